This is an optimization exercise on Yosys and OpenROAD, whose aim is small area and a short achievable clock period, not a production implementation. RTL that was checked went through simulation tests only; none was proved equivalent to the original. Runs are listed by start time; runs that overlapped did not see each other's results, and the first one shown may already differ from the original design. Some runs may be left out. An edit can pass the tests and still lose a function that they never use. Function not checked in runs 1 and 2: the RTL went through the layout flow alone.

### flow/config.mk
export PLATFORM = sky130hd
export DESIGN_NAME = sdram_host_responder
export DESIGN_NICKNAME = sdram_host_responder
export VERILOG_FILES = /design/flow/design.v
export SDC_FILE = /design/flow/constraint.sdc
export NUM_CORES = 4
export LEC_CHECK = 0
export CAP_MARGIN = 20
export CORE_MARGIN = 2
export CORE_UTILIZATION = 40
export SETUP_SLACK_MARGIN = 0.2
export SLEW_MARGIN = 20
### flow/constraint.sdc
create_clock -name core_clock -period 5.8 [get_ports {CLOCK_50}]
set_input_delay 1.1600 -clock core_clock [delete_from_list [all_inputs] [get_ports {CLOCK_50}]]
set_output_delay 1.1600 -clock core_clock [all_outputs]
set_load 0.01 [all_outputs]
### flow/design.v
module sdram_host_responder #(
   parameter int unsigned ACK_LAT    = 3,
   parameter logic [22:0] FAULT_ADDR = 23'h000010,
   parameter logic [15:0] FAULT_XOR  = 16'h0001
) (
   input  logic        CLOCK_50,
   input  logic        RESET,
   input  logic [22:0] ADDR,
   input  logic        WR,
   input  logic        RD,
   input  logic [7:0]  LENGTH,
   input  logic [1:0]  DM,
   input  logic [15:0] DATAIN,
   output logic [15:0] DATAOUT,
   output logic        ACT,
   output logic        DONE,
   output logic        IN_REQ,
   output logic        OUT_VALID
);
   localparam logic [14:0] FA_HI   = FAULT_ADDR[22:8];
   localparam logic [14:0] FA_HIM1 = FAULT_ADDR[22:8] - 15'd1;
   localparam logic [7:0]  FA_LO   = FAULT_ADDR[7:0];
   logic       busy_q;                
   logic       w1_q, w2_q, act_q;     
   logic       wb_q, rb_q, rl_q;      
   logic       done_q, rel_q;
   logic       valid_q;
   logic [15:0] dout_q;
   logic       wr_q;
   logic [7:0] len_q;                 
   logic [1:0] dm_q;
   logic [7:0] lo_q;                  
   logic       hz_q, ho_q;            
   logic [8:0] oa_q;                  
   logic       req, last;
   assign req  = WR | RD;
   assign last = (len_q[7:1] == 7'd0);
   always_ff @(posedge CLOCK_50 or posedge RESET) begin
      if (RESET) begin
         busy_q  <= 1'b0;
         w1_q    <= 1'b0;
         w2_q    <= 1'b0;
         act_q   <= 1'b0;
         wb_q    <= 1'b0;
         rb_q    <= 1'b0;
         rl_q    <= 1'b0;
         done_q  <= 1'b0;
         rel_q   <= 1'b0;
         valid_q <= 1'b0;
      end else begin
         busy_q  <= busy_q ? !(rel_q && !req) : req;
         w1_q    <= !busy_q && req;
         w2_q    <= w1_q;
         act_q   <= w2_q;
         wb_q    <= (act_q && wr_q) || (wb_q && !last);
         rb_q    <= (act_q && !wr_q) || (rb_q && !last);
         rl_q    <= rb_q && last;
         done_q  <= (wb_q && last) || rl_q;
         rel_q   <= done_q || (rel_q && req);
         valid_q <= rb_q;
      end
   end
   always_ff @(posedge CLOCK_50) begin
      if (!busy_q) begin
         wr_q  <= WR;
         len_q <= LENGTH;
         dm_q  <= DM;
         lo_q  <= ADDR[7:0];
         hz_q  <= (ADDR[22:8] == FA_HI);
         ho_q  <= (ADDR[22:8] == FA_HIM1);
      end else if (wb_q || rb_q) begin
         len_q <= len_q - 8'd1;
      end
   end
   logic [1:0]  ph;                   
   always_ff @(posedge CLOCK_50) ph <= ph + 2'd1;
   logic [15:0] wd_q [4];
   logic [1:0]  wbe_q [4];
   logic [1:0]  wsel_q;               
   logic [5:0]  wring_q;              
   logic [15:0] wdat;
   logic [1:0]  wbe;
   always_ff @(posedge CLOCK_50) begin
      wd_q[0]  <= DATAIN;
      wbe_q[0] <= wb_q ? ~dm_q : 2'b00;
      for (int k = 1; k < 4; k++) begin
         wd_q[k]  <= wd_q[k-1];
         wbe_q[k] <= wbe_q[k-1];
      end
   end
   logic [1:0] wsel_d;
   logic [7:0] wa0;
   assign wsel_d = lo_q[1:0] - ph + 2'd1;
   assign wa0    = lo_q - {6'd0, wsel_d} - 8'd1;
   always_ff @(posedge CLOCK_50) begin
      if (act_q) begin
         wsel_q  <= wsel_d;
         wring_q <= wa0[7:2];
      end else if (ph == 2'd2) begin
         wring_q <= wring_q + 6'd1;
      end
   end
   assign wdat = wd_q[wsel_q];
   assign wbe  = wbe_q[wsel_q];
   logic [15:0] s0 [64];
   logic [15:0] s1 [64];
   logic [15:0] s2 [64];
   logic [15:0] s3 [64];
   for (genvar r = 0; r < 64; r++) begin : g_ring
      logic hit;
      assign hit = (wring_q == 6'(r));
      always_ff @(posedge CLOCK_50) begin
         s0[r][15:8] <= (hit && wbe[1]) ? wdat[15:8] : s3[r][15:8];
         s0[r][7:0]  <= (hit && wbe[0]) ? wdat[7:0]  : s3[r][7:0];
         s1[r] <= s0[r];
         s2[r] <= s1[r];
         s3[r] <= s2[r];
      end
   end
   logic [5:0]  rr_q;
   logic [1:0]  dsel_q;
   logic [1:0]  ph1;
   logic [15:0] tap;
   logic [15:0] p_q [1:3];
   logic [15:0] rdat;
   logic        fault;
   assign ph1 = ph + 2'd1;
   always_ff @(posedge CLOCK_50) begin
      if (!busy_q) begin
         rr_q   <= ADDR[7:2] - {5'd0, (ph1 > ADDR[1:0])};
         dsel_q <= ph - ADDR[1:0];
      end else if (ph == 2'd3) begin
         rr_q   <= rr_q + 6'd1;
      end
   end
   always_comb begin
      tap = '0;
      for (int r = 0; r < 64; r++)
         tap = tap | ({16{rr_q == 6'(r)}} & s0[r]);
   end
   always_ff @(posedge CLOCK_50) begin
      p_q[1] <= tap;
      p_q[2] <= p_q[1];
      p_q[3] <= p_q[2];
   end
   always_comb begin
      case (dsel_q)
         2'd0:    rdat = tap;
         2'd1:    rdat = p_q[1];
         2'd2:    rdat = p_q[2];
         default: rdat = p_q[3];
      endcase
   end
   always_ff @(posedge CLOCK_50) begin
      if (act_q)     oa_q <= {1'b0, lo_q};
      else if (rb_q) oa_q <= oa_q + 9'd1;
   end
   assign fault = (hz_q && oa_q == {1'b0, FA_LO}) || (ho_q && oa_q == {1'b1, FA_LO});
   always_ff @(posedge CLOCK_50 or posedge RESET) begin
      if (RESET)     dout_q <= '0;
      else if (rb_q) dout_q <= rdat ^ (fault ? FAULT_XOR : 16'h0000);
   end
   assign ACT       = act_q;
   assign IN_REQ    = wb_q;
   assign DONE      = done_q;
   assign OUT_VALID = valid_q;
   assign DATAOUT   = dout_q;
endmodule
### flow/run.sh
#!/bin/bash
# synth_recipe.tcl (not shown) runs the flow's synth.tcl, then flattens the netlist and writes it again
# the make line also repeats each setting of config.mk as NAME=value (left out here)
make -C /OpenROAD-flow-scripts/flow DESIGN_CONFIG=/design/flow/config.mk WORK_HOME=/design/flow/orfs CLKGATE_MAP_FILE= SYNTH_SCRIPT=/design/flow/synth_recipe.tcl finish
==> flow_summary.yaml, run 1 <==
outcome:
  status: "complete, no violations"
floorplanning:
  die-area_mm2: 0.274
  rows: 190
  start_util: 0.403
  die_height_um: 524
  core_mm2: 0.268
  die_w_um: 524
  num_io_pins: 73
synth:
  ys.warnings.count: 8
  synth_edf_count: 45
  synth_area_leaders: "dfxtp_1 78%, o21ai_0 4.8%, nand2_1 4.2%, nand3_1 4.2%, nand4_1 1.4%"
  synth_fa_ha_area_frac: 0.00250
  synth_mux_area_frac: 0.00710
  synth-simple-area-share: 0.112
  synth_xor_area_frac: 0.00267
  yosysSeqAreaShare: 0.800
  ys_seq_elements: 4290
  synth-compound-area-share: 0.0570
  synth_comb_area_leader: "simple AND/OR/NAND/NOR gates"
  async_flop_share: 0.00606
  syn_inst: 8700
  yosysTopAreaCell: "dfxtp_1"
  synth_area_per_cell_um2: 12.4
  synth_top_area_frac: 0.781
  synthesis.area_mm2: 0.108
  syn_nets: 8774
  ys_types: 66
  synth_flop_cell: "dfxtp_1"
clocking:
  cts-root-buf: "clkbuf_16"
  cts_tree: "built"
  clock_sinks: 4290
  clk_pin_slew_worst_paths_ns: 0.07
  cts_max_path_buffers: 4
  postCtsSetupBuffers: 0
  cts_buffers: 381
  htreeDepth: 5
  hold_buffers: 0
  clk_latency_ns: 0.91
  post_cts_resized: 0
hold_path:
  hold_path.class: "reg2reg"
cells_and_area:
  final_common_cell: "dfxtp_1"
  layout.nets: 8826
  layout_common_cells: "4219 x dfxtp_1, 1203 x nand2_1, 1042 x o21ai_0, 900 x nand3_1, 387 x clkbuf_16"
  fin_util: 0.467
  syn_to_final_growth_pct: 16.1
  drive_above_1_share: 0.0887
critical_path:
  cp.arrival_ns: 4.73
  worst_ep_required_time_ns: 6.57
  path_class: "reg2reg"
  start_kind: "flip-flop"
  cp-end-kind: "flip-flop"
  worstPathMaxFanout: 42
sta:
  slew-limit-headroom: 0.171
  setup_violations: 0
  tightest_slew_ns: 1.24
  maxSlewViolCount: 0
  period_needed_ns: 3.96
  rsz0062_at_grt: "no"
  fmax_mhz: 253
  min_period_over_period: 0.682
  hold_viol: 0
  setup_tns_ns: 0
  finClkSkew_ns: 0.0587
drt:
  ant_nets: 0
  route.met3.wl_mm: 34.9
  vias: 65085
  wl_per_cell_um: 26.1
  drt_first_iter_violations: 8573
  drc: 0
  wl_met1_mm: 155
  postRouteWirelength_mm: 330
  highest_layer: "met5"
  dr.pass1.iters: 11
  viasPerCell: 5.16
  dr_wl_met2_mm: 129
placed_design:
  place_hpwl_mm: 215
  portBuffers: 72
  place_congestion: 0.975
grt:
  grt_overflow: 0
  grt_pass1_vias: 61470
  grt_first_pass_wirelength_mm: 461
  grt_max_degree: 85
  grtUsageTotal: 0.235
  antenna_found_initial: 26
flow_run:
  cap_violations: 0
final cells by class:
| type | count | area [um^2] |
|---|---|---|
| timing repair buffer | 172 | 1560 |
| clock inverter | 157 | 2060 |
| tap | 3552 | 4440 |
| inverter | 26 | 97.6 |
| clock buffer | 532 | 10900 |
| fill | 23554 | 143000 |
| antenna | 15 | 37.5 |
| sequential | 4290 | 86500 |
| multi-input combinational | 3881 | 19900 |
flip-flops by register name, summed over array words and instances (netlist names), 8 cells and up:
| signal | count |
|---|---|
| dout_q | 16 |
| len_q | 8 |
| lo_q | 8 |
| oa_q | 9 |
| p_q | 48 |
| s0 | 1024 |
| s1 | 1024 |
| s2 | 1024 |
| s3 | 1024 |
| wbe_q | 8 |
| wd_q | 64 |
stage by stage:
stage               hold WS [ns]  cells  worst slack [ns]  cell area, um^2
finish                     0.284  12625              1.84           125000
global route               0.282  12611              1.72           125000
CTS                        0.278  12609              2.00           125000
detailed placement         0.312  11920              2.01           112000
global placement           0.310  11919              1.94           112000
floorplan                  0.310   8700              3.12           108000
worst max-delay path, stage by stage (launching register included):
cell	delay, ns
edfxtp_1	0.96
and3b_4	0.53
buf_4	0.36
nand3_1	0.13
nand4_1	0.18
nor4_1	0.95
nand4_1	0.36
o21ai_0	0.25
a21oi_1	0.09
final timing paths:
| kind | start | endpoint | slack, ns | depth (start not counted) |
|---|---|---|---|---|
| worst max-delay path | rr_q[5]$_DFFE_PP_ | dout_q[15]$_DFFE_PP0P_ | 1.84 | 8 |
| worst min-delay path | s2[17][7]$_DFF_P_ | s3[17][7]$_DFF_P_ | 0.28 | 0 |
| worst max register to register | rr_q[5]$_DFFE_PP_ | dout_q[15]$_DFFE_PP0P_ | 1.84 | 8 |
| worst min register to register | s2[17][7]$_DFF_P_ | s3[17][7]$_DFF_P_ | 0.28 | 0 |
| max in group asynchronous | RESET | rb_q$_DFF_PP0_ | 4.18 | 2 |
| min in group asynchronous | RESET | rel_q$_DFF_PP0_ | 0.83 | 2 |
per-layer routing:
layer / up-vias / track usage
met1: 31870 / 0.354
met3: 644 / 0.0665
met5: - / 0
met4: 10 / 0.0770
met2: 3289 / 0.319
li1: 29272 / -
cell families (layout without fill, tap and decap cells):
kind of cell             after synthesis  after routing
flip-flops                          4290           4290
AND/OR/NAND/NOR                     2586           2586
AO/OA/AOI/OAI                       1171           1171
buffers and inverters                529            887
multiplexers                          70             70
XOR/XNOR                              33             33
adder cells (fa/ha/maj)               21             21
other                                  0             15
cell usage after synthesis (all sizes together) (5+ instances only):
master and number:
nor2b 9, and2 29, nor4 59, o221ai 12
nor3b 10, and3b 14, nand4 243, a22oi 6
nor3 7, dfxtp 4219, clkbuf 386, and3 35
xor2 16, edfxtp 45, buf 117, and4 5
ha 20, a21oi 25, a32oi 22, inv 25
nand3 900, a31oi 8, dfrtp 26, or4 9
xnor2 17, a32o 6, o21ai 1058, a22o 6
nand2 1211, mux2 23, nor2 36, mux2i 44
Power of run 1 is not shown: the default activity estimate is doubtful for this run.
==> run 2, diff against run 1 <==
==> flow/design.v (replaced) <==
module sdram_host_responder #(
   parameter int unsigned ACK_LAT    = 3,
   parameter logic [22:0] FAULT_ADDR = 23'h000010,
   parameter logic [15:0] FAULT_XOR  = 16'h0001
) (
   input  logic        CLOCK_50,
   input  logic        RESET,
   input  logic [22:0] ADDR,
   input  logic        WR,
   input  logic        RD,
   input  logic [7:0]  LENGTH,
   input  logic [1:0]  DM,
   input  logic [15:0] DATAIN,
   output logic [15:0] DATAOUT,
   output logic        ACT,
   output logic        DONE,
   output logic        IN_REQ,
   output logic        OUT_VALID
);
   localparam logic [14:0] FA_HI   = FAULT_ADDR[22:8];
   localparam logic [14:0] FA_HIM1 = FAULT_ADDR[22:8] - 15'd1;
   localparam logic [7:0]  FA_LO   = FAULT_ADDR[7:0];
   logic       busy_q;                
   logic       w1_q, w2_q, act_q;     
   logic       wb_q, rb_q, rl_q;      
   logic       done_q, rel_q;
   logic       act_o, inreq_o, done_o, valid_o;
   logic [15:0] dout_o;
   logic       wr_q;
   logic [7:0] len_q;                 
   logic [1:0] dm_q;
   logic [7:0] lo_q;                  
   logic       hz_q, ho_q;            
   logic [8:0] oa_q;                  
   logic       req, last;
   logic       wb_d, rb_d, done_d;
   assign req    = WR | RD;
   assign last   = (len_q[7:1] == 7'd0);
   assign wb_d   = (act_q && wr_q) || (wb_q && !last);
   assign rb_d   = (act_q && !wr_q) || (rb_q && !last);
   assign done_d = (wb_q && last) || rl_q;
   always_ff @(posedge CLOCK_50 or posedge RESET) begin
      if (RESET) begin
         busy_q  <= 1'b0;
         w1_q    <= 1'b0;
         w2_q    <= 1'b0;
         act_q   <= 1'b0;
         wb_q    <= 1'b0;
         rb_q    <= 1'b0;
         rl_q    <= 1'b0;
         done_q  <= 1'b0;
         rel_q   <= 1'b0;
         act_o   <= 1'b0;
         inreq_o <= 1'b0;
         done_o  <= 1'b0;
         valid_o <= 1'b0;
      end else begin
         busy_q  <= busy_q ? !(rel_q && !req) : req;
         w1_q    <= !busy_q && req;
         w2_q    <= w1_q;
         act_q   <= w2_q;
         wb_q    <= wb_d;
         rb_q    <= rb_d;
         rl_q    <= rb_q && last;
         done_q  <= done_d;
         rel_q   <= done_q || (rel_q && req);
         act_o   <= w2_q;
         inreq_o <= wb_d;
         done_o  <= done_d;
         valid_o <= rb_q;
      end
   end
   always_ff @(posedge CLOCK_50) begin
      if (!busy_q) begin
         wr_q  <= WR;
         len_q <= LENGTH;
         dm_q  <= DM;
         lo_q  <= ADDR[7:0];
         hz_q  <= (ADDR[22:8] == FA_HI);
         ho_q  <= (ADDR[22:8] == FA_HIM1);
      end else if (wb_q || rb_q) begin
         len_q <= len_q - 8'd1;
      end
   end
   logic [2:0] ph;                    
   always_ff @(posedge CLOCK_50) ph <= ph + 3'd1;
   logic [15:0] wd_q [4];
   logic [1:0]  wbe_q [4];
   logic [1:0]  wsel_q;               
   logic [7:0]  wlo_q, whi_q;         
   logic [15:0] wdat, wx;
   logic [1:0]  wbe;
   always_ff @(posedge CLOCK_50) begin
      wd_q[0]  <= DATAIN;
      wbe_q[0] <= wb_q ? ~dm_q : 2'b00;
      for (int k = 1; k < 4; k++) begin
         wd_q[k]  <= wd_q[k-1];
         wbe_q[k] <= wbe_q[k-1];
      end
   end
   logic [1:0] wsel_d;
   logic [7:0] wa0;
   assign wsel_d = lo_q[1:0] - ph[1:0] + 2'd1;
   assign wa0    = lo_q - {6'd0, wsel_d} - 8'd1;
   always_ff @(posedge CLOCK_50) begin
      if (act_q) begin
         wsel_q <= wsel_d;
         wlo_q  <= 8'd1 << wa0[4:2];
         whi_q  <= 8'd1 << wa0[7:5];
      end else if (ph[1:0] == 2'd2) begin
         wlo_q  <= {wlo_q[6:0], wlo_q[7]};
         if (wlo_q[7]) whi_q <= {whi_q[6:0], whi_q[7]};
      end
   end
   assign wdat = wd_q[wsel_q];
   assign wbe  = wbe_q[wsel_q];
   assign wx   = {wbe[1] ? ~(wdat[15:8] ^ {8{ph[2]}}) : 8'hFF,
                  wbe[0] ? ~(wdat[7:0]  ^ {8{ph[2]}}) : 8'hFF};
   logic [15:0] s0 [64];
   logic [15:0] s1 [64];
   logic [15:0] s2 [64];
   logic [15:0] s3 [64];
   for (genvar r = 0; r < 64; r++) begin : g_ring
      logic hit, g_hi, g_lo;
      assign hit  = whi_q[r / 8] && wlo_q[r % 8];
      assign g_hi = hit && wbe[1];
      assign g_lo = hit && wbe[0];
      always_ff @(posedge CLOCK_50) begin
         s0[r][15:8] <= ~((s3[r][15:8] | {8{g_hi}}) & (wx[15:8] | {8{!hit}}));
         s0[r][7:0]  <= ~((s3[r][7:0]  | {8{g_lo}}) & (wx[7:0]  | {8{!hit}}));
         s1[r] <= s0[r];
         s2[r] <= s1[r];
         s3[r] <= s2[r];
      end
   end
   logic [7:0]  rlo_q, rhi_q;
   logic [1:0]  dsel_q;
   logic [1:0]  ph1;
   logic [5:0]  rr0;
   logic        pol_q;                
   logic [15:0] tap, tapt;
   logic [15:0] p_q [1:3];
   logic [15:0] rdat;
   logic        fault;
   assign ph1 = ph[1:0] + 2'd1;
   assign rr0 = ADDR[7:2] - {5'd0, (ph1 > ADDR[1:0])};
   always_ff @(posedge CLOCK_50) begin
      pol_q <= ph[2];
      if (!busy_q) begin
         rlo_q  <= 8'd1 << rr0[2:0];
         rhi_q  <= 8'd1 << rr0[5:3];
         dsel_q <= ph[1:0] - ADDR[1:0];
      end else if (ph[1:0] == 2'd3) begin
         rlo_q  <= {rlo_q[6:0], rlo_q[7]};
         if (rlo_q[7]) rhi_q <= {rhi_q[6:0], rhi_q[7]};
      end
   end
   always_comb begin
      tap = '0;
      for (int r = 0; r < 64; r++)
         tap = tap | ({16{rhi_q[r / 8] && rlo_q[r % 8]}} & s0[r]);
   end
   assign tapt = tap ^ {16{pol_q}};
   always_ff @(posedge CLOCK_50) begin
      p_q[1] <= tapt;
      p_q[2] <= p_q[1];
      p_q[3] <= p_q[2];
   end
   always_comb begin
      case (dsel_q)
         2'd0:    rdat = tapt;
         2'd1:    rdat = p_q[1];
         2'd2:    rdat = p_q[2];
         default: rdat = p_q[3];
      endcase
   end
   always_ff @(posedge CLOCK_50) begin
      if (act_q)     oa_q <= {1'b0, lo_q};
      else if (rb_q) oa_q <= oa_q + 9'd1;
   end
   assign fault = (hz_q && oa_q == {1'b0, FA_LO}) || (ho_q && oa_q == {1'b1, FA_LO});
   always_ff @(posedge CLOCK_50 or posedge RESET) begin
      if (RESET)     dout_o <= '0;
      else if (rb_q) dout_o <= rdat ^ (fault ? FAULT_XOR : 16'h0000);
   end
   assign ACT       = act_o;
   assign IN_REQ    = inreq_o;
   assign DONE      = done_o;
   assign OUT_VALID = valid_o;
   assign DATAOUT   = dout_o;
endmodule
--- a/flow/config.mk
+++ b/flow/config.mk
@@ -8,5 +8,5 @@
 export CAP_MARGIN = 20
 export CORE_MARGIN = 2
 export CORE_UTILIZATION = 40
-export SETUP_SLACK_MARGIN = 0.2
+export SETUP_SLACK_MARGIN = 3.0
 export SLEW_MARGIN = 20
==> run 2 against run 1 <==
  * Global-route usage increased by 1.9 points
  * Still clean on timing, DRC and antenna
  * First-iteration DRC count increased by 0.15%
  * Highest routed layer unchanged
  * Clock skew increased by 0.011 ns
  * Register-to-register slack improved by 0.61 ns
  * Setup slack improved by 0.61 ns
  * Count of clock-buffer cells in the layout increased by 28
==> flow_summary.yaml, run 2 <==
placed_design:
  place_hpwl_mm: 207
  dp.cells: 10634
  place_congestion: 0.897
  pre_cts_slack_ns: 1.55
  portBuffers: 72
sta:
  min_period_over_period: 0.577
  holdWs_ns: 0.288
  setup_violations: 0
  finClkSkew_ns: 0.0696
  tightest_slew_ns: 1.21
  slew-limit-headroom: 0.196
  hold_viol: 0
  setup_tns_ns: 0
  rsz0062_at_grt: "yes"
  maxSlewViolCount: 0
  period_needed_ns: 3.35
  fmax_mhz: 299
  fin_ws_ns: 2.45
floorplanning:
  num_io_pins: 73
  die-area_mm2: 0.266
  start_util: 0.403
  die_height_um: 516
  rows: 187
  die_w_um: 516
  core_mm2: 0.260
critical_path:
  slowest_delay_ns: 0.90
  worst_ep_required_time_ns: 6.69
  reg2reg_from: "rhi_q[6]$_DFFE_PP_"
  path_depth: 8
  cp-end-kind: "flip-flop"
  setup.worst_path.end: "dout_o[3]$_DFFE_PP0P_"
  path_cells: "buf_12 > a222oi_1 > nor2_1 > nor3_1 > nand4_1 > xnor2_1 > mux4_2 > mux2_2"
  r2r_slack_ns: 2.45
  start_kind: "flip-flop"
  worstPathMaxFanout: 13
  crit_start: "rhi_q[6]$_DFFE_PP_"
  rr_endpoint: "dout_o[3]$_DFFE_PP0P_"
  cp.arrival_ns: 4.24
  reg2reg_depth: 8
  path_class: "reg2reg"
  crit_buf_inv: 1
  path_delay_family: "compound AO/OA/AOI/OAI gates"
  cp_slowest_cell: "a222oi_1"
synth:
  ys_seq_elements: 4312
  synth_area_leaders: "dfxtp_1 81%, o22ai_1 6.5%, a22oi_1 2.1%, edfxtp_1 1.9%, clkbuf_1 1.2%"
  syn_nets: 7335
  synthesis.area_mm2: 0.105
  ys_top_cells_by_count: "4221 x dfxtp_1, 1092 x o22ai_1, 327 x clkbuf_1"
  async_flop_share: 0.00603
  synth_flop_cell: "dfxtp_1"
  synth_area_per_cell_um2: 14.4
  yosysMostFrequentCell: "dfxtp_1"
  ys_types: 69
  ys.warnings.count: 8
  synth_edf_count: 65
  syn_inst: 7269
  yosysSeqAreaShare: 0.831
  synth_top_area_frac: 0.806
  yosysTopAreaCell: "dfxtp_1"
grt:
  grt_pass1_vias: 61566
  grt_first_pass_wirelength_mm: 478
  grt_max_degree: 49
  antenna_found_initial: 15
  grtUsageTotal: 0.254
  grt_overflow: 0
drt:
  viasPerCell: 5.55
  dr.pass1.iters: 9
  drt_first_iter_violations: 8586
  drc: 0
  postRouteWirelength_mm: 352
  vias: 63736
  wl_per_cell_um: 30.7
  ant_nets: 0
cells_and_area:
  drive_above_1_share: 0.164
  finalNonFillerCells: 11490
  layout_common_cells: "4218 x dfxtp_1, 1080 x o22ai_1, 396 x clkbuf_16, 252 x a22oi_1, 242 x buf_4"
  layout.nets: 7761
  syn_to_final_growth_pct: 21.0
  final_common_cell: "dfxtp_1"
clocking:
  htreeDepth: 5
  clk_pin_slew_worst_paths_ns: 0.07
  hold_buffers: 0
  cts_buffers: 385
  cts_max_path_buffers: 4
  clk_latency_ns: 1.01
  cts-root-buf: "clkbuf_16"
  cts_tree: "built"
  clock_sinks: 4312
hold_path:
  hold_path.class: "reg2reg"
  min_path_cells: 0
outcome:
  status: "complete, no violations"
flow_run:
  cap_violations: 0
run 2: cell types whose count changed in the layout (fill, tap and decap cells not counted), moves of 41 or more:
cell      delta
mux2i_1     -41
nand3_1    -712
buf_6       +51
o22ai_1   +1079
nor2_1     +110
a21oi_1     +63
a222oi_1    +52
a22oi_1    +246
nand2_1   -1093
nand4_1    -190
buf_4      +151
o21ai_0   -1020
nor4_1      -48
run 2: area by class of cell:
cell class / instances / area [um^2]
fill: 22087 / 133000
sequential: 4312 / 87100
multi-input combinational: 2542 / 18000
clock buffer: 560 / 11400
tap: 3496 / 4370
timing repair buffer: 414 / 4320
clock inverter: 125 / 1520
inverter: 40 / 210
antenna: 1 / 2.50
run 2: cells by family (layout without fill, tap and decap cells):
group / count (synthesis) / in the layout / synth area share
flops: 4312 / 4312 / 0.831
compound gates: 1729 / 1729 / 0.110
simple gates: 703 / 711 / 0.0321
buf+inv: 423 / 1139 / 0.0156
xor+xnor: 47 / 47 / 0.00392
mux: 42 / 42 / 0.00630
fa+ha+maj: 13 / 13 / 0.00162
other cells: 0 / 1 / 0
run 2: how the worst min path moves through the flow:
stage                  startpoint                  to  slack [ns]
2_1_floorplan    s1[0][0]$_DFF_P_    s2[0][0]$_DFF_P_        0.31
3_3_place_gp    s1[3][13]$_DFF_P_   s2[3][13]$_DFF_P_        0.31
3_5_place_dp   s1[10][12]$_DFF_P_  s2[10][12]$_DFF_P_        0.31
4_1_cts        s1[53][13]$_DFF_P_  s2[53][13]$_DFF_P_        0.29
5_1_grt        s1[53][13]$_DFF_P_  s2[53][13]$_DFF_P_        0.30
6_report       s1[53][13]$_DFF_P_  s2[53][13]$_DFF_P_        0.29
run 2: per-layer routing:
layer  track usage  wire length [um]  up-vias
met5             0                72        -
met4         0.116             16100       10
met3        0.0579             37400      703
met2         0.366            149000     3807
met1         0.360            150000    32300
li1              -                 -    26916
run 2: worst reg2reg max path: stages, from the launching register on:
cell and delay, ns:
edfxtp_1 0.50, buf_12 0.24, a222oi_1 0.93, nor2_1 0.13, nor3_1 0.18, nand4_1 0.25
xnor2_1 0.25, mux4_2 0.49, mux2_2 0.27
run 2: through the flow:
step,cell area [um^2],util
2_1_floorplan,105000,-
3_3_place_gp,110000,0.423
3_5_place_dp,110000,0.423
4_1_cts,126000,0.484
5_1_grt,127000,0.488
6_report,127000,0.488
run 2: repair_timing:
item                       4_1_cts  5_1_grt
resized for setup              404      114
gates cloned                    20        6
pin swaps                      103       65
setup endpoints to repair     1095      323
setup buffers                   97       44
Power of run 2 is not shown: the default activity estimate is doubtful for this run.
==> run 3, diff against run 2 <==
--- a/flow/design.v
+++ b/flow/design.v
@@ -31,7 +31,6 @@
    logic [1:0] dm_q;
    logic [7:0] lo_q;                  
    logic       hz_q, ho_q;            
-   logic [8:0] oa_q;                  
    logic       req, last;
    logic       wb_d, rb_d, done_d;
    assign req    = WR | RD;
@@ -84,38 +83,44 @@
    end
    logic [2:0] ph;                    
    always_ff @(posedge CLOCK_50) ph <= ph + 3'd1;
-   logic [15:0] wd_q [4];
+   logic [2:0]  wj_q;                 
+   logic [15:0] wx_q [4];
    logic [1:0]  wbe_q [4];
-   logic [1:0]  wsel_q;               
-   logic [7:0]  wlo_q, whi_q;         
-   logic [15:0] wdat, wx;
-   logic [1:0]  wbe;
+   logic [1:0]  be_in;
+   logic [15:0] wx_in;
+   logic [2:0]  phj;
+   assign phj   = ph + wj_q;
+   assign be_in = wb_q ? ~dm_q : 2'b00;
+   assign wx_in = {be_in[1] ? ~(DATAIN[15:8] ^ {8{phj[2]}}) : 8'hFF,
+                   be_in[0] ? ~(DATAIN[7:0]  ^ {8{phj[2]}}) : 8'hFF};
    always_ff @(posedge CLOCK_50) begin
-      wd_q[0]  <= DATAIN;
-      wbe_q[0] <= wb_q ? ~dm_q : 2'b00;
+      wx_q[0]  <= wx_in;
+      wbe_q[0] <= be_in;
       for (int k = 1; k < 4; k++) begin
-         wd_q[k]  <= wd_q[k-1];
-         wbe_q[k] <= wbe_q[k-1];
+         wx_q[k]  <= (wj_q == 3'(4 - k)) ? wx_in : wx_q[k-1];
+         wbe_q[k] <= (wj_q == 3'(4 - k)) ? be_in : wbe_q[k-1];
       end
    end
-   logic [1:0] wsel_d;
+   logic [1:0] jm1;
    logic [7:0] wa0;
-   assign wsel_d = lo_q[1:0] - ph[1:0] + 2'd1;
-   assign wa0    = lo_q - {6'd0, wsel_d} - 8'd1;
+   logic [5:0] wptr_q, wptr_d;
+   logic [7:0] wlo_q, whi_q;          
+   assign jm1    = lo_q[1:0] - ph[1:0] + 2'd1;
+   assign wa0    = lo_q - {6'd0, jm1} - 8'd1;
+   assign wptr_d = act_q            ? wa0[7:2] :
+                   (ph[1:0] == 2'd2) ? wptr_q + 6'd1 : wptr_q;
    always_ff @(posedge CLOCK_50) begin
-      if (act_q) begin
-         wsel_q <= wsel_d;
-         wlo_q  <= 8'd1 << wa0[4:2];
-         whi_q  <= 8'd1 << wa0[7:5];
-      end else if (ph[1:0] == 2'd2) begin
-         wlo_q  <= {wlo_q[6:0], wlo_q[7]};
-         if (wlo_q[7]) whi_q <= {whi_q[6:0], whi_q[7]};
+      wptr_q <= wptr_d;
+      if (act_q) wj_q <= {1'b0, jm1} + 3'd1;
+      for (int b = 0; b < 8; b++) begin
+         wlo_q[b] <= (wptr_d[2:0] == 3'(b));
+         whi_q[b] <= (wptr_d[5:3] == 3'(b));
       end
    end
-   assign wdat = wd_q[wsel_q];
-   assign wbe  = wbe_q[wsel_q];
-   assign wx   = {wbe[1] ? ~(wdat[15:8] ^ {8{ph[2]}}) : 8'hFF,
-                  wbe[0] ? ~(wdat[7:0]  ^ {8{ph[2]}}) : 8'hFF};
+   logic [15:0] wx;
+   logic [1:0]  wbe;
+   assign wx  = wx_q[3];
+   assign wbe = wbe_q[3];
    logic [15:0] s0 [64];
    logic [15:0] s1 [64];
    logic [15:0] s2 [64];
@@ -133,32 +138,31 @@
          s3[r] <= s2[r];
       end
    end
-   logic [7:0]  rlo_q, rhi_q;
+   logic [5:0]  rptr_q, rptr_d, rr0;
+   logic [63:0] rsel_q;
    logic [1:0]  dsel_q;
    logic [1:0]  ph1;
-   logic [5:0]  rr0;
    logic        pol_q;                
    logic [15:0] tap, tapt;
    logic [15:0] p_q [1:3];
-   logic [15:0] rdat;
-   logic        fault;
-   assign ph1 = ph[1:0] + 2'd1;
-   assign rr0 = ADDR[7:2] - {5'd0, (ph1 > ADDR[1:0])};
+   logic [15:0] pd;
+   logic [8:0]  oa_q, oa_d;           
+   logic        fault_q;
+   logic [15:0] fx;
+   assign ph1    = ph[1:0] + 2'd1;
+   assign rr0    = ADDR[7:2] - {5'd0, (ph1 > ADDR[1:0])};
+   assign rptr_d = !busy_q           ? rr0 :
+                   (ph[1:0] == 2'd3) ? rptr_q + 6'd1 : rptr_q;
    always_ff @(posedge CLOCK_50) begin
-      pol_q <= ph[2];
-      if (!busy_q) begin
-         rlo_q  <= 8'd1 << rr0[2:0];
-         rhi_q  <= 8'd1 << rr0[5:3];
-         dsel_q <= ph[1:0] - ADDR[1:0];
-      end else if (ph[1:0] == 2'd3) begin
-         rlo_q  <= {rlo_q[6:0], rlo_q[7]};
-         if (rlo_q[7]) rhi_q <= {rhi_q[6:0], rhi_q[7]};
-      end
+      pol_q  <= ph[2];
+      rptr_q <= rptr_d;
+      for (int r = 0; r < 64; r++) rsel_q[r] <= (rptr_d == 6'(r));
+      if (!busy_q) dsel_q <= ph[1:0] - ADDR[1:0];
    end
    always_comb begin
       tap = '0;
       for (int r = 0; r < 64; r++)
-         tap = tap | ({16{rhi_q[r / 8] && rlo_q[r % 8]}} & s0[r]);
+         tap = tap | ({16{rsel_q[r]}} & s0[r]);
    end
    assign tapt = tap ^ {16{pol_q}};
    always_ff @(posedge CLOCK_50) begin
@@ -168,20 +172,20 @@
    end
    always_comb begin
       case (dsel_q)
-         2'd0:    rdat = tapt;
-         2'd1:    rdat = p_q[1];
-         2'd2:    rdat = p_q[2];
-         default: rdat = p_q[3];
+         2'd1:    pd = p_q[1];
+         2'd2:    pd = p_q[2];
+         default: pd = p_q[3];
       endcase
    end
+   assign oa_d = act_q ? {1'b0, lo_q} : rb_q ? oa_q + 9'd1 : oa_q;
    always_ff @(posedge CLOCK_50) begin
-      if (act_q)     oa_q <= {1'b0, lo_q};
-      else if (rb_q) oa_q <= oa_q + 9'd1;
+      oa_q    <= oa_d;
+      fault_q <= (hz_q && oa_d == {1'b0, FA_LO}) || (ho_q && oa_d == {1'b1, FA_LO});
    end
-   assign fault = (hz_q && oa_q == {1'b0, FA_LO}) || (ho_q && oa_q == {1'b1, FA_LO});
+   assign fx = fault_q ? FAULT_XOR : 16'h0000;
    always_ff @(posedge CLOCK_50 or posedge RESET) begin
       if (RESET)     dout_o <= '0;
-      else if (rb_q) dout_o <= rdat ^ (fault ? FAULT_XOR : 16'h0000);
+      else if (rb_q) dout_o <= ((dsel_q == 2'd0) ? tapt : pd) ^ fx;
    end
    assign ACT       = act_o;
    assign IN_REQ    = inreq_o;
--- a/flow/config.mk
+++ b/flow/config.mk
@@ -7,6 +7,8 @@
 export LEC_CHECK = 0
 export CAP_MARGIN = 20
 export CORE_MARGIN = 2
-export CORE_UTILIZATION = 40
-export SETUP_SLACK_MARGIN = 3.0
+export CORE_UTILIZATION = 55
+export CTS_CLUSTER_DIAMETER = 80
+export CTS_CLUSTER_SIZE = 24
+export SETUP_SLACK_MARGIN = 3.2
 export SLEW_MARGIN = 20
==> run 3 against run 2 <==
  * Still clean on timing, DRC and antenna
  * Sequential share of layout area rose by 5.6 points
  * Setup slack improved by 0.37 ns
  * Non-clock buffer count fell by 76
  * Global-route usage rose by 10 points
  * Utilization rose by 13 points
==> flow_summary.yaml, run 3 <==
floorplanning:
  core_mm2: 0.192
  die-area_mm2: 0.197
  die_height_um: 444
  die_w_um: 444
  rows: 161
  start_util: 0.554
  num_io_pins: 73
synth:
  synth_edf_count: 26
  syn_inst: 7281
  synth_flop_cell: "dfxtp_1"
  yosysTopAreaCell: "dfxtp_1"
  yosysMostFrequentCell: "dfxtp_1"
  ys.warnings.count: 8
  async_flop_share: 0.00594
  synth_area_leaders: "dfxtp_1 81%, o22ai_1 6.0%, a22o_1 2.2%, a221oi_1 1.9%, clkbuf_1 1.4%"
  synth_top_area_frac: 0.813
  synth_area_per_cell_um2: 14.6
  ys_top_cells_by_count: "4322 x dfxtp_1, 1025 x o22ai_1, 383 x clkbuf_1"
  ys_seq_elements: 4374
  yosysSeqAreaShare: 0.826
  synthesis.area_mm2: 0.106
  syn_nets: 7353
  ys_types: 56
drt:
  vias: 60851
  dr.pass1.iters: 8
  wl_per_cell_um: 36.3
  drt_first_iter_violations: 8406
  postRouteWirelength_mm: 359
  drc: 0
  viasPerCell: 6.16
  ant_nets: 0
cells_and_area:
  design_area_mm2: 0.119
  layout_common_cells: "4261 x dfxtp_1, 1025 x o22ai_1, 240 x a22o_1, 209 x clkbuf_16, 166 x buf_4"
  syn_to_final_growth_pct: 11.4
  drive_above_1_share: 0.123
  final_common_cell: "dfxtp_1"
  fin_util: 0.617
  layout.nets: 7380
hold_path:
  hold_path.class: "reg2reg"
placed_design:
  place_congestion: 0.933
  placed_area_mm2: 0.109
  place_hpwl_mm: 221
  portBuffers: 72
sta:
  fmax_mhz: 336
  maxSlewViolCount: 0
  period_needed_ns: 2.97
  hold_viol: 0
  holdWs_ns: 0.303
  setup_violations: 0
  rsz0062_at_grt: "yes"
  min_period_over_period: 0.513
  slew-limit-headroom: 0.0969
  finClkSkew_ns: 0.0334
  tightest_slew_ns: 1.35
  setup_tns_ns: 0
grt:
  grt_first_pass_wirelength_mm: 478
  grt_max_degree: 58
  grt_pass1_vias: 56494
  antenna_found_initial: 20
  grtUsageTotal: 0.354
  grt_overflow: 0
clocking:
  clk_latency_ns: 0.90
  clock_sinks: 4374
  clk_pin_slew_worst_paths_ns: 0.10
  cts_tree: "built"
  cts_max_path_buffers: 3
  cts-root-buf: "clkbuf_16"
  hold_buffers: 0
  htreeDepth: 4
  cts_buffers: 201
critical_path:
  worstPathMaxFanout: 7
  cp-end-kind: "flip-flop"
  crit_buf_inv: 1
  worst_ep_required_time_ns: 6.58
  path_delay_family: "simple AND/OR/NAND/NOR gates"
  cp_slowest_cell: "nor4_4"
  start_kind: "flip-flop"
  path_class: "reg2reg"
  slowest_delay_ns: 0.94
  path_cells: "buf_12 > a22o_1 > a221oi_4 > nand4_1 > nor4_4 > xnor2_1 > a31o_1"
  cp.arrival_ns: 3.76
outcome:
  status: "complete, no violations"
flow_run:
  cap_violations: 0
[run 3: cell types whose count changed after synthesis, moves of 60 or more]
cell and delta:
a21oi_1 -79, a22o_1 +237, and3_1 +120, dfxtp_1 +101
a22oi_1 -268, buf_6 +60, nand3_1 -193, o22ai_1 -67
a221oi_1 +219
[run 3: what timing repair did]
action / in CTS / in global routing
pin swaps: 62 / 80
resized for setup: 407 / 218
setup buffers: 83 / 47
setup endpoints to repair: 147 / 143
gates cloned: 5 / 1
[run 3: layout make-up]
type / count / area [um^2]
inverter: 38 / 155
clock buffer: 218 / 5240
tap: 2526 / 3160
fill: 14376 / 73800
multi-input combinational: 2355 / 18100
sequential: 4374 / 88100
clock inverter: 13 / 138
antenna: 15 / 37.5
timing repair buffer: 338 / 3620
[run 3: per-stage QoR]
step | cells | setup WS (ns)
global route | 9864 | 2.75
finish | 9877 | 2.83
CTS | 9813 | 2.94
global placement | 9489 | 1.42
detailed placement | 9494 | 1.51
floorplan | 7281 | 2.73
[run 3: worst register-to-register path, cell delays in order (launching register included)]
cell and delay, ns:
dfxtp_2 0.34, buf_12 0.15, a22o_1 0.26, a221oi_4 0.38
nand4_1 0.26, nor4_4 0.94, xnor2_1 0.25, a31o_1 0.28
[run 3: path summary, 6_finish.rpt]
path                                     from               endpoint  slack, ns  depth (start not counted)
setup / recovery           rsel_q[62]$_DFF_P_  dout_o[7]$_DFFE_PP0P_       2.83                          7
hold / removal               s2[0][2]$_DFF_P_       s3[0][2]$_DFF_P_       0.30                          0
setup reg to reg           rsel_q[62]$_DFF_P_  dout_o[7]$_DFFE_PP0P_       2.83                          7
hold reg to reg              s2[0][2]$_DFF_P_       s3[0][2]$_DFF_P_       0.30                          0
max in group asynchronous               RESET         rb_q$_DFF_PP0_       4.70                          2
min in group asynchronous               RESET         w2_q$_DFF_PP0_       0.65                          2
[run 3: per-layer routing]
metal | wire (um) | vias to the layer above | track usage
li1 | - | 25644 | -
met4 | 16500 | 10 | 0.151
met1 | 155000 | 30996 | 0.524
met3 | 41300 | 676 | 0.0919
met2 | 146000 | 3525 | 0.490
met5 | 63 | - | 0
[run 3: kinds of logic after synthesis]
group,Yosys count,share of synthesized area
AOI/OAI and AO/OA,1689,0.113
xor gates and xnor gates,71,0.00604
buffers and inverters,556,0.0248
muxes,9,0.000881
and+or+nand+nor,563,0.0274
adders and majority gates,19,0.00230
DFF,4374,0.826
Power of run 3 is not shown: the default activity estimate is doubtful for this run.
==> run 4, diff against run 3 <==
--- a/flow/design.v
+++ b/flow/design.v
@@ -138,35 +138,42 @@
          s3[r] <= s2[r];
       end
    end
-   logic [5:0]  rptr_q, rptr_d, rr0;
-   logic [63:0] rsel_q;
+   logic [63:0] rsel_q, rsel_d, adec;
    logic [1:0]  dsel_q;
+   logic        d0_q;                 
    logic [1:0]  ph1;
-   logic        pol_q;                
-   logic [15:0] tap, tapt;
+   logic        borrow;
+   logic [15:0] tap;
    logic [15:0] p_q [1:3];
    logic [15:0] pd;
    logic [8:0]  oa_q, oa_d;           
-   logic        fault_q;
-   logic [15:0] fx;
+   logic        fault_d;
+   logic [15:0] m0_q, m1_q;           
+   logic [2:0]  phs;
    assign ph1    = ph[1:0] + 2'd1;
-   assign rr0    = ADDR[7:2] - {5'd0, (ph1 > ADDR[1:0])};
-   assign rptr_d = !busy_q           ? rr0 :
-                   (ph[1:0] == 2'd3) ? rptr_q + 6'd1 : rptr_q;
-   always_ff @(posedge CLOCK_50) begin
-      pol_q  <= ph[2];
-      rptr_q <= rptr_d;
-      for (int r = 0; r < 64; r++) rsel_q[r] <= (rptr_d == 6'(r));
-      if (!busy_q) dsel_q <= ph[1:0] - ADDR[1:0];
+   assign borrow = (ph1 > ADDR[1:0]);
+   always_comb begin
+      for (int r = 0; r < 64; r++) adec[r] = (ADDR[7:2] == 6'(r));
+      for (int r = 0; r < 64; r++) begin
+         if (!busy_q)               rsel_d[r] = borrow ? adec[(r + 1) % 64] : adec[r];
+         else if (ph[1:0] == 2'd3)  rsel_d[r] = rsel_q[(r + 63) % 64];
+         else                       rsel_d[r] = rsel_q[r];
+      end
+   end
+   always_ff @(posedge CLOCK_50) begin
+      rsel_q <= rsel_d;
+      if (!busy_q) begin
+         dsel_q <= ph[1:0] - ADDR[1:0];
+         d0_q   <= (ph[1:0] == ADDR[1:0]);
+      end
    end
    always_comb begin
       tap = '0;
       for (int r = 0; r < 64; r++)
          tap = tap | ({16{rsel_q[r]}} & s0[r]);
    end
-   assign tapt = tap ^ {16{pol_q}};
-   always_ff @(posedge CLOCK_50) begin
-      p_q[1] <= tapt;
+   always_ff @(posedge CLOCK_50) begin
+      p_q[1] <= tap;
       p_q[2] <= p_q[1];
       p_q[3] <= p_q[2];
    end
@@ -177,15 +184,17 @@
          default: pd = p_q[3];
       endcase
    end
-   assign oa_d = act_q ? {1'b0, lo_q} : rb_q ? oa_q + 9'd1 : oa_q;
-   always_ff @(posedge CLOCK_50) begin
-      oa_q    <= oa_d;
-      fault_q <= (hz_q && oa_d == {1'b0, FA_LO}) || (ho_q && oa_d == {1'b1, FA_LO});
-   end
-   assign fx = fault_q ? FAULT_XOR : 16'h0000;
+   assign oa_d    = act_q ? {1'b0, lo_q} : rb_q ? oa_q + 9'd1 : oa_q;
+   assign fault_d = (hz_q && oa_d == {1'b0, FA_LO}) || (ho_q && oa_d == {1'b1, FA_LO});
+   assign phs     = ph - {1'b0, dsel_q};
+   always_ff @(posedge CLOCK_50) begin
+      oa_q <= oa_d;
+      m0_q <= {16{ph[2]}} ^ (fault_d ? FAULT_XOR : 16'h0000);
+      m1_q <= {16{phs[2]}} ^ (fault_d ? FAULT_XOR : 16'h0000);
+   end
    always_ff @(posedge CLOCK_50 or posedge RESET) begin
       if (RESET)     dout_o <= '0;
-      else if (rb_q) dout_o <= ((dsel_q == 2'd0) ? tapt : pd) ^ fx;
+      else if (rb_q) dout_o <= d0_q ? (tap ^ m0_q) : (pd ^ m1_q);
    end
    assign ACT       = act_o;
    assign IN_REQ    = inreq_o;
--- a/flow/config.mk
+++ b/flow/config.mk
@@ -7,7 +7,7 @@
 export LEC_CHECK = 0
 export CAP_MARGIN = 20
 export CORE_MARGIN = 2
-export CORE_UTILIZATION = 55
+export CORE_UTILIZATION = 70
 export CTS_CLUSTER_DIAMETER = 80
 export CTS_CLUSTER_SIZE = 24
 export SETUP_SLACK_MARGIN = 3.2
==> run 4 against run 3 <==
  * Still clean
  * Non-clock buffer count shrank 21
  * Sequential share of layout area rose by 0.96 points
  * Routed wire length up 3.5%
  * Global-route usage is 11 points higher
  * Critical path type unchanged
  * Highest routed layer unchanged
==> flow_summary.yaml, run 4 <==
outcome:
  status: "complete, no violations"
drt:
  drt_first_iter_violations: 11434
  ant_nets: 0
  drc: 0
  postRouteWirelength_mm: 371
  wl_per_cell_um: 39.0
  vias: 65757
  viasPerCell: 6.92
  dr.pass1.iters: 10
clocking:
  clk_latency_ns: 0.88
  cts_max_path_buffers: 3
  cts_buffers: 201
  cts_tree: "built"
  hold_buffers: 0
  clock_sinks: 4371
  cts-root-buf: "clkbuf_16"
  clk_pin_slew_worst_paths_ns: 0.10
  htreeDepth: 4
placed_design:
  place_hpwl_mm: 238
  portBuffers: 72
  place_congestion: 1.04
  placed_area_mm2: 0.110
  pre_cts_slack_ns: 1.90
floorplanning:
  rows: 143
  die-area_mm2: 0.157
  num_io_pins: 73
  die_w_um: 396
  die_height_um: 396
  core_mm2: 0.152
  start_util: 0.706
cells_and_area:
  drive_above_1_share: 0.103
  syn_to_final_growth_pct: 9.70
  layout_common_cells: "4230 x dfxtp_1, 1024 x o22ai_1, 247 x a22o_1, 205 x clkbuf_16, 202 x nand2_1"
  seq_area_mm2: 0.0886
  multi_input_comb_area_mm2: 0.0181
  layout.nets: 7487
  fill_cells: 9115
  design_area_mm2: 0.118
  final_common_cell: "dfxtp_1"
synth:
  synthesis.area_mm2: 0.107
  ys_top_cells_by_count: "4254 x dfxtp_1, 1024 x o22ai_1, 441 x clkbuf_1"
  yosysTopAreaCell: "dfxtp_1"
  synth_top_area_frac: 0.793
  yosysMostFrequentCell: "dfxtp_1"
  ys.warnings.count: 8
  syn_nets: 7501
  async_flop_share: 0.00595
  synth_area_leaders: "dfxtp_1 79%, o22ai_1 6.0%, edfxtp_1 2.5%, a22o_1 2.1%, a221oi_1 2.1%"
  synth_flop_cell: "dfxtp_1"
  syn_inst: 7432
  yosysSeqAreaShare: 0.825
  ys_types: 53
  synth_edf_count: 91
  ys_seq_elements: 4371
  synth_area_per_cell_um2: 14.4
critical_path:
  rr_endpoint: "dout_o[10]$_DFFE_PP0P_"
  cp_slowest_cell: "or4_4"
  crit_buf_inv: 1
  reg2reg_from: "rsel_q[34]$_DFFE_PP_"
  path_delay_family: "simple AND/OR/NAND/NOR gates"
  worst_ep_required_time_ns: 6.55
  start_kind: "flip-flop"
  worstPathMaxFanout: 16
  path_class: "reg2reg"
  reg2reg_depth: 7
  path_cells: "buf_4 > a22o_1 > a221oi_4 > nand4_1 > or4_4 > xnor2_1 > o21ai_1"
  cp-end-kind: "flip-flop"
  r2r_slack_ns: 2.75
  slowest_delay_ns: 0.78
  cp.arrival_ns: 3.81
hold_path:
  hp-start: "s1[0][10]$_DFF_P_"
  hold_path.class: "reg2reg"
  min_path_cells: 0
  min_to: "s2[0][10]$_DFF_P_"
flow_run:
  cap_violations: 0
grt:
  grtUsageTotal: 0.463
  grt_max_degree: 75
  grt_first_pass_wirelength_mm: 494
  antenna_found_initial: 40
  grt_pass1_vias: 60398
  grt_overflow: 0
sta:
  fin_ws_ns: 2.75
  rsz0062_at_grt: "yes"
  hold_viol: 0
  period_needed_ns: 3.05
  setup_tns_ns: 0
  finClkSkew_ns: 0.0488
  maxSlewViolCount: 0
  setup_violations: 0
  holdWs_ns: 0.293
  fmax_mhz: 328
  slew-limit-headroom: 0.0804
  tightest_slew_ns: 1.37
  min_period_over_period: 0.526
run 4: worst max-delay path by stage:
stage                          from                      to  slack (ns)  cells after the start
2_1_floorplan               ADDR[1]    rsel_q[28]$_DFFE_PP_        3.15                      8
3_3_place_gp                ADDR[1]     rsel_q[5]$_DFFE_PP_        1.75                      8
3_5_place_dp                ADDR[1]    rsel_q[37]$_DFFE_PP_        1.90                      8
4_1_cts         rsel_q[5]$_DFFE_PP_   dout_o[8]$_DFFE_PP0P_        2.94                      8
5_1_grt         rsel_q[5]$_DFFE_PP_   dout_o[8]$_DFFE_PP0P_        2.86                      8
6_report       rsel_q[34]$_DFFE_PP_  dout_o[10]$_DFFE_PP0P_        2.75                      7
run 4: cell families (layout without fill, tap and decap cells):
group / Yosys count / after routing / synth area share
xor gates and xnor gates: 77 / 77 / 0.00635
and+or+nand+nor: 580 / 581 / 0.0273
other: 0 / 17 / 0
DFF: 4371 / 4371 / 0.825
buffers and inverters: 568 / 597 / 0.0218
AOI/OAI and AO/OA: 1797 / 1797 / 0.116
adders and majority gates: 16 / 16 / 0.00193
muxes: 23 / 23 / 0.00221
run 4: metal layers:
metal  routed length, um  vias up  track usage
met4               25200       50        0.254
met2              144000     5861        0.611
met3               62800     1321        0.225
li1                    -    26211            -
met5                 839        -       0.0163
met1              138000    32314        0.621
run 4: cell type report:
cell class	count	area share
Timing Repair Buffer	317	0.0245
Sequential cell	4371	0.752
Antenna cell	17	0.000361
Clock buffer	233	0.0445
Inverter	33	0.00121
Tap cell	2030	0.0216
Clock inverter	14	0.00192
Multi-Input combinational cell	2494	0.154
run 4: through the flow:
step / std cells / util
finish: 9509 / 0.775
global route: 9493 / 0.774
CTS: 9471 / 0.770
detailed placement: 9161 / 0.723
global placement: 9155 / 0.723
floorplan: 7432 / -
run 4: timing repair:
item	4_1_cts	5_1_grt
setup buffers	62	21
hold endpoints to repair	0	0
cloned	1	0
endpoints found under the setup margin	141	119
resized for setup	289	97
pin swaps	40	33
Power of run 4 is not shown: the default activity estimate is doubtful for this run.
==> run 5, diff against run 4 <==
--- a/flow/design.v
+++ b/flow/design.v
@@ -21,9 +21,11 @@
    localparam logic [14:0] FA_HIM1 = FAULT_ADDR[22:8] - 15'd1;
    localparam logic [7:0]  FA_LO   = FAULT_ADDR[7:0];
    logic       busy_q;                
-   logic       w1_q, w2_q, act_q;     
+   logic       w1_q, w2_q;            
+   logic       w3w_q, w3r_q;          
    logic       wb_q, rb_q, rl_q;      
-   logic       done_q, rel_q;
+   logic       wl_q, rd2_q, rel_q;    
+   logic       done_i;
    logic       act_o, inreq_o, done_o, valid_o;
    logic [15:0] dout_o;
    logic       wr_q;
@@ -35,19 +37,22 @@
    logic       wb_d, rb_d, done_d;
    assign req    = WR | RD;
    assign last   = (len_q[7:1] == 7'd0);
-   assign wb_d   = (act_q && wr_q) || (wb_q && !last);
-   assign rb_d   = (act_q && !wr_q) || (rb_q && !last);
+   assign wb_d   = w3w_q || (wb_q && !last);
+   assign rb_d   = w3r_q || (rb_q && !last);
    assign done_d = (wb_q && last) || rl_q;
+   assign done_i = wl_q || rd2_q;
    always_ff @(posedge CLOCK_50 or posedge RESET) begin
       if (RESET) begin
          busy_q  <= 1'b0;
          w1_q    <= 1'b0;
          w2_q    <= 1'b0;
-         act_q   <= 1'b0;
+         w3w_q   <= 1'b0;
+         w3r_q   <= 1'b0;
          wb_q    <= 1'b0;
          rb_q    <= 1'b0;
          rl_q    <= 1'b0;
-         done_q  <= 1'b0;
+         wl_q    <= 1'b0;
+         rd2_q   <= 1'b0;
          rel_q   <= 1'b0;
          act_o   <= 1'b0;
          inreq_o <= 1'b0;
@@ -57,14 +62,16 @@
          busy_q  <= busy_q ? !(rel_q && !req) : req;
          w1_q    <= !busy_q && req;
          w2_q    <= w1_q;
-         act_q   <= w2_q;
+         w3w_q   <= w2_q && wr_q;
+         w3r_q   <= w2_q && !wr_q;
          wb_q    <= wb_d;
          rb_q    <= rb_d;
          rl_q    <= rb_q && last;
-         done_q  <= done_d;
-         rel_q   <= done_q || (rel_q && req);
+         wl_q    <= wb_q && last;
+         rd2_q   <= rl_q;
+         rel_q   <= done_i || (rel_q && req);
          act_o   <= w2_q;
-         inreq_o <= wb_d;
+         inreq_o <= w3w_q || (inreq_o && !last);
          done_o  <= done_d;
          valid_o <= rb_q;
       end
@@ -83,23 +90,29 @@
    end
    logic [2:0] ph;                    
    always_ff @(posedge CLOCK_50) ph <= ph + 3'd1;
+   logic        rdmode;
+   logic [15:0] tap;
    logic [2:0]  wj_q;                 
-   logic [15:0] wx_q [4];
-   logic [1:0]  wbe_q [4];
+   logic [15:0] c_q [4];
+   logic [1:0]  cb_q [4];
    logic [1:0]  be_in;
    logic [15:0] wx_in;
    logic [2:0]  phj;
-   assign phj   = ph + wj_q;
-   assign be_in = wb_q ? ~dm_q : 2'b00;
-   assign wx_in = {be_in[1] ? ~(DATAIN[15:8] ^ {8{phj[2]}}) : 8'hFF,
-                   be_in[0] ? ~(DATAIN[7:0]  ^ {8{phj[2]}}) : 8'hFF};
-   always_ff @(posedge CLOCK_50) begin
-      wx_q[0]  <= wx_in;
-      wbe_q[0] <= be_in;
-      for (int k = 1; k < 4; k++) begin
-         wx_q[k]  <= (wj_q == 3'(4 - k)) ? wx_in : wx_q[k-1];
-         wbe_q[k] <= (wj_q == 3'(4 - k)) ? be_in : wbe_q[k-1];
-      end
+   assign rdmode = busy_q && !wr_q;
+   assign phj    = ph + wj_q;
+   assign be_in  = wb_q ? ~dm_q : 2'b00;
+   assign wx_in  = {be_in[1] ? ~(DATAIN[15:8] ^ {8{phj[2]}}) : 8'hFF,
+                    be_in[0] ? ~(DATAIN[7:0]  ^ {8{phj[2]}}) : 8'hFF};
+   always_ff @(posedge CLOCK_50) begin
+      c_q[0]  <= rdmode ? tap : wx_in;
+      cb_q[0] <= (wj_q == 3'd4) ? be_in : 2'b00;
+      for (int k = 1; k < 3; k++) begin
+         c_q[k]  <= (!rdmode && wj_q == 3'(4 - k)) ? wx_in : c_q[k-1];
+         cb_q[k] <= (!rdmode && wj_q == 3'(4 - k)) ? be_in : cb_q[k-1];
+      end
+      c_q[3]  <= (!rdmode && wj_q == 3'd1) ? wx_in
+                 : c_q[2] | {{8{!cb_q[2][1]}}, {8{!cb_q[2][0]}}};
+      cb_q[3] <= (!rdmode && wj_q == 3'd1) ? be_in : cb_q[2];
    end
    logic [1:0] jm1;
    logic [7:0] wa0;
@@ -107,11 +120,11 @@
    logic [7:0] wlo_q, whi_q;          
    assign jm1    = lo_q[1:0] - ph[1:0] + 2'd1;
    assign wa0    = lo_q - {6'd0, jm1} - 8'd1;
-   assign wptr_d = act_q            ? wa0[7:2] :
+   assign wptr_d = w3w_q             ? wa0[7:2] :
                    (ph[1:0] == 2'd2) ? wptr_q + 6'd1 : wptr_q;
    always_ff @(posedge CLOCK_50) begin
       wptr_q <= wptr_d;
-      if (act_q) wj_q <= {1'b0, jm1} + 3'd1;
+      if (w3w_q) wj_q <= {1'b0, jm1} + 3'd1;
       for (int b = 0; b < 8; b++) begin
          wlo_q[b] <= (wptr_d[2:0] == 3'(b));
          whi_q[b] <= (wptr_d[5:3] == 3'(b));
@@ -119,8 +132,8 @@
    end
    logic [15:0] wx;
    logic [1:0]  wbe;
-   assign wx  = wx_q[3];
-   assign wbe = wbe_q[3];
+   assign wbe = cb_q[3];
+   assign wx  = c_q[3];
    logic [15:0] s0 [64];
    logic [15:0] s1 [64];
    logic [15:0] s2 [64];
@@ -143,8 +156,6 @@
    logic        d0_q;                 
    logic [1:0]  ph1;
    logic        borrow;
-   logic [15:0] tap;
-   logic [15:0] p_q [1:3];
    logic [15:0] pd;
    logic [8:0]  oa_q, oa_d;           
    logic        fault_d;
@@ -172,19 +183,14 @@
       for (int r = 0; r < 64; r++)
          tap = tap | ({16{rsel_q[r]}} & s0[r]);
    end
-   always_ff @(posedge CLOCK_50) begin
-      p_q[1] <= tap;
-      p_q[2] <= p_q[1];
-      p_q[3] <= p_q[2];
-   end
    always_comb begin
       case (dsel_q)
-         2'd1:    pd = p_q[1];
-         2'd2:    pd = p_q[2];
-         default: pd = p_q[3];
+         2'd1:    pd = c_q[0];
+         2'd2:    pd = c_q[1];
+         default: pd = c_q[2];
       endcase
    end
-   assign oa_d    = act_q ? {1'b0, lo_q} : rb_q ? oa_q + 9'd1 : oa_q;
+   assign oa_d    = w3r_q ? {1'b0, lo_q} : rb_q ? oa_q + 9'd1 : oa_q;
    assign fault_d = (hz_q && oa_d == {1'b0, FA_LO}) || (ho_q && oa_d == {1'b1, FA_LO});
    assign phs     = ph - {1'b0, dsel_q};
    always_ff @(posedge CLOCK_50) begin
--- a/flow/config.mk
+++ b/flow/config.mk
@@ -7,7 +7,7 @@
 export LEC_CHECK = 0
 export CAP_MARGIN = 20
 export CORE_MARGIN = 2
-export CORE_UTILIZATION = 70
+export CORE_UTILIZATION = 55
 export CTS_CLUSTER_DIAMETER = 80
 export CTS_CLUSTER_SIZE = 24
 export SETUP_SLACK_MARGIN = 3.2
==> run 5 against run 4 <==
  * Area after synthesis down 0.71%
  * Highest routed layer unchanged
  * Utilization down 15 points
  * Still clean
  * Count of clock-buffer cells in the layout down 4
==> flow_summary.yaml, run 5 <==
outcome:
  status: "complete, no violations"
critical_path:
  worst_ep_required_time_ns: 6.54
  worstPathMaxFanout: 6
  path_class: "reg2reg"
  reg2reg_depth: 7
  r2r_slack_ns: 2.92
  rr_endpoint: "dout_o[3]$_DFFE_PP0P_"
  reg2reg_from: "rsel_q[54]$_DFFE_PP_"
  start_kind: "flip-flop"
  cp_slowest_cell: "or4_4"
  path_delay_family: "simple AND/OR/NAND/NOR gates"
  cp.arrival_ns: 3.62
  crit_buf_inv: 1
  cp-end-kind: "flip-flop"
  path_cells: "buf_12 > a22o_1 > a221oi_2 > nand4_1 > or4_4 > xnor2_1 > o21ai_1"
  crit_start: "rsel_q[54]$_DFFE_PP_"
  slowest_delay_ns: 0.78
floorplanning:
  start_util: 0.554
  num_io_pins: 73
  die_height_um: 444
  die-area_mm2: 0.197
  rows: 161
  core_mm2: 0.193
  die_w_um: 444
grt:
  grt_overflow: 0
  grtUsageTotal: 0.384
  grt_pass1_vias: 58974
  grt_max_degree: 65
  antenna_found_initial: 41
  grt_first_pass_wirelength_mm: 514
synth:
  ys_types: 49
  yosysMostFrequentCell: "dfxtp_1"
  syn_nets: 7486
  synth_xor_area_frac: 0.00640
  synthesis.area_mm2: 0.107
  ys_top_cells_by_count: "4206 x dfxtp_1, 1024 x o22ai_1, 476 x clkbuf_1"
  ys_seq_elements: 4328
  yosysSeqAreaShare: 0.823
  synth_flop_cell: "dfxtp_1"
  synth_fa_ha_area_frac: 0.00195
  synth_top_area_frac: 0.790
  syn_inst: 7417
  synth-compound-area-share: 0.117
  synth_area_leaders: "dfxtp_1 79%, o22ai_1 6.0%, edfxtp_1 2.6%, a221oi_1 2.1%, a22o_1 2.1%"
  yosysTopAreaCell: "dfxtp_1"
  synth_comb_area_leader: "compound AO/OA/AOI/OAI gates"
  synth-simple-area-share: 0.0290
  ys.warnings.count: 7
  synth_area_per_cell_um2: 14.4
  async_flop_share: 0.00716
  synth_mux_area_frac: 0.00222
  synth_edf_count: 91
sta:
  slew-limit-headroom: 0.162
  maxSlewViolCount: 0
  min_period_over_period: 0.496
  finClkSkew_ns: 0.0406
  hold_viol: 0
  fmax_mhz: 348
  setup_violations: 0
  period_needed_ns: 2.88
  tightest_slew_ns: 1.26
  setup_tns_ns: 0
  rsz0062_at_grt: "yes"
cells_and_area:
  multi_input_comb_area_mm2: 0.0189
  seq_area_mm2: 0.0878
  final_common_cell: "dfxtp_1"
  fin_util: 0.621
  layout_common_cells: "4181 x dfxtp_1, 1024 x o22ai_1, 232 x a22o_1, 214 x buf_4, 206 x clkbuf_16"
  layout.nets: 7541
  fill_cells: 14416
  syn_to_final_growth_pct: 12.1
  drive_above_1_share: 0.121
clocking:
  cts_buffers: 200
  clk_latency_ns: 0.90
  clock_sinks: 4328
  htreeDepth: 4
  cts_tree: "built"
  clk_pin_slew_worst_paths_ns: 0.10
  cts-root-buf: "clkbuf_16"
  cts_max_path_buffers: 3
flow_run:
  cap_violations: 0
drt:
  dr.pass1.iters: 27
  ant_nets: 0
  wl_per_cell_um: 38.7
  viasPerCell: 6.40
  drc: 0
  postRouteWirelength_mm: 389
  drt_first_iter_violations: 10533
  vias: 64413
placed_design:
  portBuffers: 72
  place_hpwl_mm: 249
  place_congestion: 0.996
hold_path:
  min_path_cells: 0
  hold_path.class: "reg2reg"
  min_to: "s2[55][9]$_DFF_P_"
  hp-start: "s1[55][9]$_DFF_P_"
## run 5: how the worst max path moves through the flow
| stage | end | cells past startpoint |
|---|---|---|
| 4_1_cts | dout_o[13]$_DFFE_PP0P_ | 7 |
| 2_1_floorplan | rsel_q[56]$_DFFE_PP_ | 8 |
| 5_1_grt | dout_o[14]$_DFFE_PP0P_ | 8 |
| 6_report | dout_o[3]$_DFFE_PP0P_ | 7 |
| 3_5_place_dp | rsel_q[16]$_DFFE_PP_ | 8 |
| 3_3_place_gp | rsel_q[20]$_DFFE_PP_ | 8 |
## run 5: worst reg2reg max path, cell delays in order, from the launching register on
cell,delay [ns]
edfxtp_1,0.53
buf_12,0.21
a22o_1,0.23
a221oi_2,0.25
nand4_1,0.41
or4_4,0.78
xnor2_1,0.22
o21ai_1,0.08
## run 5: layout make-up
class / count / area share
diodes: 18 / 0.000377
clock buffers: 229 / 0.0438
clock inverters: 16 / 0.00161
inverters: 15 / 0.000597
multi-input cells: 2536 / 0.158
flip-flops and latches: 4328 / 0.735
well taps: 2526 / 0.0264
repair buffers: 391 / 0.0341
## run 5: cells by family (layout without fill, tap and decap cells)
| logic type | after synthesis | in the layout |
|---|---|---|
| other | 0 | 18 |
| flip-flops | 4328 | 4328 |
| XOR/XNOR | 77 | 77 |
| multiplexers | 23 | 23 |
| AND/OR/NAND/NOR | 608 | 608 |
| AO/OA/AOI/OAI | 1812 | 1812 |
| buffers and inverters | 553 | 651 |
| adder cells (fa/ha/maj) | 16 | 16 |
## run 5: per-layer routing
layer	GRT usage	vias up	share of wire
met2	0.521	4672	0.40
li1	-	26394	-
met3	0.134	996	0.14
met1	0.541	32331	0.41
met5	0	-	0.00041
met4	0.195	20	0.057
## run 5: per-stage QoR
stage | cells | setup WS (ns) | hold slack [ns] | instance area (um^2)
6_report | 10059 | 2.92 | 0.307 | 120000
5_1_grt | 10042 | 2.99 | 0.321 | 119000
4_1_cts | 9985 | 2.95 | 0.312 | 118000
3_5_place_dp | 9657 | 1.89 | 0.312 | 110000
3_3_place_gp | 9650 | 1.85 | 0.310 | 110000
2_1_floorplan | 7417 | 3.12 | 0.310 | 107000
## run 5: repair_timing
action	CTS	global route
hold buffers	0	0
pin swaps	56	53
endpoints found under the hold margin	0	0
gates cloned	0	1
gates resized for setup	452	145
setup buffers	83	55
endpoints found under the setup margin	190	165
Power of run 5 is not shown: the default activity estimate is doubtful for this run.
==> run 6, diff against run 5 <==
--- a/flow/config.mk
+++ b/flow/config.mk
@@ -7,7 +7,7 @@
 export LEC_CHECK = 0
 export CAP_MARGIN = 20
 export CORE_MARGIN = 2
-export CORE_UTILIZATION = 55
+export CORE_UTILIZATION = 45
 export CTS_CLUSTER_DIAMETER = 80
 export CTS_CLUSTER_SIZE = 24
 export SETUP_SLACK_MARGIN = 3.2
==> run 6 against run 5 <==
  * Still clean on timing, DRC and antenna
  * Non-clock buffer count decreased by 23
  * Cell area increased by 0.27%
  * Die area increased by 22%
  * Utilization decreased by 11 points
  * Critical path type unchanged
  * Largest cell class unchanged
  * Highest routed layer unchanged
==> flow_summary.yaml, run 6 <==
drt:
  wl_per_cell_um: 36.0
  drc: 0
  postRouteWirelength_mm: 384
  drt_first_iter_violations: 9975
  vias: 64280
  viasPerCell: 6.03
  ant_nets: 0
  dr.pass1.iters: 8
synth:
  synth_flop_cell: "dfxtp_1"
  synth_area_per_cell_um2: 14.4
  synth_area_leaders: "dfxtp_1 79%, o22ai_1 6.0%, edfxtp_1 2.6%, a221oi_1 2.1%, a22o_1 2.1%"
  synthesis.area_mm2: 0.107
  syn_inst: 7417
  synth_edf_count: 91
  yosysTopAreaCell: "dfxtp_1"
  ys.warnings.count: 7
  async_flop_share: 0.00716
  ys_types: 49
  syn_nets: 7486
  yosysMostFrequentCell: "dfxtp_1"
  ys_seq_elements: 4328
  yosysSeqAreaShare: 0.823
  synth_top_area_frac: 0.790
  ys_top_cells_by_count: "4206 x dfxtp_1, 1024 x o22ai_1, 476 x clkbuf_1"
grt:
  grt_overflow: 0
  grt_pass1_vias: 59366
  antenna_found_initial: 28
  grt_first_pass_wirelength_mm: 512
  grt_max_degree: 79
  grtUsageTotal: 0.307
sta:
  maxSlewViolCount: 0
  slew-limit-headroom: 0.197
  setup_violations: 0
  finClkSkew_ns: 0.0720
  min_period_over_period: 0.501
  hold_viol: 0
  fmax_mhz: 344
  rsz0062_at_grt: "yes"
  tightest_slew_ns: 1.21
  setup_tns_ns: 0
  period_needed_ns: 2.90
  holdWs_ns: 0.294
cells_and_area:
  syn_to_final_growth_pct: 12.4
  fill_cells: 19593
  layout_common_cells: "4185 x dfxtp_1, 1024 x o22ai_1, 240 x a22o_1, 213 x buf_4, 205 x clkbuf_16"
  layout.nets: 7519
  fin_util: 0.509
  drive_above_1_share: 0.115
  finalNonFillerCells: 10661
  final_common_cell: "dfxtp_1"
critical_path:
  cp.arrival_ns: 3.72
  slowest_delay_ns: 0.76
  worstPathMaxFanout: 5
  path_cells: "buf_12 > buf_4 > a221oi_2 > nand4_1 > or4_4 > xnor2_1 > o21ai_1"
  path_class: "reg2reg"
  cp_slowest_cell: "or4_4"
  worst_ep_required_time_ns: 6.62
  cp-end-kind: "flip-flop"
  start_kind: "flip-flop"
clocking:
  htreeDepth: 4
  cts_buffers: 201
  cts-root-buf: "clkbuf_16"
  clock_sinks: 4328
  clk_latency_ns: 0.94
  clk_pin_slew_worst_paths_ns: 0.10
  cts_max_path_buffers: 3
  cts_tree: "built"
flow_run:
  cap_violations: 0
floorplanning:
  core_mm2: 0.235
  rows: 178
  die_height_um: 491
  start_util: 0.453
  num_io_pins: 73
  die-area_mm2: 0.241
  die_w_um: 491
placed_design:
  portBuffers: 72
  dp.cells: 10262
  place_congestion: 0.987
  place_hpwl_mm: 245
hold_path:
  hold_path.class: "reg2reg"
outcome:
  status: "complete, no violations"
[run 6: layout make-up]
| cell class | count | area, um^2 | area share |
|---|---|---|---|
| inverter | 15 | 73.8 | 0.000616 |
| clock buffer | 220 | 5120 | 0.0428 |
| clock inverter | 24 | 407 | 0.00339 |
| timing repair buffer | 368 | 3600 | 0.0301 |
| tap | 3150 | 3940 | 0.0329 |
| antenna | 20 | 50.0 | 0.000418 |
| sequential | 4328 | 87800 | 0.733 |
| multi-input combinational | 2536 | 18800 | 0.157 |
[run 6: stage by stage]
step	instance area [um^2]	setup slack [ns]
2_1_floorplan	107000	3.12
3_3_place_gp	111000	1.81
3_5_place_dp	111000	1.82
4_1_cts	119000	3.07
5_1_grt	120000	2.97
6_report	120000	2.90
[run 6: per-layer routing]
metal  wire, um  global-route usage
met1     156000               0.429
met3      49800              0.0984
met4      21700               0.151
met5        169                   0
met2     156000               0.428
[run 6: worst paths after layout]
path / from / to / slack, ns / cells past startpoint
setup / recovery: rsel_q[31]$_DFFE_PP_ / dout_o[3]$_DFFE_PP0P_ / 2.90 / 7
hold / removal: s2[29][3]$_DFF_P_ / s3[29][3]$_DFF_P_ / 0.29 / 0
setup reg to reg: rsel_q[31]$_DFFE_PP_ / dout_o[3]$_DFFE_PP0P_ / 2.90 / 7
hold reg to reg: s2[29][3]$_DFF_P_ / s3[29][3]$_DFF_P_ / 0.29 / 0
max in group asynchronous: RESET / dout_o[4]$_DFFE_PP0P_ / 4.73 / 3
min in group asynchronous: RESET / dout_o[8]$_DFFE_PP0P_ / 0.69 / 3
[run 6: critical path, delay by kind of cell, from the launching register on]
family	cells	cell delay, ns
buffers and inverters	2	0.43
XOR/XNOR	1	0.16
AO/OA/AOI/OAI	2	0.48
flip-flops	1	0.48
AND/OR/NAND/NOR	2	1.22
[run 6: repair_timing]
action | CTS | global route
pin swaps | 47 | 49
hold endpoints to repair | 0 | 0
setup endpoints to repair | 159 | 103
setup buffers | 85 | 47
hold buffers | 0 | 0
gates resized for setup | 389 | 126
gates cloned | 0 | 3
[run 6: logic make-up after synthesis]
group,count (synthesis),share of synthesized area
flip-flops,4328,0.823
AO/OA/AOI/OAI,1812,0.117
multiplexers,23,0.00222
adder cells (fa/ha/maj),16,0.00195
AND/OR/NAND/NOR,608,0.0290
XOR/XNOR,77,0.00640
buffers and inverters,553,0.0206
Power of run 6 is not shown: the default activity estimate is doubtful for this run.
==> run 7, diff against run 6 <==
--- a/flow/design.v
+++ b/flow/design.v
@@ -156,6 +156,7 @@
    logic        d0_q;                 
    logic [1:0]  ph1;
    logic        borrow;
+   logic        step;
    logic [15:0] pd;
    logic [8:0]  oa_q, oa_d;           
    logic        fault_d;
@@ -163,13 +164,12 @@
    logic [2:0]  phs;
    assign ph1    = ph[1:0] + 2'd1;
    assign borrow = (ph1 > ADDR[1:0]);
+   assign step   = (ph[1:0] == 2'd3);
    always_comb begin
       for (int r = 0; r < 64; r++) adec[r] = (ADDR[7:2] == 6'(r));
-      for (int r = 0; r < 64; r++) begin
-         if (!busy_q)               rsel_d[r] = borrow ? adec[(r + 1) % 64] : adec[r];
-         else if (ph[1:0] == 2'd3)  rsel_d[r] = rsel_q[(r + 63) % 64];
-         else                       rsel_d[r] = rsel_q[r];
-      end
+      for (int r = 0; r < 64; r++)
+         rsel_d[r] = (!busy_q && !borrow && adec[r]) || (!busy_q && borrow && adec[(r + 1) % 64]) ||
+                     (busy_q && step && rsel_q[(r + 63) % 64]) || (busy_q && !step && rsel_q[r]);
    end
    always_ff @(posedge CLOCK_50) begin
       rsel_q <= rsel_d;
--- a/flow/config.mk
+++ b/flow/config.mk
@@ -7,7 +7,7 @@
 export LEC_CHECK = 0
 export CAP_MARGIN = 20
 export CORE_MARGIN = 2
-export CORE_UTILIZATION = 45
+export CORE_UTILIZATION = 55
 export CTS_CLUSTER_DIAMETER = 80
 export CTS_CLUSTER_SIZE = 24
 export SETUP_SLACK_MARGIN = 3.2
==> run 7 against run 6 <==
  * Still clean
  * Critical path type unchanged
  * Critical path depth is the same
  * Worst hold slack gained 0.0053 ns
  * Sequential share of layout area grew 0.72 points
  * Cell area shrank 1.6%
  * Highest routed layer unchanged
==> flow_summary.yaml, run 7 <==
critical_path:
  cp_slowest_cell: "or4_4"
  reg2reg_from: "rsel_q[32]$_DFF_P_"
  rr_endpoint: "dout_o[4]$_DFFE_PP0P_"
  reg2reg_depth: 7
  worst_ep_required_time_ns: 6.56
  path_class: "reg2reg"
  start_kind: "flip-flop"
  path_depth: 7
  r2r_slack_ns: 3.01
  cp.arrival_ns: 3.55
  slowest_delay_ns: 0.71
  cp-end-kind: "flip-flop"
  path_cells: "buf_12 > a22o_4 > a221oi_4 > nand4_1 > or4_4 > xnor2_1 > o21ai_1"
  crit_buf_inv: 1
  path_delay_family: "simple AND/OR/NAND/NOR gates"
  worstPathMaxFanout: 15
  crit_start: "rsel_q[32]$_DFF_P_"
  setup.worst_path.end: "dout_o[4]$_DFFE_PP0P_"
flow_run:
  cap_violations: 0
drt:
  ant_nets: 0
  vias: 63813
  drt_first_iter_violations: 9666
  postRouteWirelength_mm: 382
  wl_per_cell_um: 38.6
  viasPerCell: 6.43
  dr.pass1.iters: 7
  drc: 0
synth:
  async_flop_share: 0.00716
  yosysTopAreaCell: "dfxtp_1"
  synthesis.area_mm2: 0.106
  synth_flop_cell: "dfxtp_1"
  synth_area_per_cell_um2: 14.4
  synth_top_area_frac: 0.804
  ys_types: 67
  ys_top_cells_by_count: "4270 x dfxtp_1, 1052 x o22ai_1, 410 x clkbuf_1"
  yosysMostFrequentCell: "dfxtp_1"
  synth_area_leaders: "dfxtp_1 80%, o22ai_1 6.2%, a22o_1 2.1%, a221oi_1 2.1%, clkbuf_1 1.4%"
  syn_nets: 7430
  ys.warnings.count: 7
  synth_edf_count: 27
  ys_seq_elements: 4328
  yosysSeqAreaShare: 0.819
  syn_inst: 7361
sta:
  fmax_mhz: 358
  setup_violations: 0
  rsz0062_at_grt: "yes"
  setup_tns_ns: 0
  slew-limit-headroom: 0.175
  tightest_slew_ns: 1.24
  hold_viol: 0
  maxSlewViolCount: 0
  period_needed_ns: 2.79
  finClkSkew_ns: 0.0386
  min_period_over_period: 0.481
cells_and_area:
  multi_input_comb_area_mm2: 0.0189
  final_common_cell: "dfxtp_1"
  drive_above_1_share: 0.115
  seq_area_mm2: 0.0873
  layout_common_cells: "4209 x dfxtp_1, 1051 x o22ai_1, 238 x a22o_1, 206 x clkbuf_16, 183 x buf_4"
  fill_cells: 14468
  layout.nets: 7414
  syn_to_final_growth_pct: 10.9
clocking:
  clk_latency_ns: 0.91
  cts_tree: "built"
  cts_buffers: 200
  clk_pin_slew_worst_paths_ns: 0.09
  cts_max_path_buffers: 3
  htreeDepth: 4
  cts-root-buf: "clkbuf_16"
  clock_sinks: 4328
floorplanning:
  die_w_um: 444
  core_mm2: 0.192
  rows: 161
  num_io_pins: 73
  die-area_mm2: 0.197
  start_util: 0.553
  die_height_um: 444
placed_design:
  portBuffers: 72
  place_hpwl_mm: 246
  place_congestion: 0.984
grt:
  grt_first_pass_wirelength_mm: 507
  grt_overflow: 0
  grt_pass1_vias: 58176
  grtUsageTotal: 0.378
  antenna_found_initial: 26
  grt_max_degree: 65
outcome:
  status: "complete, no violations"
hold_path:
  hold_path.class: "reg2reg"
[run 7: cell types whose count changed after synthesis, moves of 32 or more]
cell and delta:
o21ai_0 -96, clkbuf_1 -66, a22oi_1 -64, buf_2 +64, dfxtp_1 +64, edfxtp_1 -64, mux2i_1 +63, nand2_1 -63
o21ai_1 +37, o32ai_1 +32
[run 7: timing repair]
item | in CTS | in global routing
cloned | 1 | 2
setup buffers | 40 | 38
pin swaps | 42 | 48
hold buffers | 0 | 0
gates resized for setup | 365 | 148
setup endpoints to repair | 212 | 151
[run 7: cell type report]
| type | count | share of cell area |
|---|---|---|
| inverters | 15 | 0.000583 |
| flip-flops and latches | 4328 | 0.740 |
| well taps | 2526 | 0.0268 |
| multi-input cells | 2474 | 0.160 |
| clock buffers | 216 | 0.0439 |
| diodes | 17 | 0.000361 |
| repair buffers | 326 | 0.0266 |
| clock inverters | 15 | 0.00164 |
[run 7: worst min-delay path by stage]
stage | cells after the start | slack [ns] | start | to
after floorplan | 0 | 0.31 | s1[0][0]$_DFF_P_ | s2[0][0]$_DFF_P_
after global placement | 0 | 0.31 | s1[54][5]$_DFF_P_ | s2[54][5]$_DFF_P_
after detailed placement | 0 | 0.31 | s1[0][3]$_DFF_P_ | s2[0][3]$_DFF_P_
after CTS | 0 | 0.31 | s2[61][11]$_DFF_P_ | s3[61][11]$_DFF_P_
after global routing | 0 | 0.32 | s1[42][11]$_DFF_P_ | s2[42][11]$_DFF_P_
final | 0 | 0.30 | s2[61][11]$_DFF_P_ | s3[61][11]$_DFF_P_
[run 7: worst reg2reg max path, stage by stage, from the launching register on]
cell and delay, ns:
dfxtp_1 0.34, buf_12 0.18, a22o_4 0.33, a221oi_4 0.40, nand4_1 0.43, or4_4 0.71
xnor2_1 0.18, o21ai_1 0.07
[run 7: metal layers]
metal / share of wire / GRT usage
met5: 0.00031 / 0
met4: 0.059 / 0.199
met3: 0.14 / 0.130
met2: 0.39 / 0.505
met1: 0.41 / 0.538
[run 7: kinds of logic (layout without fill, tap and decap cells)]
kind of cell / Yosys count / in the layout / share of synthesized area
fa+ha+maj: 16 / 16 / 0.00195
xor+xnor: 78 / 78 / 0.00649
compound gates: 1754 / 1754 / 0.115
buf+inv: 560 / 572 / 0.0220
flops: 4328 / 4328 / 0.819
other cells: 0 / 17 / 0
mux: 85 / 85 / 0.00808
simple gates: 540 / 541 / 0.0275
[run 7: through the flow]
stage	hold WS (ns)	util	setup WS [ns]	area (um^2)	std cells
floorplan	0.310	-	3.01	107000	7361
global placement	0.310	0.570	1.92	110000	9584
detailed placement	0.312	0.570	1.85	110000	9587
CTS	0.307	0.607	3.08	117000	9859
global route	0.316	0.613	3.07	118000	9902
finish	0.299	0.613	3.01	118000	9917
Power of run 7 is not shown: the default activity estimate is doubtful for this run.
==> run 8, diff against run 7 <==
--- a/flow/design.v
+++ b/flow/design.v
@@ -151,56 +151,64 @@
          s3[r] <= s2[r];
       end
    end
-   logic [63:0] rsel_q, rsel_d, adec;
-   logic [1:0]  dsel_q;
-   logic        d0_q;                 
+   logic [63:0] rsel_q, rsel_d, adec, sel1;
+   logic [1:0]  t0_q;
    logic [1:0]  ph1;
-   logic        borrow;
-   logic        step;
+   logic        up, down, step;
+   logic [15:0] rp_q [4];
+   logic [15:0] rt, rtc;
+   logic        pa_q, pb_q;           
    logic [15:0] pd;
    logic [8:0]  oa_q, oa_d;           
    logic        fault_d;
-   logic [15:0] m0_q, m1_q;           
-   logic [2:0]  phs;
-   assign ph1    = ph[1:0] + 2'd1;
-   assign borrow = (ph1 > ADDR[1:0]);
-   assign step   = (ph[1:0] == 2'd3);
+   logic [15:0] md_q, mf_q;           
+   assign ph1  = ph[1:0] + 2'd1;
+   assign up   = (ADDR[1:0] == 2'd3) && (ph1 == 2'd0);
+   assign down = ({1'b0, ph1} > {1'b0, ADDR[1:0]} + 3'd1);
+   assign step = (ph[1:0] == 2'd3);
    always_comb begin
       for (int r = 0; r < 64; r++) adec[r] = (ADDR[7:2] == 6'(r));
       for (int r = 0; r < 64; r++)
-         rsel_d[r] = (!busy_q && !borrow && adec[r]) || (!busy_q && borrow && adec[(r + 1) % 64]) ||
+         rsel_d[r] = (!busy_q && !up && !down && adec[r]) ||
+                     (!busy_q && up && adec[(r + 63) % 64]) ||
+                     (!busy_q && down && adec[(r + 1) % 64]) ||
                      (busy_q && step && rsel_q[(r + 63) % 64]) || (busy_q && !step && rsel_q[r]);
+      for (int r = 0; r < 64; r++) sel1[r] = busy_q ? rsel_q[r] : adec[r];
    end
    always_ff @(posedge CLOCK_50) begin
       rsel_q <= rsel_d;
-      if (!busy_q) begin
-         dsel_q <= ph[1:0] - ADDR[1:0];
-         d0_q   <= (ph[1:0] == ADDR[1:0]);
-      end
-   end
+      pa_q   <= ph[2];
+      pb_q   <= pa_q;
+      if (!busy_q) t0_q <= ADDR[1:0] - ph[1:0];
+   end
+   always_ff @(posedge CLOCK_50) begin
+      for (int g = 0; g < 4; g++) begin
+         logic [15:0] acc;
+         acc = '0;
+         for (int r = 16 * g; r < 16 * g + 16; r++) acc = acc | ({16{sel1[r]}} & s0[r]);
+         rp_q[g] <= acc;
+      end
+   end
+   assign rt  = rp_q[0] | rp_q[1] | rp_q[2] | rp_q[3];
+   assign rtc = rt ^ {16{pb_q}};
+   assign tap = rtc;
    always_comb begin
-      tap = '0;
-      for (int r = 0; r < 64; r++)
-         tap = tap | ({16{rsel_q[r]}} & s0[r]);
-   end
-   always_comb begin
-      case (dsel_q)
-         2'd1:    pd = c_q[0];
-         2'd2:    pd = c_q[1];
-         default: pd = c_q[2];
+      case (t0_q)
+         2'd0:    pd = c_q[2];
+         2'd1:    pd = c_q[1];
+         default: pd = c_q[0];
       endcase
    end
    assign oa_d    = w3r_q ? {1'b0, lo_q} : rb_q ? oa_q + 9'd1 : oa_q;
    assign fault_d = (hz_q && oa_d == {1'b0, FA_LO}) || (ho_q && oa_d == {1'b1, FA_LO});
-   assign phs     = ph - {1'b0, dsel_q};
    always_ff @(posedge CLOCK_50) begin
       oa_q <= oa_d;
-      m0_q <= {16{ph[2]}} ^ (fault_d ? FAULT_XOR : 16'h0000);
-      m1_q <= {16{phs[2]}} ^ (fault_d ? FAULT_XOR : 16'h0000);
+      md_q <= {16{pa_q}} ^ (fault_d ? FAULT_XOR : 16'h0000);
+      mf_q <= fault_d ? FAULT_XOR : 16'h0000;
    end
    always_ff @(posedge CLOCK_50 or posedge RESET) begin
       if (RESET)     dout_o <= '0;
-      else if (rb_q) dout_o <= d0_q ? (tap ^ m0_q) : (pd ^ m1_q);
+      else if (rb_q) dout_o <= (t0_q == 2'd3) ? (rt ^ md_q) : (pd ^ mf_q);
    end
    assign ACT       = act_o;
    assign IN_REQ    = inreq_o;
==> run 8 against run 7 <==
  * Still clean on timing, DRC and antenna
  * Register-to-register slack better by 0.18 ns
  * Final cell count is 3.0% higher
  * Area after synthesis increased by 2.3%
==> flow_summary.yaml, run 8 <==
outcome:
  status: "complete, no violations"
grt:
  grtUsageTotal: 0.273
  grt_first_pass_wirelength_mm: 409
  grt_max_degree: 68
  antenna_found_initial: 14
  grt_pass1_vias: 58512
  grt_overflow: 0
synth:
  ys_seq_elements: 4391
  synth_edf_count: 26
  yosysSeqAreaShare: 0.812
  ys_types: 67
  async_flop_share: 0.00706
  ys.warnings.count: 8
  ys_top_cells_by_count: "4334 x dfxtp_1, 1032 x o22ai_1, 387 x clkbuf_1"
  synth_area_per_cell_um2: 14.3
  syn_nets: 7670
  synth_top_area_frac: 0.798
  synthesis.area_mm2: 0.109
  synth_area_leaders: "dfxtp_1 80%, o22ai_1 5.9%, a22o_1 1.4%, clkbuf_1 1.3%, a221oi_1 1.3%"
  yosysTopAreaCell: "dfxtp_1"
  synth_flop_cell: "dfxtp_1"
  yosysMostFrequentCell: "dfxtp_1"
  syn_inst: 7603
drt:
  ant_nets: 0
  viasPerCell: 5.77
  drc: 0
  postRouteWirelength_mm: 281
  drt_first_iter_violations: 6122
  vias: 58932
  wl_per_cell_um: 27.5
  dr.pass1.iters: 9
floorplanning:
  die-area_mm2: 0.201
  num_io_pins: 73
  core_mm2: 0.197
  rows: 163
  die_height_um: 449
  start_util: 0.552
  die_w_um: 449
critical_path:
  cp-end-kind: "primary output"
  path_cells: "buf_6"
  crit_buf_inv: 1
  cp_slowest_cell: "dfrtp_2"
  cp.arrival_ns: 1.52
  path_class: "reg2out"
  worst_ep_required_time_ns: 4.64
  slowest_delay_ns: 0.49
  path_delay_family: "flip-flops"
  worstPathMaxFanout: 2
  start_kind: "flip-flop"
clocking:
  cts_max_path_buffers: 3
  cts_buffers: 203
  cts-root-buf: "clkbuf_16"
  clk_pin_slew_worst_paths_ns: 0.09
  clock_sinks: 4391
  htreeDepth: 4
  clk_latency_ns: 0.88
  cts_tree: "built"
  hold_buffers: 0
cells_and_area:
  layout.nets: 7605
  final_common_cell: "dfxtp_1"
  layout_common_cells: "4309 x dfxtp_1, 1032 x o22ai_1, 219 x nand2_1, 209 x clkbuf_16, 187 x and3_1"
  syn_to_final_growth_pct: 9.29
  drive_above_1_share: 0.0875
  finalNonFillerCells: 10214
sta:
  min_period_over_period: 0.462
  holdWs_ns: 0.314
  rsz0062_at_grt: "yes"
  period_needed_ns: 2.68
  setup_tns_ns: 0
  fmax_mhz: 373
  maxSlewViolCount: 0
  setup_violations: 0
  hold_viol: 0
  tightest_slew_ns: 1.11
  slew-limit-headroom: 0.263
  finClkSkew_ns: 0.0280
placed_design:
  place_hpwl_mm: 180
  dp.cells: 9896
  place_congestion: 0.891
  portBuffers: 72
flow_run:
  cap_violations: 0
hold_path:
  hold_path.class: "reg2reg"
==> run 8: cell types whose count changed in the layout (fill, tap and decap cells not counted), moves of 46 or more <==
cell      previous run  this run
and3_1             121       187
nand2_1            109       219
nand3_1              5        60
a221oi_2            90        29
dfxtp_1           4209      4309
o221ai_1             1        47
a22o_1             238       161
a22oi_1             16       142
buf_4              183       115
nand4_1             73        21
==> run 8: final cells by class <==
| class | count | area [um^2] |
|---|---|---|
| Antenna cell | 4 | 10.0 |
| Clock buffer | 219 | 5250 |
| Clock inverter | 18 | 263 |
| Fill cell | 15198 | 78100 |
| Inverter | 14 | 57.6 |
| Multi-Input combinational cell | 2704 | 19400 |
| Sequential cell | 4391 | 88400 |
| Tap cell | 2640 | 3300 |
| Timing Repair Buffer | 224 | 2210 |
==> run 8: metal layers <==
layer / GRT usage / routed length [um] / vias up
met1: 0.389 / 127000 / 29660
met5: 0 / 40 / -
met2: 0.427 / 127000 / 1929
met3: 0.0425 / 16700 / 479
li1: - / - / 26860
met4: 0.0936 / 10100 / 4
==> run 8: cell families after synthesis <==
family	Yosys count	share of synthesized area
compound gates	1799	0.115
xor+xnor	62	0.00499
fa+ha+maj	14	0.00168
buf+inv	508	0.0191
flops	4391	0.812
mux	106	0.0120
simple gates	723	0.0353
==> run 8: final timing paths <==
| path | from | to | slack, ns | cells past startpoint |
|---|---|---|---|---|
| setup / recovery | dout_o[3]$_DFFE_PP0P_ | DATAOUT[3] | 3.12 | 1 |
| min in group asynchronous | RESET | dout_o[10]$_DFFE_PP0P_ | 0.66 | 3 |
| hold reg to reg | s1[33][6]$_DFF_P_ | s2[33][6]$_DFF_P_ | 0.31 | 0 |
| hold / removal | s1[33][6]$_DFF_P_ | s2[33][6]$_DFF_P_ | 0.31 | 0 |
| setup reg to reg | lo_q[0]$_DFFE_PN_ | whi_q[0]$_DFF_P_ | 3.19 | 11 |
| max in group asynchronous | RESET | busy_q$_DFF_PP0_ | 4.78 | 3 |
==> run 8: repair_timing <==
action	4_1_cts	5_1_grt
resized for setup	229	37
setup buffers	66	10
setup endpoints to repair	167	136
pin swaps	37	13
gates cloned	0	1
==> run 8: per-stage QoR <==
step	area, um^2	setup WS (ns)	utilization
final	119000	3.12	0.603
after global placement	112000	1.11	0.567
after detailed placement	112000	1.00	0.567
after CTS	119000	3.08	0.602
after floorplan	109000	3.11	-
after global routing	119000	3.09	0.603
Power of run 8 is not shown: the default activity estimate is doubtful for this run.
==> run 9, diff against run 8 <==
--- a/flow/config.mk
+++ b/flow/config.mk
@@ -9,6 +9,6 @@
 export CORE_MARGIN = 2
 export CORE_UTILIZATION = 55
 export CTS_CLUSTER_DIAMETER = 80
-export CTS_CLUSTER_SIZE = 24
-export SETUP_SLACK_MARGIN = 3.2
+export CTS_CLUSTER_SIZE = 28
+export SETUP_SLACK_MARGIN = 3.3
 export SLEW_MARGIN = 20
==> run 9 against run 8 <==
  * Critical endpoint is now whi_q[1]$_DFF_P_
  * Clock skew hardly changed
  * Final cell count hardly changed
  * Routed wire length is 0.36% higher
  * Global-route usage is 0.13 points lower
  * Register-to-register slack worse by 0.12 ns
  * Largest cell class unchanged
  * Highest routed layer unchanged
  * Fmax is 1.8% lower
  * Worst hold slack better by 0.0021 ns
==> flow_summary.yaml, run 9 <==
outcome:
  status: "complete, no violations"
synth:
  ys.warnings.count: 8
  yosysSeqAreaShare: 0.812
  synth_area_leaders: "dfxtp_1 80%, o22ai_1 5.9%, a22o_1 1.4%, clkbuf_1 1.3%, a221oi_1 1.3%"
  yosysMostFrequentCell: "dfxtp_1"
  synth_area_per_cell_um2: 14.3
  syn_nets: 7670
  synth_top_area_frac: 0.798
  ys_types: 67
  async_flop_share: 0.00706
  ys_seq_elements: 4391
  synth_flop_cell: "dfxtp_1"
  synth_edf_count: 26
  syn_inst: 7603
  synthesis.area_mm2: 0.109
  ys_top_cells_by_count: "4334 x dfxtp_1, 1032 x o22ai_1, 387 x clkbuf_1"
  yosysTopAreaCell: "dfxtp_1"
sta:
  hold_viol: 0
  setup_violations: 0
  fmax_mhz: 366
  period_needed_ns: 2.73
  finClkSkew_ns: 0.0277
  slew-limit-headroom: 0.288
  rsz0062_at_grt: "yes"
  setup_tns_ns: 0
  maxSlewViolCount: 0
  tightest_slew_ns: 1.07
  min_period_over_period: 0.471
cells_and_area:
  syn_to_final_growth_pct: 9.18
  layout.nets: 7599
  layout_common_cells: "4307 x dfxtp_1, 1032 x o22ai_1, 211 x nand2_1, 188 x and3_1, 185 x clkbuf_16"
  final_common_cell: "dfxtp_1"
  drive_above_1_share: 0.0921
drt:
  dr.pass1.iters: 7
  wl_per_cell_um: 27.6
  drt_first_iter_violations: 5917
  drc: 0
  postRouteWirelength_mm: 282
  vias: 59031
  viasPerCell: 5.78
  ant_nets: 0
grt:
  use_met3: 0.0380
  grtUsageTotal: 0.272
  grt_first_pass_wirelength_mm: 405
  grt_use_met2: 0.429
  antenna_found_initial: 18
  grt_overflow: 0
  grt_max_degree: 53
  top_usage_layer: "met2"
  use_met1: 0.389
  grt_pass1_vias: 57785
floorplanning:
  die_w_um: 449
  start_util: 0.552
  die_height_um: 449
  rows: 163
  die-area_mm2: 0.201
  num_io_pins: 73
  core_mm2: 0.197
critical_path:
  path_class: "reg2reg"
  start_kind: "flip-flop"
  worst_ep_required_time_ns: 6.58
  cp-end-kind: "flip-flop"
  cp.arrival_ns: 3.51
  worstPathMaxFanout: 3
clocking:
  cts_tree: "built"
  hold_buffers: 0
  htreeDepth: 4
  clk_latency_ns: 0.86
  cts-root-buf: "clkbuf_16"
  cts_max_path_buffers: 3
  cts_buffers: 178
  clk_pin_slew_worst_paths_ns: 0.10
  clock_sinks: 4391
placed_design:
  portBuffers: 72
  place_congestion: 0.924
  place_hpwl_mm: 179
hold_path:
  hold_path.class: "reg2reg"
flow_run:
  cap_violations: 0
[run 9: cell counts after synthesis]
No cell type changed its count.
[run 9: kinds of logic after synthesis]
kind of cell	synth area share
XOR/XNOR	0.00499
adder cells (fa/ha/maj)	0.00168
AO/OA/AOI/OAI	0.115
multiplexers	0.0120
flip-flops	0.812
buffers and inverters	0.0191
AND/OR/NAND/NOR	0.0353
[run 9: cell type report]
cell class                 instances  area, um^2
timing repair buffer             240        2410
tap                             2640        3300
clock buffer                     193        4660
multi-input combinational       2707       19700
clock inverter                    15         215
antenna                            9        22.5
fill                           15302       78300
sequential                      4391       88400
inverter                          14        56.3
[run 9: repair_timing]
item,4_1_cts,5_1_grt
pin swaps,37,21
resized for setup,246,47
setup buffers,68,20
setup endpoints to repair,223,178
gates cloned,3,1
[run 9: worst max-delay path: stages, from the launching register on]
cell        delay, ns
edfxtp_1         0.43
ha_2             0.21
fa_1             0.53
inv_2            0.06
ha_4             0.22
a21oi_4          0.18
nand2b_4         0.08
nor3_4           0.12
xnor2_1          0.14
mux2_4           0.22
clkinvlp_4       0.15
buf_6            0.15
nor2_4           0.17
[run 9: metal layers]
metal	routed length, um	vias to the layer above
li1	-	26830
met1	129000	29740
met2	128000	2006
met3	15800	451
met4	9220	4
met5	31	-
[run 9: worst paths after layout]
check                             startpoint                    end  slack [ns]  cells past startpoint
max in group asynchronous              RESET       busy_q$_DFF_PP0_        4.77                      3
max                        lo_q[0]$_DFFE_PN_       whi_q[1]$_DFF_P_        3.07                     12
min in group asynchronous              RESET  dout_o[3]$_DFFE_PP0P_        0.68                      3
min reg2reg                s2[24][1]$_DFF_P_      s3[24][1]$_DFF_P_        0.32                      0
max reg2reg                lo_q[0]$_DFFE_PN_       whi_q[1]$_DFF_P_        3.07                     12
min                        s2[24][1]$_DFF_P_      s3[24][1]$_DFF_P_        0.32                      0
[run 9: per-stage QoR]
stage          utilization  setup slack, ns  cell area, um^2  cells  hold slack [ns]
5_1_grt              0.603             3.00           119000  10204            0.326
3_5_place_dp         0.568             1.17           112000   9900            0.312
2_1_floorplan            -             3.11           110000   7603            0.310
3_3_place_gp         0.568             1.20           112000   9900            0.310
4_1_cts              0.601             3.09           118000  10179            0.317
6_report             0.603             3.07           119000  10209            0.316
Power of run 9 is not shown: the default activity estimate is doubtful for this run.
==> run 10, diff against run 9 <==
--- a/flow/config.mk
+++ b/flow/config.mk
@@ -7,8 +7,8 @@
 export LEC_CHECK = 0
 export CAP_MARGIN = 20
 export CORE_MARGIN = 2
-export CORE_UTILIZATION = 55
+export CORE_UTILIZATION = 60
 export CTS_CLUSTER_DIAMETER = 80
-export CTS_CLUSTER_SIZE = 28
-export SETUP_SLACK_MARGIN = 3.3
+export CTS_CLUSTER_SIZE = 24
+export SETUP_SLACK_MARGIN = 3.15
 export SLEW_MARGIN = 20
==> run 10 against run 9 <==
  * Final cell count shrank 2.4%
  * Die area shrank 8.3%
  * Register-to-register slack gained 0.03 ns
  * Non-clock buffer count grew 1
  * Critical endpoint is now rp_q[3][2]$_DFF_P_
  * Via count grew 0.25%
  * Critical path depth shrank 3
  * Routed wire length shrank 0.27%
==> flow_summary.yaml, run 10 <==
sta:
  period_needed_ns: 2.71
  slew-limit-headroom: 0.214
  maxSlewViolCount: 0
  fmax_mhz: 369
  setup_violations: 0
  setup_tns_ns: 0
  min_period_over_period: 0.468
  hold_viol: 0
  finClkSkew_ns: 0.0345
  tightest_slew_ns: 1.18
  holdWs_ns: 0.308
  rsz0062_at_grt: "yes"
grt:
  antenna_found_initial: 17
  grt_pass1_vias: 57966
  grtUsageTotal: 0.298
  grt_first_pass_wirelength_mm: 406
  grt_max_degree: 57
  grt_overflow: 0
critical_path:
  cp_slowest_cell: "clkdlybuf4s50_1"
  slowest_delay_ns: 0.51
  worst_ep_required_time_ns: 6.53
  start_kind: "input pin"
  path_cells: "clkdlybuf4s50_1 > buf_12 > nor2_2 > nand2_1 > o21ai_1 > buf_4 > a222oi_1 > and3_1 > nand4_1"
  cp.arrival_ns: 3.45
  crit_buf_inv: 3
  path_delay_family: "buffers and inverters"
  cp-end-kind: "flip-flop"
  worstPathMaxFanout: 20
  path_class: "in2reg"
clocking:
  clock_sinks: 4391
  cts_buffers: 202
  hold_buffers: 0
  clk_pin_slew_worst_paths_ns: 0.09
  htreeDepth: 4
  cts_tree: "built"
  clk_latency_ns: 0.89
  cts-root-buf: "clkbuf_16"
  cts_max_path_buffers: 3
synth:
  synth_area_leaders: "dfxtp_1 80%, o22ai_1 5.9%, a22o_1 1.4%, clkbuf_1 1.3%, a221oi_1 1.3%"
  syn_inst: 7603
  syn_nets: 7670
  synth_edf_count: 26
  ys_seq_elements: 4391
  synth_flop_cell: "dfxtp_1"
  ys_types: 67
  synth_area_per_cell_um2: 14.3
  yosysTopAreaCell: "dfxtp_1"
  synthesis.area_mm2: 0.109
  async_flop_share: 0.00706
  yosysMostFrequentCell: "dfxtp_1"
  synth_top_area_frac: 0.798
  yosysSeqAreaShare: 0.812
  ys_top_cells_by_count: "4334 x dfxtp_1, 1032 x o22ai_1, 387 x clkbuf_1"
  ys.warnings.count: 8
drt:
  drt_first_iter_violations: 5368
  viasPerCell: 5.94
  vias: 59181
  drc: 0
  dr.pass1.iters: 8
  ant_nets: 0
  postRouteWirelength_mm: 281
  wl_per_cell_um: 28.2
cells_and_area:
  final_common_cell: "dfxtp_1"
  layout.nets: 7622
  fill_cells: 13197
  fin_util: 0.659
  design_area_mm2: 0.119
  multi_input_comb_area_mm2: 0.0197
  layout_common_cells: "4306 x dfxtp_1, 1032 x o22ai_1, 222 x nand2_1, 209 x clkbuf_16, 189 x and3_1"
  seq_area_mm2: 0.0884
  syn_to_final_growth_pct: 9.22
  drive_above_1_share: 0.0924
floorplanning:
  die-area_mm2: 0.185
  die_w_um: 430
  start_util: 0.603
  core_mm2: 0.180
  die_height_um: 430
  num_io_pins: 73
  rows: 156
outcome:
  status: "complete, no violations"
flow_run:
  cap_violations: 0
placed_design:
  placed_area_mm2: 0.111
  portBuffers: 72
  place_congestion: 0.932
  place_hpwl_mm: 179
hold_path:
  hold_path.class: "reg2reg"
[run 10: cell counts after synthesis]
Identical to the previous run, type by type.
[run 10: final timing paths]
kind	startpoint	end	slack (ns)	depth (start not counted)
max	ADDR[3]	rp_q[3][2]$_DFF_P_	3.09	9
min	s2[44][10]$_DFF_P_	s3[44][10]$_DFF_P_	0.31	0
max reg2reg	lo_q[0]$_DFFE_PN_	whi_q[4]$_DFF_P_	3.10	10
min reg2reg	s2[44][10]$_DFF_P_	s3[44][10]$_DFF_P_	0.31	0
max in group asynchronous	RESET	busy_q$_DFF_PP0_	4.79	3
min in group asynchronous	RESET	dout_o[12]$_DFFE_PP0P_	0.67	3
[run 10: logic make-up after synthesis]
family                   share of synthesized area
multiplexers                                0.0120
buffers and inverters                       0.0191
AO/OA/AOI/OAI                                0.115
flip-flops                                   0.812
adder cells (fa/ha/maj)                    0.00168
XOR/XNOR                                   0.00499
AND/OR/NAND/NOR                             0.0353
[run 10: layer usage]
| layer | wire [um] | up-vias | part of all wire | track usage |
|---|---|---|---|---|
| li1 | - | 26892 | - | - |
| met1 | 128000 | 29933 | 0.46 | 0.428 |
| met2 | 126000 | 1854 | 0.45 | 0.464 |
| met3 | 15700 | 494 | 0.056 | 0.0430 |
| met4 | 10900 | 8 | 0.039 | 0.109 |
| met5 | 57 | - | 0.00020 | 0 |
[run 10: area by class of cell]
cell class	instances	share of cell area
antenna	8	0.000169
tap	2370	0.0250
timing repair buffer	241	0.0190
sequential	4391	0.744
clock buffer	221	0.0444
clock inverter	13	0.00118
multi-input combinational	2705	0.166
inverter	14	0.000485
[run 10: what timing repair did]
action / in CTS / in global routing
pin swaps: 23 / 25
cloned: 0 / 1
setup endpoints to repair: 173 / 115
setup buffers: 49 / 33
gates resized for setup: 255 / 71
[run 10: worst reg2reg max path, stage by stage (launching register included)]
cell	delay [ns]
edfxtp_1	0.40
ha_2	0.21
fa_1	0.58
inv_2	0.06
ha_4	0.22
a21oi_4	0.20
nand2b_4	0.09
nor3_2	0.19
xnor2_1	0.10
mux2_4	0.33
nor3_4	0.22
[run 10: per-stage QoR]
stage | instances | worst slack [ns]
final | 9963 | 3.09
after global routing | 9958 | 3.03
after CTS | 9921 | 3.10
after detailed placement | 9638 | 1.11
after global placement | 9638 | 1.16
after floorplan | 7603 | 3.11
Power of run 10 is not shown: the default activity estimate is doubtful for this run.
==> run 11, diff against run 10 <==
--- a/flow/design.v
+++ b/flow/design.v
@@ -116,15 +116,19 @@
    end
    logic [1:0] jm1;
    logic [7:0] wa0;
+   logic [1:0] jm1_q;
+   logic [5:0] wa0_q;
    logic [5:0] wptr_q, wptr_d;
    logic [7:0] wlo_q, whi_q;          
-   assign jm1    = lo_q[1:0] - ph[1:0] + 2'd1;
+   assign jm1    = lo_q[1:0] - ph[1:0];
    assign wa0    = lo_q - {6'd0, jm1} - 8'd1;
-   assign wptr_d = w3w_q             ? wa0[7:2] :
+   assign wptr_d = w3w_q             ? wa0_q :
                    (ph[1:0] == 2'd2) ? wptr_q + 6'd1 : wptr_q;
    always_ff @(posedge CLOCK_50) begin
+      jm1_q  <= jm1;
+      wa0_q  <= wa0[7:2];
       wptr_q <= wptr_d;
-      if (w3w_q) wj_q <= {1'b0, jm1} + 3'd1;
+      if (w3w_q) wj_q <= {1'b0, jm1_q} + 3'd1;
       for (int b = 0; b < 8; b++) begin
          wlo_q[b] <= (wptr_d[2:0] == 3'(b));
          whi_q[b] <= (wptr_d[5:3] == 3'(b));
--- a/flow/config.mk
+++ b/flow/config.mk
@@ -7,8 +7,8 @@
 export LEC_CHECK = 0
 export CAP_MARGIN = 20
 export CORE_MARGIN = 2
-export CORE_UTILIZATION = 60
+export CORE_UTILIZATION = 55
 export CTS_CLUSTER_DIAMETER = 80
 export CTS_CLUSTER_SIZE = 24
-export SETUP_SLACK_MARGIN = 3.15
+export SETUP_SLACK_MARGIN = 3.2
 export SLEW_MARGIN = 20
==> run 11 against run 10 <==
  * Fmax rose by 4.4%
  * Sequential cell count rose by 8
  * Critical path type unchanged
  * Sequential share of layout area hardly changed
  * Worst hold slack improved by 0.0032 ns
  * First-iteration DRC count up 17%
  * Largest cell class unchanged
  * Clock skew grew 0.019 ns
  * Still clean on timing, DRC and antenna
==> flow_summary.yaml, run 11 <==
outcome:
  status: "complete, no violations"
critical_path:
  cp.arrival_ns: 3.41
  start_kind: "input pin"
  cp-end-kind: "flip-flop"
  worst_ep_required_time_ns: 6.61
  r2r_slack_ns: 3.22
  crit_start: "ADDR[7]"
  worstPathMaxFanout: 16
  reg2reg_depth: 6
  reg2reg_from: "busy_q$_DFF_PP0_"
  path_class: "in2reg"
synth:
  synth_edf_count: 26
  ys_seq_elements: 4399
  syn_nets: 7710
  syn_inst: 7643
  ys_top_cells_by_count: "4342 x dfxtp_1, 1030 x o22ai_1, 405 x clkbuf_1"
  async_flop_share: 0.00705
  synth_area_leaders: "dfxtp_1 80%, o22ai_1 5.9%, clkbuf_1 1.4%, a22oi_1 1.3%, a22o_1 1.0%"
  synth_area_per_cell_um2: 14.2
  synth_top_area_frac: 0.799
  synthesis.area_mm2: 0.109
  yosysSeqAreaShare: 0.813
  yosysMostFrequentCell: "dfxtp_1"
  synth_flop_cell: "dfxtp_1"
  ys.warnings.count: 8
  ys_types: 67
  yosysTopAreaCell: "dfxtp_1"
clocking:
  htreeDepth: 4
  clk_pin_slew_worst_paths_ns: 0.09
  clk_latency_ns: 0.90
  hold_buffers: 0
  clock_sinks: 4399
  cts_tree: "built"
  cts_max_path_buffers: 3
  cts-root-buf: "clkbuf_16"
  cts_buffers: 203
hold_path:
  hold_path.class: "reg2reg"
  min_path_cells: 0
  hp-start: "s2[44][1]$_DFF_P_"
cells_and_area:
  layout_common_cells: "4315 x dfxtp_1, 1030 x o22ai_1, 232 x nand2_1, 206 x clkbuf_16, 175 x a22oi_1"
  final_common_cell: "dfxtp_1"
  fill_cells: 15277
  layout.nets: 7657
  design_area_mm2: 0.119
  syn_to_final_growth_pct: 9.35
  drive_above_1_share: 0.0859
grt:
  grt_use_met2: 0.416
  grt_first_pass_wirelength_mm: 406
  top_usage_layer: "met2"
  use_met3: 0.0431
  antenna_found_initial: 14
  grt_pass1_vias: 57879
  use_met1: 0.394
  grt_overflow: 0
  grt_max_degree: 49
  grtUsageTotal: 0.272
placed_design:
  place_hpwl_mm: 179
  pre_cts_slack_ns: 1.10
  placed_area_mm2: 0.112
  portBuffers: 72
  place_congestion: 0.935
floorplanning:
  die_height_um: 449
  die-area_mm2: 0.201
  num_io_pins: 73
  core_mm2: 0.197
  start_util: 0.552
  die_w_um: 449
  rows: 163
sta:
  rsz0062_at_grt: "yes"
  fmax_mhz: 385
  setup_tns_ns: 0
  setup_violations: 0
  holdWs_ns: 0.311
  min_period_over_period: 0.448
  hold_viol: 0
  fin_ws_ns: 3.20
  maxSlewViolCount: 0
  finClkSkew_ns: 0.0535
  slew-limit-headroom: 0.235
  tightest_slew_ns: 1.15
  period_needed_ns: 2.60
drt:
  viasPerCell: 5.77
  postRouteWirelength_mm: 281
  drc: 0
  dr.pass1.iters: 8
  drt_first_iter_violations: 6279
  vias: 59274
  ant_nets: 0
  wl_per_cell_um: 27.4
flow_run:
  cap_violations: 0
-- run 11: logic make-up after synthesis --
kind of cell,share of synthesized area
adder cells (fa/ha/maj),0.00161
flip-flops,0.813
AND/OR/NAND/NOR,0.0361
buffers and inverters,0.0191
XOR/XNOR,0.00515
multiplexers,0.0118
AO/OA/AOI/OAI,0.113
-- run 11: worst paths after layout --
check                                              to
worst min-delay path                s3[44][1]$_DFF_P_
worst max-delay path               rp_q[0][6]$_DFF_P_
min in group asynchronous       dout_o[1]$_DFFE_PP0P_
max in group asynchronous            busy_q$_DFF_PP0_
worst min register to register      s3[44][1]$_DFF_P_
worst max register to register     rp_q[3][9]$_DFF_P_
-- run 11: critical path, stage by stage --
cell and delay [ns]:
dlygate4sd2_1 0.26, buf_12 0.15, nor2_1 0.10, buf_4 0.20, nand2_1 0.10, buf_8 0.17
o21ai_4 0.62, a222oi_1 0.27, and3_1 0.25, nand4_1 0.10
-- run 11: area by class of cell --
type	count	area [um^2]	area share
Sequential cell	4399	88600	0.744
Multi-Input combinational cell	2728	19200	0.161
Clock inverter	20	282	0.00237
Timing Repair Buffer	240	2320	0.0195
Clock buffer	216	5200	0.0437
Tap cell	2640	3300	0.0278
Antenna cell	6	15.0	0.000126
Inverter	18	67.6	0.000568
-- run 11: through the flow --
step,utilization,std cells
2_1_floorplan,-,7643
3_3_place_gp,0.569,9943
3_5_place_dp,0.569,9944
4_1_cts,0.602,10243
5_1_grt,0.604,10263
6_report,0.604,10267
-- run 11: what timing repair did --
item                                    in CTS  in global routing
pin swaps                                   31                  8
cloned                                       1                  1
gates resized for setup                    190                 24
endpoints found under the setup margin     150                 94
setup buffers                               62                 17
-- run 11: metal layers --
metal  share of wire  wire, um
met4           0.036     10000
met3           0.060     17000
met2            0.44    124000
met5         0.00016        46
met1            0.46    130000
Power of run 11 is not shown: the default activity estimate is doubtful for this run.
==> run 12, diff against run 11 <==
--- a/flow/design.v
+++ b/flow/design.v
@@ -116,19 +116,15 @@
    end
    logic [1:0] jm1;
    logic [7:0] wa0;
-   logic [1:0] jm1_q;
-   logic [5:0] wa0_q;
    logic [5:0] wptr_q, wptr_d;
    logic [7:0] wlo_q, whi_q;          
-   assign jm1    = lo_q[1:0] - ph[1:0];
+   assign jm1    = lo_q[1:0] - ph[1:0] + 2'd1;
    assign wa0    = lo_q - {6'd0, jm1} - 8'd1;
-   assign wptr_d = w3w_q             ? wa0_q :
+   assign wptr_d = w3w_q             ? wa0[7:2] :
                    (ph[1:0] == 2'd2) ? wptr_q + 6'd1 : wptr_q;
    always_ff @(posedge CLOCK_50) begin
-      jm1_q  <= jm1;
-      wa0_q  <= wa0[7:2];
       wptr_q <= wptr_d;
-      if (w3w_q) wj_q <= {1'b0, jm1_q} + 3'd1;
+      if (w3w_q) wj_q <= {1'b0, jm1} + 3'd1;
       for (int b = 0; b < 8; b++) begin
          wlo_q[b] <= (wptr_d[2:0] == 3'(b));
          whi_q[b] <= (wptr_d[5:3] == 3'(b));
--- a/flow/config.mk
+++ b/flow/config.mk
@@ -10,5 +10,6 @@
 export CORE_UTILIZATION = 55
 export CTS_CLUSTER_DIAMETER = 80
 export CTS_CLUSTER_SIZE = 24
+export PLACE_DENSITY = 0.7
 export SETUP_SLACK_MARGIN = 3.2
 export SLEW_MARGIN = 20
==> run 12 against run 11 <==
  * Area after synthesis about the same
  * First-iteration DRC count shrank 4.6%
  * Fmax is 2.5% lower
  * Worst hold slack improved by 0.0024 ns
  * Sequential cell count shrank 8
  * Global-route usage decreased by 1.1 points
  * Critical endpoint is now whi_q[5]$_DFF_P_
==> flow_summary.yaml, run 12 <==
clocking:
  cts_buffers: 203
  cts-root-buf: "clkbuf_16"
  cts_max_path_buffers: 3
  htreeDepth: 4
  clk_pin_slew_worst_paths_ns: 0.09
  clk_latency_ns: 0.91
  cts_tree: "built"
  clock_sinks: 4391
critical_path:
  cp.arrival_ns: 3.46
  worst_ep_required_time_ns: 6.59
  start_kind: "flip-flop"
  cp-end-kind: "flip-flop"
  worstPathMaxFanout: 6
  path_class: "reg2reg"
placed_design:
  place_hpwl_mm: 172
  portBuffers: 72
  place_congestion: 0.952
  dp.cells: 9907
synth:
  synth_flop_cell: "dfxtp_1"
  yosysTopAreaCell: "dfxtp_1"
  async_flop_share: 0.00706
  ys_top_cells_by_count: "4334 x dfxtp_1, 1032 x o22ai_1, 387 x clkbuf_1"
  synthesis.area_mm2: 0.109
  syn_inst: 7603
  ys.warnings.count: 8
  syn_nets: 7670
  yosysMostFrequentCell: "dfxtp_1"
  yosysSeqAreaShare: 0.812
  synth_area_leaders: "dfxtp_1 80%, o22ai_1 5.9%, a22o_1 1.4%, clkbuf_1 1.3%, a221oi_1 1.3%"
  synth_edf_count: 26
  ys_seq_elements: 4391
  ys_types: 67
  synth_top_area_frac: 0.798
  synth_area_per_cell_um2: 14.3
cells_and_area:
  layout_common_cells: "4313 x dfxtp_1, 1031 x o22ai_1, 215 x nand2_1, 205 x clkbuf_16, 189 x and3_1"
  fin_util: 0.604
  multi_input_comb_area_mm2: 0.0195
  syn_to_final_growth_pct: 9.41
  seq_area_mm2: 0.0884
  final_common_cell: "dfxtp_1"
  layout.nets: 7627
  finalNonFillerCells: 10230
  drive_above_1_share: 0.0924
  fill_cells: 14969
sta:
  maxSlewViolCount: 0
  slew-limit-headroom: 0.226
  tightest_slew_ns: 1.16
  fmax_mhz: 375
  finClkSkew_ns: 0.0441
  rsz0062_at_grt: "yes"
  setup_tns_ns: 0
  period_needed_ns: 2.67
  hold_viol: 0
  setup_violations: 0
  min_period_over_period: 0.460
grt:
  grt_overflow: 0
  grt_max_degree: 66
  antenna_found_initial: 13
  grtUsageTotal: 0.261
  grt_first_pass_wirelength_mm: 396
  grt_pass1_vias: 58912
drt:
  viasPerCell: 5.84
  postRouteWirelength_mm: 271
  vias: 59757
  drt_first_iter_violations: 5993
  drc: 0
  dr.pass1.iters: 7
  wl_per_cell_um: 26.5
  ant_nets: 0
outcome:
  status: "complete, no violations"
flow_run:
  cap_violations: 0
floorplanning:
  die_w_um: 449
  num_io_pins: 73
  start_util: 0.552
  core_mm2: 0.197
  rows: 163
  die_height_um: 449
  die-area_mm2: 0.201
hold_path:
  hold_path.class: "reg2reg"
==> run 12: changes by cell type in the layout (fill, tap and decap cells not counted), moves of 15 or more <==
cell	before	now
nand2_1	232	215
nand4_1	38	21
and3_1	169	189
a22o_1	110	161
a221oi_2	23	49
o211ai_1	15	0
nor2_1	113	85
a22oi_1	175	142
a21oi_1	73	57
a222oi_1	65	32
o22a_1	0	17
==> run 12: per-stage QoR <==
stage	setup slack, ns	cell area [um^2]	hold slack (ns)
global route	3.08	119000	0.314
floorplan	3.11	109000	0.310
finish	3.13	119000	0.313
global placement	0.911	112000	0.309
detailed placement	0.836	112000	0.312
CTS	3.15	119000	0.307
==> run 12: final timing paths <==
kind                                    from                     end  slack (ns)  cells past startpoint
max reg2reg                lo_q[0]$_DFFE_PN_        whi_q[5]$_DFF_P_        3.13                     10
max                        lo_q[0]$_DFFE_PN_        whi_q[5]$_DFF_P_        3.13                     10
min in group asynchronous              RESET  dout_o[11]$_DFFE_PP0P_        0.63                      3
min reg2reg                s2[52][6]$_DFF_P_       s3[52][6]$_DFF_P_        0.31                      0
min                        s2[52][6]$_DFF_P_       s3[52][6]$_DFF_P_        0.31                      0
max in group asynchronous              RESET        busy_q$_DFF_PP0_        4.83                      3
==> run 12: cell type report <==
class | count | share of cell area
clock inverter | 18 | 0.00229
multi-input combinational | 2705 | 0.164
antenna | 5 | 0.000105
clock buffer | 212 | 0.0432
sequential | 4391 | 0.743
inverter | 14 | 0.000484
tap | 2640 | 0.0278
timing repair buffer | 245 | 0.0193
==> run 12: per-layer routing <==
| layer | vias to the layer above | share of wire | track usage |
|---|---|---|---|
| li1 | 26886 | - | - |
| met1 | 29958 | 0.44 | 0.372 |
| met2 | 2363 | 0.45 | 0.401 |
| met3 | 546 | 0.069 | 0.0425 |
| met4 | 4 | 0.040 | 0.0982 |
| met5 | - | 0.000085 | 0 |
==> run 12: critical path, stage by stage (launching register included) <==
cell      delay [ns]
edfxtp_1        0.44
ha_4            0.19
fa_1            0.58
inv_2           0.06
ha_4            0.21
a21oi_2         0.13
nand2b_1        0.13
xor2_2          0.19
a21oi_4         0.27
nand2b_1        0.17
nor2_2          0.22
==> run 12: cell families (layout without fill, tap and decap cells) <==
| kind of cell | after synthesis | after routing | synth area share |
|---|---|---|---|
| and+or+nand+nor | 723 | 723 | 0.0353 |
| muxes | 106 | 106 | 0.0120 |
| adders and majority gates | 14 | 14 | 0.00168 |
| xor gates and xnor gates | 62 | 62 | 0.00499 |
| buffers and inverters | 508 | 489 | 0.0191 |
| DFF | 4391 | 4391 | 0.812 |
| AOI/OAI and AO/OA | 1799 | 1800 | 0.115 |
| other | 0 | 5 | 0 |
==> run 12: what timing repair did <==
action                                  4_1_cts  5_1_grt
hold buffers                                  0        0
cloned                                        2        1
gates resized for setup                     242       35
hold endpoints to repair                      0        0
endpoints found under the setup margin      175      127
setup buffers                                66       19
pin swaps                                    31       12
Power of run 12 is not shown: the default activity estimate is doubtful for this run.
==> run 13, diff against run 12 <==
--- a/flow/design.v
+++ b/flow/design.v
@@ -116,15 +116,19 @@
    end
    logic [1:0] jm1;
    logic [7:0] wa0;
+   logic [1:0] jm1_q;
+   logic [5:0] wa0_q;
    logic [5:0] wptr_q, wptr_d;
    logic [7:0] wlo_q, whi_q;          
-   assign jm1    = lo_q[1:0] - ph[1:0] + 2'd1;
+   assign jm1    = lo_q[1:0] - ph[1:0];
    assign wa0    = lo_q - {6'd0, jm1} - 8'd1;
-   assign wptr_d = w3w_q             ? wa0[7:2] :
+   assign wptr_d = w3w_q             ? wa0_q :
                    (ph[1:0] == 2'd2) ? wptr_q + 6'd1 : wptr_q;
    always_ff @(posedge CLOCK_50) begin
+      jm1_q  <= jm1;
+      wa0_q  <= wa0[7:2];
       wptr_q <= wptr_d;
-      if (w3w_q) wj_q <= {1'b0, jm1} + 3'd1;
+      if (w3w_q) wj_q <= {1'b0, jm1_q} + 3'd1;
       for (int b = 0; b < 8; b++) begin
          wlo_q[b] <= (wptr_d[2:0] == 3'(b));
          whi_q[b] <= (wptr_d[5:3] == 3'(b));
@@ -155,7 +159,7 @@
    logic [1:0]  t0_q;
    logic [1:0]  ph1;
    logic        up, down, step;
-   logic [15:0] rp_q [4];
+   logic [15:0] rp_q [8];
    logic [15:0] rt, rtc;
    logic        pa_q, pb_q;           
    logic [15:0] pd;
@@ -182,14 +186,14 @@
       if (!busy_q) t0_q <= ADDR[1:0] - ph[1:0];
    end
    always_ff @(posedge CLOCK_50) begin
-      for (int g = 0; g < 4; g++) begin
+      for (int g = 0; g < 8; g++) begin
          logic [15:0] acc;
          acc = '0;
-         for (int r = 16 * g; r < 16 * g + 16; r++) acc = acc | ({16{sel1[r]}} & s0[r]);
+         for (int r = 8 * g; r < 8 * g + 8; r++) acc = acc | ({16{sel1[r]}} & s0[r]);
          rp_q[g] <= acc;
       end
    end
-   assign rt  = rp_q[0] | rp_q[1] | rp_q[2] | rp_q[3];
+   assign rt  = rp_q[0] | rp_q[1] | rp_q[2] | rp_q[3] | rp_q[4] | rp_q[5] | rp_q[6] | rp_q[7];
    assign rtc = rt ^ {16{pb_q}};
    assign tap = rtc;
    always_comb begin
--- a/flow/config.mk
+++ b/flow/config.mk
@@ -10,6 +10,5 @@
 export CORE_UTILIZATION = 55
 export CTS_CLUSTER_DIAMETER = 80
 export CTS_CLUSTER_SIZE = 24
-export PLACE_DENSITY = 0.7
 export SETUP_SLACK_MARGIN = 3.2
 export SLEW_MARGIN = 20
==> run 13 against run 12 <==
  * Global-route usage increased by 0.22 points
  * Worst hold slack improved by 0.0020 ns
  * Sequential share of layout area rose by 0.49 points
  * Register-to-register slack improved by 0.03 ns
  * Highest routed layer unchanged
  * Synthesized cell count up 1.8%
  * Via count decreased by 1.6%
  * Count of clock-buffer cells in the layout is 11 higher
  * Non-clock buffer count is 44 lower
  * First-iteration DRC count fell by 19%
  * Clock skew decreased by 0.013 ns
  * Area after synthesis rose by 1.7%
  * Utilization shrank 0.28 points
==> flow_summary.yaml, run 13 <==
outcome:
  status: "complete, no violations"
drt:
  postRouteWirelength_mm: 274
  wl_per_cell_um: 26.5
  vias: 58787
  drt_first_iter_violations: 4828
  drc: 0
  ant_nets: 0
  dr.pass1.iters: 8
  viasPerCell: 5.68
flow_run:
  cap_violations: 0
synth:
  synth_top_area_frac: 0.797
  synth_area_leaders: "dfxtp_1 80%, o22ai_1 5.9%, a22oi_1 1.6%, clkbuf_1 1.3%, nand2_1 0.96%"
  synth_area_per_cell_um2: 14.3
  synth_edf_count: 26
  syn_inst: 7739
  async_flop_share: 0.00695
  synthesis.area_mm2: 0.111
  yosysSeqAreaShare: 0.811
  ys_top_cells_by_count: "4406 x dfxtp_1, 1042 x o22ai_1, 380 x clkbuf_1"
  ys_types: 75
  yosysMostFrequentCell: "dfxtp_1"
  ys_seq_elements: 4463
  yosysTopAreaCell: "dfxtp_1"
  ys.warnings.count: 8
  syn_nets: 7806
  synth_flop_cell: "dfxtp_1"
sta:
  fin_ws_ns: 3.15
  fmax_mhz: 377
  holdWs_ns: 0.315
  tightest_slew_ns: 1.07
  period_needed_ns: 2.65
  rsz0062_at_grt: "yes"
  maxSlewViolCount: 0
  setup_violations: 0
  slew-limit-headroom: 0.284
  min_period_over_period: 0.458
  hold_viol: 0
  setup_tns_ns: 0
  finClkSkew_ns: 0.0310
clocking:
  clock_sinks: 4463
  cts-root-buf: "clkbuf_16"
  clk_pin_slew_worst_paths_ns: 0.09
  clk_latency_ns: 0.88
  cts_tree: "built"
  htreeDepth: 4
  hold_buffers: 0
  cts_buffers: 205
  cts_max_path_buffers: 3
cells_and_area:
  layout_common_cells: "4378 x dfxtp_1, 1042 x o22ai_1, 276 x nand2_1, 227 x a22oi_1, 208 x clkbuf_16"
  layout.nets: 7723
  fill_cells: 15487
  final_common_cell: "dfxtp_1"
  drive_above_1_share: 0.0851
  syn_to_final_growth_pct: 8.62
  multi_input_comb_area_mm2: 0.0194
  seq_area_mm2: 0.0898
grt:
  grt_max_degree: 65
  grt_pass1_vias: 58908
  grt_first_pass_wirelength_mm: 399
  grt_overflow: 0
  grtUsageTotal: 0.263
  antenna_found_initial: 13
placed_design:
  place_hpwl_mm: 176
  portBuffers: 72
  pre_cts_slack_ns: 1.42
  place_congestion: 0.902
critical_path:
  cp_slowest_cell: "o21ai_2"
  start_kind: "input pin"
  worst_ep_required_time_ns: 6.61
  slowest_delay_ns: 0.75
  cp.arrival_ns: 3.47
  cp-end-kind: "flip-flop"
  crit_start: "ADDR[4]"
  path_class: "in2reg"
  r2r_slack_ns: 3.16
  worstPathMaxFanout: 16
  path_cells: "clkdlybuf4s15_2 > nor2_4 > nand2_4 > o21ai_2 > a22o_1 > a221oi_1 > nand3_1"
  reg2reg_from: "rp_q[1][14]$_DFF_P_"
floorplanning:
  rows: 164
  num_io_pins: 73
  die-area_mm2: 0.205
  core_mm2: 0.200
  start_util: 0.554
  die_height_um: 452
  die_w_um: 452
hold_path:
  hp-start: "s1[16][14]$_DFF_P_"
  hold_path.class: "reg2reg"
==> run 13: worst max-delay path, delay by kind of cell <==
| kind | cells | cell delay (ns) |
|---|---|---|
| compound gates | 3 | 1.11 |
| simple gates | 3 | 0.75 |
| buf+inv | 1 | 0.41 |
==> run 13: per-layer routing <==
| layer | track usage | vias up | wire length, um |
|---|---|---|---|
| met5 | 0 | - | 15 |
| met4 | 0.0918 | 2 | 9140 |
| met3 | 0.0368 | 413 | 13700 |
| met2 | 0.409 | 1567 | 124000 |
| met1 | 0.377 | 29671 | 127000 |
| li1 | - | 27134 | - |
==> run 13: layout make-up <==
| class | instances | area share |
|---|---|---|
| Tap cell | 2656 | 0.0277 |
| Inverter | 20 | 0.000635 |
| Multi-Input combinational cell | 2765 | 0.161 |
| Clock inverter | 17 | 0.00207 |
| Sequential cell | 4463 | 0.748 |
| Timing Repair Buffer | 201 | 0.0163 |
| Antenna cell | 9 | 0.000187 |
| Clock buffer | 223 | 0.0440 |
==> run 13: cells by family (layout without fill, tap and decap cells) <==
kind of cell	count (synthesis)	after routing	share of synthesized area
AOI/OAI and AO/OA	1797	1798	0.115
xor gates and xnor gates	64	64	0.00520
adders and majority gates	14	14	0.00158
buffers and inverters	513	461	0.0197
DFF	4463	4463	0.811
muxes	103	103	0.0115
other	0	9	0
and+or+nand+nor	785	786	0.0355
==> run 13: what timing repair did <==
| action | in CTS | in global routing |
|---|---|---|
| hold endpoints to repair | 0 | 0 |
| pin swaps | 15 | 11 |
| gates cloned | 2 | 0 |
| setup buffers | 33 | 21 |
| endpoints found under the setup margin | 224 | 160 |
| gates resized for setup | 170 | 34 |
==> run 13: stage by stage <==
| stage | cells | utilization | area (um^2) |
|---|---|---|---|
| after CTS | 10323 | 0.599 | 120000 |
| after floorplan | 7739 | - | 111000 |
| after global placement | 10048 | 0.568 | 113000 |
| after detailed placement | 10048 | 0.568 | 113000 |
| after global routing | 10346 | 0.601 | 120000 |
| final | 10354 | 0.601 | 120000 |
==> run 13: path summary, 6_finish.rpt <==
kind                            cells past startpoint                endpoint
max in group asynchronous                           3        busy_q$_DFF_PP0_
worst min register to register                      0      s2[16][14]$_DFF_P_
min in group asynchronous                           3   dout_o[1]$_DFFE_PP0P_
worst min-delay path                                0      s2[16][14]$_DFF_P_
worst max register to register                      5  dout_o[14]$_DFFE_PP0P_
worst max-delay path                                7      rp_q[4][8]$_DFF_P_
Power of run 13 is not shown: the default activity estimate is doubtful for this run.
==> run 14, diff against run 13 <==
--- a/flow/design.v
+++ b/flow/design.v
@@ -21,6 +21,7 @@
    localparam logic [14:0] FA_HIM1 = FAULT_ADDR[22:8] - 15'd1;
    localparam logic [7:0]  FA_LO   = FAULT_ADDR[7:0];
    logic       busy_q;                
+   logic       ridle_q;               
    logic       w1_q, w2_q;            
    logic       w3w_q, w3r_q;          
    logic       wb_q, rb_q, rl_q;      
@@ -41,6 +42,10 @@
    assign rb_d   = w3r_q || (rb_q && !last);
    assign done_d = (wb_q && last) || rl_q;
    assign done_i = wl_q || rd2_q;
+   always_ff @(posedge CLOCK_50 or posedge RESET) begin
+      if (RESET) ridle_q <= 1'b1;
+      else       ridle_q <= busy_q ? (rel_q && !req) : !req;
+   end
    always_ff @(posedge CLOCK_50 or posedge RESET) begin
       if (RESET) begin
          busy_q  <= 1'b0;
@@ -159,7 +164,7 @@
    logic [1:0]  t0_q;
    logic [1:0]  ph1;
    logic        up, down, step;
-   logic [15:0] rp_q [8];
+   logic [15:0] rp_q [4];
    logic [15:0] rt, rtc;
    logic        pa_q, pb_q;           
    logic [15:0] pd;
@@ -173,11 +178,11 @@
    always_comb begin
       for (int r = 0; r < 64; r++) adec[r] = (ADDR[7:2] == 6'(r));
       for (int r = 0; r < 64; r++)
-         rsel_d[r] = (!busy_q && !up && !down && adec[r]) ||
-                     (!busy_q && up && adec[(r + 63) % 64]) ||
-                     (!busy_q && down && adec[(r + 1) % 64]) ||
-                     (busy_q && step && rsel_q[(r + 63) % 64]) || (busy_q && !step && rsel_q[r]);
-      for (int r = 0; r < 64; r++) sel1[r] = busy_q ? rsel_q[r] : adec[r];
+         rsel_d[r] = (ridle_q && !up && !down && adec[r]) ||
+                     (ridle_q && up && adec[(r + 63) % 64]) ||
+                     (ridle_q && down && adec[(r + 1) % 64]) ||
+                     (!ridle_q && step && rsel_q[(r + 63) % 64]) || (!ridle_q && !step && rsel_q[r]);
+      for (int r = 0; r < 64; r++) sel1[r] = ridle_q ? adec[r] : rsel_q[r];
    end
    always_ff @(posedge CLOCK_50) begin
       rsel_q <= rsel_d;
@@ -186,14 +191,14 @@
       if (!busy_q) t0_q <= ADDR[1:0] - ph[1:0];
    end
    always_ff @(posedge CLOCK_50) begin
-      for (int g = 0; g < 8; g++) begin
+      for (int g = 0; g < 4; g++) begin
          logic [15:0] acc;
          acc = '0;
-         for (int r = 8 * g; r < 8 * g + 8; r++) acc = acc | ({16{sel1[r]}} & s0[r]);
+         for (int r = 16 * g; r < 16 * g + 16; r++) acc = acc | ({16{sel1[r]}} & s0[r]);
          rp_q[g] <= acc;
       end
    end
-   assign rt  = rp_q[0] | rp_q[1] | rp_q[2] | rp_q[3] | rp_q[4] | rp_q[5] | rp_q[6] | rp_q[7];
+   assign rt  = rp_q[0] | rp_q[1] | rp_q[2] | rp_q[3];
    assign rtc = rt ^ {16{pb_q}};
    assign tap = rtc;
    always_comb begin
==> flow/flow/run.sh (new file) <==
#!/bin/bash
# The standard layout (standard.sh, all steps), except that the input and output
# ports are buffered with buf_4 rather than the delay cell buffer_ports picks on
# its own. Everything standard.sh prints goes to standard.log; each ORFS step
# keeps its own log under orfs/logs.
set -euo pipefail
export BUFFER_PORTS_ARGS="-buffer_cell sky130_fd_sc_hd__buf_4"
bash standard.sh > standard.log 2>&1
==> flow/standard.sh (new file) <==
#!/bin/bash
# synth_recipe.tcl (not shown) runs the flow's synth.tcl, then flattens the netlist and writes it again
# the make line also repeats each setting of config.mk as NAME=value (left out here)
make -C /OpenROAD-flow-scripts/flow DESIGN_CONFIG=/design/flow/config.mk WORK_HOME=/design/flow/orfs CLKGATE_MAP_FILE= SYNTH_SCRIPT=/design/flow/synth_recipe.tcl "${@:-finish}"
removed: flow/run.sh
==> run 14 against run 13 <==
  * Cell area fell by 0.38%
  * Utilization rose by 0.51 points
  * Critical path type unchanged
  * Sequential share of layout area fell by 0.77 points
  * Critical endpoint is now rp_q[2][3]$_DFF_P_
  * Non-clock buffer count rose by 45
==> flow_summary.yaml, run 14 <==
sta:
  holdWs_ns: 0.305
  setup_violations: 0
  fmax_mhz: 381
  fin_ws_ns: 3.17
  rsz0062_at_grt: "yes"
  maxSlewViolCount: 0
  hold_viol: 0
  period_needed_ns: 2.63
  finClkSkew_ns: 0.0351
  tightest_slew_ns: 1.20
  setup_tns_ns: 0
  min_period_over_period: 0.453
  slew-limit-headroom: 0.202
cells_and_area:
  layout_common_cells: "4316 x dfxtp_1, 1038 x o22ai_1, 212 x clkbuf_16, 190 x a22oi_1, 176 x buf_4"
  syn_to_final_growth_pct: 9.45
  drive_above_1_share: 0.0961
  layout.nets: 7633
  final_common_cell: "dfxtp_1"
  finalNonFillerCells: 10244
critical_path:
  worst_ep_required_time_ns: 6.62
  path_class: "in2reg"
  cp.arrival_ns: 3.45
  worstPathMaxFanout: 20
  cp-end-kind: "flip-flop"
  r2r_slack_ns: 3.20
  reg2reg_depth: 7
  reg2reg_from: "ridle_q$_DFF_PP1_"
  start_kind: "input pin"
  rr_endpoint: "rp_q[0][10]$_DFF_P_"
floorplanning:
  num_io_pins: 73
  die_height_um: 450
  core_mm2: 0.197
  rows: 163
  start_util: 0.554
  die_w_um: 450
  die-area_mm2: 0.202
synth:
  ys_top_cells_by_count: "4342 x dfxtp_1, 1040 x o22ai_1, 400 x clkbuf_1"
  synth_flop_cell: "dfxtp_1"
  ys_seq_elements: 4400
  yosysSeqAreaShare: 0.809
  synth_area_leaders: "dfxtp_1 79%, o22ai_1 5.9%, clkbuf_1 1.4%, a22oi_1 1.3%, a221oi_1 1.1%"
  yosysTopAreaCell: "dfxtp_1"
  async_flop_share: 0.00727
  syn_inst: 7612
  synth_area_per_cell_um2: 14.4
  syn_nets: 7679
  yosysMostFrequentCell: "dfxtp_1"
  synth_top_area_frac: 0.795
  synthesis.area_mm2: 0.109
  ys_types: 74
  ys.warnings.count: 8
  synth_edf_count: 26
grt:
  grt_pass1_vias: 58339
  grt_use_met2: 0.424
  use_met1: 0.385
  use_met3: 0.0459
  grtUsageTotal: 0.270
  antenna_found_initial: 15
  grt_overflow: 0
  grt_first_pass_wirelength_mm: 406
  grt_max_degree: 40
  top_usage_layer: "met2"
hold_path:
  min_to: "s2[55][10]$_DFF_P_"
  hold_path.class: "reg2reg"
  min_path_cells: 0
  hp-start: "s1[55][10]$_DFF_P_"
outcome:
  status: "complete, no violations"
placed_design:
  dp.cells: 9887
  pre_cts_slack_ns: 1.86
  place_congestion: 0.887
  portBuffers: 72
  place_hpwl_mm: 175
clocking:
  cts-root-buf: "clkbuf_16"
  htreeDepth: 4
  clock_sinks: 4400
  cts_buffers: 203
  cts_max_path_buffers: 3
  clk_pin_slew_worst_paths_ns: 0.09
  cts_tree: "built"
  clk_latency_ns: 0.88
  hold_buffers: 0
drt:
  dr.pass1.iters: 7
  viasPerCell: 5.73
  drt_first_iter_violations: 5725
  drc: 0
  postRouteWirelength_mm: 280
  ant_nets: 0
  wl_per_cell_um: 27.3
  vias: 58704
flow_run:
  cap_violations: 0
[run 14: cell families (layout without fill, tap and decap cells)]
group	count (synthesis)	count (layout)	share of synthesized area
buffers and inverters	518	499	0.0201
AO/OA/AOI/OAI	1777	1778	0.116
XOR/XNOR	64	64	0.00513
AND/OR/NAND/NOR	719	720	0.0347
flip-flops	4400	4400	0.809
other	0	9	0
adder cells (fa/ha/maj)	14	14	0.00160
multiplexers	120	120	0.0132
[run 14: per-layer routing]
metal  share of wire  routed length (um)  vias up
met5        0.000071                  20        -
met4           0.028                7700        2
met3           0.058               16300      412
met2            0.46              128000     1730
met1            0.46              128000    29678
li1                -                   -    26882
[run 14: worst max-delay path by stage]
| stage | endpoint | from | cells past startpoint |
|---|---|---|---|
| 2_1_floorplan | rp_q[3][12]$_DFF_P_ | ADDR[3] | 7 |
| 3_3_place_gp | rp_q[3][13]$_DFF_P_ | ADDR[5] | 7 |
| 3_5_place_dp | rp_q[2][14]$_DFF_P_ | ADDR[5] | 7 |
| 4_1_cts | rp_q[0][9]$_DFF_P_ | ridle_q$_DFF_PP1_ | 8 |
| 5_1_grt | DATAOUT[9] | dout_o[9]$_DFFE_PP0P_ | 1 |
| 6_report | rp_q[2][3]$_DFF_P_ | ADDR[6] | 7 |
[run 14: worst max-delay path, cell delays in order]
cell and delay, ns:
buf_4 0.21, nand4b_2 0.42, o31ai_4 0.96, a22o_1 0.27, a221oi_1 0.09, and3_1 0.24
nand3_1 0.06
[run 14: area by class of cell]
class                           count  area (um^2)
Multi-Input combinational cell   2696        19700
Timing Repair Buffer              246         2550
Inverter                           19         87.6
Antenna cell                        9         22.5
Sequential cell                  4400        88600
Clock inverter                     13          173
Tap cell                         2640         3300
Clock buffer                      221         5310
Fill cell                       15302        77700
[run 14: what timing repair did]
action / CTS / global route
endpoints found under the setup margin: 146 / 108
pin swaps: 34 / 15
cloned: 1 / 4
gates resized for setup: 81 / 48
setup buffers: 72 / 37
[run 14: metrics by stage]
| stage | util | instance area (um^2) |
|---|---|---|
| after CTS | 0.603 | 119000 |
| after global routing | 0.606 | 120000 |
| final | 0.606 | 120000 |
| after floorplan | - | 110000 |
| after detailed placement | 0.568 | 112000 |
| after global placement | 0.568 | 112000 |
Power of run 14 is not shown: the default activity estimate is doubtful for this run.
==> run 15, diff against run 14 <==
==> flow/run.sh (new file) <==
#!/bin/bash
# synth_recipe.tcl (not shown) runs the flow's synth.tcl, then flattens the netlist and writes it again
# the make line also repeats each setting of config.mk as NAME=value (left out here)
make -C /OpenROAD-flow-scripts/flow DESIGN_CONFIG=/design/flow/config.mk WORK_HOME=/design/flow/orfs CLKGATE_MAP_FILE= SYNTH_SCRIPT=/design/flow/synth_recipe.tcl finish
removed: flow/flow/run.sh
removed: flow/standard.sh
==> run 15 against run 14 <==
  * First-iteration DRC count grew 1.6%
  * Synthesized cell count is the same
  * Routed wire length grew 1.1%
==> flow_summary.yaml, run 15 <==
clocking:
  clk_latency_ns: 0.89
  cts_tree: "built"
  cts_max_path_buffers: 3
  clock_sinks: 4400
  cts-root-buf: "clkbuf_16"
  htreeDepth: 4
  clk_pin_slew_worst_paths_ns: 0.09
  cts_buffers: 203
  hold_buffers: 0
synth:
  synth-simple-area-share: 0.0347
  syn_nets: 7679
  synth_fa_ha_area_frac: 0.00160
  async_flop_share: 0.00727
  ys_types: 74
  synth-compound-area-share: 0.116
  synth_flop_cell: "dfxtp_1"
  synth_mux_area_frac: 0.0132
  yosysSeqAreaShare: 0.809
  yosysTopAreaCell: "dfxtp_1"
  ys.warnings.count: 8
  synth_edf_count: 26
  synth_top_area_frac: 0.795
  synth_area_per_cell_um2: 14.4
  syn_inst: 7612
  synth_comb_area_leader: "compound AO/OA/AOI/OAI gates"
  synth_area_leaders: "dfxtp_1 79%, o22ai_1 5.9%, clkbuf_1 1.4%, a22oi_1 1.3%, a221oi_1 1.1%"
  ys_top_cells_by_count: "4342 x dfxtp_1, 1040 x o22ai_1, 400 x clkbuf_1"
  ys_seq_elements: 4400
  yosysMostFrequentCell: "dfxtp_1"
  synthesis.area_mm2: 0.109
  synth_xor_area_frac: 0.00513
hold_path:
  hold_path.class: "reg2reg"
  hp-start: "s2[3][15]$_DFF_P_"
floorplanning:
  core_mm2: 0.197
  start_util: 0.554
  die_height_um: 450
  die-area_mm2: 0.202
  rows: 163
  die_w_um: 450
  num_io_pins: 73
critical_path:
  cp-end-kind: "flip-flop"
  start_kind: "input pin"
  rr_endpoint: "rp_q[1][14]$_DFF_P_"
  r2r_slack_ns: 3.19
  path_class: "in2reg"
  worst_ep_required_time_ns: 6.55
  reg2reg_from: "ridle_q$_DFF_PP1_"
  crit_start: "ADDR[6]"
  reg2reg_depth: 6
  setup.worst_path.end: "rp_q[1][14]$_DFF_P_"
  worstPathMaxFanout: 16
  cp.arrival_ns: 3.38
placed_design:
  place_hpwl_mm: 180
  portBuffers: 72
  place_congestion: 0.902
sta:
  slew-limit-headroom: 0.341
  setup_tns_ns: 0
  setup_violations: 0
  maxSlewViolCount: 0
  tightest_slew_ns: 0.979
  rsz0062_at_grt: "yes"
  period_needed_ns: 2.63
  finClkSkew_ns: 0.0310
  min_period_over_period: 0.454
  fmax_mhz: 380
  hold_viol: 0
drt:
  vias: 59352
  wl_per_cell_um: 27.7
  drc: 0
  viasPerCell: 5.80
  drt_first_iter_violations: 5816
  dr.pass1.iters: 8
  ant_nets: 0
  postRouteWirelength_mm: 283
grt:
  grt_overflow: 0
  grt_pass1_vias: 57434
  grt_first_pass_wirelength_mm: 409
  grt_max_degree: 41
  antenna_found_initial: 21
  grtUsageTotal: 0.274
flow_run:
  cap_violations: 0
cells_and_area:
  layout_common_cells: "4313 x dfxtp_1, 1036 x o22ai_1, 210 x clkbuf_16, 190 x a22oi_1"
  final_common_cell: "dfxtp_1"
  drive_above_1_share: 0.0857
  layout.nets: 7619
  syn_to_final_growth_pct: 9.13
outcome:
  status: "complete, no violations"
run 15: cell counts after synthesis:
Identical to the previous run, type by type.
run 15: logic make-up after synthesis:
logic type | count (synthesis)
AO/OA/AOI/OAI | 1777
XOR/XNOR | 64
adder cells (fa/ha/maj) | 14
buffers and inverters | 518
flip-flops | 4400
multiplexers | 120
AND/OR/NAND/NOR | 719
run 15: per-stage QoR:
step	setup slack, ns	instance area (um^2)	utilization	std cells	hold WS [ns]
after global routing	3.13	119000	0.604	10226	0.325
after CTS	3.11	119000	0.603	10207	0.319
after floorplan	3.10	110000	-	7612	0.310
after global placement	1.22	112000	0.569	9894	0.309
after detailed placement	1.07	112000	0.569	9894	0.312
final	3.17	119000	0.605	10230	0.312
run 15: per-layer routing:
layer | share of wire | track usage | up-vias
li1 | - | - | 26877
met1 | 0.48 | 0.415 | 30038
met2 | 0.44 | 0.408 | 2038
met3 | 0.060 | 0.0386 | 393
met4 | 0.029 | 0.0794 | 6
met5 | 0.00016 | 0 | -
run 15: area by class of cell:
type / count / area [um^2]
fillers: 15233 / 78100
inverters: 19 / 87.6
clock buffers: 223 / 5340
clock inverters: 14 / 168
multi-input cells: 2695 / 19500
well taps: 2640 / 3300
repair buffers: 232 / 2350
flip-flops and latches: 4400 / 88600
repair inverters: 1 / 8.76
diodes: 6 / 15.0
run 15: repair_timing:
item | 4_1_cts | 5_1_grt
gates resized for setup | 165 | 24
setup buffers | 74 | 17
pin swaps | 39 | 6
cloned | 2 | 0
setup endpoints to repair | 170 | 95
run 15: worst min path at each step:
stage	cells past startpoint	endpoint	slack, ns
2_1_floorplan	0	s2[0][0]$_DFF_P_	0.31
3_3_place_gp	0	s3[49][5]$_DFF_P_	0.31
3_5_place_dp	0	s2[0][15]$_DFF_P_	0.31
4_1_cts	0	s2[24][0]$_DFF_P_	0.32
5_1_grt	0	s3[56][4]$_DFF_P_	0.32
6_report	0	s3[3][15]$_DFF_P_	0.31
run 15: worst max-delay path, stage by stage:
cell and delay (ns):
clkdlybuf4s15_2 0.34, buf_4 0.27, nand2b_2 0.17, nor2_2 0.11
mux2_4 0.41, a22o_1 0.27, a221oi_1 0.45, nand3_1 0.16
Power of run 15 is not shown: the default activity estimate is doubtful for this run.

==> static timing again, ports no longer ideal <==
How much do the figures lean on ideal ports? The routed layouts below were timed once more, with nothing changed but the port constraints. Step 1, drivers: a clkbuf_16 drives CLOCK_50 and a buf_2 each remaining input, both assumed. Step 2 moves the port delays by t, midway between the first and last clock arrival at a register: inputs arrive t later, outputs are due t later. That takes back most of the time a late clock gives input paths. Slacks: ideal / step 1 / step 2; pairs: ideal / step 1.
run | t (ns) | slack for setup (ns) | hold WS [ns] | slew at the worst register clock pin (ns) | pins driven straight from the clock port
run 1 | 0.974 | 1.843 / 1.843 / 1.843 | 0.284 / 0.284 / 0.284 | 0.07 / 0.07 | 1
run 2 | 1.065 | 2.454 / 2.454 / 2.038 | 0.288 / 0.288 / 0.288 | 0.07 / 0.07 | 1
run 3 | 0.972 | 2.827 / 2.827 / 2.104 | 0.303 / 0.303 / 0.303 | 0.10 / 0.10 | 1
run 4 | 0.939 | 2.747 / 2.747 / 2.284 | 0.293 / 0.293 / 0.293 | 0.10 / 0.10 | 1
run 5 | 0.975 | 2.923 / 2.923 / 2.272 | 0.307 / 0.307 / 0.307 | 0.10 / 0.10 | 1
run 6 | 0.990 | 2.896 / 2.896 / 2.334 | 0.294 / 0.294 / 0.294 | 0.11 / 0.11 | 1
run 7 | 0.982 | 3.008 / 3.008 / 2.327 | 0.299 / 0.299 / 0.299 | 0.10 / 0.10 | 1
run 8 | 0.954 | 3.119 / 3.036 / 2.273 | 0.314 / 0.314 / 0.314 | 0.10 / 0.10 | 1
run 9 | 0.927 | 3.069 / 3.069 / 2.316 | 0.316 / 0.316 / 0.316 | 0.11 / 0.11 | 1
run 10 | 0.956 | 3.087 / 3.085 / 2.130 | 0.308 / 0.308 / 0.308 | 0.10 / 0.10 | 1
run 11 | 0.964 | 3.201 / 3.123 / 2.249 | 0.311 / 0.311 / 0.311 | 0.10 / 0.10 | 1
run 12 | 0.967 | 3.134 / 3.116 / 2.212 | 0.313 / 0.313 / 0.313 | 0.10 / 0.10 | 1
run 13 | 0.965 | 3.146 / 3.114 / 2.165 | 0.315 / 0.315 / 0.315 | 0.10 / 0.10 | 1
run 14 | 0.950 | 3.173 / 3.099 / 2.212 | 0.305 / 0.305 / 0.305 | 0.10 / 0.10 | 1
run 15 | 0.964 | 3.167 / 3.088 / 2.231 | 0.312 / 0.312 / 0.312 | 0.10 / 0.10 | 1
After both steps every run listed still meets setup and hold. The setup slack of run 13, which loses most, moves by -0.032 ns with the drivers and by -0.981 ns with both steps.
